Context: an optimization exercise on an open-source flow, tuned for small area. The choices shown serve that exercise and are no tape-out recipe. RTL that was checked went through simulation tests only; none was proved equivalent to the original. The runs stand in the order in which they began. Some may have run side by side, so a run need not build on the results above it, and the first need not be the original design. Not every run is shown, and edits may drop behaviour that the tests do not exercise. The RTL of runs 2 and 17 was laid out without a check of its function. Power and IR drop assume default switching activity.

**run.sh**
```bash
#!/bin/bash
# synth_recipe.tcl (not shown) runs the flow's synth.tcl, then flattens the netlist and writes it again
# the make line also repeats each setting of config.mk as NAME=value (left out here)
make -C /OpenROAD-flow-scripts/flow DESIGN_CONFIG=/design/flow/config.mk WORK_HOME=/design/flow/orfs CLKGATE_MAP_FILE= SYNTH_SCRIPT=/design/flow/synth_recipe.tcl finish
```
**config.mk**
```make
export PLATFORM = sky130hd
export DESIGN_NAME = rule110_frame_rx
export DESIGN_NICKNAME = rule110_frame_rx
export VERILOG_FILES = /design/flow/design.v
export SDC_FILE = /design/flow/constraint.sdc
export NUM_CORES = 4
export LEC_CHECK = 0
export CAP_MARGIN = 20
export CORE_MARGIN = 2
export CORE_UTILIZATION = 40
export PLACE_DENSITY = 0.6
export SLEW_MARGIN = 20
```
**constraint.sdc**
```tcl
create_clock -name core_clock -period 5.0 [get_ports {clk}]
set_input_delay 1.0000 -clock core_clock [delete_from_list [all_inputs] [get_ports {clk}]]
set_output_delay 1.0000 -clock core_clock [all_outputs]
set_load 0.01 [all_outputs]
```
**design.v**
```verilog
package rule110_pkg;
  localparam int CELLS = 256;
  localparam int WORD  = 16;
  localparam int WORDS = CELLS / WORD;
  typedef enum logic {
    IDLE = 1'b0,
    RECV = 1'b1
  } rx_state_e;
endpackage
module rule110_step
(
  input  logic [rule110_pkg::CELLS-1:0] cur_i,
  output logic [rule110_pkg::CELLS-1:0] nxt_o
);
  logic [rule110_pkg::CELLS-1:0] left;
  logic [rule110_pkg::CELLS-1:0] right;
  assign left  = {1'b0, cur_i[rule110_pkg::CELLS-1:1]};
  assign right = {cur_i[rule110_pkg::CELLS-2:0], 1'b0};
  assign nxt_o = (left & cur_i & ~right) | (~left & cur_i) | (~cur_i & right);
endmodule
module rule110_frame_rx
(
  input  logic             clk,
  input  logic             rst,
  input  logic [rule110_pkg::WORD-1:0]  word_in,
  input  logic             word_valid,
  input  logic             sof,
  input  logic             check_en,
  output logic [rule110_pkg::CELLS-1:0] frame_out,
  output logic             frame_valid,
  output logic             mismatch,
  output logic             sync_err,
  output logic [15:0]      frame_count,
  output logic [7:0]       err_count,
  output rule110_pkg::rx_state_e state_dbg
);
  rule110_pkg::rx_state_e        state_q;
  logic [3:0]       idx_q;
  logic [rule110_pkg::CELLS-1:0] asm_q;
  logic [rule110_pkg::CELLS-1:0] frame_q;
  logic [rule110_pkg::CELLS-1:0] prev_q;
  logic             have_prev_q;
  logic             frame_valid_q;
  logic             mismatch_q;
  logic             sync_err_q;
  logic [15:0]      frame_count_q;
  logic [7:0]       err_count_q;
  logic [rule110_pkg::CELLS-1:0] asm_d;
  logic [rule110_pkg::CELLS-1:0] expected;
  logic             last_word;
  logic             mismatch_d;
  rule110_step u_step (
    .cur_i (prev_q),
    .nxt_o (expected)
  );
  assign asm_d      = {asm_q[rule110_pkg::CELLS-rule110_pkg::WORD-1:0], word_in};
  assign last_word  = (idx_q == 4'(rule110_pkg::WORDS - 1));
  assign mismatch_d = check_en & have_prev_q & (asm_d != expected);
  always_ff @(posedge clk) begin
    if (rst) begin
      state_q       <= rule110_pkg::IDLE;
      idx_q         <= '0;
      asm_q         <= '0;
      frame_q       <= '0;
      prev_q        <= '0;
      have_prev_q   <= 1'b0;
      frame_valid_q <= 1'b0;
      mismatch_q    <= 1'b0;
      sync_err_q    <= 1'b0;
      frame_count_q <= '0;
      err_count_q   <= '0;
    end else begin
      frame_valid_q <= 1'b0;
      mismatch_q    <= 1'b0;
      sync_err_q    <= 1'b0;
      if (word_valid) begin
        case (state_q)
          rule110_pkg::IDLE: begin
            if (sof) begin
              asm_q   <= asm_d;
              idx_q   <= 4'd1;
              state_q <= rule110_pkg::RECV;
            end else begin
              sync_err_q <= 1'b1;
            end
          end
          rule110_pkg::RECV: begin
            asm_q <= asm_d;
            if (sof) begin
              sync_err_q <= 1'b1;
              idx_q      <= 4'd1;
            end else begin
              idx_q <= idx_q + 4'd1;
              if (last_word) begin
                frame_q       <= asm_d;
                prev_q        <= asm_d;
                have_prev_q   <= 1'b1;
                frame_valid_q <= 1'b1;
                mismatch_q    <= mismatch_d;
                frame_count_q <= frame_count_q + 16'd1;
                if (mismatch_d && (err_count_q != 8'hFF)) begin
                  err_count_q <= err_count_q + 8'd1;
                end
                state_q <= rule110_pkg::IDLE;
              end
            end
          end
          default: state_q <= rule110_pkg::IDLE;
        endcase
      end
    end
  end
  assign frame_out   = frame_q;
  assign frame_valid = frame_valid_q;
  assign mismatch    = mismatch_q;
  assign sync_err    = sync_err_q;
  assign frame_count = frame_count_q;
  assign err_count   = err_count_q;
  assign state_dbg   = state_q;
endmodule
```
==> impl_metrics.ini, run 1 <==
[worst_setup_path]
cp_top_family = simple AND/OR/NAND/NOR gates
cp_slowest_cell = o21ai_0
reg2reg_setup_slack_ns = 0.99
cp.arrival_ns = 4.52
crit_buf_inv = 0
r2r_start = prev_q[93]
cp-end-kind = register
worst_path_most_repeated_cell = and3_1
critPathLaunch = prev_q[93]
critical-path-max-stage-delay_ns = 0.82
cp_max_fo = 7
cp_cell_sequence = and3_1 -> o21ai_0 -> nand4_1 -> nor4_1 -> and3_1 -> nand4_1 -> or4b_4 -> and3_1 -> mux2_4
start_kind = register
critPathRequiredTime_ns = 5.51
critPathKind = register to register

[logic_synthesis]
synth_xor_area_frac = 0.05401
ys_seq_area_frac = 0.4268
synth_compound_gate_area_share = 0.1982
synth-seq-cells = 529
synthMuxAreaShare = 0.002370
synth_comb_area_leader = simple AND/OR/NAND/NOR gates
synth_edf_count = 0
synth-main-ff-cell = dfxtp_1
synth_adder_area_share = 0.002017
ys_types = 66
syn-instance-count = 3428
syn-num-nets = 3453
syn_area_sq_mm = 0.02481
yosys_warnings = 1
avgSynthCellArea_sq_um = 7.237
synth-async-reset-ratio = 0
synthSimpleGateAreaFrac = 0.2840

[run_status]
outcome = no timing/DRC/antenna violations

[timing]
hold_viol = 0
fin_tns_setup_ns = 0
final_max_slew_viol_count = 0
fin_skew_ns = 0.02820
fin_crit_ns = 4.012
maxSlewHeadroom = 0.09512
finalSetupViolations = 0
tightest_slew_ns = 1.343
layout_worst_path_cycle_share = 0.8024
rsz0062_at_grt = no
fmax_ghz = 0.2493

[placement]
gp_congestion = 1.095
port_buffers = 304
post-dp-hpwl_mm = 100.1
dp.cells = 4372

[clocking]
cts_max_level = 2
cts_root_buffer = clkbuf_16
cts_resized = 0
clkSinkCount = 529
hold_buffers = 0
cts_tree = built
postCtsSetupBuffers = 0
numCtsBuffers = 57
clk_pin_slew_ns = 0.06
cts_buffer_depth = 3
insertion_delay_ns = 0.63

[power_and_ir_drop]
power.total_uw = 9118
leakagePower_uw = 0.009763
power.density_mw_per_mm2 = 297.4
peakVddDrop_mv = 0.2606

[finish]
stdcell_count = 4479
multi_input_area_sq_mm = 0.01344
fill_cells = 6169
layout-drive-gt1-share = 0.04205
syn2layout_area_growth_pct = 23.57
final_net_count = 3666
seq_area_sq_mm = 0.01059

[global_route]
grt-ovfl-total = 0
grt_usage = 0.3964
grt_max_degree = 142
grt_pass1_vias = 23370
antenna_found_initial = 17
grt_pass1_wl_mm = 180.4

[route]
routed_wl_mm = 130.9
final_antenna_net_count = 0
drt_first_iter_violations = 3519
vias = 26940
drt-wirelength-per-cell_um = 29.22
via_per_inst = 6.014
drc_errors = 0
first_pass_iters = 6

[floorplan]
die_h_um = 253.1
fp-row-count = 91
start_util = 0.4035
num_io_pins = 305
fp.dieW_um = 253.1
fp.dieArea_sq_mm = 0.06403
coreArea_sq_mm = 0.06148

[worst_hold_path]
hp-start = prev_q[72]
hold_path.class = register to register

[flow_run]
drv_cap = 0
cell usage after synthesis, types with 10 or more instances:
master,instances,area (sq um)
nor3_1,54,270.3
xor2_1,95,832.1
a21oi_1,527,2638
and3_1,90,563.0
xnor2_1,58,508.0
dfxtp_1,529,10590
clkbuf_1,188,705.7
nand2_1,1060,3979
or3_1,11,68.82
nor2_1,136,510.5
nand4_1,54,337.8
inv_1,17,63.81
o21ai_0,204,1021
nor4_1,31,193.9
a22o_1,12,105.1
a221oi_1,10,87.58
a22oi_1,25,187.7
o22ai_1,13,81.33
nand3_1,154,770.7
layout make-up:
cell class,instances,share of cell area
Antenna cell,3,0.0002449
Inverter,17,0.002081
Clock inverter,24,0.01102
Multi-Input combinational cell,2685,0.4384
Clock buffer,80,0.05391
Sequential cell,529,0.3454
Tap cell,790,0.03224
Timing Repair Buffer,351,0.1166
flip-flops by register name (all words and copies together) (netlist names):
| register | cells |
|---|---|
| sync_err_q | 1 |
| idx_q | 4 |
| err_count_q | 8 |
| state_q | 1 |
| prev_q | 256 |
| mismatch_q | 1 |
| frame_count_q | 16 |
| asm_q | 240 |
| have_prev_q | 1 |
| frame_valid_q | 1 |
layer usage:
metal  global-route usage  share of wire  vias to the layer above
met5                    0         0.0011                        -
met4               0.1888          0.054                       22
met3              0.08059          0.099                      262
met2               0.5918           0.43                     1438
met1               0.5456           0.41                    12970
li1                     -              -                    12250
metrics by stage:
step / util / worst slack [ns] / area [sq um] / hold slack, ns
detailed placement: 0.4661 / 0.8648 / 28660 / 0.4634
finish: 0.4986 / 0.9880 / 30660 / 0.4740
global placement: 0.4661 / 0.8101 / 28660 / 0.4606
CTS: 0.4985 / 1.106 / 30650 / 0.4746
global route: 0.4985 / 1.033 / 30650 / 0.4902
floorplan: - / 1.998 / 24810 / 0.4399
worst register-to-register path, cell delays in order (launching register included):
cell     delay, ns
dfxtp_1       0.37
and3_1        0.21
o21ai_0       0.82
nand4_1       0.16
nor4_1        0.75
and3_1        0.29
nand4_1       0.17
or4b_4        0.64
and3_1        0.21
mux2_4        0.29
logic make-up (layout without fill, tap and decap cells):
| family | count (synthesis) | after routing |
|---|---|---|
| mux | 5 | 5 |
| fa+ha+maj | 4 | 4 |
| flops | 529 | 529 |
| simple gates | 1635 | 1635 |
| xor+xnor | 153 | 153 |
| other cells | 0 | 3 |
| compound gates | 888 | 888 |
| buf+inv | 214 | 472 |
cells in the final DEF, fill, tap and decap left out, types with 10 or more instances in the layout:
cell,count
xor2_1,95
o22ai_1,13
nor4_1,31
o21ai_0,203
nand3_1,154
a22o_1,12
nand4_1,54
buf_12,14
clkbuf_8,14
a21oi_1,527
inv_1,17
nor2_1,135
or3_1,10
dfxtp_1,529
nor3_1,54
buf_4,33
clkbuf_16,57
a221oi_1,10
clkdlybuf4s50_1,303
a22oi_1,25
nand2_1,1060
and3_1,90
xnor2_1,58
final timing paths:
| kind | cells past startpoint | to |
|---|---|---|
| setup / recovery | 9 | err_count_q[2] |
| hold / removal | 2 | prev_q[72] |
| setup reg to reg | 9 | err_count_q[2] |
| hold reg to reg | 2 | prev_q[72] |
power by group:
| group | leakage, uW | switching (uW) | internal, uW |
|---|---|---|---|
| clock | 0.000979 | 1880 | 2670 |
| combinational | 0.00452 | 245 | 73.8 |
| sequential | 0.00426 | 26.3 | 4230 |
==> run 2, diff against run 1 <==
==> design.v (replaced) <==
package rule110_pkg;
  localparam int CELLS = 256;
  localparam int WORD  = 16;
  localparam int WORDS = CELLS / WORD;
  typedef enum logic {
    IDLE = 1'b0,
    RECV = 1'b1
  } rx_state_e;
endpackage
module rule110_step #(
  parameter int N = rule110_pkg::WORD
) (
  input  logic [N-1:0] cur_i,
  input  logic         l_i,
  input  logic         r_i,
  output logic [N-1:0] nxt_o
);
  logic [N-1:0] left;
  logic [N-1:0] right;
  assign left  = {l_i, cur_i[N-1:1]};
  assign right = {cur_i[N-2:0], r_i};
  assign nxt_o = (left & cur_i & ~right) | (~left & cur_i) | (~cur_i & right);
endmodule
module rule110_frame_rx
(
  input  logic             clk,
  input  logic             rst,
  input  logic [rule110_pkg::WORD-1:0]  word_in,
  input  logic             word_valid,
  input  logic             sof,
  input  logic             check_en,
  output logic [rule110_pkg::CELLS-1:0] frame_out,
  output logic             frame_valid,
  output logic             mismatch,
  output logic             sync_err,
  output logic [15:0]      frame_count,
  output logic [7:0]       err_count,
  output rule110_pkg::rx_state_e state_dbg
);
  localparam int CELLS = rule110_pkg::CELLS;
  localparam int WORD  = rule110_pkg::WORD;
  localparam int WORDS = rule110_pkg::WORDS;
  rule110_pkg::rx_state_e state_q;
  logic [3:0]             idx_q;
  logic [CELLS-WORD-1:0]  asm_q;      
  logic [CELLS-1:0]       frame_q;    
  logic                   have_prev_q;
  logic                   diff_q;     
  logic                   frame_valid_q;
  logic                   mismatch_q;
  logic                   sync_err_q;
  logic [15:0]            frame_count_q;
  logic [7:0]             err_count_q;
  logic                   recv;
  logic                   take;
  logic                   last;
  logic [3:0]             widx;
  logic [CELLS+1:0]       ext;
  logic [WORD+1:0]        win;
  logic [WORD-1:0]        exp_w;
  logic                   diff_w;
  logic                   diff_all;
  logic                   mismatch_d;
  assign recv = (state_q == rule110_pkg::RECV);
  assign take = word_valid & (sof | recv);           
  assign last = word_valid & recv & ~sof & (idx_q == 4'(WORDS - 1));
  assign widx = sof ? 4'd0 : idx_q;
  assign ext = {1'b0, frame_q, 1'b0};
  always_comb begin
    win = '0;
    for (int w = 0; w < WORDS; w++)
      if (widx == 4'(w)) win = ext[CELLS+1-WORD*w -: WORD+2];
  end
  rule110_step #(.N(WORD)) u_step (
    .cur_i (win[WORD:1]),
    .l_i   (win[WORD+1]),
    .r_i   (win[0]),
    .nxt_o (exp_w)
  );
  assign diff_w     = (word_in != exp_w);
  assign diff_all   = diff_w | diff_q;
  assign mismatch_d = check_en & have_prev_q & diff_all;
  always_ff @(posedge clk) begin
    asm_q <= ({CELLS-WORD{word_valid}} & {asm_q[CELLS-2*WORD-1:0], word_in})
           | ({CELLS-WORD{~word_valid}} & asm_q);
  end
  logic ld_frame;
  logic hold_frame;
  assign ld_frame   = last & ~rst;
  assign hold_frame = ~last & ~rst;
  always_ff @(posedge clk) begin
    frame_q <= ({CELLS{ld_frame}} & {asm_q, word_in}) | ({CELLS{hold_frame}} & frame_q);
  end
  always_ff @(posedge clk) begin
    if (take) diff_q <= diff_w | (diff_q & ~sof);
  end
  always_ff @(posedge clk) begin
    if (rst) begin
      state_q       <= rule110_pkg::IDLE;
      idx_q         <= '0;
      have_prev_q   <= 1'b0;
      frame_valid_q <= 1'b0;
      mismatch_q    <= 1'b0;
      sync_err_q    <= 1'b0;
      frame_count_q <= '0;
      err_count_q   <= '0;
    end else begin
      frame_valid_q <= last;
      mismatch_q    <= last & mismatch_d;
      sync_err_q    <= word_valid & (recv ? sof : ~sof);
      if (take) begin
        state_q <= rule110_pkg::RECV;
        idx_q   <= sof ? 4'd1 : idx_q + 4'd1;
      end
      if (last) begin
        have_prev_q   <= 1'b1;
        frame_count_q <= frame_count_q + 16'd1;
        if (mismatch_d && (err_count_q != 8'hFF)) begin
          err_count_q <= err_count_q + 8'd1;
        end
        state_q <= rule110_pkg::IDLE;
      end
    end
  end
  assign frame_out   = frame_q;
  assign frame_valid = frame_valid_q;
  assign mismatch    = mismatch_q;
  assign sync_err    = sync_err_q;
  assign frame_count = frame_count_q;
  assign err_count   = err_count_q;
  assign state_dbg   = state_q;
endmodule
--- a/config.mk
+++ b/config.mk
@@ -5,6 +5,7 @@
 export SDC_FILE = /design/flow/constraint.sdc
 export NUM_CORES = 4
 export LEC_CHECK = 0
+export ABC_AREA = 1
 export CAP_MARGIN = 20
 export CORE_MARGIN = 2
 export CORE_UTILIZATION = 40
==> run 2 against run 1 <==
Via count fell by 38%. Non-clock buffer count decreased by 5. Hold slack worse by 0.041 ns. Critical endpoint is now err_count_q[5]. Clock skew shrank 0.011 ns. First-iteration DRC count decreased by 51%. Clock-buffer cell count is 1 lower.
==> impl_metrics.ini, run 2 <==
[run_status]
outcome = no timing/DRC/antenna violations

[timing]
hold_viol = 0
fin_crit_ns = 4.406
fin_skew_ns = 0.01677
fmax_ghz = 0.2270
rsz0062_at_grt = no
layout_worst_path_cycle_share = 0.8812
final_max_slew_viol_count = 0
finalSetupViolations = 0
fin_tns_setup_ns = 0
tightest_slew_ns = 1.091
maxSlewHeadroom = 0.2728

[route]
vias = 16780
via_per_inst = 5.161
routed_wl_mm = 65.54
drt-wirelength-per-cell_um = 20.15
final_antenna_net_count = 0
first_pass_iters = 5
drt_first_iter_violations = 1728
drc_errors = 0

[clocking]
cts_buffer_depth = 3
numCtsBuffers = 56
clkSinkCount = 530
clk_pin_slew_ns = 0.06
cts_root_buffer = clkbuf_16
cts_max_level = 2
hold_buffers = 0
cts_resized = 0
insertion_delay_ns = 0.62
postCtsSetupBuffers = 0
cts_tree = built

[worst_setup_path]
cp-end-kind = register
rr_worst_depth = 24
cp.arrival_ns = 4.87
crit_path_end = err_count_q[5]
critPathKind = input port to register
reg2reg_setup_slack_ns = 1.03
cp_max_fo = 11
critPathLaunch = sof
rr_endpoint = err_count_q[5]
critical-path-max-stage-delay_ns = 0.53
r2r_start = idx_q[0]
worst_path_most_repeated_cell = nand2_1
critPathRequiredTime_ns = 5.47
cp_slowest_cell = clkdlybuf4s50_1
start_kind = input port

[logic_synthesis]
synth-main-ff-cell = dfxtp_1
synth-seq-cells = 530
synthTopCellsByCount = nand2_1 (726), dfxtp_1 (289), nand3_1 (275), edfxtp_1 (241), inv_1 (171)
yosys_warnings = 1
ys_seq_area_frac = 0.6351
synth_top_area_share = 0.3530
syn_area_sq_mm = 0.02050
ys_types = 38
avgSynthCellArea_sq_um = 9.190
synth_edf_count = 241
synth-async-reset-ratio = 0
synthTopCellsByArea = edfxtp_1 (35%), dfxtp_1 (28%), nand2_1 (13%), nand3_1 (6.7%), inv_1 (3.1%)
synth_most_common_cell = nand2_1
yosysTopAreaCell = edfxtp_1
syn-num-nets = 2256
syn-instance-count = 2231

[power_and_ir_drop]
p_sw_uw = 1930
leakagePower_uw = 0.009999
swShare = 0.2164
peakVddDrop_mv = 0.2338
internal-power_uw = 6988
combPwrFrac = 0.020
clkPwrFrac = 0.449
p_seq_frac = 0.531
power.density_mw_per_mm2 = 340.9
power.total_uw = 8918

[floorplan]
start_util = 0.4070
fp-row-count = 82
coreArea_sq_mm = 0.05038
die_h_um = 230.4
num_io_pins = 305
fp.dieArea_sq_mm = 0.05309
fp.dieW_um = 230.4

[global_route]
grt-ovfl-total = 0
grt_pass1_wl_mm = 97.93
antenna_found_initial = 2
grt_pass1_vias = 15860
grt_max_degree = 149
grt_usage = 0.2424

[flow_run]
drv_cap = 0

[finish]
syn2layout_area_growth_pct = 27.59
layout-drive-gt1-share = 0.07677
final_net_count = 2559
final_common_cell = nand2_1
final_cell_mix = nand2_1 (725), clkdlybuf4s50_1 (303), dfxtp_1 (289)

[placement]
post-dp-hpwl_mm = 46.23
gp_congestion = 0.9089
port_buffers = 304

[worst_hold_path]
hold_path.class = register to register
run 2: cell families (layout without fill, tap and decap cells):
| logic type | after synthesis | count (layout) | share of synthesized area |
|---|---|---|---|
| AO/OA/AOI/OAI | 170 | 170 | 0.04314 |
| AND/OR/NAND/NOR | 1230 | 1230 | 0.2608 |
| XOR/XNOR | 3 | 3 | 0.001282 |
| adder cells (fa/ha/maj) | 4 | 4 | 0.002441 |
| flip-flops | 530 | 530 | 0.6351 |
| buffers and inverters | 294 | 642 | 0.05718 |
| other | 0 | 1 | 0 |
run 2: how the worst min path moves through the flow:
stage / startpoint / to / slack [ns] / cells after the start
after floorplan: register / frame_q[240] / 0.41 / 2
after global placement: register / frame_q[248] / 0.42 / 2
after detailed placement: register / frame_q[249] / 0.42 / 2
after CTS: register / frame_q[244] / 0.44 / 2
after global routing: register / register / 0.45 / 0
final: register / frame_q[249] / 0.43 / 2
run 2: worst max-delay path: cells and delay by family:
kind	cells	cell delay, ns
and+or+nand+nor	22	2.85
buffers and inverters	4	0.91
AOI/OAI and AO/OA	1	0.08
run 2: metrics by stage:
step                setup WS (ns)  cell area, sq um  hold WS [ns]  utilization  cells
CTS                        0.7340             26160        0.4359       0.5193   3251
global placement           0.1317             24380        0.4150       0.4839   3148
floorplan                   1.820             20500        0.4119            -   2231
finish                     0.5941             26160        0.4327       0.5193   3252
detailed placement        0.08313             24380        0.4226       0.4839   3148
global route               0.3319             26160        0.4497       0.5193   3252
run 2: final cells by class:
class                           instances  area (sq um)
Antenna cell                            1         2.502
Clock buffer                           79          1598
Clock inverter                         24         182.7
Fill cell                            4577         24210
Inverter                              193         739.5
Multi-Input combinational cell       1407          6325
Sequential cell                       530         13020
Tap cell                              672         840.8
Timing Repair Buffer                  346          3451
run 2: power groups by stage:
stage	clock network (uW)	registers (uW)	logic, uW
floorplan	0	4800	68.7
global placement	0	4830	175
detailed placement	0	4830	176
CTS	4070	4740	176
global route	4220	4750	189
finish	4010	4740	175
run 2: routing by layer:
metal / global-route usage / share of wire / vias to the layer above
met5: 0 / 0.00017 / -
li1: - / - / 7980
met1: 0.3270 / 0.41 / 7953
met4: 0.08871 / 0.034 / 2
met2: 0.3870 / 0.46 / 749
met3: 0.04891 / 0.089 / 100
==> run 3, diff against run 2 <==
--- a/design.v
+++ b/design.v
@@ -54,7 +54,7 @@
   logic                   recv;
   logic                   take;
   logic                   last;
-  logic [3:0]             widx;
+  logic [WORDS-1:0]       sel;
   logic [CELLS+1:0]       ext;
   logic [WORD+1:0]        win;
   logic [WORD-1:0]        exp_w;
@@ -64,12 +64,13 @@
   assign recv = (state_q == rule110_pkg::RECV);
   assign take = word_valid & (sof | recv);           
   assign last = word_valid & recv & ~sof & (idx_q == 4'(WORDS - 1));
-  assign widx = sof ? 4'd0 : idx_q;
   assign ext = {1'b0, frame_q, 1'b0};
   always_comb begin
+    for (int w = 0; w < WORDS; w++)
+      sel[w] = (w == 0) ? sof : (~sof & (idx_q == 4'(w)));
     win = '0;
     for (int w = 0; w < WORDS; w++)
-      if (widx == 4'(w)) win = ext[CELLS+1-WORD*w -: WORD+2];
+      win = win | ({(WORD+2){sel[w]}} & ext[CELLS+1-WORD*w -: WORD+2]);
   end
   rule110_step #(.N(WORD)) u_step (
     .cur_i (win[WORD:1]),
==> flow/run.sh (new file) <==
#!/bin/bash
# Standard layout with smaller port buffers and a clock tree without dummy loads.
set -e
cp standard.sh standard_sh.txt
cat >> config.mk <<'EOC'
export BUFFER_PORTS_ARGS = -buffer_cell sky130_fd_sc_hd__buf_1
export CTS_ARGS = -sink_clustering_enable -repair_clock_nets -dont_use_dummy_load
EOC
bash standard.sh > standard.log 2>&1
==> standard.sh (new file) <==
#!/bin/bash
# synth_recipe.tcl (not shown) runs the flow's synth.tcl, then flattens the netlist and writes it again
# the make line also repeats each setting of config.mk as NAME=value (left out here)
make -C /OpenROAD-flow-scripts/flow DESIGN_CONFIG=/design/flow/config.mk WORK_HOME=/design/flow/orfs CLKGATE_MAP_FILE= SYNTH_SCRIPT=/design/flow/synth_recipe.tcl "${@:-finish}"
--- a/config.mk
+++ b/config.mk
@@ -8,6 +8,8 @@
 export ABC_AREA = 1
 export CAP_MARGIN = 20
 export CORE_MARGIN = 2
-export CORE_UTILIZATION = 40
-export PLACE_DENSITY = 0.6
+export CORE_UTILIZATION = 60
+export PLACE_DENSITY = 0.7
 export SLEW_MARGIN = 20
+export BUFFER_PORTS_ARGS = -buffer_cell sky130_fd_sc_hd__buf_1
+export CTS_ARGS = -sink_clustering_enable -repair_clock_nets -dont_use_dummy_load
removed: run.sh
==> run 3 against run 2 <==
Non-clock buffer count shrank 16. Sequential share of layout area is 7.9 points higher. Power fell by 8.0%. Setup slack better by 0.71 ns. Cell area down 14%. Global-route usage increased by 9.6 points. Largest cell class unchanged. Combinational power barely moved. Clock power fell by 18%. Register-to-register slack improved by 0.34 ns. Critical path depth fell by 6. Clock-buffer cell count shrank 27. Sequential cell count unchanged.
==> impl_metrics.ini, run 3 <==
[timing]
fin_crit_ns = 3.699
final_max_slew_viol_count = 0
rsz0062_at_grt = no
fmax_ghz = 0.2703
maxSlewHeadroom = 0.2841
finalSetupViolations = 0
fin_tns_setup_ns = 0
worst_slack_ns = 1.301
tightest_slew_ns = 1.073
hold_viol = 0
fin_skew_ns = 0.03657
layout_worst_path_cycle_share = 0.7399

[clocking]
cts_buffer_depth = 3
cts_root_buffer = clkbuf_16
numCtsBuffers = 52
hold_buffers = 0
cts_tree = built
clk_pin_slew_ns = 0.06
clkSinkCount = 530
cts_resized = 0
insertion_delay_ns = 0.56
cts_max_level = 2
postCtsSetupBuffers = 0

[run_status]
outcome = no timing/DRC/antenna violations

[logic_synthesis]
yosys_warnings = 1
yosysTopAreaCell = edfxtp_1
synth_most_common_cell = nand2_1
ys_types = 33
syn-num-nets = 1872
synth_top_area_share = 0.3677
synth_edf_count = 241
avgSynthCellArea_sq_um = 10.67
syn-instance-count = 1844
synth-seq-cells = 530
synth-async-reset-ratio = 0
ys_seq_area_frac = 0.6617
synthTopCellsByCount = nand2_1 (499), dfxtp_1 (289), edfxtp_1 (241), a22o_1 (234), nand3_1 (147)
syn_area_sq_mm = 0.01968
synthTopCellsByArea = edfxtp_1 (37%), dfxtp_1 (29%), a22o_1 (10%), nand2_1 (9.5%), nand3_1 (3.7%)
synth-main-ff-cell = dfxtp_1

[worst_setup_path]
crit_buf_inv = 3
critical-path-max-stage-delay_ns = 0.62
worst_path_most_repeated_cell = nand2_1
cp-end-kind = register
reg2reg_setup_slack_ns = 1.37
cp_top_family = simple AND/OR/NAND/NOR gates
cp.arrival_ns = 4.15
critPathKind = input port to register
cp_slowest_cell = nor2_1
rr_endpoint = err_count_q[2]
start_kind = input port
rr_worst_depth = 22
cp_max_fo = 9
r2r_start = idx_q[0]
critPathRequiredTime_ns = 5.45
cp_cell_sequence = buf_1 -> buf_4 -> inv_2 -> nand2_1 -> nor2_1 -> nand2_1 -> nand2_1 -> nor2_1 -> nand2_1 -> nor2_2 -> nor2_1 -> nand2_1 -> nand3_1 -> nand2_1 -> nor2_1 -> nand2_1 -> nor2_2 -> nand3_4 -> nand3_4 -> nand2_1 -> a21oi_1

[finish]
stdcell_count = 2582
fin_util = 0.6959
syn2layout_area_growth_pct = 14.75
stdcell_area_sq_mm = 0.02258
fill_cells = 2509
layout-drive-gt1-share = 0.05143
final_common_cell = nand2_1
final_net_count = 2169
final_cell_mix = nand2_1 (499), buf_1 (303), dfxtp_1 (289)

[power_and_ir_drop]
power.density_mw_per_mm2 = 363.2
leakagePower_uw = 0.008959
peakVddDrop_mv = 0.3336

[floorplan]
fp.dieW_um = 185.1
fp.dieArea_sq_mm = 0.03427
die_h_um = 185.1
start_util = 0.6064
num_io_pins = 305
coreArea_sq_mm = 0.03245
fp-row-count = 66

[route]
final_antenna_net_count = 0
drt_first_iter_violations = 1667
first_pass_iters = 6
via_per_inst = 5.883
drt-wirelength-per-cell_um = 22.77
routed_wl_mm = 58.78
drc_errors = 0
vias = 15190

[global_route]
grt_usage = 0.3388
grt_pass1_vias = 13850
grt-ovfl-total = 0
antenna_found_initial = 0
grt_pass1_wl_mm = 86.00
grt_max_degree = 146

[worst_hold_path]
whs_path_depth = 0
hold_path.class = register to register

[placement]
gp_congestion = 0.9841
dp.cells = 2529
post-dp-hpwl_mm = 41.72
port_buffers = 304
place_area_sq_mm = 0.02128
place_ws_ns = 0.8246

[flow_run]
drv_cap = 0
==> run 3: changes by cell type after synthesis, moves of 10 or more <==
cell     before  now
o22ai_1      12    0
nor2_1      110  121
nand2_1     726  499
buf_2        15   25
inv_1       171  100
inv_2        19    4
a22o_1        0  234
a21oi_1      46   19
nand4_1      52   12
o21ai_0      98   37
buf_1        13    1
nand3_1     275  147
==> run 3: cell type report <==
class | count | area [sq um] | area share
Antenna cell | 1 | 2.502 | 0.0001108
Multi-Input combinational cell | 1123 | 5923 | 0.2623
Sequential cell | 530 | 13020 | 0.5767
Timing Repair Buffer | 330 | 1390 | 0.06155
Tap cell | 442 | 553.0 | 0.02449
Inverter | 104 | 390.4 | 0.01729
Clock buffer | 52 | 1301 | 0.05762
==> run 3: logic make-up (layout without fill, tap and decap cells) <==
logic type | count (synthesis) | in the layout | synth area share
simple gates | 814 | 814 | 0.1719
flops | 530 | 530 | 0.6617
xor+xnor | 7 | 7 | 0.003115
fa+ha+maj | 7 | 7 | 0.004450
mux | 1 | 1 | 0.0005086
compound gates | 294 | 294 | 0.1197
other cells | 0 | 1 | 0
buf+inv | 191 | 486 | 0.03859
==> run 3: where the power goes <==
part | switching (uW) | internal (uW) | leakage, uW
Clock | 1470 | 1820 | 0.000641
Combinational | 148 | 29.2 | 0.00364
Sequential | 71.4 | 4670 | 0.00468
==> run 3: routing by layer <==
layer	wire, um	global-route usage	up-vias
li1	-	-	6963
met1	23950	0.4795	7290
met2	26830	0.5218	826
met3	5864	0.06823	111
met4	2144	0.1225	0
met5	0	0	-
==> run 3: how the worst max path moves through the flow <==
stage          start              to  cells past startpoint
6_report         sof  err_count_q[2]                     21
5_1_grt          sof  err_count_q[2]                     21
4_1_cts          sof  err_count_q[6]                     21
3_5_place_dp     sof  err_count_q[6]                     21
3_3_place_gp     sof  err_count_q[0]                     22
2_1_floorplan    sof  err_count_q[0]                     21
==> run 3: per-stage QoR <==
stage | total power [uW] | hold slack [ns]
after floorplan | 4873 | 0.4268
after global placement | 5002 | 0.4294
after detailed placement | 5007 | 0.4359
after CTS | 8218 | 0.4238
after global routing | 8416 | 0.4280
final | 8203 | 0.4225
==> run 4, diff against run 3 <==
==> flow/run.sh (replaced) <==
#!/bin/bash
# Standard layout with smaller port buffers and a clock tree without dummy loads.
set -e
cat >> config.mk <<'EOC'
export BUFFER_PORTS_ARGS = -buffer_cell sky130_fd_sc_hd__buf_1
export CTS_ARGS = -sink_clustering_enable -repair_clock_nets -dont_use_dummy_load -buf_list {sky130_fd_sc_hd__clkbuf_4} -sink_clustering_size 25
EOC
bash standard.sh > standard.log 2>&1
--- a/config.mk
+++ b/config.mk
@@ -12,4 +12,4 @@
 export PLACE_DENSITY = 0.7
 export SLEW_MARGIN = 20
 export BUFFER_PORTS_ARGS = -buffer_cell sky130_fd_sc_hd__buf_1
-export CTS_ARGS = -sink_clustering_enable -repair_clock_nets -dont_use_dummy_load
+export CTS_ARGS = -sink_clustering_enable -repair_clock_nets -dont_use_dummy_load -buf_list {sky130_fd_sc_hd__clkbuf_4} -sink_clustering_size 25
==> run 4 against run 3 <==
Hold slack lost 0.0021 ns. Highest routed layer unchanged. Combinational power is essentially flat. Sequential cell count is the same. Sequential power is essentially flat. Global-route usage grew 0.58 points. Clock power shrank 17%. Critical path type is now register to register. Critical endpoint is now err_count_q[5]. Clock-buffer cell count grew 84. Critical path depth grew 1. Fmax grew 2.3%.
==> impl_metrics.ini, run 4 <==
[run_status]
outcome = no timing/DRC/antenna violations

[timing]
layout_worst_path_cycle_share = 0.7230
rsz0062_at_grt = no
fmax_ghz = 0.2766
finalSetupViolations = 0
fin_tns_setup_ns = 0
hold_viol = 0
maxSlewHeadroom = 0.2882
final_max_slew_viol_count = 0
tightest_slew_ns = 1.067
fin_skew_ns = 0.06591
fin_crit_ns = 3.615

[logic_synthesis]
synth_most_common_cell = nand2_1
synth_edf_count = 241
yosys_warnings = 1
synth_top_area_share = 0.3677
synth-seq-cells = 530
avgSynthCellArea_sq_um = 10.67
synthTopCellsByCount = nand2_1 (499), dfxtp_1 (289), edfxtp_1 (241), a22o_1 (234), nand3_1 (147)
synth-main-ff-cell = dfxtp_1
syn_area_sq_mm = 0.01968
yosysTopAreaCell = edfxtp_1
synthTopCellsByArea = edfxtp_1 (37%), dfxtp_1 (29%), a22o_1 (10%), nand2_1 (9.5%), nand3_1 (3.7%)
synth-async-reset-ratio = 0
syn-num-nets = 1872
syn-instance-count = 1844
ys_seq_area_frac = 0.6617
ys_types = 33

[worst_setup_path]
cp_cell_sequence = inv_1 -> ha_1 -> inv_1 -> nor2_2 -> buf_4 -> nand3_1 -> nand2_1 -> nor2_1 -> nand2_1 -> nor2_2 -> nor2_1 -> nand2_1 -> nand2_1 -> nand2_1 -> nand2_1 -> nor2_1 -> nand2_1 -> nor2_2 -> nand3_4 -> nand3_4 -> nand2_1 -> a21oi_1
critical-path-max-stage-delay_ns = 0.43
cp_slowest_cell = dfxtp_1
cp.arrival_ns = 4.29
cp_max_fo = 16
rr_worst_depth = 22
critPathRequiredTime_ns = 5.68
critPathLaunch = idx_q[0]
start_kind = register
r2r_start = idx_q[0]
rr_endpoint = err_count_q[5]
critPathKind = register to register
worst_path_most_repeated_cell = nand2_1
cp-end-kind = register
reg2reg_setup_slack_ns = 1.39

[placement]
dp.cells = 2529
post-dp-hpwl_mm = 41.72
port_buffers = 304
gp_congestion = 0.9841

[clocking]
numCtsBuffers = 136
cts_resized = 0
postCtsSetupBuffers = 0
hold_buffers = 0
clk_pin_slew_ns = 0.06
cts_tree = built
clkSinkCount = 530
insertion_delay_ns = 0.82
cts_max_level = 4
cts_root_buffer = clkbuf_4
cts_buffer_depth = 3

[power_and_ir_drop]
power.density_mw_per_mm2 = 343.0
leakagePower_uw = 0.008944
peakVddDrop_mv = 0.2434

[route]
first_pass_iters = 5
drt_first_iter_violations = 1653
vias = 15630
routed_wl_mm = 59.45
drc_errors = 0
final_antenna_net_count = 0
via_per_inst = 5.862
drt-wirelength-per-cell_um = 22.30

[worst_hold_path]
hold_path.class = register to register
whs_path_depth = 0

[floorplan]
start_util = 0.6064
die_h_um = 185.1
fp.dieArea_sq_mm = 0.03427
fp.dieW_um = 185.1
fp-row-count = 66
coreArea_sq_mm = 0.03245
num_io_pins = 305

[finish]
stdcell_count = 2666
final_cell_mix = nand2_1 (499), buf_1 (303), dfxtp_1 (289)
fill_cells = 2589
final_net_count = 2253
layout-drive-gt1-share = 0.08727
final_common_cell = nand2_1
syn2layout_area_growth_pct = 13.33

[global_route]
grt_pass1_vias = 14490
grt_max_degree = 146
grt_usage = 0.3447
grt_pass1_wl_mm = 86.89
grt-ovfl-total = 0
antenna_found_initial = 1

[flow_run]
drv_cap = 0
[run 4: cell counts after synthesis]
Identical to the previous run, type by type.
[run 4: how the worst max path moves through the flow]
stage                     end  slack, ns  depth (start not counted)
2_1_floorplan  err_count_q[0]       2.04                         21
3_3_place_gp   err_count_q[0]       0.86                         22
3_5_place_dp   err_count_q[6]       0.82                         21
4_1_cts        err_count_q[0]       1.45                         23
5_1_grt        err_count_q[2]       1.21                         21
6_report       err_count_q[5]       1.39                         22
[run 4: final cells by class]
cell class | count | area, sq um | share of cell area
sequential | 530 | 13020 | 0.5839
inverter | 104 | 390.4 | 0.01750
multi-input combinational | 1123 | 5923 | 0.2656
timing repair buffer | 330 | 1390 | 0.06233
antenna | 1 | 2.502 | 0.0001122
clock buffer | 136 | 1021 | 0.04578
tap | 442 | 553.0 | 0.02480
[run 4: report_power, final]
part | total (uW) | switching, uW | internal [uW]
Combinational | 178 | 149 | 29.2
Clock | 2730 | 1490 | 1240
Sequential | 4740 | 71.6 | 4670
[run 4: metal layers]
layer / up-vias / share of wire / track usage
li1: 7168 / - / -
met1: 7505 / 0.41 / 0.4739
met2: 869 / 0.46 / 0.5299
met3: 85 / 0.096 / 0.08317
met4: 0 / 0.030 / 0.1378
met5: - / 0 / 0
[run 4: cells by family (layout without fill, tap and decap cells)]
| group | count (synthesis) | in the layout | share of synthesized area |
|---|---|---|---|
| flip-flops | 530 | 530 | 0.6617 |
| AO/OA/AOI/OAI | 294 | 294 | 0.1197 |
| buffers and inverters | 191 | 570 | 0.03859 |
| multiplexers | 1 | 1 | 0.0005086 |
| other | 0 | 1 | 0 |
| AND/OR/NAND/NOR | 814 | 814 | 0.1719 |
| adder cells (fa/ha/maj) | 7 | 7 | 0.004450 |
| XOR/XNOR | 7 | 7 | 0.003115 |
[run 4: through the flow]
stage | power (uW) | cell area, sq um | util | hold WS (ns) | worst slack [ns]
6_report | 7649 | 22300 | 0.6872 | 0.4204 | 1.385
5_1_grt | 7907 | 22300 | 0.6872 | 0.4072 | 1.212
4_1_cts | 7678 | 22300 | 0.6871 | 0.4146 | 1.452
3_5_place_dp | 5007 | 21280 | 0.6557 | 0.4359 | 0.8246
3_3_place_gp | 5002 | 21280 | 0.6557 | 0.4294 | 0.8559
2_1_floorplan | 4873 | 19680 | - | 0.4268 | 2.042
[run 4: worst max-delay path, delay by kind of cell, from the launching register on]
kind / cells / cell delay (ns)
fa+ha+maj: 1 / 0.25
simple gates: 17 / 2.27
compound gates: 1 / 0.12
flops: 1 / 0.43
buf+inv: 3 / 0.43
==> run 5, diff against run 4 <==
==> flow/run.sh (replaced) <==
#!/bin/bash
# Standard layout with smaller port buffers and a clock tree without dummy loads.
set -e
cat >> config.mk <<'EOC'
export BUFFER_PORTS_ARGS = -buffer_cell sky130_fd_sc_hd__buf_1
export CTS_ARGS = -sink_clustering_enable -repair_clock_nets -dont_use_dummy_load -buf_list {sky130_fd_sc_hd__clkbuf_8}
EOC
bash standard.sh > standard.log 2>&1
--- a/config.mk
+++ b/config.mk
@@ -12,4 +12,4 @@
 export PLACE_DENSITY = 0.7
 export SLEW_MARGIN = 20
 export BUFFER_PORTS_ARGS = -buffer_cell sky130_fd_sc_hd__buf_1
-export CTS_ARGS = -sink_clustering_enable -repair_clock_nets -dont_use_dummy_load -buf_list {sky130_fd_sc_hd__clkbuf_4} -sink_clustering_size 25
+export CTS_ARGS = -sink_clustering_enable -repair_clock_nets -dont_use_dummy_load -buf_list {sky130_fd_sc_hd__clkbuf_8}
==> run 5 against run 4 <==
Die area unchanged. First-iteration DRC count fell by 2.7%. Clock-buffer cell count shrank 52. Largest cell class unchanged.
==> impl_metrics.ini, run 5 <==
[clocking]
numCtsBuffers = 84
insertion_delay_ns = 0.64
clk_pin_slew_ns = 0.06
cts_root_buffer = clkbuf_8
clkSinkCount = 530
postCtsSetupBuffers = 0
cts_buffer_depth = 3
hold_buffers = 0
cts_resized = 0
cts_max_level = 3
cts_tree = built

[placement]
port_buffers = 304
gp_congestion = 0.9841
post-dp-hpwl_mm = 41.72
place_area_sq_mm = 0.02128

[logic_synthesis]
syn-num-nets = 1872
synth_most_common_cell = nand2_1
synth-async-reset-ratio = 0
syn_area_sq_mm = 0.01968
synth-seq-cells = 530
avgSynthCellArea_sq_um = 10.67
ys_types = 33
synth_edf_count = 241
synthTopCellsByArea = edfxtp_1 (37%), dfxtp_1 (29%), a22o_1 (10%), nand2_1 (9.5%), nand3_1 (3.7%)
yosysTopAreaCell = edfxtp_1
synth_top_area_share = 0.3677
yosys_warnings = 1
ys_seq_area_frac = 0.6617
syn-instance-count = 1844
synthTopCellsByCount = nand2_1 (499), dfxtp_1 (289), edfxtp_1 (241), a22o_1 (234), nand3_1 (147)
synth-main-ff-cell = dfxtp_1

[global_route]
grt-ovfl-total = 0
grt_max_degree = 146
grt_pass1_wl_mm = 86.31
grt_pass1_vias = 14030
use_met3 = 0.08219
gr-usage-met2 = 0.5236
antenna_found_initial = 0
gr-max-usage-layer = met2
globalRouteMet1Util = 0.4778
grt_usage = 0.3427

[worst_setup_path]
critical-path-max-stage-delay_ns = 0.47
rr_endpoint = err_count_q[0]
critPathRequiredTime_ns = 5.49
critPathKind = input port to register
start_kind = input port
cp.arrival_ns = 4.13
r2r_start = idx_q[0]
cp_cell_sequence = buf_1 -> buf_4 -> inv_2 -> nand2_1 -> nor2_2 -> nand2_1 -> nand2_1 -> nor2_1 -> nand2_1 -> nor2_2 -> nor2_1 -> nand2_1 -> nand3_1 -> nand2_1 -> nor2_1 -> nand2_1 -> nor2_2 -> nand3_4 -> nand3_4 -> nand2_1 -> nand2_1 -> nor2_1
reg2reg_setup_slack_ns = 1.37
rr_worst_depth = 23
cp-end-kind = register
cp_slowest_cell = nor2_2
worst_path_most_repeated_cell = nand2_1
cp_max_fo = 9

[power_and_ir_drop]
leakagePower_uw = 0.008922
power.density_mw_per_mm2 = 350.9
peakVddDrop_mv = 0.2494

[timing]
fin_crit_ns = 3.644
hold_viol = 0
hold_ws_ns = 0.4320
rsz0062_at_grt = no
finalSetupViolations = 0
maxSlewHeadroom = 0.2847
tightest_slew_ns = 1.072
final_max_slew_viol_count = 0
fmax_ghz = 0.2744
fin_skew_ns = 0.05335
layout_worst_path_cycle_share = 0.7289
fin_tns_setup_ns = 0

[floorplan]
num_io_pins = 305
die_h_um = 185.1
fp-row-count = 66
coreArea_sq_mm = 0.03245
start_util = 0.6064
fp.dieArea_sq_mm = 0.03427
fp.dieW_um = 185.1

[route]
first_pass_iters = 6
drc_errors = 0
via_per_inst = 5.847
final_antenna_net_count = 0
drt_first_iter_violations = 1608
vias = 15280
routed_wl_mm = 59.24
drt-wirelength-per-cell_um = 22.67

[finish]
layout-drive-gt1-share = 0.06541
final_common_cell = nand2_1
stdcell_area_sq_mm = 0.02244
final_net_count = 2201
syn2layout_area_growth_pct = 14.00
final_cell_mix = nand2_1 (499), buf_1 (303), dfxtp_1 (289)
fin_util = 0.6913
fill_cells = 2545
n_antenna_cell = 0

[flow_run]
drv_cap = 0

[worst_hold_path]
whs_path_depth = 0
hold_path.class = register to register

[run_status]
outcome = no timing/DRC/antenna violations
-- run 5: cell counts after synthesis --
No cell type changed its count.
-- run 5: worst max path at each step --
stage          start             end  slack (ns)  cells after the start
3_5_place_dp     sof  err_count_q[6]        0.82                     21
2_1_floorplan    sof  err_count_q[0]        2.04                     21
5_1_grt          sof  err_count_q[2]        1.15                     21
6_report         sof  err_count_q[0]        1.36                     22
3_3_place_gp     sof  err_count_q[0]        0.86                     22
4_1_cts          sof  err_count_q[0]        1.44                     22
-- run 5: power breakdown --
group | switching, uW | internal, uW | total (uW)
clock | 1470 | 1480 | 2950
combinational | 149 | 29.2 | 178
sequential | 71.3 | 4670 | 4740
-- run 5: logic make-up (layout without fill, tap and decap cells) --
logic type               count (synthesis)  after routing  share of synthesized area
flip-flops                             530            530                     0.6617
AND/OR/NAND/NOR                        814            814                     0.1719
AO/OA/AOI/OAI                          294            294                     0.1197
multiplexers                             1              1                  0.0005086
buffers and inverters                  191            518                    0.03859
XOR/XNOR                                 7              7                   0.003115
adder cells (fa/ha/maj)                  7              7                   0.004450
-- run 5: final cells by class --
cell class | instances | area [sq um] | area share
multi-input cells | 1123 | 5923 | 0.2640
well taps | 442 | 553.0 | 0.02465
repair buffers | 330 | 1390 | 0.06196
clock buffers | 84 | 1156 | 0.05153
inverters | 104 | 390.4 | 0.01740
flip-flops and latches | 530 | 13020 | 0.5804
-- run 5: through the flow --
stage / setup slack (ns) / cells / power [uW]
6_report: 1.356 / 2613 / 7872
3_3_place_gp: 0.8559 / 2529 / 5002
3_5_place_dp: 0.8246 / 2529 / 5007
2_1_floorplan: 2.042 / 1844 / 4873
4_1_cts: 1.437 / 2613 / 7901
5_1_grt: 1.153 / 2613 / 8104
-- run 5: layer usage --
layer,up-vias,wire length (um),share of wire
met1,7325,24450,0.41
met4,0,1992,0.034
met3,107,5683,0.096
met5,-,0,0
met2,826,27120,0.46
li1,7021,-,-
-- run 5: worst max-delay path, delay by kind of cell --
family / cells / cell delay, ns
buffers and inverters: 3 / 0.40
and+or+nand+nor: 19 / 2.69
==> run 6, diff against run 5 <==
==> flow/run.sh (replaced) <==
#!/bin/bash
# Standard layout (standard.sh, unchanged synthesis) with two changes:
# port buffers use buf_1 instead of clkdlybuf4s50_1, and the clock tree uses
# clkbuf_8 with larger sink clusters and no dummy loads.
set -e
cat >> config.mk <<'EOC'
export BUFFER_PORTS_ARGS = -buffer_cell sky130_fd_sc_hd__buf_1
export CTS_ARGS = -sink_clustering_enable -repair_clock_nets -dont_use_dummy_load -buf_list {sky130_fd_sc_hd__clkbuf_8} -sink_clustering_size 20 -sink_clustering_max_diameter 50
EOC
bash standard.sh > standard.log 2>&1
--- a/config.mk
+++ b/config.mk
@@ -12,4 +12,4 @@
 export PLACE_DENSITY = 0.7
 export SLEW_MARGIN = 20
 export BUFFER_PORTS_ARGS = -buffer_cell sky130_fd_sc_hd__buf_1
-export CTS_ARGS = -sink_clustering_enable -repair_clock_nets -dont_use_dummy_load -buf_list {sky130_fd_sc_hd__clkbuf_8}
+export CTS_ARGS = -sink_clustering_enable -repair_clock_nets -dont_use_dummy_load -buf_list {sky130_fd_sc_hd__clkbuf_8} -sink_clustering_size 20 -sink_clustering_max_diameter 50
==> run 6 against run 5 <==
Clock skew rose by 0.021 ns. First-iteration DRC count rose by 3.0%. Clock power fell by about 30%. Area after synthesis did not move. Die area did not move. Global-route usage fell by 0.69 points. Cell area fell by 2.5%. Power fell by 11%. Critical endpoint is now err_count_q[6]. Largest cell class unchanged. Highest routed layer unchanged.
==> impl_metrics.ini, run 6 <==
[power_and_ir_drop]
peakVddDrop_mv = 0.2913
leakagePower_uw = 0.008628
power.density_mw_per_mm2 = 318.9

[finish]
layout-drive-gt1-share = 0.04742
stdcell_count = 2573
stdcell_area_sq_mm = 0.02187
syn2layout_area_growth_pct = 11.15
final_common_cell = nand2_1
final_net_count = 2160
final_cell_mix = nand2_1 (499), buf_1 (303), dfxtp_1 (289)

[floorplan]
num_io_pins = 305
start_util = 0.6064
fp.dieArea_sq_mm = 0.03427
fp-row-count = 66
coreArea_sq_mm = 0.03245
fp.dieW_um = 185.1
die_h_um = 185.1

[timing]
fin_skew_ns = 0.07439
layout_worst_path_cycle_share = 0.7413
final_max_slew_viol_count = 0
hold_viol = 0
worst_slack_ns = 1.293
fin_crit_ns = 3.707
tightest_slew_ns = 1.070
maxSlewHeadroom = 0.2857
finalSetupViolations = 0
fin_tns_setup_ns = 0
rsz0062_at_grt = no
fmax_ghz = 0.2698

[logic_synthesis]
ys_types = 33
yosys_warnings = 1
ys_seq_area_frac = 0.6617
syn-num-nets = 1872
syn-instance-count = 1844
synthTopCellsByArea = edfxtp_1 (37%), dfxtp_1 (29%), a22o_1 (10%), nand2_1 (9.5%), nand3_1 (3.7%)
synth-async-reset-ratio = 0
synth_edf_count = 241
synth_top_area_share = 0.3677
yosysTopAreaCell = edfxtp_1
synth-seq-cells = 530
avgSynthCellArea_sq_um = 10.67
synth-main-ff-cell = dfxtp_1
synthTopCellsByCount = nand2_1 (499), dfxtp_1 (289), edfxtp_1 (241), a22o_1 (234), nand3_1 (147)
syn_area_sq_mm = 0.01968
synth_most_common_cell = nand2_1

[clocking]
clkSinkCount = 530
hold_buffers = 0
numCtsBuffers = 43
cts_resized = 0
clk_pin_slew_ns = 0.10
cts_max_level = 2
cts_tree = built
cts_root_buffer = clkbuf_8
cts_buffer_depth = 3
postCtsSetupBuffers = 0
insertion_delay_ns = 0.61

[route]
routed_wl_mm = 58.41
via_per_inst = 5.864
drc_errors = 0
vias = 15090
drt-wirelength-per-cell_um = 22.70
drt_first_iter_violations = 1656
final_antenna_net_count = 0
first_pass_iters = 6

[worst_setup_path]
critPathKind = input port to register
cp_max_fo = 9
cp-end-kind = register
cp.arrival_ns = 4.18
start_kind = input port
critPathRequiredTime_ns = 5.47

[worst_hold_path]
hold_path.class = register to register

[global_route]
grt_max_degree = 146
grt_usage = 0.3358
antenna_found_initial = 0
grt_pass1_wl_mm = 85.13
grt-ovfl-total = 0
grt_pass1_vias = 13720

[placement]
gp_congestion = 0.9841
place_area_sq_mm = 0.02128
place_ws_ns = 0.8246
post-dp-hpwl_mm = 41.72
port_buffers = 304
dp.cells = 2529

[run_status]
outcome = no timing/DRC/antenna violations

[flow_run]
drv_cap = 0
run 6: worst paths after layout:
kind                            startpoint              to  slack [ns]  cells after the start
worst max-delay path                   sof  err_count_q[6]        1.29                     21
worst min-delay path              register        register        0.40                      0
worst max register to register    idx_q[0]  err_count_q[6]        1.32                     21
worst min register to register    register        register        0.40                      0
run 6: per-layer routing:
metal | track usage | share of wire
met1 | 0.4758 | 0.41
met2 | 0.5199 | 0.46
met3 | 0.06744 | 0.097
met4 | 0.1143 | 0.034
met5 | 0 | 0
run 6: worst max-delay path: stages:
cell and delay, ns:
buf_1 0.09, buf_4 0.18, inv_2 0.13, nand2_1 0.16, nor2_2 0.47, nand2_1 0.10
nand2_1 0.17, nor2_1 0.10, nand2_1 0.10, nor2_2 0.08, nor2_1 0.29, nand2_1 0.21
nand3_1 0.12, nand2_1 0.05, nor2_1 0.16, nand2_1 0.09, nor2_2 0.15, nand3_4 0.17
nand3_4 0.15, nand2_1 0.06, a21oi_1 0.13
run 6: metrics by stage:
| step | util | total power (uW) | hold slack (ns) |
|---|---|---|---|
| after global routing | 0.6739 | 7169 | 0.4108 |
| after floorplan | - | 4873 | 0.4268 |
| after global placement | 0.6557 | 5002 | 0.4294 |
| final | 0.6740 | 6976 | 0.4005 |
| after detailed placement | 0.6557 | 5007 | 0.4359 |
| after CTS | 0.6739 | 6990 | 0.3939 |
run 6: where the power goes:
part,internal [uW],switching [uW]
combinational,29.2,149
clock,772,1290
sequential,4660,71.5
total,5460,1510
run 6: final cells by class:
cell class | instances | area, sq um
Antenna cell | 1 | 2.502
Clock buffer | 43 | 591.8
Fill cell | 2603 | 10580
Inverter | 104 | 390.4
Multi-Input combinational cell | 1123 | 5923
Sequential cell | 530 | 13020
Tap cell | 442 | 553.0
Timing Repair Buffer | 330 | 1390
run 6: cell families after synthesis:
kind of cell,Yosys count,synth area share
adders and majority gates,7,0.004450
DFF,530,0.6617
and+or+nand+nor,814,0.1719
muxes,1,0.0005086
AOI/OAI and AO/OA,294,0.1197
buffers and inverters,191,0.03859
xor gates and xnor gates,7,0.003115
==> run 7, diff against run 6 <==
==> flow/run.sh (replaced) <==
#!/bin/bash
# The standard layout with three changes:
#  - after the standard synthesis (unchanged), the combinational gates are
#    re-mapped by ABC for area (flow/remap.ys); registers keep names and cells;
#  - port buffers use buf_1 instead of clkdlybuf4s50_1;
#  - the clock tree uses clkbuf_8 with larger sink clusters and no dummy loads.
set -e
cat >> config.mk <<'EOC'
export BUFFER_PORTS_ARGS = -buffer_cell sky130_fd_sc_hd__buf_1
export CTS_ARGS = -sink_clustering_enable -repair_clock_nets -dont_use_dummy_load -buf_list {sky130_fd_sc_hd__clkbuf_8} -sink_clustering_size 20 -sink_clustering_max_diameter 50
EOC
bash standard.sh synth > standard_synth.log 2>&1
R=orfs/results/$FLOW_PLATFORM/rule110_frame_rx/base
cp $R/1_2_yosys.v $R/1_2_yosys_std.v
LIB=$FLOW_HOME/platforms/$FLOW_PLATFORM/lib/sky130_fd_sc_hd__tt_025C_1v80.lib
sed -e "s|@LIB@|$LIB|g" -e "s|@IN@|$R/1_2_yosys_std.v|g" -e "s|@OUT@|$R/1_2_yosys_remap.v|g" \
    -e "s|@TOP@|$FLOW_TOP|g" -e "s|@ABC@|flow/remap.abc|g" -e "s|@STAT@|remap_stat.txt|g" \
    flow/remap.ys.in > remap.ys
YOSYS=$(command -v yosys || echo $FLOW_HOME/../tools/install/yosys/bin/yosys)
"$YOSYS" -s remap.ys > remap.log 2>&1
cp $R/1_2_yosys_remap.v $R/1_2_yosys.v
rm -f $R/1_synth.odb $R/1_synth.sdc
bash standard.sh > standard.log 2>&1
==> flow/remap.abc (new file) <==
&get -n
&st
&dch
&nf -a -R 1000
&put
==> flow/remap.ys.in (new file) <==
# Re-map the combinational logic of the standard synthesis for area. The
# flip-flops (and every other sequential cell) are kept as they are, with their
# names and cell types; only the gates between them are re-mapped.
read_liberty -ignore_miss_func @LIB@
read_verilog -defer @IN@
hierarchy -top @TOP@
setattr -mod -set keep_hierarchy 1 sky130_fd_sc_hd__*df* sky130_fd_sc_hd__*dl* sky130_fd_sc_hd__conb_1
flatten
delete t:$scopeinfo
rename -hide w:*.*
select -module @TOP@
opt -full
abc -liberty @LIB@ -dont_use sky130_fd_sc_hd__probe_p_8 -dont_use sky130_fd_sc_hd__probec_p_8 -dont_use sky130_fd_sc_hd__lpflow_* -script @ABC@
opt_clean -purge
hilomap -singleton -hicell sky130_fd_sc_hd__conb_1 HI -locell sky130_fd_sc_hd__conb_1 LO
insbuf -buf sky130_fd_sc_hd__buf_4 A X
opt_clean -purge
tee -o @STAT@ stat -liberty @LIB@
write_verilog -noattr -nohex -nodec -selected @OUT@
==> run 7 against run 6 <==
Still clean on timing, DRC and antenna. Clock power shrank 4%. Hold slack better by 0.021 ns. Cell area decreased by 7.3%. Register-to-register slack got worse by 0.44 ns. Sequential share of layout area grew 4.7 points. Global-route usage down 3.2 points. Wire length shrank 17%. Via count down 17%. Sequential power hardly changed. Combinational power is 21% lower. Critical path depth fell by 4. Largest power group unchanged.
==> impl_metrics.ini, run 7 <==
[placement]
post-dp-hpwl_mm = 31.14
gp_congestion = 0.8295
port_buffers = 304
dp.cells = 1869

[floorplan]
fp.dieArea_sq_mm = 0.03080
start_util = 0.6116
fp.dieW_um = 175.5
fp-row-count = 62
num_io_pins = 305
die_h_um = 175.5
coreArea_sq_mm = 0.02886

[route]
drc_errors = 0
via_per_inst = 6.574
final_antenna_net_count = 0
routed-wl-met2_mm = 22.63
vias = 12540
drt_first_iter_violations = 1490
route.layer.met1.wl_mm = 19.47
first_pass_iters = 5
drt-wirelength-per-cell_um = 25.27
routed_wl_mm = 48.21
routed-wl-met3_mm = 4.706
top_layer_used = met4

[worst_setup_path]
critPathKind = input port to register
start_kind = input port
rr_endpoint = frame_count_q[15]
rr_worst_depth = 16
critPathRequiredTime_ns = 5.42
cp_max_fo = 10
reg2reg_setup_slack_ns = 0.88
critPathLaunch = sof
crit_path_end = frame_count_q[15]
r2r_start = idx_q[0]
cp.arrival_ns = 4.64
cp-end-kind = register

[finish]
final_common_cell = buf_1
layout-drive-gt1-share = 0.06562
syn2layout_area_growth_pct = 14.87
fin_util = 0.7025
final_net_count = 1547
fill_cells = 2136
stdcell_count = 1908
n_antenna_cell = 0
final_cell_mix = buf_1 (302), dfxtp_1 (289), a22o_1 (274)

[power_and_ir_drop]
leakagePower_uw = 0.006914
peakVddDrop_mv = 0.2594
power.density_mw_per_mm2 = 336.9

[clocking]
cts_tree = built
cts_max_level = 2
insertion_delay_ns = 0.59
postCtsSetupBuffers = 0
hold_buffers = 0
numCtsBuffers = 39
cts_root_buffer = clkbuf_8
cts_resized = 0
clkSinkCount = 530
cts_buffer_depth = 3
clk_pin_slew_ns = 0.11

[flow_run]
drv_cap = 0

[timing]
maxSlewHeadroom = 0.1047
fmax_ghz = 0.2370
final_max_slew_viol_count = 0
rsz0062_at_grt = no
layout_worst_path_cycle_share = 0.8439
fin_crit_ns = 4.219
fin_skew_ns = 0.07088
finalSetupViolations = 0
hold_ws_ns = 0.4219
tightest_slew_ns = 1.343
fin_tns_setup_ns = 0
hold_viol = 0

[global_route]
grt_usage = 0.3034
grt_max_degree = 215
grt_pass1_wl_mm = 71.46
grt-ovfl-total = 0
grt_pass1_vias = 11670
antenna_found_initial = 0

[logic_synthesis]
avgSynthCellArea_sq_um = 15.45
syn_area_sq_mm = 0.01765
yosys_warnings = 1
syn-num-nets = 1163
syn-instance-count = 1142

[worst_hold_path]
hold_path.class = register to register

[run_status]
outcome = no timing/DRC/antenna violations
run 7: power by group:
part | internal (uW) | leakage [uW] | switching [uW]
sequential | 4660 | 0.00468 | 60.5
clock | 704 | 0.000280 | 1260
combinational | 25.5 | 0.00195 | 114
total | 5390 | 0.00691 | 1440
run 7: metal layers:
| layer | vias to the layer above | global-route usage |
|---|---|---|
| li1 | 5486 | - |
| met1 | 6303 | 0.4407 |
| met2 | 659 | 0.4680 |
| met3 | 96 | 0.06472 |
| met4 | 0 | 0.08368 |
| met5 | - | 0 |
run 7: worst min-delay path by stage:
stage	from	end	slack [ns]	cells after the start
floorplan	register	register	0.43	0
global placement	register	register	0.43	0
detailed placement	register	register	0.43	0
CTS	register	register	0.42	0
global route	register	register	0.43	0
finish	register	register	0.42	0
run 7: stage by stage:
stage	setup WS (ns)	total power, uW	area [sq um]
3_5_place_dp	0.2800	4960	19740
4_1_cts	0.8365	6853	20270
5_1_grt	0.5318	7028	20270
3_3_place_gp	0.4467	4953	19740
2_1_floorplan	0.00002531	4840	17680
6_report	0.7807	6829	20270
run 7: final cells by class:
cell class / count / area [sq um] / share of cell area
clock buffers: 39 / 536.8 / 0.02648
inverters: 1 / 3.754 / 0.0001852
multi-input cells: 611 / 4702 / 0.2319
flip-flops and latches: 530 / 13020 / 0.6424
well taps: 384 / 480.5 / 0.02370
repair buffers: 343 / 1526 / 0.07530
run 7: critical path, stage by stage:
cell and delay (ns):
clkbuf_2 0.13, nor2b_2 0.18, nand2_2 0.13, nor2_4 0.41
buf_4 0.21, and3_1 0.27, and3_1 0.26, and3_1 0.24
and3_1 0.21, and2_0 0.24, and3_1 0.28, and3_1 0.24
and2_0 0.22, and3_1 0.22, and2_0 0.20, a21oi_1 0.09
o21a_1 0.11
==> run 8, diff against run 7 <==
--- a/design.v
+++ b/design.v
@@ -55,32 +55,42 @@
   logic                   take;
   logic                   last;
   logic [WORDS-1:0]       sel;
-  logic [CELLS+1:0]       ext;
-  logic [WORD+1:0]        win;
-  logic [WORD-1:0]        exp_w;
+  logic [WORD-1:0]        win;
+  logic [1:0]             lo_q;       
+  logic                   lft;
+  logic [WORD-2:0]        exp_w;
+  logic                   exp_prev;
+  logic                   exp_last;
   logic                   diff_w;
   logic                   diff_all;
   logic                   mismatch_d;
   assign recv = (state_q == rule110_pkg::RECV);
   assign take = word_valid & (sof | recv);           
   assign last = word_valid & recv & ~sof & (idx_q == 4'(WORDS - 1));
-  assign ext = {1'b0, frame_q, 1'b0};
   always_comb begin
     for (int w = 0; w < WORDS; w++)
       sel[w] = (w == 0) ? sof : (~sof & (idx_q == 4'(w)));
     win = '0;
     for (int w = 0; w < WORDS; w++)
-      win = win | ({(WORD+2){sel[w]}} & ext[CELLS+1-WORD*w -: WORD+2]);
+      win = win | ({WORD{sel[w]}} & frame_q[CELLS-1-WORD*w -: WORD]);
   end
-  rule110_step #(.N(WORD)) u_step (
-    .cur_i (win[WORD:1]),
-    .l_i   (win[WORD+1]),
+  assign lft = sof ? 1'b0 : lo_q[0];
+  rule110_step #(.N(WORD-1)) u_step (
+    .cur_i (win[WORD-1:1]),
+    .l_i   (lft),
     .r_i   (win[0]),
     .nxt_o (exp_w)
   );
-  assign diff_w     = (word_in != exp_w);
+  assign exp_prev = (lo_q[0] ^ win[WORD-1]) | (lo_q[0] & ~lo_q[1]);
+  assign exp_last = win[0];
+  assign diff_w     = (word_in[WORD-1:1] != exp_w)
+                    | (~sof & (asm_q[0] ^ exp_prev))
+                    | (sel[WORDS-1] & (word_in[0] ^ exp_last));
   assign diff_all   = diff_w | diff_q;
   assign mismatch_d = check_en & have_prev_q & diff_all;
+  always_ff @(posedge clk) begin
+    if (take) lo_q <= win[1:0];
+  end
   always_ff @(posedge clk) begin
     asm_q <= ({CELLS-WORD{word_valid}} & {asm_q[CELLS-2*WORD-1:0], word_in})
            | ({CELLS-WORD{~word_valid}} & asm_q);
--- a/flow/run.sh
+++ b/flow/run.sh
@@ -7,7 +7,7 @@
 set -e
 cat >> config.mk <<'EOC'
 export BUFFER_PORTS_ARGS = -buffer_cell sky130_fd_sc_hd__buf_1
-export CTS_ARGS = -sink_clustering_enable -repair_clock_nets -dont_use_dummy_load -buf_list {sky130_fd_sc_hd__clkbuf_8} -sink_clustering_size 20 -sink_clustering_max_diameter 50
+export CTS_ARGS = -sink_clustering_enable -repair_clock_nets -dont_use_dummy_load -buf_list {sky130_fd_sc_hd__clkbuf_8} -sink_clustering_size 16 -sink_clustering_max_diameter 45
 EOC
 bash standard.sh synth > standard_synth.log 2>&1
 R=orfs/results/$FLOW_PLATFORM/rule110_frame_rx/base
==> flow/remap.abc (replaced) <==
strash
dc2
&get -n
&dch
&nf -a -R 1000
&put
--- a/config.mk
+++ b/config.mk
@@ -12,4 +12,4 @@
 export PLACE_DENSITY = 0.7
 export SLEW_MARGIN = 20
 export BUFFER_PORTS_ARGS = -buffer_cell sky130_fd_sc_hd__buf_1
-export CTS_ARGS = -sink_clustering_enable -repair_clock_nets -dont_use_dummy_load -buf_list {sky130_fd_sc_hd__clkbuf_8} -sink_clustering_size 20 -sink_clustering_max_diameter 50
+export CTS_ARGS = -sink_clustering_enable -repair_clock_nets -dont_use_dummy_load -buf_list {sky130_fd_sc_hd__clkbuf_8} -sink_clustering_size 16 -sink_clustering_max_diameter 45
==> run 8 against run 7 <==
Sequential power about the same. First-iteration DRC count increased by 40%. Synthesized cell count decreased by 2.2%. Highest routed layer unchanged. Final cell count increased by 1.0%. Clock power increased by 8%. Wire length increased by 1.3%. Die area decreased by 1.1%. Cell area increased by 1.5%.
==> impl_metrics.ini, run 8 <==
[timing]
finalSetupViolations = 0
hold_viol = 0
hold_ws_ns = 0.3976
final_max_slew_viol_count = 0
fin_skew_ns = 0.04776
tightest_slew_ns = 0.8593
maxSlewHeadroom = 0.4271
fin_crit_ns = 4.672
fmax_ghz = 0.2140
layout_worst_path_cycle_share = 0.9345
fin_tns_setup_ns = 0

[logic_synthesis]
syn-num-nets = 1138
avgSynthCellArea_sq_um = 15.62
syn_area_sq_mm = 0.01745
syn-instance-count = 1117
yosys_warnings = 1

[finish]
syn2layout_area_growth_pct = 17.98
fill_cells = 2007
stdcell_count = 1927
fin_util = 0.7171
final_net_count = 1565
layout-drive-gt1-share = 0.09209
final_common_cell = buf_1
final_cell_mix = buf_1 (302), dfxtp_1 (289), a22o_1 (261)

[global_route]
antenna_found_initial = 1
grt_pass1_wl_mm = 72.82
grt_usage = 0.3135
grt-ovfl-total = 0
grt_max_degree = 152
grt_pass1_vias = 11730

[worst_setup_path]
critPathRequiredTime_ns = 5.43
cp-end-kind = register
critPathKind = input port to register
start_kind = input port
cp_max_fo = 6
cp.arrival_ns = 5.10

[route]
routed_wl_mm = 48.84
first_pass_iters = 8
routed-wl-met2_mm = 21.19
drc_errors = 0
top_layer_used = met4
drt-wirelength-per-cell_um = 25.35
route.layer.met1.wl_mm = 20.24
final_antenna_net_count = 0
vias = 12530
via_per_inst = 6.501
routed-wl-met3_mm = 5.879
drt_first_iter_violations = 2081

[flow_run]
drv_cap = 0

[placement]
dp.cells = 1879
gp_congestion = 0.9022
post-dp-hpwl_mm = 33.59
port_buffers = 304

[clocking]
cts_root_buffer = clkbuf_8
clkSinkCount = 532
insertion_delay_ns = 0.59
cts_tree = built
numCtsBuffers = 47
cts_buffer_depth = 3
clk_pin_slew_ns = 0.09
hold_buffers = 0
cts_max_level = 2

[floorplan]
fp.dieArea_sq_mm = 0.03046
die_h_um = 174.5
num_io_pins = 305
fp-row-count = 62
fp.dieW_um = 174.5
coreArea_sq_mm = 0.02870
start_util = 0.6078

[worst_hold_path]
hold_path.class = register to register

[power_and_ir_drop]
leakagePower_uw = 0.007253
power.total_uw = 7002
power.density_mw_per_mm2 = 340.2
peakVddDrop_mv = 0.2221

[run_status]
outcome = no timing/DRC/antenna violations
[run 8: where the power goes]
part           switching, uW  total [uW]  internal [uW]
sequential              62.9        4740           4680
combinational            112         138           25.3
clock                   1280        2120            840
[run 8: timing repair]
action | 4_1_cts | 5_1_grt
resized for setup | 0 | 2
setup endpoints to repair | 0 | 3
setup buffers | 0 | 0
[run 8: metal layers]
| layer | up-vias | global-route usage |
|---|---|---|
| li1 | 5499 | - |
| met3 | 119 | 0.08290 |
| met1 | 6103 | 0.4649 |
| met4 | 0 | 0.1059 |
| met5 | - | 0 |
| met2 | 806 | 0.4521 |
[run 8: cell type report]
class / instances / area (sq um) / area share
timing repair buffer: 378 / 1927 / 0.09362
multi-input combinational: 581 / 4428 / 0.2151
sequential: 532 / 13080 / 0.6356
antenna: 1 / 2.502 / 0.0001216
tap: 384 / 480.5 / 0.02334
inverter: 4 / 15.01 / 0.0007295
clock buffer: 47 / 646.9 / 0.03143
[run 8: worst paths after layout]
| check | startpoint | endpoint | slack (ns) | cells past startpoint |
|---|---|---|---|---|
| setup reg to reg | idx_q[2] | err_count_q[6] | 0.34 | 22 |
| setup / recovery | sof | err_count_q[6] | 0.33 | 24 |
| hold / removal | register | register | 0.40 | 0 |
| hold reg to reg | register | register | 0.40 | 0 |
[run 8: stage by stage]
stage	setup slack (ns)	cell area, sq um
6_report	0.3277	20580
4_1_cts	0.4357	20570
2_1_floorplan	-0.05331	17470
3_5_place_dp	-0.09672	19920
5_1_grt	-0.05221	20580
3_3_place_gp	-0.008662	19920
[run 8: worst max-delay path, stage by stage]
cell,delay [ns]
clkbuf_2,0.14
nor2_1,0.06
nand2_1,0.21
nor3_2,0.07
buf_4,0.17
a22o_1,0.22
a221oi_1,0.25
and4_1,0.24
nand3_1,0.22
nand3_1,0.13
o21ai_0,0.12
a221o_1,0.36
a2111oi_0,0.40
nand4_1,0.18
nor3_2,0.15
nand2b_1,0.14
nand4_1,0.12
a21oi_1,0.06
and2_0,0.17
and3_1,0.19
and3_1,0.19
nand2_1,0.10
xor2_1,0.16
nor2_1,0.06
==> run 9, diff against run 8 <==
--- a/config.mk
+++ b/config.mk
@@ -8,8 +8,8 @@
 export ABC_AREA = 1
 export CAP_MARGIN = 20
 export CORE_MARGIN = 2
-export CORE_UTILIZATION = 60
-export PLACE_DENSITY = 0.7
+export CORE_UTILIZATION = 72
+export PLACE_DENSITY = 0.8
 export SLEW_MARGIN = 20
 export BUFFER_PORTS_ARGS = -buffer_cell sky130_fd_sc_hd__buf_1
 export CTS_ARGS = -sink_clustering_enable -repair_clock_nets -dont_use_dummy_load -buf_list {sky130_fd_sc_hd__clkbuf_8} -sink_clustering_size 16 -sink_clustering_max_diameter 45
==> run 9 against run 8 <==
First-iteration DRC count is 20% higher. Combinational power is essentially flat. Sequential power hardly changed. Core utilization increased by 15 points. Critical endpoint unchanged. Area after synthesis unchanged. Clock power shrank 2%. Final cell count is 2.8% lower. Synthesized cell count did not move.
==> impl_metrics.ini, run 9 <==
[run_status]
outcome = no timing/DRC/antenna violations

[logic_synthesis]
syn_area_sq_mm = 0.01745
yosys_warnings = 1
avgSynthCellArea_sq_um = 15.62
syn-num-nets = 1138
syn-instance-count = 1117

[clocking]
numCtsBuffers = 44
cts_buffer_depth = 3
insertion_delay_ns = 0.58
cts_max_level = 2
clk_pin_slew_ns = 0.09
cts_root_buffer = clkbuf_8
cts_tree = built
clkSinkCount = 532

[power_and_ir_drop]
power.total_uw = 6955
leakagePower_uw = 0.007292
internal-power_uw = 5496
peakVddDrop_mv = 0.3219
swShare = 0.2098
clkPwrFrac = 0.297
power.density_mw_per_mm2 = 339.1
p_sw_uw = 1459
p_seq_frac = 0.683
combPwrFrac = 0.020

[global_route]
use_met3 = 0.09558
antenna_found_initial = 1
grt-ovfl-total = 0
grt_max_degree = 165
gr-usage-met2 = 0.6004
grt_pass1_wl_mm = 76.04
grt_usage = 0.3882
grt_pass1_vias = 12520
gr-max-usage-layer = met2
globalRouteMet1Util = 0.5487

[route]
vias = 13310
routed_wl_mm = 50.99
final_antenna_net_count = 0
drc_errors = 0
first_pass_iters = 8
drt_first_iter_violations = 2493
drt-wirelength-per-cell_um = 27.22
via_per_inst = 7.104

[floorplan]
num_io_pins = 305
coreArea_sq_mm = 0.02361
fp.dieW_um = 159.7
die_h_um = 159.7
fp.dieArea_sq_mm = 0.02549
fp-row-count = 56
start_util = 0.7388

[finish]
fin_util = 0.8687
stdcell_area_sq_mm = 0.02051
syn2layout_area_growth_pct = 17.59
final_common_cell = buf_1
final_cell_mix = buf_1 (302), dfxtp_1 (287), a22o_1 (261)
final_net_count = 1576
layout-drive-gt1-share = 0.09981

[placement]
port_buffers = 304
gp_congestion = 0.9475
place_ws_ns = -0.1645
post-dp-hpwl_mm = 34.56
place_area_sq_mm = 0.01986

[worst_setup_path]
critPathRequiredTime_ns = 5.45
cp-end-kind = register
cp.arrival_ns = 5.08
critPathKind = input port to register
cp_max_fo = 7
start_kind = input port

[worst_hold_path]
hold_path.class = register to register

[timing]
maxSlewHeadroom = 0.2616
worst_slack_ns = 0.3721
fmax_ghz = 0.2161
final_max_slew_viol_count = 0
fin_skew_ns = 0.04719
rsz0062_at_grt = no
tightest_slew_ns = 1.108
fin_tns_setup_ns = 0
fin_crit_ns = 4.628
finalSetupViolations = 0
layout_worst_path_cycle_share = 0.9256
hold_viol = 0

[flow_run]
drv_cap = 0
-- run 9: path summary, 6_finish.rpt --
| path | to | from | slack (ns) | depth (start not counted) |
|---|---|---|---|---|
| worst min-delay path | register | register | 0.44 | 0 |
| worst max register to register | err_count_q[6] | idx_q[1] | 0.48 | 24 |
| worst max-delay path | err_count_q[6] | sof | 0.37 | 25 |
| worst min register to register | register | register | 0.44 | 0 |
-- run 9: power by group through the flow --
stage	logic [uW]	clock network [uW]	registers (uW)
finish	136	2070	4750
detailed placement	128	0	4850
global placement	127	0	4840
CTS	129	2060	4750
global route	143	2190	4760
floorplan	37.2	0	4820
-- run 9: stage by stage --
step,hold WS [ns],instances
after global placement,0.4288,1827
after CTS,0.4347,1871
after detailed placement,0.4354,1827
after global routing,0.4443,1872
after floorplan,0.4277,1117
final,0.4374,1873
-- run 9: area by class of cell --
cell class | instances | area, sq um
Timing Repair Buffer | 392 | 1977
Clock buffer | 44 | 605.6
Multi-Input combinational cell | 581 | 4429
Sequential cell | 532 | 13090
Antenna cell | 1 | 2.502
Inverter | 4 | 15.01
Tap cell | 319 | 399.1
Fill cell | 1100 | 3099
-- run 9: critical path: stages --
cell and delay [ns]:
clkbuf_2 0.17, nor2_1 0.07, nand2_1 0.17, buf_4 0.16, nor2_2 0.04, buf_4 0.17
a22o_1 0.18, a221oi_1 0.24, and4_1 0.24, nand3_1 0.17, nand3_1 0.13, o21ai_0 0.13
a221o_1 0.36, a2111oi_1 0.32, nand4_1 0.18, nor3_2 0.16, nand2b_1 0.15, nand4_1 0.13
a21oi_1 0.05, and2_0 0.17, and3_1 0.20, and3_1 0.19, nand2_1 0.10, xor2_1 0.15
nor2_1 0.05
-- run 9: timing repair --
action	4_1_cts	5_1_grt
setup buffers	0	0
endpoints found under the hold margin	0	0
endpoints found under the setup margin	0	3
hold buffers	0	0
gates resized for setup	0	5
-- run 9: per-layer routing --
| metal | share of wire | vias up |
|---|---|---|
| met2 | 0.46 | 1194 |
| met5 | 0 | - |
| met4 | 0.040 | 0 |
| li1 | - | 5526 |
| met1 | 0.36 | 6387 |
| met3 | 0.14 | 198 |
==> run 10, diff against run 9 <==
==> flow/remap.abc (replaced) <==
&get -n
&st
&dch
&nf -a -R 1000
&put
--- a/config.mk
+++ b/config.mk
@@ -8,8 +8,8 @@
 export ABC_AREA = 1
 export CAP_MARGIN = 20
 export CORE_MARGIN = 2
-export CORE_UTILIZATION = 72
-export PLACE_DENSITY = 0.8
+export CORE_UTILIZATION = 60
+export PLACE_DENSITY = 0.7
 export SLEW_MARGIN = 20
 export BUFFER_PORTS_ARGS = -buffer_cell sky130_fd_sc_hd__buf_1
 export CTS_ARGS = -sink_clustering_enable -repair_clock_nets -dont_use_dummy_load -buf_list {sky130_fd_sc_hd__clkbuf_8} -sink_clustering_size 16 -sink_clustering_max_diameter 45
==> run 10 against run 9 <==
Still clean on timing, DRC and antenna. Die area increased by 20%. Non-clock buffer count decreased by 16. Sequential power about the same.
==> impl_metrics.ini, run 10 <==
[logic_synthesis]
avgSynthCellArea_sq_um = 15.54
syn-instance-count = 1129
syn_area_sq_mm = 0.01755
syn-num-nets = 1150
yosys_warnings = 1

[route]
routed-wl-met2_mm = 22.37
top_layer_used = met5
drc_errors = 0
final_antenna_net_count = 0
vias = 12660
via_per_inst = 6.542
first_pass_iters = 7
route.layer.met1.wl_mm = 20.23
drt-wirelength-per-cell_um = 25.74
drt_first_iter_violations = 1928
routed_wl_mm = 49.80
routed-wl-met3_mm = 5.432

[clocking]
hold_buffers = 0
cts_root_buffer = clkbuf_8
cts_buffer_depth = 3
cts_max_level = 2
postCtsSetupBuffers = 0
insertion_delay_ns = 0.60
clkSinkCount = 532
cts_resized = 0
cts_tree = built
clk_pin_slew_ns = 0.09
numCtsBuffers = 46

[placement]
gp_congestion = 0.9152
post-dp-hpwl_mm = 33.69
port_buffers = 304

[timing]
finalSetupViolations = 0
fmax_ghz = 0.2099
rsz0062_at_grt = no
fin_tns_setup_ns = 0
hold_viol = 0
layout_worst_path_cycle_share = 0.9528
hold_ws_ns = 0.4233
final_max_slew_viol_count = 0
fin_crit_ns = 4.764
fin_skew_ns = 0.05768
tightest_slew_ns = 1.093
maxSlewHeadroom = 0.2712

[worst_setup_path]
cp_max_fo = 9
critPathKind = input port to register
cp-end-kind = register
start_kind = input port
rr_endpoint = err_count_q[5]
reg2reg_setup_slack_ns = 0.46
critPathRequiredTime_ns = 5.50
r2r_start = idx_q[1]
cp.arrival_ns = 5.26
rr_worst_depth = 19

[floorplan]
die_h_um = 175.0
coreArea_sq_mm = 0.02878
fp.dieArea_sq_mm = 0.03063
start_util = 0.6097
fp.dieW_um = 175.0
fp-row-count = 62
num_io_pins = 305

[global_route]
grt-ovfl-total = 0
grt_max_degree = 214
grt_usage = 0.3160
grt_pass1_vias = 11730
grt_pass1_wl_mm = 73.47
antenna_found_initial = 2

[finish]
final_cell_mix = buf_1 (302), dfxtp_1 (289), a22o_1 (269)
final_net_count = 1574
final_common_cell = buf_1
n_antenna_cell = 0
syn2layout_area_growth_pct = 16.99
fill_cells = 2099
layout-drive-gt1-share = 0.09026

[power_and_ir_drop]
power.density_mw_per_mm2 = 341.6
peakVddDrop_mv = 0.2489
leakagePower_uw = 0.007154

[run_status]
outcome = no timing/DRC/antenna violations

[worst_hold_path]
hold_path.class = register to register
whs_path_depth = 0

[flow_run]
drv_cap = 0
-- run 10: how the worst max path moves through the flow --
stage,startpoint,end,slack (ns)
2_1_floorplan,sof,frame_q[0],0.03
3_3_place_gp,sof,err_count_q[5],0.03
3_5_place_dp,sof,err_count_q[5],-0.18
4_1_cts,sof,err_count_q[5],0.38
5_1_grt,sof,err_count_q[5],0.02
6_report,sof,err_count_q[5],0.24
-- run 10: critical path, stage by stage --
cell and delay [ns]:
clkbuf_2 0.15, or3_1 0.45, buf_4 0.17, nor2_2 0.31
buf_12 0.20, a22o_1 0.16, a221oi_1 0.05, and3_1 0.20
nand4_1 0.17, nand2_1 0.09, o21ai_0 0.26, o221ai_1 0.17
a2111oi_0 0.43, nand3_1 0.25, or3_1 0.44, nand4_1 0.13
a211oi_1 0.07, and2_0 0.23, and3_1 0.20, nor3_1 0.12
-- run 10: routing by layer --
metal,vias to the layer above,global-route usage
li1,5509,-
met1,6218,0.4624
met2,789,0.4725
met3,139,0.06767
met4,4,0.1094
met5,-,0
-- run 10: power by group --
part | switching, uW | leakage [uW] | internal [uW]
logic | 118 | 0.00212 | 28.7
clock network | 1300 | 0.000331 | 823
registers | 63.2 | 0.00470 | 4680
-- run 10: per-stage QoR --
stage                     power (uW)  setup WS [ns]  utilization  area [sq um]  cells
after floorplan                 4862        0.02574            -         17580   1129
after global placement          4979        0.02647       0.6905         19870   1888
after detailed placement        4987        -0.1753       0.6905         19870   1888
after CTS                       7033         0.3783       0.7125         20510   1934
after global routing            7216        0.01600       0.7132         20530   1935
final                           7011         0.2361       0.7132         20530   1935
-- run 10: area by class of cell --
type | instances | area, sq um | area share
Sequential cell | 532 | 13080 | 0.6373
Multi-Input combinational cell | 594 | 4533 | 0.2208
Timing Repair Buffer | 376 | 1787 | 0.08704
Clock buffer | 46 | 633.1 | 0.03084
Tap cell | 384 | 480.5 | 0.02341
Inverter | 3 | 11.26 | 0.0005486
==> run 11, diff against run 10 <==
--- a/design.v
+++ b/design.v
@@ -55,42 +55,32 @@
   logic                   take;
   logic                   last;
   logic [WORDS-1:0]       sel;
-  logic [WORD-1:0]        win;
-  logic [1:0]             lo_q;       
-  logic                   lft;
-  logic [WORD-2:0]        exp_w;
-  logic                   exp_prev;
-  logic                   exp_last;
+  logic [CELLS+1:0]       ext;
+  logic [WORD+1:0]        win;
+  logic [WORD-1:0]        exp_w;
   logic                   diff_w;
   logic                   diff_all;
   logic                   mismatch_d;
   assign recv = (state_q == rule110_pkg::RECV);
   assign take = word_valid & (sof | recv);           
   assign last = word_valid & recv & ~sof & (idx_q == 4'(WORDS - 1));
+  assign ext = {1'b0, frame_q, 1'b0};
   always_comb begin
     for (int w = 0; w < WORDS; w++)
       sel[w] = (w == 0) ? sof : (~sof & (idx_q == 4'(w)));
     win = '0;
     for (int w = 0; w < WORDS; w++)
-      win = win | ({WORD{sel[w]}} & frame_q[CELLS-1-WORD*w -: WORD]);
+      win = win | ({(WORD+2){sel[w]}} & ext[CELLS+1-WORD*w -: WORD+2]);
   end
-  assign lft = sof ? 1'b0 : lo_q[0];
-  rule110_step #(.N(WORD-1)) u_step (
-    .cur_i (win[WORD-1:1]),
-    .l_i   (lft),
+  rule110_step #(.N(WORD)) u_step (
+    .cur_i (win[WORD:1]),
+    .l_i   (win[WORD+1]),
     .r_i   (win[0]),
     .nxt_o (exp_w)
   );
-  assign exp_prev = (lo_q[0] ^ win[WORD-1]) | (lo_q[0] & ~lo_q[1]);
-  assign exp_last = win[0];
-  assign diff_w     = (word_in[WORD-1:1] != exp_w)
-                    | (~sof & (asm_q[0] ^ exp_prev))
-                    | (sel[WORDS-1] & (word_in[0] ^ exp_last));
+  assign diff_w     = (word_in != exp_w);
   assign diff_all   = diff_w | diff_q;
   assign mismatch_d = check_en & have_prev_q & diff_all;
-  always_ff @(posedge clk) begin
-    if (take) lo_q <= win[1:0];
-  end
   always_ff @(posedge clk) begin
     asm_q <= ({CELLS-WORD{word_valid}} & {asm_q[CELLS-2*WORD-1:0], word_in})
            | ({CELLS-WORD{~word_valid}} & asm_q);
--- a/config.mk
+++ b/config.mk
@@ -6,10 +6,10 @@
 export NUM_CORES = 4
 export LEC_CHECK = 0
 export ABC_AREA = 1
-export CAP_MARGIN = 20
+export CAP_MARGIN = 5
 export CORE_MARGIN = 2
 export CORE_UTILIZATION = 60
 export PLACE_DENSITY = 0.7
-export SLEW_MARGIN = 20
+export SLEW_MARGIN = 5
 export BUFFER_PORTS_ARGS = -buffer_cell sky130_fd_sc_hd__buf_1
 export CTS_ARGS = -sink_clustering_enable -repair_clock_nets -dont_use_dummy_load -buf_list {sky130_fd_sc_hd__clkbuf_8} -sink_clustering_size 16 -sink_clustering_max_diameter 45
==> run 11 against run 10 <==
Power fell by 0.72%. Critical endpoint is now frame_count_q[15]. Non-clock buffer count decreased by 33. Still clean. Critical path type unchanged. Cell area fell by 0.84%. Sequential power hardly changed. Critical path depth decreased by 3. Largest cell class unchanged. Synthesized cell count increased by 1.2%. Core utilization is 0.79 points lower. Clock skew is 0.014 ns lower. Area after synthesis grew 0.58%.
==> impl_metrics.ini, run 11 <==
[logic_synthesis]
syn-instance-count = 1142
yosys_warnings = 1
avgSynthCellArea_sq_um = 15.45
syn-num-nets = 1163
syn_area_sq_mm = 0.01765

[power_and_ir_drop]
power.total_uw = 6961
leakagePower_uw = 0.006957
internal-power_uw = 5494
p_sw_uw = 1467
peakVddDrop_mv = 0.2141
power.density_mw_per_mm2 = 342.0
clkPwrFrac = 0.301
swShare = 0.2108
p_seq_frac = 0.678
combPwrFrac = 0.020

[worst_setup_path]
critical-path-max-stage-delay_ns = 0.41
start_kind = input port
cp-end-kind = register
critPathRequiredTime_ns = 5.46
rr_worst_depth = 17
worst_path_most_repeated_cell = and3_1
cp_cell_sequence = clkbuf_2 -> nor2b_2 -> nand2_2 -> nor2_4 -> buf_4 -> and3_1 -> and3_1 -> and3_1 -> and3_1 -> and2_0 -> and3_1 -> and3_1 -> and2_0 -> and3_1 -> and2_0 -> a21oi_1 -> o21a_1
critPathKind = input port to register
cp_slowest_cell = nor2_4
cp.arrival_ns = 4.64
cp_max_fo = 10

[clocking]
cts_buffer_depth = 3
cts_resized = 0
clkSinkCount = 530
clk_pin_slew_ns = 0.08
cts_root_buffer = clkbuf_8
cts_tree = built
postCtsSetupBuffers = 0
hold_buffers = 0
numCtsBuffers = 45
cts_max_level = 2
insertion_delay_ns = 0.59

[worst_hold_path]
hold_path.class = register to register
whs_path_depth = 0

[finish]
final_common_cell = buf_1
n_antenna_cell = 0
final_net_count = 1553
layout-drive-gt1-share = 0.06928
stdcell_count = 1914
final_cell_mix = buf_1 (302), dfxtp_1 (289), a22o_1 (274)
stdcell_area_sq_mm = 0.02035
fill_cells = 2114
syn2layout_area_growth_pct = 15.33

[timing]
final_max_slew_viol_count = 0
fin_tns_setup_ns = 0
maxSlewHeadroom = 0.2871
layout_worst_path_cycle_share = 0.8370
fmax_ghz = 0.2389
finalSetupViolations = 0
tightest_slew_ns = 1.069
fin_skew_ns = 0.04372
hold_ws_ns = 0.4301
fin_crit_ns = 4.185
rsz0062_at_grt = no
hold_viol = 0

[route]
final_antenna_net_count = 0
drt-wirelength-per-cell_um = 25.30
drc_errors = 0
first_pass_iters = 6
drt_first_iter_violations = 1472
routed_wl_mm = 48.42
vias = 12600
via_per_inst = 6.585

[global_route]
grt-ovfl-total = 0
grt_max_degree = 215
grt_pass1_wl_mm = 72.10
grt_pass1_vias = 11730
grt_usage = 0.3064
antenna_found_initial = 0

[run_status]
outcome = no timing/DRC/antenna violations

[floorplan]
coreArea_sq_mm = 0.02886
die_h_um = 175.5
start_util = 0.6116
fp-row-count = 62
fp.dieArea_sq_mm = 0.03080
num_io_pins = 305
fp.dieW_um = 175.5

[placement]
place_area_sq_mm = 0.01974
gp_congestion = 0.8295
dp.cells = 1869
port_buffers = 304
post-dp-hpwl_mm = 31.14

[flow_run]
drv_cap = 0
-- run 11: worst paths after layout --
kind | start | to | slack (ns)
setup reg to reg | idx_q[2] | err_count_q[1] | 0.90
setup / recovery | sof | frame_count_q[15] | 0.81
hold reg to reg | register | register | 0.43
hold / removal | register | register | 0.43
-- run 11: through the flow --
step	utilization	setup slack (ns)
CTS	0.7053	0.8659
floorplan	-	0.00002531
detailed placement	0.6839	0.2800
global route	0.7053	0.5603
finish	0.7053	0.8149
global placement	0.6839	0.4467
-- run 11: final cells by class --
type	instances	area, sq um	area share
timing repair buffer	343	1526	0.07499
tap	384	480.5	0.02360
clock buffer	45	619.3	0.03043
multi-input combinational	611	4702	0.2310
inverter	1	3.754	0.0001844
sequential	530	13020	0.6398
-- run 11: per-layer routing --
metal  share of wire  track usage  up-vias
li1                -            -     5505
met1            0.41       0.4423     6332
met2            0.47       0.4703      674
met3           0.099      0.06926       93
met4           0.028      0.08919        0
met5               0            0        -
-- run 11: critical path, delay by kind of cell --
family	cells	cell delay [ns]
and+or+nand+nor	13	3.10
buffers and inverters	2	0.34
AOI/OAI and AO/OA	2	0.20
-- run 11: power by group through the flow --
stage          sequential [uW]  combinational, uW  clock [uW]
6_report                  4720                140        2100
5_1_grt                   4740                149        2280
4_1_cts                   4720                139        2120
3_5_place_dp              4820                139           0
3_3_place_gp              4810                139           0
2_1_floorplan             4800               42.8           0
==> run 12, diff against run 11 <==
--- a/config.mk
+++ b/config.mk
@@ -6,10 +6,10 @@
 export NUM_CORES = 4
 export LEC_CHECK = 0
 export ABC_AREA = 1
-export CAP_MARGIN = 5
+export CAP_MARGIN = 0
 export CORE_MARGIN = 2
 export CORE_UTILIZATION = 60
 export PLACE_DENSITY = 0.7
-export SLEW_MARGIN = 5
+export SLEW_MARGIN = 0
 export BUFFER_PORTS_ARGS = -buffer_cell sky130_fd_sc_hd__buf_1
 export CTS_ARGS = -sink_clustering_enable -repair_clock_nets -dont_use_dummy_load -buf_list {sky130_fd_sc_hd__clkbuf_8} -sink_clustering_size 16 -sink_clustering_max_diameter 45
==> run 12 against run 11 <==
Hold slack unchanged. Setup slack unchanged. Sequential cell count stayed put. Clock power barely moved. Cell area unchanged. Critical path depth stayed put. Largest power group unchanged.
==> impl_metrics.ini, run 12 <==
[timing]
final_max_slew_viol_count = 0
fmax_ghz = 0.2389
hold_viol = 0
rsz0062_at_grt = no
tightest_slew_ns = 1.069
worst_slack_ns = 0.8149
layout_worst_path_cycle_share = 0.8370
fin_skew_ns = 0.04372
finalSetupViolations = 0
fin_tns_setup_ns = 0
maxSlewHeadroom = 0.2871
fin_crit_ns = 4.185

[floorplan]
coreArea_sq_mm = 0.02886
start_util = 0.6116
fp.dieW_um = 175.5
die_h_um = 175.5
fp-row-count = 62
num_io_pins = 305
fp.dieArea_sq_mm = 0.03080

[finish]
layout-drive-gt1-share = 0.06928
fill_cells = 2114
n_antenna_cell = 0
final_common_cell = buf_1
stdcell_count = 1914
final_net_count = 1553
syn2layout_area_growth_pct = 15.33
final_cell_mix = buf_1 (302), dfxtp_1 (289), a22o_1 (274)
fin_util = 0.7053

[worst_hold_path]
hold_path.class = register to register
whs_path_depth = 0

[global_route]
grt_pass1_vias = 11730
grt_max_degree = 215
grt-ovfl-total = 0
grt_usage = 0.3064
antenna_found_initial = 0
grt_pass1_wl_mm = 72.10

[worst_setup_path]
rr_worst_depth = 17
cp-end-kind = register
critPathRequiredTime_ns = 5.46
critPathKind = input port to register
cp_max_fo = 10
cp.arrival_ns = 4.64
start_kind = input port

[clocking]
numCtsBuffers = 45
cts_tree = built
cts_buffer_depth = 3
cts_resized = 0
cts_root_buffer = clkbuf_8
postCtsSetupBuffers = 0
clkSinkCount = 530
hold_buffers = 0
insertion_delay_ns = 0.59
cts_max_level = 2
clk_pin_slew_ns = 0.08

[placement]
dp.cells = 1869
gp_congestion = 0.8295
port_buffers = 304
place_ws_ns = 0.2800
post-dp-hpwl_mm = 31.14

[route]
first_pass_iters = 6
routed_wl_mm = 48.42
drt_first_iter_violations = 1472
final_antenna_net_count = 0
drt-wirelength-per-cell_um = 25.30
vias = 12600
via_per_inst = 6.585
drc_errors = 0

[power_and_ir_drop]
power.total_uw = 6961
leakagePower_uw = 0.006957
power.density_mw_per_mm2 = 342.0
peakVddDrop_mv = 0.2141

[logic_synthesis]
yosys_warnings = 1
syn-num-nets = 1163
syn_area_sq_mm = 0.01765
syn-instance-count = 1142
avgSynthCellArea_sq_um = 15.45

[run_status]
outcome = no timing/DRC/antenna violations

[flow_run]
drv_cap = 0
run 12: cell counts in the layout (fill, tap and decap cells not counted):
No cell type changed its count.
run 12: final timing paths:
path	start	endpoint	slack [ns]
min reg2reg	register	register	0.43
max reg2reg	idx_q[2]	err_count_q[1]	0.90
min	register	register	0.43
max	sof	frame_count_q[15]	0.81
run 12: worst max-delay path: stages:
cell,delay [ns]
clkbuf_2,0.13
nor2b_2,0.18
nand2_2,0.13
nor2_4,0.41
buf_4,0.21
and3_1,0.27
and3_1,0.26
and3_1,0.24
and3_1,0.21
and2_0,0.24
and3_1,0.28
and3_1,0.24
and2_0,0.22
and3_1,0.22
and2_0,0.20
a21oi_1,0.09
o21a_1,0.11
run 12: layout make-up:
| cell class | count | area [sq um] | area share |
|---|---|---|---|
| clock buffer | 45 | 619.3 | 0.03043 |
| sequential | 530 | 13020 | 0.6398 |
| tap | 384 | 480.5 | 0.02360 |
| multi-input combinational | 611 | 4702 | 0.2310 |
| timing repair buffer | 343 | 1526 | 0.07499 |
| inverter | 1 | 3.754 | 0.0001844 |
run 12: report_power, final:
part	total [uW]	switching, uW	leakage [uW]	internal, uW
combinational	140	114	0.00195	25.5
sequential	4720	60.4	0.00468	4660
clock	2100	1290	0.000324	806
total	6960	1470	0.00696	5490
run 12: through the flow:
| stage | hold WS, ns | cell area, sq um |
|---|---|---|
| 2_1_floorplan | 0.4268 | 17680 |
| 3_3_place_gp | 0.4286 | 19740 |
| 3_5_place_dp | 0.4345 | 19740 |
| 4_1_cts | 0.4315 | 20350 |
| 5_1_grt | 0.4401 | 20350 |
| 6_report | 0.4301 | 20350 |
run 12: per-layer routing:
layer  global-route usage  part of all wire  vias up
li1                     -                 -     5505
met1               0.4423              0.41     6332
met2               0.4703              0.47      674
met3              0.06926             0.099       93
met4              0.08919             0.028        0
met5                    0                 0        -
==> run 13, diff against run 12 <==
==> flow/remap.abc (replaced) <==
strash
dc2
&get -n
&dch
&nf -a -R 2000 -F 20 -A 20
&put
--- a/config.mk
+++ b/config.mk
@@ -6,10 +6,10 @@
 export NUM_CORES = 4
 export LEC_CHECK = 0
 export ABC_AREA = 1
-export CAP_MARGIN = 0
+export CAP_MARGIN = 20
 export CORE_MARGIN = 2
 export CORE_UTILIZATION = 60
 export PLACE_DENSITY = 0.7
-export SLEW_MARGIN = 0
+export SLEW_MARGIN = 20
 export BUFFER_PORTS_ARGS = -buffer_cell sky130_fd_sc_hd__buf_1
 export CTS_ARGS = -sink_clustering_enable -repair_clock_nets -dont_use_dummy_load -buf_list {sky130_fd_sc_hd__clkbuf_8} -sink_clustering_size 16 -sink_clustering_max_diameter 45
==> run 13 against run 12 <==
Power up 0.28%. Largest cell class unchanged. Clock-buffer cell count up 1. Critical path type unchanged. Critical endpoint is now err_count_q[6]. Sequential share of layout area down 0.25 points. Hold slack worse by 0.0075 ns. Global-route usage up 0.78 points.
==> impl_metrics.ini, run 13 <==
[run_status]
outcome = no timing/DRC/antenna violations

[finish]
final_cell_mix = buf_1 (302), dfxtp_1 (289), a22o_1 (264)
layout-drive-gt1-share = 0.08382
stdcell_area_sq_mm = 0.02044
n_antenna_cell = 0
fin_util = 0.7120
final_net_count = 1562
final_common_cell = buf_1
syn2layout_area_growth_pct = 16.69

[route]
drt-wirelength-per-cell_um = 25.80
routed_wl_mm = 49.62
first_pass_iters = 9
via_per_inst = 6.638
vias = 12760
final_antenna_net_count = 0
drc_errors = 0
drt_first_iter_violations = 1912

[clocking]
cts_root_buffer = clkbuf_8
hold_buffers = 0
cts_resized = 0
clk_pin_slew_ns = 0.08
cts_max_level = 2
postCtsSetupBuffers = 0
cts_buffer_depth = 3
cts_tree = built
insertion_delay_ns = 0.59
numCtsBuffers = 46
clkSinkCount = 530

[timing]
layout_worst_path_cycle_share = 0.8980
tightest_slew_ns = 0.8864
fin_skew_ns = 0.04445
worst_slack_ns = 0.5100
hold_viol = 0
finalSetupViolations = 0
final_max_slew_viol_count = 0
fmax_ghz = 0.2227
fin_crit_ns = 4.490
fin_tns_setup_ns = 0
rsz0062_at_grt = no
maxSlewHeadroom = 0.4090

[floorplan]
num_io_pins = 305
start_util = 0.6102
fp-row-count = 62
die_h_um = 174.8
coreArea_sq_mm = 0.02870
fp.dieArea_sq_mm = 0.03057
fp.dieW_um = 174.8

[power_and_ir_drop]
leakagePower_uw = 0.007185
peakVddDrop_mv = 0.2742
power.total_uw = 6981
power.density_mw_per_mm2 = 341.6

[worst_setup_path]
critPathRequiredTime_ns = 5.44
rr_worst_depth = 22
critPathKind = input port to register
cp_max_fo = 9
reg2reg_setup_slack_ns = 0.56
start_kind = input port
cp-end-kind = register
cp.arrival_ns = 4.93

[global_route]
grt_max_degree = 117
grt_pass1_vias = 11880
grt_pass1_wl_mm = 73.13
antenna_found_initial = 0
grt_usage = 0.3142
grt-ovfl-total = 0

[logic_synthesis]
syn_area_sq_mm = 0.01751
yosys_warnings = 1
syn-instance-count = 1128
avgSynthCellArea_sq_um = 15.53
syn-num-nets = 1149

[worst_hold_path]
whs_path_depth = 0
hold_path.class = register to register

[placement]
place_area_sq_mm = 0.01980
post-dp-hpwl_mm = 33.38
gp_congestion = 0.8938
port_buffers = 304
place_ws_ns = -0.02542

[flow_run]
drv_cap = 0
## run 13: routing by layer
metal  global-route usage  wire length [um]  up-vias
met4               0.1108              1860        0
met1               0.4635             20220     6300
met3              0.07354              5652      124
li1                     -                 -     5504
met2               0.4606             21880      836
met5                    0                 0        -
## run 13: through the flow
step	hold WS [ns]	cells
6_report	0.4226	1923
3_3_place_gp	0.4275	1877
2_1_floorplan	0.4268	1128
5_1_grt	0.4201	1923
3_5_place_dp	0.4345	1877
4_1_cts	0.4212	1923
## run 13: final cells by class
class | count | area (sq um)
clock buffer | 46 | 633.1
fill | 2061 | 8267
inverter | 4 | 15.01
sequential | 530 | 13020
timing repair buffer | 365 | 1729
multi-input combinational | 594 | 4556
tap | 384 | 480.5
## run 13: worst max-delay path: stages
cell and delay, ns:
clkbuf_2 0.14, or3_1 0.46, nor2_2 0.23, buf_12 0.18, a22o_1 0.14, a221oi_1 0.04, and3_1 0.19, nand3_1 0.22
nand3_1 0.11, o21ai_0 0.11, xnor2_1 0.09, nor3_1 0.20, nand4_1 0.11, nor4_1 0.24, nand4_1 0.18, or2_0 0.32
nand4_1 0.15, a21oi_1 0.07, and3_1 0.20, and3_1 0.21, nand3_1 0.12, xor2_1 0.15, nor2_1 0.05
## run 13: worst paths after layout
kind                                       end     start
worst min register to register        register  register
worst min-delay path                  register  register
worst max-delay path            err_count_q[6]       sof
worst max register to register  err_count_q[6]  idx_q[2]
## run 13: power by group
| part | internal (uW) | leakage, uW | switching [uW] |
|---|---|---|---|
| registers | 4660 | 0.00468 | 62.0 |
| logic | 28.4 | 0.00217 | 116 |
| clock network | 823 | 0.000331 | 1290 |
==> run 14, diff against run 13 <==
==> flow/remap.abc (replaced) <==
&get -n
&st
&dch
&nf -a -R 1000
&put
--- a/config.mk
+++ b/config.mk
@@ -8,8 +8,8 @@
 export ABC_AREA = 1
 export CAP_MARGIN = 20
 export CORE_MARGIN = 2
-export CORE_UTILIZATION = 60
-export PLACE_DENSITY = 0.7
+export CORE_UTILIZATION = 50
+export PLACE_DENSITY = 0.6
 export SLEW_MARGIN = 20
 export BUFFER_PORTS_ARGS = -buffer_cell sky130_fd_sc_hd__buf_1
 export CTS_ARGS = -sink_clustering_enable -repair_clock_nets -dont_use_dummy_load -buf_list {sky130_fd_sc_hd__clkbuf_8} -sink_clustering_size 16 -sink_clustering_max_diameter 45
==> run 14 against run 13 <==
Sequential cell count stayed put. Wire length increased by 4.7%. Non-clock buffer count is 12 lower. Power up 1.4%. Final cell count up 3.9%. Combinational power up 6%. Hold slack got worse by 0.016 ns. Synthesized cell count rose by 1.2%. Core utilization down 12 points. Area after synthesis is 0.77% higher. Die area grew 20%. Critical path type is now register to register. Largest power group unchanged.
==> impl_metrics.ini, run 14 <==
[timing]
fin_skew_ns = 0.08568
tightest_slew_ns = 0.9352
rsz0062_at_grt = no
hold_viol = 0
maxSlewHeadroom = 0.3766
layout_worst_path_cycle_share = 0.8244
fin_tns_setup_ns = 0
final_max_slew_viol_count = 0
fin_crit_ns = 4.122
fmax_ghz = 0.2426
finalSetupViolations = 0

[finish]
final_net_count = 1566
layout-drive-gt1-share = 0.07712
syn2layout_area_growth_pct = 16.99
n_antenna_cell = 0
final_cell_mix = buf_1 (302), dfxtp_1 (289), a22o_1 (274)
final_common_cell = buf_1
fill_cells = 2812
stdcell_count = 1998
stdcell_area_sq_mm = 0.02065

[clocking]
cts_tree = built
cts_buffer_depth = 3
clkSinkCount = 530
insertion_delay_ns = 0.66
cts_max_level = 2
clk_pin_slew_ns = 0.10
postCtsSetupBuffers = 0
cts_resized = 0
hold_buffers = 0
numCtsBuffers = 48
cts_root_buffer = clkbuf_8

[worst_setup_path]
critPathRequiredTime_ns = 5.54
cp_cell_sequence = nand2b_1 -> nor2_4 -> a22oi_1 -> and4_1 -> nand4_1 -> nand3_1 -> o21ai_0 -> xor2_1 -> nand4_1 -> nor2_1 -> nand2_1 -> nor2_1 -> nor3_1 -> buf_4 -> and3_1 -> and3_1 -> nor3_1
cp_max_fo = 18
cp_slowest_cell = nor2_4
rr_worst_depth = 17
start_kind = register
reg2reg_setup_slack_ns = 0.88
rr_endpoint = err_count_q[5]
cp.arrival_ns = 4.67
critical-path-max-stage-delay_ns = 0.70
r2r_start = idx_q[3]
cp-end-kind = register
critPathKind = register to register

[placement]
post-dp-hpwl_mm = 33.81
port_buffers = 304
dp.cells = 1950
place_area_sq_mm = 0.01999
gp_congestion = 0.8130

[route]
drt_first_iter_violations = 1233
via_per_inst = 6.189
first_pass_iters = 5
final_antenna_net_count = 0
vias = 12370
drc_errors = 0
routed_wl_mm = 51.97
drt-wirelength-per-cell_um = 26.01

[global_route]
grt_usage = 0.2785
grt_pass1_wl_mm = 75.84
grt_pass1_vias = 11620
antenna_found_initial = 0
grt_max_degree = 152
grt-ovfl-total = 0

[logic_synthesis]
syn_area_sq_mm = 0.01765
syn-num-nets = 1163
avgSynthCellArea_sq_um = 15.45
yosys_warnings = 1
syn-instance-count = 1142

[floorplan]
fp.dieW_um = 191.9
fp-row-count = 68
fp.dieArea_sq_mm = 0.03682
start_util = 0.5096
num_io_pins = 305
coreArea_sq_mm = 0.03463
die_h_um = 191.9

[worst_hold_path]
hold_path.class = register to register
whs_path_depth = 0

[power_and_ir_drop]
power.density_mw_per_mm2 = 342.7
leakagePower_uw = 0.007038
peakVddDrop_mv = 0.2311

[run_status]
outcome = no timing/DRC/antenna violations

[flow_run]
drv_cap = 0
run 14: cell count changes in the layout (fill, tap and decap cells not counted), moves of 9 or more:
cell,change
a221oi_1,+9
a222oi_1,-53
a22o_1,+10
a22oi_1,+76
buf_4,-12
nand2_1,-20
nand3_1,-19
nand4_1,+9
nor2_2,-11
nor2_4,+12
run 14: power by group:
group | switching [uW] | total, uW | internal, uW
registers | 58.6 | 4720 | 4660
clock network | 1350 | 2200 | 857
logic | 121 | 152 | 30.6
total | 1530 | 7080 | 5550
run 14: per-layer routing:
layer	vias up	track usage	wire length, um
li1	5532	-	-
met1	6198	0.4066	22430
met2	550	0.4152	23340
met3	86	0.06084	4843
met4	0	0.08846	1361
met5	-	0	0
run 14: metrics by stage:
stage	utilization	worst slack (ns)	power, uW	hold slack, ns
after floorplan	-	0.00002531	4840	0.4268
after global placement	0.5772	0.3879	4969	0.4285
after detailed placement	0.5772	0.3562	4973	0.4340
after CTS	0.5963	0.8734	7137	0.4028
after global routing	0.5963	0.5275	7288	0.4202
final	0.5963	0.8780	7077	0.4070
run 14: area by class of cell:
class / instances / area [sq um] / area share
Clock buffer: 48 / 660.6 / 0.03200
Inverter: 1 / 3.754 / 0.0001818
Multi-Input combinational cell: 611 / 4752 / 0.2302
Sequential cell: 530 / 13020 / 0.6307
Tap cell: 455 / 569.3 / 0.02757
Timing Repair Buffer: 353 / 1639 / 0.07938
run 14: how the worst max path moves through the flow:
stage / from / to / depth (start not counted)
floorplan: sof / frame_q[0] / 6
global placement: sof / err_count_q[5] / 19
detailed placement: sof / err_count_q[5] / 19
CTS: idx_q[3] / err_count_q[5] / 17
global route: idx_q[3] / frame_count_q[15] / 15
finish: idx_q[3] / err_count_q[5] / 17
run 14: critical path, delay by kind of cell, from the launching register on:
| family | cells | cell delay, ns |
|---|---|---|
| AND/OR/NAND/NOR | 13 | 2.85 |
| flip-flops | 1 | 0.51 |
| AO/OA/AOI/OAI | 2 | 0.30 |
| XOR/XNOR | 1 | 0.18 |
| buffers and inverters | 1 | 0.15 |
==> run 15, diff against run 14 <==
--- a/config.mk
+++ b/config.mk
@@ -8,8 +8,9 @@
 export ABC_AREA = 1
 export CAP_MARGIN = 20
 export CORE_MARGIN = 2
-export CORE_UTILIZATION = 50
-export PLACE_DENSITY = 0.6
+export CORE_UTILIZATION = 60
+export GPL_TIMING_DRIVEN = 0
+export PLACE_DENSITY = 0.7
 export SLEW_MARGIN = 20
 export BUFFER_PORTS_ARGS = -buffer_cell sky130_fd_sc_hd__buf_1
 export CTS_ARGS = -sink_clustering_enable -repair_clock_nets -dont_use_dummy_load -buf_list {sky130_fd_sc_hd__clkbuf_8} -sink_clustering_size 16 -sink_clustering_max_diameter 45
==> run 15 against run 14 <==
Die area shrank 16%. Final cell count shrank 3.5%. Non-clock buffer count grew 2. Global-route usage grew 3.0 points. Core utilization grew 14 points. Wire length shrank 6.9%. Via count grew 1.3%. Largest cell class unchanged. Critical path type is now input port to register. Area after synthesis is the same. Sequential power is essentially flat. Clock power shrank 3%.
==> impl_metrics.ini, run 15 <==
[run_status]
outcome = no timing/DRC/antenna violations

[global_route]
grt_max_degree = 34
grt_pass1_vias = 11670
grt-ovfl-total = 0
grt_pass1_wl_mm = 72.03
antenna_found_initial = 0
grt_usage = 0.3088

[clocking]
insertion_delay_ns = 0.59
cts_buffer_depth = 3
clk_pin_slew_ns = 0.10
clkSinkCount = 530
numCtsBuffers = 47
cts_tree = built
cts_max_level = 2
cts_root_buffer = clkbuf_8

[placement]
gp_congestion = 0.8077
place_ws_ns = -0.6997
place_area_sq_mm = 0.02040
port_buffers = 304
dp.cells = 1875
post-dp-hpwl_mm = 33.10

[timing]
tightest_slew_ns = 0.8387
fin_skew_ns = 0.05016
fmax_ghz = 0.2090
hold_ws_ns = 0.4277
hold_viol = 0
layout_worst_path_cycle_share = 0.9569
maxSlewHeadroom = 0.4395
final_max_slew_viol_count = 0
finalSetupViolations = 0
fin_crit_ns = 4.785
worst_slack_ns = 0.2153

[logic_synthesis]
avgSynthCellArea_sq_um = 15.45
syn-instance-count = 1142
yosys_warnings = 1
syn_area_sq_mm = 0.01765
syn-num-nets = 1163

[finish]
syn2layout_area_growth_pct = 19.67
final_net_count = 1567
final_cell_mix = buf_1 (301), dfxtp_1 (289), a22o_1 (274)
fill_cells = 2013
stdcell_count = 1928
final_common_cell = buf_1
n_antenna_cell = 0
layout-drive-gt1-share = 0.07902
stdcell_area_sq_mm = 0.02112

[worst_setup_path]
crit_path_end = err_count_q[6]
cp_max_fo = 16
critPathKind = input port to register
critPathRequiredTime_ns = 5.47
reg2reg_setup_slack_ns = 0.56
cp_slowest_cell = nor2_1
r2r_start = idx_q[2]
start_kind = input port
rr_endpoint = err_count_q[6]
cp-end-kind = register
rr_worst_depth = 18
critPathLaunch = sof
worst_path_most_repeated_cell = nor2_1
cp.arrival_ns = 5.25
critical-path-max-stage-delay_ns = 0.35
cp_cell_sequence = buf_2 -> buf_16 -> nor2_1 -> nand2_1 -> nor2_4 -> buf_16 -> a222oi_1 -> nand3_1 -> a221oi_1 -> nand4_1 -> buf_4 -> o21ai_0 -> xor2_1 -> nand4_1 -> nor2_1 -> nand2_1 -> nor2_1 -> nor3_1 -> a21boi_2 -> nand2b_1 -> o21ai_0

[route]
drc_errors = 0
routed_wl_mm = 48.37
vias = 12530
drt_first_iter_violations = 1391
final_antenna_net_count = 0
drt-wirelength-per-cell_um = 25.09
first_pass_iters = 5
via_per_inst = 6.497

[floorplan]
die_h_um = 175.5
num_io_pins = 305
fp.dieW_um = 175.5
start_util = 0.6116
fp.dieArea_sq_mm = 0.03080
coreArea_sq_mm = 0.02886
fp-row-count = 62

[worst_hold_path]
hold_path.class = register to register
whs_path_depth = 0

[power_and_ir_drop]
power.density_mw_per_mm2 = 333.2
power.total_uw = 7038
peakVddDrop_mv = 0.2379
leakagePower_uw = 0.007221

[flow_run]
drv_cap = 0
## run 15: through the flow
step                utilization    TNS, ns
global route             0.7319  -0.009965
floorplan                     -          0
detailed placement       0.7069     -4.940
CTS                      0.7293          0
finish                   0.7319          0
global placement         0.6689   -5061.18
## run 15: critical path: cells and delay by family
kind,cells,cell delay [ns]
XOR/XNOR,1,0.18
AND/OR/NAND/NOR,11,1.92
buffers and inverters,4,0.96
AO/OA/AOI/OAI,5,1.16
## run 15: area by class of cell
| cell class | count | area [sq um] | share of cell area |
|---|---|---|---|
| Clock buffer | 47 | 646.9 | 0.03063 |
| Timing Repair Buffer | 355 | 2198 | 0.1041 |
| Tap cell | 384 | 480.5 | 0.02275 |
| Multi-Input combinational cell | 611 | 4768 | 0.2258 |
| Sequential cell | 530 | 13020 | 0.6166 |
| Inverter | 1 | 3.754 | 0.0001777 |
## run 15: worst min-delay path by stage
stage                    end  startpoint  slack, ns
global placement    register    register       0.43
finish              register    register       0.43
global route        register    register       0.43
detailed placement  register    register       0.44
floorplan           register    register       0.43
CTS                 register    register       0.43
## run 15: report_power, final
| part | switching, uW | leakage [uW] | internal [uW] |
|---|---|---|---|
| Clock | 1300 | 0.000338 | 840 |
| Sequential | 60.5 | 0.00468 | 4660 |
| Combinational | 124 | 0.00220 | 57.3 |
| Total | 1480 | 0.00722 | 5560 |
## run 15: repair_timing
item | CTS | global route
endpoints found under the setup margin | 5 | 9
setup buffers | 0 | 6
resized for setup | 1 | 3
hold buffers | 0 | 0
pin swaps | 0 | 2
## run 15: layer usage
layer,vias to the layer above,global-route usage,part of all wire
met3,89,0.08030,0.10
met2,634,0.4777,0.46
met1,6259,0.4341,0.41
li1,5544,-,-
met4,0,0.09298,0.027
met5,-,0,0
==> run 16, diff against run 15 <==
--- a/config.mk
+++ b/config.mk
@@ -9,7 +9,6 @@
 export CAP_MARGIN = 20
 export CORE_MARGIN = 2
 export CORE_UTILIZATION = 60
-export GPL_TIMING_DRIVEN = 0
 export PLACE_DENSITY = 0.7
 export SLEW_MARGIN = 20
 export BUFFER_PORTS_ARGS = -buffer_cell sky130_fd_sc_hd__buf_1
==> run 16 against run 15 <==
Register-to-register slack improved by 0.34 ns. Still clean on timing, DRC and antenna. Sequential cell count did not move. Sequential share of layout area rose by 2.3 points. Critical path depth fell by 4.
==> impl_metrics.ini, run 16 <==
[logic_synthesis]
syn-num-nets = 1163
syn-instance-count = 1142
syn_area_sq_mm = 0.01765
yosys_warnings = 1
avgSynthCellArea_sq_um = 15.45

[worst_setup_path]
critPathKind = input port to register
critical-path-max-stage-delay_ns = 0.41
cp_cell_sequence = clkbuf_2 -> nor2b_2 -> nand2_2 -> nor2_4 -> buf_4 -> and3_1 -> and3_1 -> and3_1 -> and3_1 -> and2_0 -> and3_1 -> and3_1 -> and2_0 -> and3_1 -> and2_0 -> a21oi_1 -> o21a_1
cp_slowest_cell = nor2_4
start_kind = input port
worst_path_most_repeated_cell = and3_1
cp_top_family = simple AND/OR/NAND/NOR gates
cp.arrival_ns = 4.64
rr_worst_depth = 17
cp_num_cells = 17
cp-end-kind = register
critPathRequiredTime_ns = 5.46
critPathLaunch = sof
crit_path_end = frame_count_q[15]
crit_buf_inv = 2
reg2reg_setup_slack_ns = 0.90
rr_endpoint = err_count_q[1]
cp_max_fo = 10
r2r_start = idx_q[2]

[power_and_ir_drop]
peakVddDrop_mv = 0.2141
leakagePower_uw = 0.006957
power.density_mw_per_mm2 = 342.0

[finish]
layout-drive-gt1-share = 0.06928
stdcell_count = 1914
n_antenna_cell = 0
syn2layout_area_growth_pct = 15.33
final_common_cell = buf_1
final_cell_mix = buf_1 (302), dfxtp_1 (289), a22o_1 (274)
stdcell_area_sq_mm = 0.02035
final_net_count = 1553
fin_util = 0.7053

[timing]
final_max_slew_viol_count = 0
fin_tns_setup_ns = 0
hold_ws_ns = 0.4301
maxSlewHeadroom = 0.2871
finalSetupViolations = 0
fmax_ghz = 0.2389
fin_crit_ns = 4.185
rsz0062_at_grt = no
tightest_slew_ns = 1.069
layout_worst_path_cycle_share = 0.8370
fin_skew_ns = 0.04372
hold_viol = 0

[flow_run]
drv_cap = 0

[clocking]
hold_buffers = 0
clk_pin_slew_ns = 0.08
cts_max_level = 2
insertion_delay_ns = 0.59
cts_root_buffer = clkbuf_8
cts_buffer_depth = 3
cts_tree = built
cts_resized = 0
numCtsBuffers = 45
clkSinkCount = 530
postCtsSetupBuffers = 0

[global_route]
globalRouteMet1Util = 0.4423
use_met3 = 0.06926
gr-usage-met2 = 0.4703
grt_pass1_wl_mm = 72.10
grt_max_degree = 215
antenna_found_initial = 0
gr-max-usage-layer = met2
grt_pass1_vias = 11730
grt-ovfl-total = 0
grt_usage = 0.3064

[route]
drt_first_iter_violations = 1472
routed_wl_mm = 48.42
vias = 12600
first_pass_iters = 6
drt-wirelength-per-cell_um = 25.30
final_antenna_net_count = 0
via_per_inst = 6.585
drc_errors = 0

[floorplan]
start_util = 0.6116
fp-row-count = 62
num_io_pins = 305
fp.dieW_um = 175.5
fp.dieArea_sq_mm = 0.03080
die_h_um = 175.5
coreArea_sq_mm = 0.02886

[worst_hold_path]
hold_path.class = register to register

[placement]
port_buffers = 304
dp.cells = 1869
place_area_sq_mm = 0.01974
post-dp-hpwl_mm = 31.14
gp_congestion = 0.8295

[run_status]
outcome = no timing/DRC/antenna violations
## run 16: cell count changes in the layout (fill, tap and decap cells not counted), sizes merged
cell / change
buf: -14
## run 16: worst min-delay path by stage
stage	endpoint	from	cells past startpoint
global route	register	register	0
CTS	register	register	0
finish	register	register	0
floorplan	register	register	0
global placement	register	register	0
detailed placement	register	register	0
## run 16: layer usage
layer	wire length (um)	vias to the layer above	part of all wire
li1	-	5505	-
met1	19730	6332	0.41
met2	22560	674	0.47
met3	4782	93	0.099
met4	1350	0	0.028
met5	0	-	0
## run 16: worst register-to-register path, stage by stage, from the launching register on
cell and delay (ns):
dfxtp_1 0.49, nand2b_1 0.32, nor2_2 0.09, buf_4 0.25, a22oi_1 0.23, and4_1 0.21
nand4_1 0.39, o21a_1 0.39, xnor2_1 0.16, nand4_1 0.14, nor2_1 0.09, nand2_1 0.08
nor2_1 0.06, nor3_1 0.45, a21boi_0 0.23, buf_4 0.17, nor2_1 0.04, a211oi_1 0.21
## run 16: layout make-up
| cell class | count | area [sq um] |
|---|---|---|
| well taps | 384 | 480.5 |
| multi-input cells | 611 | 4702 |
| flip-flops and latches | 530 | 13020 |
| fillers | 2114 | 8503 |
| repair buffers | 343 | 1526 |
| inverters | 1 | 3.754 |
| clock buffers | 45 | 619.3 |
## run 16: metrics by stage
step	power [uW]	setup slack, ns
4_1_cts	6983	0.8659
5_1_grt	7171	0.5603
6_report	6961	0.8149
2_1_floorplan	4840	0.00002531
3_3_place_gp	4953	0.4467
3_5_place_dp	4960	0.2800
## run 16: power by group
group | switching (uW) | internal, uW
registers | 60.4 | 4660
logic | 114 | 25.5
clock network | 1290 | 806
total | 1470 | 5490
==> run 17, diff against run 16 <==
--- a/design.v
+++ b/design.v
@@ -54,7 +54,7 @@
   logic                   recv;
   logic                   take;
   logic                   last;
-  logic [WORDS-1:0]       sel;
+  logic [3:0]             widx;
   logic [CELLS+1:0]       ext;
   logic [WORD+1:0]        win;
   logic [WORD-1:0]        exp_w;
@@ -64,13 +64,12 @@
   assign recv = (state_q == rule110_pkg::RECV);
   assign take = word_valid & (sof | recv);           
   assign last = word_valid & recv & ~sof & (idx_q == 4'(WORDS - 1));
+  assign widx = sof ? 4'd0 : idx_q;
   assign ext = {1'b0, frame_q, 1'b0};
   always_comb begin
-    for (int w = 0; w < WORDS; w++)
-      sel[w] = (w == 0) ? sof : (~sof & (idx_q == 4'(w)));
     win = '0;
     for (int w = 0; w < WORDS; w++)
-      win = win | ({(WORD+2){sel[w]}} & ext[CELLS+1-WORD*w -: WORD+2]);
+      if (widx == 4'(w)) win = ext[CELLS+1-WORD*w -: WORD+2];
   end
   rule110_step #(.N(WORD)) u_step (
     .cur_i (win[WORD:1]),
@@ -82,15 +81,7 @@
   assign diff_all   = diff_w | diff_q;
   assign mismatch_d = check_en & have_prev_q & diff_all;
   always_ff @(posedge clk) begin
-    asm_q <= ({CELLS-WORD{word_valid}} & {asm_q[CELLS-2*WORD-1:0], word_in})
-           | ({CELLS-WORD{~word_valid}} & asm_q);
-  end
-  logic ld_frame;
-  logic hold_frame;
-  assign ld_frame   = last & ~rst;
-  assign hold_frame = ~last & ~rst;
-  always_ff @(posedge clk) begin
-    frame_q <= ({CELLS{ld_frame}} & {asm_q, word_in}) | ({CELLS{hold_frame}} & frame_q);
+    if (word_valid) asm_q <= {asm_q[CELLS-2*WORD-1:0], word_in};
   end
   always_ff @(posedge clk) begin
     if (take) diff_q <= diff_w | (diff_q & ~sof);
@@ -99,6 +90,7 @@
     if (rst) begin
       state_q       <= rule110_pkg::IDLE;
       idx_q         <= '0;
+      frame_q       <= '0;
       have_prev_q   <= 1'b0;
       frame_valid_q <= 1'b0;
       mismatch_q    <= 1'b0;
@@ -114,6 +106,7 @@
         idx_q   <= sof ? 4'd1 : idx_q + 4'd1;
       end
       if (last) begin
+        frame_q       <= {asm_q, word_in};
         have_prev_q   <= 1'b1;
         frame_count_q <= frame_count_q + 16'd1;
         if (mismatch_d && (err_count_q != 8'hFF)) begin
==> run 17 against run 16 <==
Still clean on timing, DRC and antenna. Critical path depth is 5 higher. Clock-buffer cell count unchanged. Clock skew fell by 0.0057 ns. Hold slack lost 0.0099 ns. Combinational power is essentially flat. Synthesized cell count grew 6.2%. Area after synthesis up 1.0%. Critical path type unchanged. Critical endpoint is now err_count_q[5]. Largest power group unchanged.
==> impl_metrics.ini, run 17 <==
[worst_setup_path]
cp_cell_sequence = buf_1 -> buf_4 -> nor2_1 -> nand2_1 -> nor2_2 -> a222oi_1 -> nand3_1 -> o21ai_0 -> a31oi_1 -> a221oi_1 -> a21oi_1 -> a21oi_1 -> a21oi_1 -> xor2_1 -> nand4_1 -> nor4_1 -> a31oi_1 -> buf_4 -> and2_0 -> buf_4 -> nand2b_1 -> a21oi_1
cp_top_family = compound AO/OA/AOI/OAI gates
crit_path_end = err_count_q[5]
cp_max_fo = 9
cp_slowest_cell = nor2_2
critPathLaunch = sof
critPathKind = input port to register
worst_path_most_repeated_cell = a21oi_1
crit_buf_inv = 4
rr_endpoint = err_count_q[5]
rr_worst_depth = 21
reg2reg_setup_slack_ns = 0.51
cp-end-kind = register
critical-path-max-stage-delay_ns = 0.52
critPathRequiredTime_ns = 5.49
cp_num_cells = 22
r2r_start = idx_q[2]
start_kind = input port
cp.arrival_ns = 5.20

[global_route]
grt_pass1_vias = 11920
grt_pass1_wl_mm = 70.97
grt_usage = 0.2969
grt-ovfl-total = 0
antenna_found_initial = 0
grt_max_degree = 178

[floorplan]
die_h_um = 176.4
fp.dieArea_sq_mm = 0.03111
start_util = 0.6047
coreArea_sq_mm = 0.02948
num_io_pins = 305
fp-row-count = 63
fp.dieW_um = 176.4

[power_and_ir_drop]
leakagePower_uw = 0.007321
peakVddDrop_mv = 0.2172
power.density_mw_per_mm2 = 335.0

[clocking]
hold_buffers = 0
cts_max_level = 2
numCtsBuffers = 45
insertion_delay_ns = 0.59
clkSinkCount = 530
cts_root_buffer = clkbuf_8
cts_tree = built
cts_buffer_depth = 3
postCtsSetupBuffers = 0
clk_pin_slew_ns = 0.10
cts_resized = 0

[run_status]
outcome = no timing/DRC/antenna violations

[timing]
hold_viol = 0
maxSlewHeadroom = 0.2759
rsz0062_at_grt = no
fin_tns_setup_ns = 0
fin_crit_ns = 4.715
tightest_slew_ns = 1.075
fin_skew_ns = 0.03799
hold_ws_ns = 0.4202
layout_worst_path_cycle_share = 0.9429
final_max_slew_viol_count = 0
fmax_ghz = 0.2121
finalSetupViolations = 0

[finish]
fin_util = 0.7027
final_net_count = 1639
layout-drive-gt1-share = 0.07364
n_antenna_cell = 0
largest_reg_flops = 256
final_common_cell = buf_1
final_cell_mix = buf_1 (303), dfxtp_1 (289), a22o_1 (260)
stdcell_count = 2006
top_regs = frame_q x256, asm_q x240, frame_count_q x16
regMostFlops = frame_q
syn2layout_area_growth_pct = 16.20

[placement]
post-dp-hpwl_mm = 31.73
gp_congestion = 0.8530
dp.cells = 1961
port_buffers = 304

[route]
routed_wl_mm = 47.26
drt-wirelength-per-cell_um = 23.56
first_pass_iters = 6
final_antenna_net_count = 0
drc_errors = 0
via_per_inst = 6.318
vias = 12670
drt_first_iter_violations = 1606

[logic_synthesis]
syn-instance-count = 1213
avgSynthCellArea_sq_um = 14.70
yosys_warnings = 1
syn-num-nets = 1234
syn_area_sq_mm = 0.01783

[flow_run]
drv_cap = 0

[worst_hold_path]
hold_path.class = register to register
-- run 17: layer usage --
metal	up-vias	GRT usage	part of all wire
met5	-	0	0
met4	0	0.09780	0.031
met3	83	0.05835	0.093
met2	675	0.4435	0.45
met1	6182	0.4398	0.43
li1	5733	-	-
-- run 17: area by class of cell --
cell class	instances	area (sq um)
clock buffer	45	619.3
inverter	5	18.77
sequential	530	13020
multi-input combinational	678	4855
fill	2183	8765
tap	390	488.0
timing repair buffer	358	1713
-- run 17: stage by stage --
stage,worst slack [ns],power [uW],instance area (sq um)
2_1_floorplan,0.04332,4839,17860
3_3_place_gp,-0.03914,4950,20100
3_5_place_dp,-0.1814,4959,20100
4_1_cts,0.3837,6978,20720
5_1_grt,0.003029,7168,20720
6_report,0.2855,6941,20720
-- run 17: power by group --
part	total [uW]	leakage [uW]	internal [uW]	switching, uW
clock network	2080	0.000324	806	1270
registers	4720	0.00468	4660	58.2
logic	140	0.00232	25.7	114
total	6940	0.00732	5490	1450
-- run 17: worst min-delay path by stage --
stage	start	to	slack, ns	depth (start not counted)
6_report	asm_q[88]	asm_q[104]	0.42	0
5_1_grt	asm_q[128]	asm_q[144]	0.42	0
4_1_cts	asm_q[88]	asm_q[104]	0.42	0
3_5_place_dp	asm_q[144]	asm_q[160]	0.43	0
3_3_place_gp	asm_q[201]	asm_q[217]	0.43	0
2_1_floorplan	asm_q[84]	asm_q[100]	0.43	0
==> run 18, diff against run 17 <==
--- a/design.v
+++ b/design.v
@@ -54,7 +54,7 @@
   logic                   recv;
   logic                   take;
   logic                   last;
-  logic [3:0]             widx;
+  logic [WORDS-1:0]       sel;
   logic [CELLS+1:0]       ext;
   logic [WORD+1:0]        win;
   logic [WORD-1:0]        exp_w;
@@ -64,12 +64,13 @@
   assign recv = (state_q == rule110_pkg::RECV);
   assign take = word_valid & (sof | recv);           
   assign last = word_valid & recv & ~sof & (idx_q == 4'(WORDS - 1));
-  assign widx = sof ? 4'd0 : idx_q;
   assign ext = {1'b0, frame_q, 1'b0};
   always_comb begin
+    for (int w = 0; w < WORDS; w++)
+      sel[w] = (w == 0) ? sof : (~sof & (idx_q == 4'(w)));
     win = '0;
     for (int w = 0; w < WORDS; w++)
-      if (widx == 4'(w)) win = ext[CELLS+1-WORD*w -: WORD+2];
+      win = win | ({(WORD+2){sel[w]}} & ext[CELLS+1-WORD*w -: WORD+2]);
   end
   rule110_step #(.N(WORD)) u_step (
     .cur_i (win[WORD:1]),
@@ -81,7 +82,15 @@
   assign diff_all   = diff_w | diff_q;
   assign mismatch_d = check_en & have_prev_q & diff_all;
   always_ff @(posedge clk) begin
-    if (word_valid) asm_q <= {asm_q[CELLS-2*WORD-1:0], word_in};
+    asm_q <= ({CELLS-WORD{word_valid}} & {asm_q[CELLS-2*WORD-1:0], word_in})
+           | ({CELLS-WORD{~word_valid}} & asm_q);
+  end
+  logic ld_frame;
+  logic hold_frame;
+  assign ld_frame   = last & ~rst;
+  assign hold_frame = ~last & ~rst;
+  always_ff @(posedge clk) begin
+    frame_q <= ({CELLS{ld_frame}} & {asm_q, word_in}) | ({CELLS{hold_frame}} & frame_q);
   end
   always_ff @(posedge clk) begin
     if (take) diff_q <= diff_w | (diff_q & ~sof);
@@ -90,7 +99,6 @@
     if (rst) begin
       state_q       <= rule110_pkg::IDLE;
       idx_q         <= '0;
-      frame_q       <= '0;
       have_prev_q   <= 1'b0;
       frame_valid_q <= 1'b0;
       mismatch_q    <= 1'b0;
@@ -106,7 +114,6 @@
         idx_q   <= sof ? 4'd1 : idx_q + 4'd1;
       end
       if (last) begin
-        frame_q       <= {asm_q, word_in};
         have_prev_q   <= 1'b1;
         frame_count_q <= frame_count_q + 16'd1;
         if (mismatch_d && (err_count_q != 8'hFF)) begin
--- a/config.mk
+++ b/config.mk
@@ -9,7 +9,7 @@
 export CAP_MARGIN = 20
 export CORE_MARGIN = 2
 export CORE_UTILIZATION = 60
-export PLACE_DENSITY = 0.7
+export PLACE_DENSITY = 0.6
 export SLEW_MARGIN = 20
 export BUFFER_PORTS_ARGS = -buffer_cell sky130_fd_sc_hd__buf_1
 export CTS_ARGS = -sink_clustering_enable -repair_clock_nets -dont_use_dummy_load -buf_list {sky130_fd_sc_hd__clkbuf_8} -sink_clustering_size 16 -sink_clustering_max_diameter 45
==> run 18 against run 17 <==
Still clean. Largest cell class unchanged. Global-route usage is 1.1 points higher. Sequential share of layout area is 1.0 points higher. Cell area fell by 1.6%.
==> impl_metrics.ini, run 18 <==
[run_status]
outcome = no timing/DRC/antenna violations

[placement]
post-dp-hpwl_mm = 32.55
port_buffers = 304
gp_congestion = 0.8936

[finish]
final_net_count = 1557
fin_util = 0.7063
syn2layout_area_growth_pct = 15.49
seq_area_sq_mm = 0.01302
multi_input_area_sq_mm = 0.004712
final_common_cell = buf_1
final_cell_mix = buf_1 (302), dfxtp_1 (289), a22o_1 (274)
n_antenna_cell = 0
fill_cells = 2097
layout-drive-gt1-share = 0.07171

[clocking]
cts_buffer_depth = 3
cts_resized = 0
cts_root_buffer = clkbuf_8
insertion_delay_ns = 0.59
cts_tree = built
clk_pin_slew_ns = 0.09
hold_buffers = 0
postCtsSetupBuffers = 0
numCtsBuffers = 47
clkSinkCount = 530
cts_max_level = 2

[power_and_ir_drop]
power.density_mw_per_mm2 = 343.8
peakVddDrop_mv = 0.2869
leakagePower_uw = 0.006976

[timing]
fin_skew_ns = 0.03812
fin_crit_ns = 4.069
final_max_slew_viol_count = 0
maxSlewHeadroom = 0.3502
hold_ws_ns = 0.4289
finalSetupViolations = 0
rsz0062_at_grt = no
tightest_slew_ns = 0.9747
hold_viol = 0
fin_tns_setup_ns = 0
fmax_ghz = 0.2458
layout_worst_path_cycle_share = 0.8138

[route]
first_pass_iters = 5
final_antenna_net_count = 0
vias = 12390
drt-wirelength-per-cell_um = 25.43
routed_wl_mm = 48.78
via_per_inst = 6.460
drc_errors = 0
drt_first_iter_violations = 1476

[worst_setup_path]
critPathLaunch = sof
critPathRequiredTime_ns = 5.47
reg2reg_setup_slack_ns = 0.98
worst_path_most_repeated_cell = nor2_1
rr_worst_depth = 18
r2r_start = idx_q[2]
crit_path_end = err_count_q[1]
critPathKind = input port to register
start_kind = input port
cp_top_family = simple AND/OR/NAND/NOR gates
cp_slowest_cell = nor3_1
cp_max_fo = 13
crit_buf_inv = 3
critical-path-max-stage-delay_ns = 0.46
cp_num_cells = 19
cp-end-kind = register
rr_endpoint = err_count_q[1]
cp_cell_sequence = clkbuf_2 -> or3_1 -> nor2_2 -> buf_4 -> a22o_1 -> a221oi_1 -> nand4_1 -> and2_0 -> a21oi_1 -> xnor2_1 -> nand4_1 -> nor2_1 -> nand2_1 -> nor2_1 -> nor3_1 -> a21boi_0 -> buf_4 -> nor2_1 -> a211oi_1
cp.arrival_ns = 4.54

[global_route]
antenna_found_initial = 1
grt_usage = 0.3079
grt_max_degree = 159
grt_pass1_wl_mm = 72.06
grt_pass1_vias = 11810
grt-ovfl-total = 0

[logic_synthesis]
syn-num-nets = 1163
yosys_warnings = 1
syn-instance-count = 1142
syn_area_sq_mm = 0.01765
avgSynthCellArea_sq_um = 15.45

[floorplan]
fp.dieW_um = 175.5
num_io_pins = 305
coreArea_sq_mm = 0.02886
start_util = 0.6116
fp.dieArea_sq_mm = 0.03080
die_h_um = 175.5
fp-row-count = 62

[flow_run]
drv_cap = 0

[worst_hold_path]
hold_path.class = register to register
==> run 18: final cells by class <==
class,count,area share
Tap cell,384,0.02357
Clock buffer,47,0.03174
Sequential cell,530,0.6389
Inverter,1,0.0001842
Timing Repair Buffer,345,0.07440
Multi-Input combinational cell,611,0.2312
==> run 18: routing by layer <==
metal  share of wire  GRT usage  up-vias
li1                -          -     5509
met1            0.40     0.4295     6131
met3           0.097    0.06883       96
met5               0          0        -
met2            0.47     0.4862      654
met4           0.029    0.09711        0
==> run 18: worst min path at each step <==
stage             start  endpoint  slack [ns]  cells after the start
4_1_cts        register  register        0.43                      0
6_report       register  register        0.43                      0
5_1_grt        register  register        0.44                      0
3_5_place_dp   register  register        0.44                      0
3_3_place_gp   register  register        0.43                      0
2_1_floorplan  register  register        0.43                      0
==> run 18: report_power, final <==
group	total (uW)	internal, uW	switching [uW]
sequential	4720	4660	60.2
combinational	142	26.2	116
clock	2140	840	1300
==> run 18: stage by stage <==
step,total power [uW],instance area [sq um],instances,setup WS [ns]
2_1_floorplan,4840,17680,1142,0.00002531
3_3_place_gp,4953,19740,1871,0.4688
3_5_place_dp,4960,19740,1871,0.4116
4_1_cts,7031,20380,1918,0.9907
5_1_grt,7211,20380,1918,0.5805
6_report,7008,20380,1918,0.9308
==> run 19, diff against run 18 <==
--- a/config.mk
+++ b/config.mk
@@ -9,7 +9,7 @@
 export CAP_MARGIN = 20
 export CORE_MARGIN = 2
 export CORE_UTILIZATION = 60
-export PLACE_DENSITY = 0.6
+export PLACE_DENSITY = 0.85
 export SLEW_MARGIN = 20
 export BUFFER_PORTS_ARGS = -buffer_cell sky130_fd_sc_hd__buf_1
 export CTS_ARGS = -sink_clustering_enable -repair_clock_nets -dont_use_dummy_load -buf_list {sky130_fd_sc_hd__clkbuf_8} -sink_clustering_size 16 -sink_clustering_max_diameter 45
==> run 19 against run 18 <==
Hold slack worse by 0.018 ns. Sequential cell count unchanged. Fmax is 8.9% lower. Clock skew grew 0.051 ns. First-iteration DRC count rose by 9.1%. Clock power hardly changed. Sequential share of layout area is essentially flat. Area after synthesis stayed put. Setup slack worse by 0.40 ns. Core utilization about the same. Clock-buffer cell count fell by 1. Combinational power is essentially flat.
==> impl_metrics.ini, run 19 <==
[floorplan]
fp.dieW_um = 175.5
num_io_pins = 305
die_h_um = 175.5
start_util = 0.6116
fp.dieArea_sq_mm = 0.03080
coreArea_sq_mm = 0.02886
fp-row-count = 62

[power_and_ir_drop]
leakagePower_uw = 0.006986
internal-power_uw = 5513
p_seq_frac = 0.677
peakVddDrop_mv = 0.2558
power.density_mw_per_mm2 = 342.4
clkPwrFrac = 0.302
swShare = 0.2100
power.total_uw = 6978
combPwrFrac = 0.020
p_sw_uw = 1465

[placement]
port_buffers = 304
gp_congestion = 0.8760
dp.cells = 1874
post-dp-hpwl_mm = 33.63
place_ws_ns = 0.007838

[logic_synthesis]
syn_area_sq_mm = 0.01765
syn-num-nets = 1163
syn-instance-count = 1142
yosys_warnings = 1
avgSynthCellArea_sq_um = 15.45

[worst_setup_path]
cp-end-kind = register
critPathKind = input port to register
rr_worst_depth = 18
cp.arrival_ns = 4.93
critPathRequiredTime_ns = 5.46
cp_max_fo = 11
start_kind = input port

[global_route]
antenna_found_initial = 2
globalRouteMet1Util = 0.4339
use_met3 = 0.09740
gr-max-usage-layer = met2
grt_usage = 0.3139
gr-usage-met2 = 0.4669
grt_pass1_vias = 12280
grt_max_degree = 95
grt_pass1_wl_mm = 73.78
grt-ovfl-total = 0

[route]
first_pass_iters = 6
vias = 12800
routed_wl_mm = 49.49
drt_first_iter_violations = 1610
via_per_inst = 6.664
drc_errors = 0
final_antenna_net_count = 0
drt-wirelength-per-cell_um = 25.76

[timing]
fmax_ghz = 0.2239
fin_crit_ns = 4.466
fin_tns_setup_ns = 0
worst_slack_ns = 0.5344
maxSlewHeadroom = 0.3432
fin_skew_ns = 0.08957
final_max_slew_viol_count = 0
hold_viol = 0
tightest_slew_ns = 0.9851
layout_worst_path_cycle_share = 0.8931
rsz0062_at_grt = no
finalSetupViolations = 0

[run_status]
outcome = no timing/DRC/antenna violations

[finish]
final_net_count = 1559
syn2layout_area_growth_pct = 15.47
final_common_cell = buf_1
final_cell_mix = buf_1 (302), dfxtp_1 (289), a22o_1 (274)
stdcell_count = 1921
layout-drive-gt1-share = 0.07292

[worst_hold_path]
whs_path_depth = 0
hold_path.class = register to register

[clocking]
insertion_delay_ns = 0.61
numCtsBuffers = 46
clkSinkCount = 530
clk_pin_slew_ns = 0.09
hold_buffers = 0
cts_buffer_depth = 3
cts_root_buffer = clkbuf_8
postCtsSetupBuffers = 0
cts_resized = 0
cts_tree = built
cts_max_level = 2

[flow_run]
drv_cap = 0
[run 19: path summary, 6_finish.rpt]
kind,slack [ns],startpoint,endpoint
worst max-delay path,0.53,sof,err_count_q[1]
worst min-delay path,0.41,register,register
worst max register to register,0.62,idx_q[0],err_count_q[1]
worst min register to register,0.41,register,register
[run 19: worst max-delay path, cell delays in order]
cell and delay, ns:
clkbuf_2 0.13, nor2b_2 0.17, nand2b_1 0.17, nor2_2 0.48, buf_4 0.33, a22oi_1 0.11
and4_1 0.18, nand4_1 0.26, nand3_1 0.11, o21a_1 0.14, xnor2_1 0.13, nand4_1 0.11
nor2_1 0.07, nand2_1 0.09, nor2_1 0.07, nor3_1 0.43, a21boi_0 0.62, nor2_1 0.09
a211oi_1 0.23
[run 19: cell type report]
cell class	count	area [sq um]
diodes	1	2.502
clock buffers	46	633.1
fillers	1975	8479
inverters	1	3.754
multi-input cells	611	4697
flip-flops and latches	530	13020
well taps	384	480.5
repair buffers	348	1539
[run 19: per-layer routing]
| layer | vias to the layer above | wire (um) |
|---|---|---|
| li1 | 5517 | - |
| met1 | 6253 | 18840 |
| met2 | 891 | 22350 |
| met3 | 138 | 6383 |
| met4 | 2 | 1893 |
| met5 | - | 15 |
[run 19: power groups by stage]
stage / Clock [uW] / Combinational, uW / Sequential (uW)
after floorplan: 0 / 42.8 / 4800
after global placement: 0 / 139 / 4810
after detailed placement: 0 / 141 / 4820
after CTS: 2130 / 141 / 4720
after global routing: 2290 / 151 / 4740
final: 2110 / 143 / 4720
[run 19: stage by stage]
step           cell area, sq um  hold slack (ns)    util
2_1_floorplan             17680           0.4268       -
3_3_place_gp              19740           0.4278  0.6841
3_5_place_dp              19740           0.4342  0.6841
4_1_cts                   20380           0.4111  0.7061
5_1_grt                   20380           0.4180  0.7062
6_report                  20380           0.4110  0.7062
==> run 20, diff against run 19 <==
--- a/design.v
+++ b/design.v
@@ -81,9 +81,13 @@
   assign diff_w     = (word_in != exp_w);
   assign diff_all   = diff_w | diff_q;
   assign mismatch_d = check_en & have_prev_q & diff_all;
+  logic sh_asm;
+  logic hold_asm;
+  assign sh_asm   = word_valid & ~rst;
+  assign hold_asm = ~word_valid & ~rst;
   always_ff @(posedge clk) begin
-    asm_q <= ({CELLS-WORD{word_valid}} & {asm_q[CELLS-2*WORD-1:0], word_in})
-           | ({CELLS-WORD{~word_valid}} & asm_q);
+    asm_q <= ({CELLS-WORD{sh_asm}} & {asm_q[CELLS-2*WORD-1:0], word_in})
+           | ({CELLS-WORD{hold_asm}} & asm_q);
   end
   logic ld_frame;
   logic hold_frame;
--- a/config.mk
+++ b/config.mk
@@ -9,7 +9,7 @@
 export CAP_MARGIN = 20
 export CORE_MARGIN = 2
 export CORE_UTILIZATION = 60
-export PLACE_DENSITY = 0.85
+export PLACE_DENSITY = 0.7
 export SLEW_MARGIN = 20
 export BUFFER_PORTS_ARGS = -buffer_cell sky130_fd_sc_hd__buf_1
 export CTS_ARGS = -sink_clustering_enable -repair_clock_nets -dont_use_dummy_load -buf_list {sky130_fd_sc_hd__clkbuf_8} -sink_clustering_size 16 -sink_clustering_max_diameter 45
==> run 20 against run 19 <==
Cell area down 1.3%. Fmax down 1.8%. Global-route usage up 1.4 points. Setup slack worse by 0.083 ns. Critical path depth down 3. Register-to-register slack better by 0.03 ns. Synthesized cell count up 21%. Sequential cell count unchanged. Clock power down 2%. Clock-buffer cell count down 2. Core utilization down 0.37 points. Sequential power down about 10%. Critical path type unchanged.
==> impl_metrics.ini, run 20 <==
[route]
via_per_inst = 6.676
drc_errors = 0
drt-wirelength-per-cell_um = 24.28
final_antenna_net_count = 0
vias = 14360
routed_wl_mm = 52.24
drt_first_iter_violations = 1872
first_pass_iters = 5

[power_and_ir_drop]
peakVddDrop_mv = 0.2456
power.density_mw_per_mm2 = 323.9
p_seq_frac = 0.653
internal-power_uw = 5071
leakagePower_uw = 0.007308
swShare = 0.2214
combPwrFrac = 0.029
p_sw_uw = 1442
clkPwrFrac = 0.318

[worst_setup_path]
start_kind = input port
crit_buf_inv = 1
cp-end-kind = register
cp_cell_sequence = clkbuf_2 -> nor2_1 -> nand2_1 -> nor2_2 -> a22oi_1 -> and4_1 -> nand4_1 -> o21ai_0 -> xor2_1 -> nand4_1 -> nor2_1 -> nand2_1 -> o2111ai_1 -> a21oi_1 -> o21ai_0 -> o211a_1
critical-path-max-stage-delay_ns = 0.96
critPathKind = input port to register
critPathRequiredTime_ns = 5.44
cp_max_fo = 18
cp_slowest_cell = nor2_2
cp.arrival_ns = 4.99
cp_top_family = simple AND/OR/NAND/NOR gates

[finish]
largest_reg_flops = 256
final_common_cell = dfxtp_1
seq_area_sq_mm = 0.01062
n_antenna_cell = 0
final_cell_mix = dfxtp_1 (529), a22o_1 (516), buf_1 (303)
fin_util = 0.7025
stdcell_area_sq_mm = 0.02011
regMostFlops = frame_q
fill_cells = 2185
top_regs = frame_q x256, asm_q x240, frame_count_q x16
syn2layout_area_growth_pct = 15.90
layout-drive-gt1-share = 0.05829
final_net_count = 1790
multi_input_area_sq_mm = 0.006798

[clocking]
cts_resized = 0
hold_buffers = 0
cts_tree = built
cts_buffer_depth = 3
cts_root_buffer = clkbuf_8
cts_max_level = 2
numCtsBuffers = 44
clk_pin_slew_ns = 0.07
postCtsSetupBuffers = 0
clkSinkCount = 530
insertion_delay_ns = 0.58

[logic_synthesis]
syn-instance-count = 1380
yosys_warnings = 1
syn-num-nets = 1401
syn_area_sq_mm = 0.01735
avgSynthCellArea_sq_um = 12.57

[timing]
fin_crit_ns = 4.549
layout_worst_path_cycle_share = 0.9097
fmax_ghz = 0.2198
fin_skew_ns = 0.04454
final_max_slew_viol_count = 0
hold_viol = 0
tightest_slew_ns = 1.218
finalSetupViolations = 0
worst_slack_ns = 0.4514
rsz0062_at_grt = no
maxSlewHeadroom = 0.1875

[run_status]
outcome = no timing/DRC/antenna violations

[floorplan]
num_io_pins = 305
start_util = 0.6061
fp-row-count = 62
coreArea_sq_mm = 0.02863
fp.dieW_um = 174.0
die_h_um = 174.0
fp.dieArea_sq_mm = 0.03029

[placement]
place_ws_ns = 0.01952
gp_congestion = 0.8663
post-dp-hpwl_mm = 33.06
port_buffers = 304
place_area_sq_mm = 0.01945

[flow_run]
drv_cap = 0

[global_route]
grt_usage = 0.3281
antenna_found_initial = 0
grt_max_degree = 241
grt_pass1_vias = 12920
grt-ovfl-total = 0
grt_pass1_wl_mm = 78.56

[worst_hold_path]
hold_path.class = register to register
## run 20: final cells by class
type	count	share of cell area
Clock buffer	44	0.03012
Inverter	1	0.0001867
Multi-Input combinational cell	849	0.3381
Sequential cell	530	0.5282
Tap cell	384	0.02389
Timing Repair Buffer	343	0.07958
## run 20: path summary, 6_finish.rpt
check	slack [ns]	cells after the start	end	startpoint
setup / recovery	0.45	16	err_count_q[4]	sof
hold / removal	0.48	1	frame_count_q[7]	frame_count_q[7]
setup reg to reg	0.65	14	err_count_q[4]	idx_q[2]
hold reg to reg	0.48	1	frame_count_q[7]	frame_count_q[7]
## run 20: power groups by stage
stage	logic, uW	clock network, uW	registers (uW)
3_5_place_dp	179	0	4350
2_1_floorplan	97.1	0	4350
5_1_grt	200	2240	4250
4_1_cts	180	2090	4250
6_report	190	2070	4250
3_3_place_gp	178	0	4350
## run 20: through the flow
stage | std cells | hold WS [ns] | TNS (ns) | total power [uW]
final | 2151 | 0.4835 | 0 | 6513
after global routing | 2151 | 0.4959 | 0 | 6698
after CTS | 2149 | 0.4808 | 0 | 6516
after detailed placement | 2105 | 0.4603 | 0 | 4529
after global placement | 2105 | 0.4510 | 0 | 4528
after floorplan | 1380 | 0.4411 | -455.25 | 4443
## run 20: worst register-to-register path: cells and delay by family, from the launching register on
family                    cells  cell delay, ns
and+or+nand+nor               7            2.01
AOI/OAI and AO/OA             6            1.56
DFF                           1            0.50
xor gates and xnor gates      1            0.16
## run 20: routing by layer
| layer | GRT usage | vias up | share of wire |
|---|---|---|---|
| met4 | 0.1050 | 0 | 0.029 |
| met2 | 0.4802 | 757 | 0.43 |
| li1 | - | 6472 | - |
| met3 | 0.07174 | 102 | 0.10 |
| met5 | 0 | - | 0 |
| met1 | 0.4838 | 7030 | 0.44 |
==> run 21, diff against run 20 <==
--- a/flow/run.sh
+++ b/flow/run.sh
@@ -7,7 +7,7 @@
 set -e
 cat >> config.mk <<'EOC'
 export BUFFER_PORTS_ARGS = -buffer_cell sky130_fd_sc_hd__buf_1
-export CTS_ARGS = -sink_clustering_enable -repair_clock_nets -dont_use_dummy_load -buf_list {sky130_fd_sc_hd__clkbuf_8} -sink_clustering_size 16 -sink_clustering_max_diameter 45
+export CTS_ARGS = -sink_clustering_enable -repair_clock_nets -dont_use_dummy_load -buf_list {sky130_fd_sc_hd__clkbuf_8} -sink_clustering_size 18 -sink_clustering_max_diameter 48
 EOC
 bash standard.sh synth > standard_synth.log 2>&1
 R=orfs/results/$FLOW_PLATFORM/rule110_frame_rx/base
--- a/config.mk
+++ b/config.mk
@@ -12,4 +12,4 @@
 export PLACE_DENSITY = 0.7
 export SLEW_MARGIN = 20
 export BUFFER_PORTS_ARGS = -buffer_cell sky130_fd_sc_hd__buf_1
-export CTS_ARGS = -sink_clustering_enable -repair_clock_nets -dont_use_dummy_load -buf_list {sky130_fd_sc_hd__clkbuf_8} -sink_clustering_size 16 -sink_clustering_max_diameter 45
+export CTS_ARGS = -sink_clustering_enable -repair_clock_nets -dont_use_dummy_load -buf_list {sky130_fd_sc_hd__clkbuf_8} -sink_clustering_size 18 -sink_clustering_max_diameter 48
==> run 21 against run 20 <==
Still clean on timing, DRC and antenna. Combinational power is essentially flat. Die area is the same. Area after synthesis is the same. Via count grew 0.75%. Register-to-register slack lost 0.03 ns. Clock skew grew 0.032 ns. Critical path type unchanged. Largest power group unchanged.
==> impl_metrics.ini, run 21 <==
[finish]
top_regs = frame_q x256, asm_q x240, frame_count_q x16
syn2layout_area_growth_pct = 15.82
largest_reg_flops = 256
final_cell_mix = dfxtp_1 (529), a22o_1 (516), buf_1 (303)
n_antenna_cell = 0
stdcell_count = 2150
layout-drive-gt1-share = 0.05776
final_common_cell = dfxtp_1
fill_cells = 2179
regMostFlops = frame_q
final_net_count = 1789
stdcell_area_sq_mm = 0.02009

[logic_synthesis]
yosys_warnings = 1
syn-num-nets = 1401
syn_area_sq_mm = 0.01735
avgSynthCellArea_sq_um = 12.57
syn-instance-count = 1380

[timing]
tightest_slew_ns = 1.178
fin_skew_ns = 0.07605
worst_slack_ns = 0.4265
finalSetupViolations = 0
maxSlewHeadroom = 0.2141
final_max_slew_viol_count = 0
rsz0062_at_grt = no
layout_worst_path_cycle_share = 0.9147
hold_viol = 0
fmax_ghz = 0.2187
fin_crit_ns = 4.573

[clocking]
insertion_delay_ns = 0.59
cts_root_buffer = clkbuf_8
postCtsSetupBuffers = 0
cts_buffer_depth = 3
hold_buffers = 0
numCtsBuffers = 43
cts_max_level = 2
clk_pin_slew_ns = 0.10
clkSinkCount = 530
cts_resized = 0
cts_tree = built

[floorplan]
start_util = 0.6061
fp-row-count = 62
fp.dieArea_sq_mm = 0.03029
coreArea_sq_mm = 0.02863
num_io_pins = 305
die_h_um = 174.0
fp.dieW_um = 174.0

[worst_setup_path]
cp_slowest_cell = nor2_2
cp_max_fo = 18
crit_buf_inv = 1
critPathKind = input port to register
cp-end-kind = register
cp.arrival_ns = 4.98
critPathRequiredTime_ns = 5.41
cp_top_family = simple AND/OR/NAND/NOR gates
critical-path-max-stage-delay_ns = 0.93
start_kind = input port
cp_cell_sequence = clkbuf_2 -> nor2_1 -> nand2_1 -> nor2_2 -> a22oi_1 -> and4_1 -> nand4_1 -> o21ai_0 -> xor2_1 -> nand4_1 -> nor2_1 -> nand2_1 -> o2111ai_1 -> a21oi_1 -> o21ai_0 -> o211a_1

[route]
drt_first_iter_violations = 1863
vias = 14470
final_antenna_net_count = 0
first_pass_iters = 6
via_per_inst = 6.729
drt-wirelength-per-cell_um = 24.31
drc_errors = 0
routed_wl_mm = 52.27

[run_status]
outcome = no timing/DRC/antenna violations

[placement]
dp.cells = 2105
place_ws_ns = 0.01952
post-dp-hpwl_mm = 33.06
place_area_sq_mm = 0.01945
gp_congestion = 0.8663
port_buffers = 304

[power_and_ir_drop]
leakagePower_uw = 0.007301
peakVddDrop_mv = 0.2311
power.density_mw_per_mm2 = 323.4
internal-power_uw = 5055
combPwrFrac = 0.029
p_sw_uw = 1443
p_seq_frac = 0.654
swShare = 0.2220
clkPwrFrac = 0.316

[global_route]
grt_usage = 0.3293
antenna_found_initial = 0
grt_max_degree = 241
grt_pass1_vias = 12900
grt_pass1_wl_mm = 78.70
grt-ovfl-total = 0

[flow_run]
drv_cap = 0

[worst_hold_path]
hold_path.class = register to register
run 21: layout make-up:
| class | count | area (sq um) | share of cell area |
|---|---|---|---|
| Sequential cell | 530 | 10620 | 0.5285 |
| Multi-Input combinational cell | 849 | 6798 | 0.3383 |
| Timing Repair Buffer | 343 | 1600 | 0.07964 |
| Clock buffer | 43 | 591.8 | 0.02945 |
| Tap cell | 384 | 480.5 | 0.02391 |
| Inverter | 1 | 3.754 | 0.0001868 |
run 21: final timing paths:
path	from	to	slack [ns]	depth (start not counted)
min reg2reg	asm_q[111]	frame_q[127]	0.44	1
min	asm_q[111]	frame_q[127]	0.44	1
max reg2reg	idx_q[2]	err_count_q[4]	0.62	14
max	sof	err_count_q[4]	0.43	16
run 21: per-layer routing:
| layer | share of wire | global-route usage | vias to the layer above |
|---|---|---|---|
| met5 | 0 | 0 | - |
| met1 | 0.44 | 0.4814 | 7088 |
| met3 | 0.098 | 0.07633 | 136 |
| met4 | 0.037 | 0.1208 | 0 |
| met2 | 0.43 | 0.4763 | 766 |
| li1 | - | - | 6478 |
run 21: per-stage QoR:
| step | hold slack (ns) | TNS, ns | total power (uW) | utilization |
|---|---|---|---|---|
| floorplan | 0.4411 | -455.25 | 4443 | - |
| finish | 0.4420 | 0 | 6498 | 0.7020 |
| detailed placement | 0.4603 | 0 | 4529 | 0.6794 |
| global placement | 0.4510 | 0 | 4528 | 0.6794 |
| CTS | 0.4568 | 0 | 6498 | 0.7001 |
| global route | 0.4944 | 0 | 6689 | 0.7020 |
run 21: power by group through the flow:
stage | Sequential, uW | Combinational [uW] | Clock [uW]
global placement | 4350 | 178 | 0
finish | 4250 | 189 | 2060
global route | 4260 | 200 | 2230
detailed placement | 4350 | 179 | 0
floorplan | 4350 | 97.1 | 0
CTS | 4250 | 180 | 2070
==> run 22, diff against run 21 <==
--- a/flow/run.sh
+++ b/flow/run.sh
@@ -7,7 +7,7 @@
 set -e
 cat >> config.mk <<'EOC'
 export BUFFER_PORTS_ARGS = -buffer_cell sky130_fd_sc_hd__buf_1
-export CTS_ARGS = -sink_clustering_enable -repair_clock_nets -dont_use_dummy_load -buf_list {sky130_fd_sc_hd__clkbuf_8} -sink_clustering_size 18 -sink_clustering_max_diameter 48
+export CTS_ARGS = -sink_clustering_enable -repair_clock_nets -dont_use_dummy_load -buf_list {sky130_fd_sc_hd__clkbuf_8} -sink_clustering_size 16 -sink_clustering_max_diameter 45
 EOC
 bash standard.sh synth > standard_synth.log 2>&1
 R=orfs/results/$FLOW_PLATFORM/rule110_frame_rx/base
==> flow/remap.abc (replaced) <==
strash
dc2
&get -n
&dch
&nf -a -R 1000
&put
strash
dc2
&get -n
&dch
&nf -a -R 1000
&put
--- a/config.mk
+++ b/config.mk
@@ -12,4 +12,4 @@
 export PLACE_DENSITY = 0.7
 export SLEW_MARGIN = 20
 export BUFFER_PORTS_ARGS = -buffer_cell sky130_fd_sc_hd__buf_1
-export CTS_ARGS = -sink_clustering_enable -repair_clock_nets -dont_use_dummy_load -buf_list {sky130_fd_sc_hd__clkbuf_8} -sink_clustering_size 18 -sink_clustering_max_diameter 48
+export CTS_ARGS = -sink_clustering_enable -repair_clock_nets -dont_use_dummy_load -buf_list {sky130_fd_sc_hd__clkbuf_8} -sink_clustering_size 16 -sink_clustering_max_diameter 45
==> run 22 against run 21 <==
Cell area is essentially flat. Wire length grew 0.93%. Hold slack gained 0.038 ns. Still clean on timing, DRC and antenna. Largest power group unchanged. Critical endpoint is now err_count_q[6].
==> impl_metrics.ini, run 22 <==
[flow_run]
drv_cap = 0

[placement]
gp_congestion = 0.8826
dp.cells = 2109
port_buffers = 304
post-dp-hpwl_mm = 33.99
place_area_sq_mm = 0.01946

[clocking]
numCtsBuffers = 46
cts_root_buffer = clkbuf_8
cts_buffer_depth = 3
clk_pin_slew_ns = 0.10
postCtsSetupBuffers = 0
cts_resized = 0
insertion_delay_ns = 0.60
cts_tree = built
clkSinkCount = 530
cts_max_level = 2
hold_buffers = 0

[global_route]
grt_pass1_wl_mm = 81.15
grt_max_degree = 241
grt_usage = 0.3369
grt_pass1_vias = 13510
antenna_found_initial = 1
grt-ovfl-total = 0

[timing]
maxSlewHeadroom = 0.2328
final_max_slew_viol_count = 0
fin_tns_setup_ns = 0
fmax_ghz = 0.2128
finalSetupViolations = 0
fin_skew_ns = 0.07853
rsz0062_at_grt = no
fin_crit_ns = 4.700
hold_viol = 0
layout_worst_path_cycle_share = 0.9399
tightest_slew_ns = 1.151

[floorplan]
fp.dieArea_sq_mm = 0.03009
coreArea_sq_mm = 0.02847
die_h_um = 173.5
fp.dieW_um = 173.5
fp-row-count = 62
num_io_pins = 305
start_util = 0.6053

[logic_synthesis]
avgSynthCellArea_sq_um = 12.58
syn-num-nets = 1391
yosys_warnings = 1
syn-instance-count = 1370
syn_area_sq_mm = 0.01723

[finish]
stdcell_count = 2156
final_net_count = 1794
final_cell_mix = dfxtp_1 (529), a22o_1 (508), buf_1 (303)
seq_area_sq_mm = 0.01062
fill_cells = 2210
stdcell_area_sq_mm = 0.02010
final_common_cell = dfxtp_1
largest_reg_flops = 256
top_regs = frame_q x256, asm_q x240, frame_count_q x16
regMostFlops = frame_q
multi_input_area_sq_mm = 0.006674
syn2layout_area_growth_pct = 16.62
layout-drive-gt1-share = 0.06606

[route]
drc_errors = 0
first_pass_iters = 7
via_per_inst = 6.818
vias = 14700
drt-wirelength-per-cell_um = 24.47
drt_first_iter_violations = 1889
final_antenna_net_count = 0
routed_wl_mm = 52.76

[worst_setup_path]
critPathRequiredTime_ns = 5.45
start_kind = input port
cp.arrival_ns = 5.15
cp-end-kind = register
reg2reg_setup_slack_ns = 0.41
critPathKind = input port to register
cp_max_fo = 9

[power_and_ir_drop]
clkPwrFrac = 0.324
p_seq_frac = 0.648
peakVddDrop_mv = 0.2768
p_sw_uw = 1461
swShare = 0.2227
combPwrFrac = 0.028
power.density_mw_per_mm2 = 326.4
leakagePower_uw = 0.007430
internal-power_uw = 5099

[worst_hold_path]
hold_path.class = register to register

[run_status]
outcome = no timing/DRC/antenna violations
run 22: area by class of cell:
type                            count  share of cell area
Tap cell                          384             0.02391
Multi-Input combinational cell    837              0.3321
Sequential cell                   530              0.5285
Timing Repair Buffer              355             0.08336
Antenna cell                        1           0.0001245
Inverter                            3           0.0005603
Clock buffer                       46             0.03150
run 22: critical path, cell delays in order:
cell      delay (ns)
clkbuf_2        0.10
clkinv_1        0.05
buf_4           0.10
nand3_1         0.18
nor3_2          0.89
buf_4           0.30
a222oi_1        0.11
nand3_1         0.26
o21ai_0         0.15
xnor2_1         0.14
a221oi_1        0.28
nand3_1         0.13
nor4_1          0.22
nand3_1         0.23
or2_0           0.30
nand4_1         0.10
a21oi_1         0.08
nor2b_1         0.19
and3_1          0.20
nor2_1          0.09
a211oi_1        0.05
run 22: layer usage:
metal	vias to the layer above	GRT usage	share of wire
met5	-	0	0
met4	0	0.1303	0.041
met3	144	0.06404	0.097
met2	827	0.5090	0.44
met1	7229	0.4807	0.42
li1	6500	-	-
run 22: worst paths after layout:
| kind | end | from | cells past startpoint |
|---|---|---|---|
| setup / recovery | err_count_q[6] | sof | 21 |
| hold / removal | frame_q[251] | asm_q[235] | 1 |
| setup reg to reg | err_count_q[6] | idx_q[2] | 20 |
| hold reg to reg | frame_q[251] | asm_q[235] | 1 |
run 22: power by group through the flow:
stage / Combinational [uW] / Sequential, uW / Clock (uW)
2_1_floorplan: 96.9 / 4350 / 0
5_1_grt: 195 / 4260 / 2300
6_report: 185 / 4250 / 2120
3_5_place_dp: 179 / 4350 / 0
3_3_place_gp: 179 / 4350 / 0
4_1_cts: 180 / 4250 / 2130
run 22: through the flow:
stage / setup slack [ns] / hold slack (ns) / total power [uW] / util
after floorplan: -1.744 / 0.4428 / 4443 / -
after global placement: -0.1096 / 0.4564 / 4528 / 0.6836
after detailed placement: -0.1092 / 0.4597 / 4529 / 0.6836
final: 0.3005 / 0.4797 / 6561 / 0.7059
after global routing: 0.07404 / 0.4918 / 6751 / 0.7059
after CTS: 0.4776 / 0.4759 / 6566 / 0.7058
==> run 23, diff against run 22 <==
==> flow/remap.abc (replaced) <==
&get -n
&st
&dch
&nf -a -R 1000
&put
--- a/config.mk
+++ b/config.mk
@@ -9,6 +9,7 @@
 export CAP_MARGIN = 20
 export CORE_MARGIN = 2
 export CORE_UTILIZATION = 60
+export GPL_ROUTABILITY_DRIVEN = 0
 export PLACE_DENSITY = 0.7
 export SLEW_MARGIN = 20
 export BUFFER_PORTS_ARGS = -buffer_cell sky130_fd_sc_hd__buf_1
==> run 23 against run 22 <==
Register-to-register slack gained 0.24 ns. Clock skew is 0.034 ns lower. First-iteration DRC count fell by 0.90%. Final cell count is 0.23% lower. Cell area hardly changed. Clock power is 2% lower. Synthesized cell count is 0.73% higher.
==> impl_metrics.ini, run 23 <==
[route]
first_pass_iters = 5
final_antenna_net_count = 0
routed_wl_mm = 52.24
via_per_inst = 6.676
vias = 14360
drt_first_iter_violations = 1872
drc_errors = 0
drt-wirelength-per-cell_um = 24.28

[timing]
hold_ws_ns = 0.4835
maxSlewHeadroom = 0.1875
finalSetupViolations = 0
fmax_ghz = 0.2198
tightest_slew_ns = 1.218
layout_worst_path_cycle_share = 0.9097
rsz0062_at_grt = no
final_max_slew_viol_count = 0
fin_skew_ns = 0.04454
fin_crit_ns = 4.549
hold_viol = 0

[placement]
place_area_sq_mm = 0.01945
post-dp-hpwl_mm = 33.06
dp.cells = 2105
port_buffers = 304

[finish]
stdcell_count = 2151
fin_util = 0.7025
final_cell_mix = dfxtp_1 (529), a22o_1 (516), buf_1 (303)
layout-drive-gt1-share = 0.05829
fill_cells = 2185
syn2layout_area_growth_pct = 15.90
largest_reg_flops = 256
seq_area_sq_mm = 0.01062
regMostFlops = frame_q
multi_input_area_sq_mm = 0.006798
n_antenna_cell = 0
final_net_count = 1790
final_common_cell = dfxtp_1
stdcell_area_sq_mm = 0.02011
top_regs = frame_q x256, asm_q x240, frame_count_q x16

[global_route]
grt-ovfl-total = 0
grt_usage = 0.3281
grt_max_degree = 241
grt_pass1_vias = 12920
antenna_found_initial = 0
grt_pass1_wl_mm = 78.56

[floorplan]
die_h_um = 174.0
fp-row-count = 62
num_io_pins = 305
fp.dieArea_sq_mm = 0.03029
start_util = 0.6061
fp.dieW_um = 174.0
coreArea_sq_mm = 0.02863

[worst_setup_path]
cp_cell_sequence = clkbuf_2 -> nor2_1 -> nand2_1 -> nor2_2 -> a22oi_1 -> and4_1 -> nand4_1 -> o21ai_0 -> xor2_1 -> nand4_1 -> nor2_1 -> nand2_1 -> o2111ai_1 -> a21oi_1 -> o21ai_0 -> o211a_1
critPathRequiredTime_ns = 5.44
start_kind = input port
cp_slowest_cell = nor2_2
critPathKind = input port to register
critical-path-max-stage-delay_ns = 0.96
cp_max_fo = 18
cp-end-kind = register
cp.arrival_ns = 4.99

[clocking]
cts_root_buffer = clkbuf_8
insertion_delay_ns = 0.58
cts_resized = 0
cts_tree = built
cts_max_level = 2
clkSinkCount = 530
clk_pin_slew_ns = 0.07
numCtsBuffers = 44
cts_buffer_depth = 3
postCtsSetupBuffers = 0
hold_buffers = 0

[power_and_ir_drop]
power.density_mw_per_mm2 = 323.9
power.total_uw = 6513
peakVddDrop_mv = 0.2456
leakagePower_uw = 0.007308

[logic_synthesis]
avgSynthCellArea_sq_um = 12.57
syn-num-nets = 1401
yosys_warnings = 1
syn-instance-count = 1380
syn_area_sq_mm = 0.01735

[run_status]
outcome = no timing/DRC/antenna violations

[flow_run]
drv_cap = 0

[worst_hold_path]
hold_path.class = register to register
-- run 23: power by group --
part | switching (uW) | leakage (uW) | internal (uW)
logic | 144 | 0.00272 | 45.1
registers | 15.5 | 0.00427 | 4240
clock network | 1280 | 0.000316 | 790
-- run 23: worst paths after layout --
check             depth (start not counted)             start          endpoint  slack [ns]
setup / recovery                         16               sof    err_count_q[4]        0.45
hold / removal                            1  frame_count_q[7]  frame_count_q[7]        0.48
setup reg to reg                         14          idx_q[2]    err_count_q[4]        0.65
hold reg to reg                           1  frame_count_q[7]  frame_count_q[7]        0.48
-- run 23: through the flow --
stage | TNS (ns) | setup WS [ns]
final | 0 | 0.4514
after global routing | 0 | 0.2011
after CTS | 0 | 0.5953
after detailed placement | 0 | 0.01952
after global placement | 0 | 0.1575
after floorplan | -455.25 | -1.759
-- run 23: area by class of cell --
class | count | share of cell area
Sequential cell | 530 | 0.5282
Multi-Input combinational cell | 849 | 0.3381
Timing Repair Buffer | 343 | 0.07958
Clock buffer | 44 | 0.03012
Tap cell | 384 | 0.02389
Inverter | 1 | 0.0001867
-- run 23: critical path: cells and delay by family --
kind / cells / cell delay [ns]
simple gates: 8 / 2.07
compound gates: 6 / 1.55
buf+inv: 1 / 0.20
xor+xnor: 1 / 0.16
-- run 23: layer usage --
| layer | vias to the layer above | track usage | part of all wire |
|---|---|---|---|
| met2 | 757 | 0.4802 | 0.43 |
| li1 | 6472 | - | - |
| met3 | 102 | 0.07174 | 0.10 |
| met4 | 0 | 0.1050 | 0.029 |
| met5 | - | 0 | 0 |
| met1 | 7030 | 0.4838 | 0.44 |
==> run 24, diff against run 23 <==
--- a/flow/run.sh
+++ b/flow/run.sh
@@ -7,6 +7,7 @@
 set -e
 cat >> config.mk <<'EOC'
 export BUFFER_PORTS_ARGS = -buffer_cell sky130_fd_sc_hd__buf_1
+export GPL_KEEP_OVERFLOW = 0
 export CTS_ARGS = -sink_clustering_enable -repair_clock_nets -dont_use_dummy_load -buf_list {sky130_fd_sc_hd__clkbuf_8} -sink_clustering_size 16 -sink_clustering_max_diameter 45
 EOC
 bash standard.sh synth > standard_synth.log 2>&1
--- a/config.mk
+++ b/config.mk
@@ -9,8 +9,8 @@
 export CAP_MARGIN = 20
 export CORE_MARGIN = 2
 export CORE_UTILIZATION = 60
-export GPL_ROUTABILITY_DRIVEN = 0
 export PLACE_DENSITY = 0.7
 export SLEW_MARGIN = 20
 export BUFFER_PORTS_ARGS = -buffer_cell sky130_fd_sc_hd__buf_1
+export GPL_KEEP_OVERFLOW = 0
 export CTS_ARGS = -sink_clustering_enable -repair_clock_nets -dont_use_dummy_load -buf_list {sky130_fd_sc_hd__clkbuf_8} -sink_clustering_size 16 -sink_clustering_max_diameter 45
==> run 24 against run 23 <==
Sequential cell count stayed put. Fmax is 4.3% lower. Clock-buffer cell count is 2 higher. Sequential share of layout area is 1.5 points lower. Largest power group unchanged. Hold slack worse by 0.0032 ns.
==> impl_metrics.ini, run 24 <==
[flow_run]
drv_cap = 0

[global_route]
grt-ovfl-total = 0
grt_pass1_vias = 13640
antenna_found_initial = 1
grt_usage = 0.3360
grt_pass1_wl_mm = 80.89
grt_max_degree = 68

[worst_setup_path]
critPathKind = input port to register
start_kind = input port
cp-end-kind = register
critPathRequiredTime_ns = 5.41
cp.arrival_ns = 5.16
cp_max_fo = 24

[logic_synthesis]
yosys_warnings = 1
syn_area_sq_mm = 0.01735
syn-instance-count = 1380
syn-num-nets = 1401
avgSynthCellArea_sq_um = 12.57

[timing]
hold_viol = 0
final_max_slew_viol_count = 0
finalSetupViolations = 0
tightest_slew_ns = 0.8674
fmax_ghz = 0.2105
worst_slack_ns = 0.2484
fin_skew_ns = 0.06142
fin_tns_setup_ns = 0
fin_crit_ns = 4.752
maxSlewHeadroom = 0.4204
rsz0062_at_grt = no
layout_worst_path_cycle_share = 0.9503

[placement]
port_buffers = 304
place_ws_ns = -0.5359
gp_congestion = 0.8188
post-dp-hpwl_mm = 34.86

[run_status]
outcome = no timing/DRC/antenna violations

[route]
drt_first_iter_violations = 1575
final_antenna_net_count = 0
vias = 14580
drt-wirelength-per-cell_um = 24.21
routed_wl_mm = 52.29
drc_errors = 0
via_per_inst = 6.751
first_pass_iters = 6

[finish]
top_regs = frame_q x256, asm_q x240, frame_count_q x16
final_net_count = 1798
syn2layout_area_growth_pct = 19.34
largest_reg_flops = 256
regMostFlops = frame_q
final_cell_mix = dfxtp_1 (529), a22o_1 (516), buf_1 (302)
layout-drive-gt1-share = 0.06366
final_common_cell = dfxtp_1

[clocking]
insertion_delay_ns = 0.61
clk_pin_slew_ns = 0.08
cts_tree = built
clkSinkCount = 530
numCtsBuffers = 46
cts_max_level = 2
cts_buffer_depth = 3
postCtsSetupBuffers = 0
cts_root_buffer = clkbuf_8

[floorplan]
die_h_um = 174.0
start_util = 0.6061
num_io_pins = 305
coreArea_sq_mm = 0.02863
fp.dieW_um = 174.0
fp-row-count = 62
fp.dieArea_sq_mm = 0.03029

[power_and_ir_drop]
peakVddDrop_mv = 0.2537
leakagePower_uw = 0.007508
power.density_mw_per_mm2 = 319.4

[worst_hold_path]
hold_path.class = register to register
## run 24: worst max-delay path, stage by stage
cell	delay, ns
clkbuf_4	0.34
nor2b_1	0.32
nand2_1	0.26
nor3_2	0.61
buf_6	0.23
buf_4	0.17
a22oi_1	0.09
and4_1	0.19
nand4_1	0.23
nand3_1	0.13
o21a_1	0.15
xnor2_1	0.17
nand4_1	0.11
nor2_1	0.23
nand2_1	0.16
o2111ai_1	0.31
a21oi_2	0.16
o21ai_0	0.20
a21oi_1	0.08
## run 24: layout make-up
type,instances,area (sq um)
Clock buffer,46,633.1
Multi-Input combinational cell,849,6862
Timing Repair Buffer,349,2103
Sequential cell,530,10620
Fill cell,2154,7920
Tap cell,384,480.5
Antenna cell,1,2.502
Inverter,1,3.754
## run 24: per-stage QoR
stage	total power [uW]	util	hold WS [ns]	area [sq um]	instances
after floorplan	4443	-	0.4411	17370	1380
after global placement	4515	0.6636	0.4508	18990	2068
after detailed placement	4586	0.7008	0.4576	20060	2113
after CTS	6634	0.7230	0.4740	20690	2159
after global routing	6815	0.7233	0.4987	20700	2160
final	6613	0.7233	0.4803	20700	2160
## run 24: layer usage
layer	part of all wire	wire (um)	vias up	global-route usage
met5	0	0	-	0
met4	0.033	1708	0	0.1222
met3	0.094	4933	120	0.07108
met2	0.45	23460	738	0.5048
met1	0.42	22190	7224	0.4799
li1	-	-	6501	-
## run 24: worst paths after layout
check | start | to | slack [ns] | cells past startpoint
worst min-delay path | asm_q[236] | asm_q[236] | 0.48 | 1
worst min register to register | asm_q[236] | asm_q[236] | 0.48 | 1
worst max-delay path | sof | err_count_q[1] | 0.25 | 19
worst max register to register | idx_q[0] | err_count_q[1] | 0.64 | 18
## run 24: repair_timing
| action | 4_1_cts | 5_1_grt |
|---|---|---|
| gates resized for setup | 0 | 2 |
| hold buffers | 0 | 0 |
| setup endpoints to repair | 0 | 7 |
## run 24: power breakdown
group / total, uW / switching [uW] / internal (uW)
sequential: 4250 / 16.2 / 4240
clock: 2120 / 1300 / 823
combinational: 241 / 156 / 85.1
total: 6610 / 1470 / 5140
==> run 25, diff against run 24 <==
--- a/flow/run.sh
+++ b/flow/run.sh
@@ -7,7 +7,7 @@
 set -e
 cat >> config.mk <<'EOC'
 export BUFFER_PORTS_ARGS = -buffer_cell sky130_fd_sc_hd__buf_1
-export GPL_KEEP_OVERFLOW = 0
+export GPL_KEEP_OVERFLOW = 0.3
 export CTS_ARGS = -sink_clustering_enable -repair_clock_nets -dont_use_dummy_load -buf_list {sky130_fd_sc_hd__clkbuf_8} -sink_clustering_size 16 -sink_clustering_max_diameter 45
 EOC
 bash standard.sh synth > standard_synth.log 2>&1
--- a/config.mk
+++ b/config.mk
@@ -12,5 +12,5 @@
 export PLACE_DENSITY = 0.7
 export SLEW_MARGIN = 20
 export BUFFER_PORTS_ARGS = -buffer_cell sky130_fd_sc_hd__buf_1
-export GPL_KEEP_OVERFLOW = 0
+export GPL_KEEP_OVERFLOW = 0.3
 export CTS_ARGS = -sink_clustering_enable -repair_clock_nets -dont_use_dummy_load -buf_list {sky130_fd_sc_hd__clkbuf_8} -sink_clustering_size 16 -sink_clustering_max_diameter 45
==> run 25 against run 24 <==
Synthesized cell count did not move. Die area did not move. Non-clock buffer count rose by 10. Register-to-register slack improved by 0.07 ns. Fmax rose by 8.1%. First-iteration DRC count rose by 1.9%. Via count barely moved. Critical path depth fell by 1. Global-route usage fell by 0.71 points. Cell area fell by 1.8%. Clock power barely moved. Area after synthesis did not move. Critical path type unchanged. Highest routed layer unchanged.
==> impl_metrics.ini, run 25 <==
[run_status]
outcome = no timing/DRC/antenna violations

[global_route]
antenna_found_initial = 0
gr-max-usage-layer = met2
grt_max_degree = 242
grt_usage = 0.3290
gr-usage-met2 = 0.4832
grt-ovfl-total = 0
globalRouteMet1Util = 0.4796
use_met3 = 0.07305
grt_pass1_wl_mm = 79.31
grt_pass1_vias = 13300

[worst_setup_path]
cp_max_fo = 12
critPathRequiredTime_ns = 5.47
cp_slowest_cell = nor3_2
cp.arrival_ns = 4.87
cp_cell_sequence = clkbuf_2 -> nor2b_1 -> nand2_1 -> nor3_2 -> buf_4 -> a22oi_1 -> and4_1 -> nand4_1 -> nand3_1 -> o21ai_0 -> xor2_1 -> nand4_1 -> nor2_1 -> nand2_1 -> o2111ai_1 -> a21oi_1 -> o21ai_0 -> o211a_1
critPathKind = input port to register
cp-end-kind = register
critical-path-max-stage-delay_ns = 0.76
rr_worst_depth = 17
start_kind = input port

[clocking]
cts_max_level = 2
clkSinkCount = 530
insertion_delay_ns = 0.58
clk_pin_slew_ns = 0.07
postCtsSetupBuffers = 0
cts_resized = 0
cts_tree = built
cts_root_buffer = clkbuf_8
cts_buffer_depth = 3
numCtsBuffers = 46
hold_buffers = 0

[finish]
final_common_cell = dfxtp_1
n_antenna_cell = 0
final_net_count = 1808
largest_reg_flops = 256
stdcell_count = 2169
syn2layout_area_growth_pct = 17.24
regMostFlops = frame_q
final_cell_mix = dfxtp_1 (529), a22o_1 (516), buf_1 (303)
top_regs = frame_q x256, asm_q x240, frame_count_q x16
layout-drive-gt1-share = 0.06779
stdcell_area_sq_mm = 0.02034
fin_util = 0.7106

[logic_synthesis]
avgSynthCellArea_sq_um = 12.57
syn-num-nets = 1401
yosys_warnings = 1
syn_area_sq_mm = 0.01735
syn-instance-count = 1380

[route]
drt_first_iter_violations = 1605
vias = 14600
drc_errors = 0
via_per_inst = 6.729
drt-wirelength-per-cell_um = 23.96
routed_wl_mm = 51.98
first_pass_iters = 5
final_antenna_net_count = 0

[placement]
post-dp-hpwl_mm = 33.66
dp.cells = 2122
place_ws_ns = 0.1003
port_buffers = 304
place_area_sq_mm = 0.01967
gp_congestion = 0.8603

[power_and_ir_drop]
clkPwrFrac = 0.322
power.density_mw_per_mm2 = 321.8
leakagePower_uw = 0.007419
peakVddDrop_mv = 0.2630
p_seq_frac = 0.650
combPwrFrac = 0.028
swShare = 0.2205
p_sw_uw = 1443
internal-power_uw = 5102

[timing]
fin_tns_setup_ns = 0
fin_crit_ns = 4.396
hold_viol = 0
fmax_ghz = 0.2275
tightest_slew_ns = 0.9962
rsz0062_at_grt = no
fin_skew_ns = 0.04202
finalSetupViolations = 0
final_max_slew_viol_count = 0
maxSlewHeadroom = 0.3323
layout_worst_path_cycle_share = 0.8793
worst_slack_ns = 0.6037

[floorplan]
fp.dieW_um = 174.0
num_io_pins = 305
coreArea_sq_mm = 0.02863
fp-row-count = 62
die_h_um = 174.0
fp.dieArea_sq_mm = 0.03029
start_util = 0.6061

[worst_hold_path]
hold_path.class = register to register
whs_path_depth = 2

[flow_run]
drv_cap = 0
## run 25: stage by stage
stage	power, uW	hold WS [ns]
after global routing	6750	0.5086
after detailed placement	4530	0.4608
final	6546	0.4790
after global placement	4527	0.4499
after CTS	6567	0.4806
after floorplan	4443	0.4411
## run 25: worst paths after layout
kind          startpoint             end  slack, ns
max                  sof  err_count_q[4]       0.60
min          have_prev_q     have_prev_q       0.48
max reg2reg     idx_q[0]  err_count_q[4]       0.71
min reg2reg  have_prev_q     have_prev_q       0.48
## run 25: area by class of cell
cell class                 count  area (sq um)
fill                        2219          8284
tap                          384         480.5
clock buffer                  46         633.1
multi-input combinational    849          6808
sequential                   530         10620
inverter                       1         3.754
timing repair buffer         359          1795
## run 25: worst max-delay path, delay by kind of cell
family | cells | cell delay (ns)
compound gates | 6 | 1.38
xor+xnor | 1 | 0.10
buf+inv | 2 | 0.50
simple gates | 9 | 1.88
## run 25: power by group through the flow
| stage | Clock (uW) | Combinational [uW] | Sequential, uW |
|---|---|---|---|
| after floorplan | 0 | 97.1 | 4350 |
| after global placement | 0 | 177 | 4350 |
| after detailed placement | 0 | 179 | 4350 |
| after CTS | 2140 | 179 | 4250 |
| after global routing | 2300 | 196 | 4260 |
| final | 2110 | 186 | 4250 |
## run 25: layer usage
metal	vias to the layer above	part of all wire
met5	-	0
met4	0	0.035
met3	123	0.093
met2	755	0.43
met1	7194	0.44
li1	6523	-

[re-timing with driven ports]
Ports are ideal in the flow. The routed layouts listed here were re-timed in OpenROAD. Step 1, drivers: a clkbuf_16 drives clk and a buf_2 each remaining input, both assumed. Step 2 moves the port delays by t, midway between the first and last clock arrival at a register: inputs arrive t later, outputs are due t later. That takes back most of the time a late clock gives input paths. a / b / c = no drivers / after step 1 / after step 2; a / b = the first two.
run	shift t [ns]	slack for setup (ns)	worst setup path after step 2	cell pins on the clock port's net
run 1	0.693	0.988 / 0.988 / 0.693	input to register	1
run 2	0.661	0.594 / 0.567 / -0.093	input to register	1
run 3	0.601	1.301 / 1.335 / 0.734	input to register	1
run 4	0.842	1.385 / 1.385 / 0.722	input to register	1
run 5	0.669	1.356 / 1.373 / 0.717	input to register	1
run 6	0.621	1.293 / 1.316 / 0.702	input to register	1
run 7	0.603	0.781 / 0.768 / 0.165	input to register	1
run 8	0.614	0.328 / 0.257 / -0.357	input to register	1
run 9	0.610	0.372 / 0.321 / -0.289	input to register	1
run 10	0.627	0.236 / 0.219 / -0.408	input to register	1
run 11	0.619	0.815 / 0.797 / 0.177	input to register	1
run 12	0.619	0.815 / 0.797 / 0.177	input to register	1
run 13	0.615	0.510 / 0.484 / -0.132	input to register	1
run 14	0.672	0.878 / 0.878 / 0.245	input to register	1
run 15	0.617	0.215 / 0.240 / -0.377	input to register	1
run 16	0.619	0.815 / 0.797 / 0.177	input to register	1
run 17	0.616	0.285 / 0.309 / -0.307	input to register	1
run 18	0.616	0.931 / 0.869 / 0.253	input to register	1
run 19	0.615	0.534 / 0.516 / -0.099	input to register	1
run 20	0.609	0.451 / 0.442 / -0.168	input to register	1
run 21	0.599	0.427 / 0.425 / -0.174	input to register	1
run 22	0.611	0.300 / 0.301 / -0.311	input to register	1
run 23	0.609	0.451 / 0.442 / -0.168	input to register	1
run 24	0.633	0.248 / 0.278 / -0.355	input to register	1
run 25	0.618	0.604 / 0.620 / 0.002	input to register	1
Met with ideal ports but missed after step 2: setup timing in 13 of these runs. For run 2, which loses most, drivers alone change the setup slack by -0.027 ns; drivers and shift together by -0.687 ns.
